Context: an optimization exercise on an open-source flow, tuned for small area, a short achievable clock period and few clock cycles per item. The choices shown serve that exercise and are no tape-out recipe.
Where RTL was checked, it was by simulation tests only, not by an equivalence proof against the original.
The runs stand in the order in which they began. Some may have run side by side, so a run need not build on the results above it, and the first need not be the original design.
The series may have gaps, and a smaller design here may also do less where the tests do not look.
The RTL of runs 6 to 10 was laid out without a check of its function.
No activity file was given, so power comes from the tool's default toggle rates.

==> flow/design.v <==
`timescale 1ns / 1ps
`default_nettype none
package ptrf_pkg;
   localparam int PEER_SLOTS_DEFAULT = 8;
   localparam int MODE_W   = 2;
   localparam int MAC_W    = 48;
   localparam int MEMBER_W = 8;
   localparam int SEQ_W    = 32;
   localparam int STATUS_W = 3;
   localparam int SLOT_W   = 3;
   localparam logic [MODE_W-1:0] MODE_LEARN  = 2'd0;
   localparam logic [MODE_W-1:0] MODE_ACCEPT = 2'd1;
   localparam logic [MODE_W-1:0] MODE_LOOKUP = 2'd2;
   localparam logic [MODE_W-1:0] MODE_CLEAR  = 2'd3;
   localparam logic [STATUS_W-1:0] STATUS_OK          = 3'd0;
   localparam logic [STATUS_W-1:0] STATUS_MAC_REFUSED = 3'd1;
   localparam logic [STATUS_W-1:0] STATUS_UNKNOWN     = 3'd2;
   localparam logic [STATUS_W-1:0] STATUS_FULL        = 3'd3;
   localparam logic [STATUS_W-1:0] STATUS_STALE       = 3'd4;
   localparam logic [STATUS_W-1:0] STATUS_NO_MATCH    = 3'd5;
   typedef struct packed {
      logic                valid;
      logic [MAC_W-1:0]    mac;
      logic [MEMBER_W-1:0] member;
      logic [SEQ_W-1:0]    seq;
   } entry_type;
   typedef struct packed {
      logic mac_en;
      logic seq_en;
      logic set_valid;
      logic clear_all;
   } wr_type;
   typedef struct packed {
      logic mac_eq;
      logic member_eq;
      logic seq_le;
   } match_type;
endpackage
`default_nettype wire
`timescale 1ns / 1ps
`default_nettype none
module ptrf_match (
   input  logic [ptrf_pkg::MAC_W-1:0]    op_mac,
   input  logic [ptrf_pkg::MEMBER_W-1:0] op_member,
   input  logic [ptrf_pkg::SEQ_W-1:0]    op_seq,
   input  ptrf_pkg::entry_type           entry,
   output ptrf_pkg::match_type           match_res
);
   assign match_res.mac_eq    = (entry.mac == op_mac);
   assign match_res.member_eq = (entry.member == op_member);
   assign match_res.seq_le    = (op_seq <= entry.seq);
endmodule
`default_nettype wire
`timescale 1ns / 1ps
`default_nettype none
module ptrf_store #(
   parameter int PEER_SLOTS = ptrf_pkg::PEER_SLOTS_DEFAULT,
   parameter int IDX_W      = 3
) (
   input  logic                          clock,
   input  logic                          reset,
   input  logic                          rd_en,
   input  logic [IDX_W-1:0]              rd_idx,
   output ptrf_pkg::entry_type           entry,
   input  ptrf_pkg::wr_type              wr,
   input  logic [IDX_W-1:0]              wr_idx,
   input  logic [ptrf_pkg::MAC_W-1:0]    wr_mac,
   input  logic [ptrf_pkg::MEMBER_W-1:0] wr_member,
   input  logic [ptrf_pkg::SEQ_W-1:0]    wr_seq
);
   logic [ptrf_pkg::MAC_W-1:0]    mac_mem_ff    [PEER_SLOTS];
   logic [ptrf_pkg::MEMBER_W-1:0] member_mem_ff [PEER_SLOTS];
   logic [ptrf_pkg::SEQ_W-1:0]    seq_mem_ff    [PEER_SLOTS];
   logic [PEER_SLOTS-1:0] valid_ff;
   logic [PEER_SLOTS-1:0] valid_in;
   logic [PEER_SLOTS-1:0] seq_written_ff;
   logic [PEER_SLOTS-1:0] seq_written_in;
   logic                rd_valid_ff;
   logic [ptrf_pkg::MAC_W-1:0]    rd_mac_ff;
   logic [ptrf_pkg::MEMBER_W-1:0] rd_member_ff;
   logic [ptrf_pkg::SEQ_W-1:0]    rd_seq_ff;
   logic                rd_seq_written_ff;
   always_comb begin
      valid_in       = valid_ff;
      seq_written_in = seq_written_ff;
      if (wr.clear_all) begin
         valid_in = '0;
      end else if (wr.set_valid) begin
         valid_in[wr_idx] = 1'b1;
      end
      if (wr.seq_en) begin
         seq_written_in[wr_idx] = 1'b1;
      end
   end
   always_ff @(posedge clock) begin
      if (reset) begin
         valid_ff       <= '0;
         seq_written_ff <= '0;
      end else begin
         valid_ff       <= valid_in;
         seq_written_ff <= seq_written_in;
      end
   end
   always_ff @(posedge clock) begin
      if (wr.mac_en) begin
         mac_mem_ff[wr_idx]    <= wr_mac;
         member_mem_ff[wr_idx] <= wr_member;
      end
      if (wr.seq_en) begin
         seq_mem_ff[wr_idx] <= wr_seq;
      end
   end
   always_ff @(posedge clock) begin
      if (rd_en) begin
         rd_valid_ff       <= valid_ff[rd_idx];
         rd_mac_ff         <= mac_mem_ff[rd_idx];
         rd_member_ff      <= member_mem_ff[rd_idx];
         rd_seq_ff         <= seq_mem_ff[rd_idx];
         rd_seq_written_ff <= seq_written_ff[rd_idx];
      end
   end
   assign entry.valid  = rd_valid_ff;
   assign entry.mac    = rd_mac_ff;
   assign entry.member = rd_member_ff;
   assign entry.seq    = rd_seq_written_ff ? rd_seq_ff : '0;
endmodule
`default_nettype wire
`timescale 1ns / 1ps
`default_nettype none
module peer_table_replay_filter_top #(
   parameter int PEER_SLOTS = ptrf_pkg::PEER_SLOTS_DEFAULT
) (
   input  logic                          clock,
   input  logic                          reset,
   input  logic                          csr_write_enable,
   input  logic                          csr_write_data,
   input  logic                          req_valid,
   output logic                          req_stall,
   input  logic [ptrf_pkg::MODE_W-1:0]   req_mode,
   input  logic [ptrf_pkg::MAC_W-1:0]    req_peer_mac,
   input  logic [ptrf_pkg::MEMBER_W-1:0] req_member_id,
   input  logic [ptrf_pkg::SEQ_W-1:0]    req_sequence_req,
   input  logic                          req_reset_window,
   output logic                          rsp_valid,
   input  logic                          rsp_stall,
   output logic [ptrf_pkg::STATUS_W-1:0] rsp_status,
   output logic                          rsp_found,
   output logic [ptrf_pkg::SLOT_W-1:0]   rsp_slot,
   output logic [ptrf_pkg::MAC_W-1:0]    rsp_found_mac
);
   localparam int IDX_W = (PEER_SLOTS > 1) ? $clog2(PEER_SLOTS) : 1;
   localparam int CNT_W = $clog2(PEER_SLOTS + 1);
   typedef enum logic [1:0] {ST_IDLE, ST_SCAN, ST_PUT} state_type;
   typedef enum logic [1:0] {WR_NONE, WR_UPDATE, WR_SEQ, WR_NEW} wr_kind_type;
   state_type            state_ff, state_in;
   logic                 provisioned_ff;
   logic [ptrf_pkg::MODE_W-1:0]    op_mode_ff, op_mode_in;
   logic [ptrf_pkg::MAC_W-1:0]     op_mac_ff, op_mac_in;
   logic [ptrf_pkg::MEMBER_W-1:0]  op_member_ff, op_member_in;
   logic [ptrf_pkg::SEQ_W-1:0]     op_seq_ff, op_seq_in;
   logic                 op_rst_ff, op_rst_in;
   logic [CNT_W-1:0]     iss_ff, iss_in;
   logic                 chk_vld_ff, chk_vld_in;
   logic [IDX_W-1:0]     chk_idx_ff, chk_idx_in;
   logic                 free_seen_ff, free_seen_in;
   logic [IDX_W-1:0]     free_idx_ff, free_idx_in;
   wr_kind_type          wr_kind_ff, wr_kind_in;
   logic [IDX_W-1:0]     res_idx_ff, res_idx_in;
   logic [ptrf_pkg::STATUS_W-1:0]  res_status_ff, res_status_in;
   logic                 res_found_ff, res_found_in;
   logic [ptrf_pkg::MAC_W-1:0]     res_mac_ff, res_mac_in;
   logic                 rsp_valid_ff, rsp_valid_in;
   logic [ptrf_pkg::STATUS_W-1:0]  rsp_status_ff, rsp_status_in;
   logic                 rsp_found_ff, rsp_found_in;
   logic [ptrf_pkg::SLOT_W-1:0]    rsp_slot_ff, rsp_slot_in;
   logic [ptrf_pkg::MAC_W-1:0]     rsp_found_mac_ff, rsp_found_mac_in;
   logic                 req_take;
   logic                 out_free;
   logic                 rd_en;
   logic [IDX_W-1:0]     rd_idx;
   ptrf_pkg::entry_type            entry;
   ptrf_pkg::match_type            match_res;
   ptrf_pkg::wr_type               wr;
   logic                 last_slot;
   logic                 free_now;
   logic [IDX_W-1:0]     free_idx_now;
   assign req_take = req_valid && !req_stall;
   assign req_stall = (state_ff != ST_IDLE);
   assign out_free = !rsp_valid_ff || !rsp_stall;
   assign rd_en = (state_ff == ST_SCAN) && (iss_ff < CNT_W'(PEER_SLOTS));
   assign rd_idx = iss_ff[IDX_W-1:0];
   always_comb begin
      wr = '0;
      if (state_ff == ST_PUT && out_free) begin
         wr.mac_en    = (wr_kind_ff == WR_UPDATE) || (wr_kind_ff == WR_NEW);
         wr.seq_en    = (wr_kind_ff == WR_SEQ);
         wr.set_valid = (wr_kind_ff == WR_NEW);
      end
      wr.clear_all = req_take && (req_mode == ptrf_pkg::MODE_CLEAR);
   end
   ptrf_store #(
      .PEER_SLOTS (PEER_SLOTS),
      .IDX_W      (IDX_W)
   ) u_store (
      .clock     (clock),
      .reset     (reset),
      .rd_en     (rd_en),
      .rd_idx    (rd_idx),
      .entry     (entry),
      .wr        (wr),
      .wr_idx    (res_idx_ff),
      .wr_mac    (op_mac_ff),
      .wr_member (op_member_ff),
      .wr_seq    (op_seq_ff)
   );
   ptrf_match u_match (
      .op_mac    (op_mac_ff),
      .op_member (op_member_ff),
      .op_seq    (op_seq_ff),
      .entry     (entry),
      .match_res (match_res)
   );
   assign last_slot    = chk_vld_ff && (chk_idx_ff == IDX_W'(PEER_SLOTS - 1));
   assign free_now     = free_seen_ff || !entry.valid;
   assign free_idx_now = free_seen_ff ? free_idx_ff : chk_idx_ff;
   always_comb begin
      state_in         = state_ff;
      op_mode_in       = op_mode_ff;
      op_mac_in        = op_mac_ff;
      op_member_in     = op_member_ff;
      op_seq_in        = op_seq_ff;
      op_rst_in        = op_rst_ff;
      iss_in           = iss_ff;
      chk_vld_in       = 1'b0;
      chk_idx_in       = chk_idx_ff;
      free_seen_in     = free_seen_ff;
      free_idx_in      = free_idx_ff;
      wr_kind_in       = wr_kind_ff;
      res_idx_in       = res_idx_ff;
      res_status_in    = res_status_ff;
      res_found_in     = res_found_ff;
      res_mac_in       = res_mac_ff;
      rsp_valid_in     = rsp_valid_ff && rsp_stall;
      rsp_status_in    = rsp_status_ff;
      rsp_found_in     = rsp_found_ff;
      rsp_slot_in      = rsp_slot_ff;
      rsp_found_mac_in = rsp_found_mac_ff;
      case (state_ff)
         ST_IDLE: begin
            if (req_take) begin
               op_mode_in    = req_mode;
               op_mac_in     = req_peer_mac;
               op_member_in  = req_member_id;
               op_seq_in     = req_sequence_req;
               op_rst_in     = req_reset_window;
               iss_in        = '0;
               free_seen_in  = 1'b0;
               free_idx_in   = '0;
               wr_kind_in    = WR_NONE;
               res_idx_in    = '0;
               res_status_in = ptrf_pkg::STATUS_OK;
               res_found_in  = 1'b0;
               res_mac_in    = '0;
               if (req_mode == ptrf_pkg::MODE_CLEAR) begin
                  state_in = ST_PUT;
               end else begin
                  state_in = ST_SCAN;
               end
            end
         end
         ST_SCAN: begin
            if (rd_en) begin
               iss_in     = iss_ff + CNT_W'(1);
               chk_vld_in = 1'b1;
               chk_idx_in = rd_idx;
            end
            if (chk_vld_ff) begin
               case (op_mode_ff)
                  ptrf_pkg::MODE_LEARN: begin
                     if (entry.valid && (match_res.member_eq || match_res.mac_eq)) begin
                        state_in     = ST_PUT;
                        res_found_in = 1'b1;
                        res_idx_in   = chk_idx_ff;
                        if (provisioned_ff && !match_res.mac_eq) begin
                           res_status_in = ptrf_pkg::STATUS_MAC_REFUSED;
                        end else begin
                           res_status_in = ptrf_pkg::STATUS_OK;
                           wr_kind_in    = WR_UPDATE;
                        end
                     end else begin
                        free_seen_in = free_now;
                        free_idx_in  = free_idx_now;
                        if (last_slot) begin
                           state_in = ST_PUT;
                           if (provisioned_ff) begin
                              res_status_in = ptrf_pkg::STATUS_UNKNOWN;
                           end else if (free_now) begin
                              res_status_in = ptrf_pkg::STATUS_OK;
                              res_found_in  = 1'b1;
                              res_idx_in    = free_idx_now;
                              wr_kind_in    = WR_NEW;
                           end else begin
                              res_status_in = ptrf_pkg::STATUS_FULL;
                           end
                        end
                     end
                  end
                  ptrf_pkg::MODE_ACCEPT: begin
                     if (entry.valid && match_res.mac_eq) begin
                        state_in     = ST_PUT;
                        res_found_in = 1'b1;
                        res_idx_in   = chk_idx_ff;
                        if (!op_rst_ff && match_res.seq_le) begin
                           res_status_in = ptrf_pkg::STATUS_STALE;
                        end else begin
                           res_status_in = ptrf_pkg::STATUS_OK;
                           wr_kind_in    = WR_SEQ;
                        end
                     end else if (last_slot) begin
                        state_in      = ST_PUT;
                        res_status_in = ptrf_pkg::STATUS_NO_MATCH;
                     end
                  end
                  ptrf_pkg::MODE_LOOKUP: begin
                     if (entry.valid && match_res.member_eq) begin
                        state_in      = ST_PUT;
                        res_found_in  = 1'b1;
                        res_idx_in    = chk_idx_ff;
                        res_status_in = ptrf_pkg::STATUS_OK;
                        res_mac_in    = entry.mac;
                     end else if (last_slot) begin
                        state_in      = ST_PUT;
                        res_status_in = ptrf_pkg::STATUS_NO_MATCH;
                     end
                  end
                  default: begin
                     state_in = ST_PUT;
                  end
               endcase
            end
         end
         ST_PUT: begin
            if (out_free) begin
               state_in         = ST_IDLE;
               rsp_valid_in     = 1'b1;
               rsp_status_in    = res_status_ff;
               rsp_found_in     = res_found_ff;
               rsp_slot_in      = res_found_ff ? ptrf_pkg::SLOT_W'(res_idx_ff) : '0;
               rsp_found_mac_in = res_mac_ff;
            end
         end
         default: begin
            state_in = ST_IDLE;
         end
      endcase
   end
   always_ff @(posedge clock) begin
      if (reset) begin
         state_ff       <= ST_IDLE;
         provisioned_ff <= 1'b0;
         chk_vld_ff     <= 1'b0;
         rsp_valid_ff   <= 1'b0;
      end else begin
         state_ff         <= state_in;
         chk_vld_ff       <= chk_vld_in;
         rsp_valid_ff     <= rsp_valid_in;
         if (csr_write_enable) begin
            provisioned_ff <= csr_write_data;
         end
         op_mode_ff       <= op_mode_in;
         op_mac_ff        <= op_mac_in;
         op_member_ff     <= op_member_in;
         op_seq_ff        <= op_seq_in;
         op_rst_ff        <= op_rst_in;
         iss_ff           <= iss_in;
         chk_idx_ff       <= chk_idx_in;
         free_seen_ff     <= free_seen_in;
         free_idx_ff      <= free_idx_in;
         wr_kind_ff       <= wr_kind_in;
         res_idx_ff       <= res_idx_in;
         res_status_ff    <= res_status_in;
         res_found_ff     <= res_found_in;
         res_mac_ff       <= res_mac_in;
         rsp_status_ff    <= rsp_status_in;
         rsp_found_ff     <= rsp_found_in;
         rsp_slot_ff      <= rsp_slot_in;
         rsp_found_mac_ff <= rsp_found_mac_in;
      end
   end
   assign rsp_valid     = rsp_valid_ff;
   assign rsp_status    = rsp_status_ff;
   assign rsp_found     = rsp_found_ff;
   assign rsp_slot      = rsp_slot_ff;
   assign rsp_found_mac = rsp_found_mac_ff;
endmodule
`default_nettype wire
==> flow/run.sh <==
#!/bin/bash
# synth_recipe.tcl (not shown) runs the flow's synth.tcl, then flattens the netlist and writes it again
# the make line also repeats each setting of config.mk as NAME=value (left out here)
make -C /OpenROAD-flow-scripts/flow DESIGN_CONFIG=/design/flow/config.mk WORK_HOME=/design/flow/orfs CLKGATE_MAP_FILE= SYNTH_SCRIPT=/design/flow/synth_recipe.tcl finish
==> flow/config.mk <==
export PLATFORM = sky130hd
export DESIGN_NAME = peer_table_replay_filter_top
export DESIGN_NICKNAME = peer_table_replay_filter_top
export VERILOG_FILES = /design/flow/design.v
export SDC_FILE = /design/flow/constraint.sdc
export NUM_CORES = 4
export LEC_CHECK = 0
export CAP_MARGIN = 20
export CORE_MARGIN = 2
export CORE_UTILIZATION = 50
export SLEW_MARGIN = 20
==> flow/constraint.sdc <==
create_clock -name core_clock -period 5.0 [get_ports {clock}]
set_input_delay 1.0000 -clock core_clock [delete_from_list [all_inputs] [get_ports {clock}]]
set_output_delay 1.0000 -clock core_clock [all_outputs]
set_load 0.01 [all_outputs]
==> metrics.csv, run 1 <==
stage,metric,value,unit
yosys,ys_warn_count,2,
global_route,grtUsageTotal,20.1,%
timing,tightestPinTransition,1.05,ns
yosys,ys_flop_type,edfxtp_1,
power,power.density_cell_area,419,nW/µm²
yosys,netlist-cell-type-count,54,
critical_path,crit_required,5.36,ns
global_route,antenna_found_initial,1,
global_route,grt_start_max_net_pins,148,
critical_path,timing.rr.end,wr_kind_ff[0]$_SDFFCE_PP0P_,
yosys,syn_nets,1940,
status,outcome,timing/DRC/antenna clean,
job,maxCapViolCount,0,
critical_path,arrival,3.56,ns
power,p_int,14.9,mW
timing,unrepaired_setup_endpoints_after_global_routing,no,
clock_network,clkSlewWorstSetupHoldPaths,0.06,ns
timing,period_needed,3.20,ns
critical_path,rr_startpoint,u_store.rd_seq_written_ff$_DFFE_PP_,
critical_path,cp_max_fo,32,
timing,timing.final.max_slew_violations,0,
timing,finalHoldViolations,0,
timing,achievable-frequency,312,MHz
clock_network,tritoncts.num_buffers,106,
power,total_leakage_power,14.3,nW
timing,worst_hold_slack,0.417,ns
yosys,synth_edf_count,1008,
cells_and_area,final_nets,2168,
power,pwr-share-comb,7.2,%
die,fp.dieW,283,µm
placed_design,pre_cts_ws,1.38,ns
power,switching_power,4.13,mW
worst_hold_path,worst_hold_path.endpoint,rsp_found_mac_ff[36]$_DFFE_PP_,
detailed_routing,drt_first_pass_iters,5,
power,clock_group_share_of_total_power,40.0,%
placed_design,gp_congestion,0.789,
power,p_sw_share,21.7,%
clock_network,cts_post_setup_buffers_inserted,0,
detailed_routing,via_per_inst,5.62,
cells_and_area,area_overhead_vs_synth,16.7,%
worst_hold_path,worst_hold_startpoint,res_mac_ff[36]$_SDFFCE_PN0P_,
detailed_routing,antenna_violating_nets_post_route,0,
detailed_routing,routed_wirelength,79800,µm
power,max-vdd-ir-drop,0.274,mV
timing,fin_worst_skew,0.0353,ns
global_route,grt-ovfl-total,0,
clock_network,post_cts_resize_count,0,
clock_network,cts_hold_repair.buffers,0,
die,start_util,50.4,%
clock_network,cts_max_path_buffers,3,
worst_hold_path,whs_path_depth,0,
detailed_routing,drc_errors,0,
yosys,asyncSetResetFlopFracSynth,0,%
clock_network,insertion_delay,0.67,ns
clock_network,cts_root_buf,clkbuf_16,
worst_hold_path,min_path_type,reg2reg,
yosys,synth-seq-cells,1029,
critical_path,r2r_slack,1.80,ns
die,die_height,283,µm
detailed_routing,drtIter0Drc,1358,
yosys,syn-instance-count,1802,
critical_path,critical_path.endpoint_type,register,
die,core_region_area,77200,µm²
timing,setup-violations-final,0,
detailed_routing,route.vias.total,17700,
timing,maxSlewHeadroom,30.0,%
placed_design,place.detailed.hpwl,44700,µm
timing,fin_ws,1.80,ns
cells_and_area,antenna_cells_inserted,0,
clock_network,cts.htree.levels,3,
critical_path,crit_path_start_kind,register,
yosys,synthesis.area,38900,µm²
die,num_rows,102,
die,boundaryPins,154,
critical_path,ff2ff_path_depth,9,
timing,layout_worst_path_cycle_share,64.0,%
clock_network,cts_tree,done,
power,seq_power_share,52.8,%
critical_path,path_class,reg2reg,
die,die_area,80100,µm²
placed_design,port_buffers,153,
yosys,post_synth_main_area_contributors,"edfxtp_1, mux4_2, mux2_2",
cells_and_area,drive_gt1_share,22.9,%
yosys,synth-seq-area-share,78.9,%
placed_design,cell_area_after_placement,42000,µm²
yosys,fraction_of_synthesized_cell_area_taken_by_the_top_area_cell_type,77.8,%
yosys,post-synth-top-area-cell,edfxtp_1,
global_route,first_global_vias,18900,
global_route,grt_first_pass_wirelength,120000,µm
cells_and_area,most_frequent_cells_in_the_layout,"edfxtp_1, mux4_2, clkdlybuf4s50_1",
cells_and_area,finish.instance_area,45400,µm²
yosys,synthesis.area_per_instance,21.6,µm²
cells_and_area,layout_commonest_cell,edfxtp_1,
detailed_routing,wl_per_cell,25.3,µm
clock_network,total_clock_sinks,1029,
power groups by stage:
stage          Clock, mW  Sequential (mW)  Combinational (mW)
3_5_place_dp           0             10.2                1.40
3_3_place_gp           0             10.2                1.39
5_1_grt             8.13             10.1                1.49
2_1_floorplan          0             10.1               0.912
4_1_cts             7.79             10.0                1.41
6_report            7.62             10.0                1.37
per-layer routing:
metal	vias up	track usage [%]	wire length, µm
met5	-	0	0
met4	0	5.57	1790
met3	112	2.67	3190
met2	438	34.5	41200
met1	9365	27.3	33600
li1	7818	-	-
area by class of cell:
class | instances | area (µm²)
fillers | 5632 | 31800
flip-flops and latches | 1029 | 30700
multi-input cells | 693 | 8030
clock buffers | 127 | 2790
repair buffers | 188 | 1980
well taps | 1040 | 1300
clock inverters | 66 | 581
inverters | 12 | 45.0
kinds of logic (layout without fill, tap and decap cells):
kind of cell,after synthesis,count (layout),share of synthesized area [%]
XOR/XNOR,60,60,1.35
adder cells (fa/ha/maj),41,41,1.32
AND/OR/NAND/NOR,245,245,3.24
flip-flops,1029,1029,78.9
multiplexers,276,276,13.2
AO/OA/AOI/OAI,71,71,1.18
buffers and inverters,80,393,0.846
registers in the layout (all words and copies together), names as in the netlist, 32 cells and up:
register / count
op_mac_ff: 48
u_store.seq_mem_ff: 256
u_store.mac_mem_ff: 384
u_store.rd_seq_ff: 32
rsp_found_mac_ff: 48
u_store.rd_mac_ff: 48
res_mac_ff: 48
u_store.member_mem_ff: 64
op_seq_ff: 32
synthesized netlist by cell type (9+ instances only):
cell / count
a21oi_1: 40
and2_1: 54
buf_2: 23
clkbuf_1: 37
dfxtp_1: 21
edfxtp_1: 1008
ha_1: 41
inv_1: 11
mux2_2: 90
mux4_2: 180
nand2_1: 60
nand3_1: 9
nand4_1: 22
nor2_1: 55
nor3_1: 18
xnor2_1: 59
through the flow:
step | utilization [%] | total power, mW | setup TNS [ns] | cells
final | 58.8 | 19.0 | 0 | 3155
after global routing | 58.8 | 19.7 | 0 | 3155
after CTS | 58.8 | 19.2 | 0 | 3155
after detailed placement | 54.5 | 11.6 | 0 | 2962
after global placement | 54.5 | 11.6 | 0 | 2962
after floorplan | - | 11.0 | -141.26 | 1802
worst max path at each step:
stage / cells past startpoint / from / slack [ns] / endpoint
floorplan: 3 / rsp_stall / -0.86 / u_store.mac_mem_ff[2][0]$_DFFE_PP_
global route: 9 / u_store.rd_seq_written_ff$_DFFE_PP_ / 1.45 / wr_kind_ff[0]$_SDFFCE_PP0P_
detailed placement: 5 / rsp_stall / 1.38 / u_store.mac_mem_ff[7][42]$_DFFE_PP_
CTS: 9 / u_store.rd_seq_written_ff$_DFFE_PP_ / 1.65 / wr_kind_ff[0]$_SDFFCE_PP0P_
finish: 9 / u_store.rd_seq_written_ff$_DFFE_PP_ / 1.80 / wr_kind_ff[0]$_SDFFCE_PP0P_
global placement: 5 / rsp_stall / 1.39 / u_store.mac_mem_ff[7][39]$_DFFE_PP_
worst max-delay path, stage by stage (launching register included):
cell and delay, ns:
edfxtp_1 1.03, nand2_1 0.14, ha_1 0.34, nor2b_1 0.13
o211ai_1 0.15, a2111oi_0 0.11, or4b_1 0.47, a21oi_1 0.28
a21o_1 0.18, a211oi_2 0.08
Testbench counts, summed over its fixed seeds: cycles 53,179, requests 6,400.
==> run 2: changes to the inputs <==
==> flow/design.v (replaced) <==
`timescale 1ns / 1ps
`default_nettype none
package ptrf_pkg;
   localparam int PEER_SLOTS_DEFAULT = 8;
   localparam int MODE_W   = 2;
   localparam int MAC_W    = 48;
   localparam int MEMBER_W = 8;
   localparam int SEQ_W    = 32;
   localparam int STATUS_W = 3;
   localparam int SLOT_W   = 3;
   localparam logic [MODE_W-1:0] MODE_LEARN  = 2'd0;
   localparam logic [MODE_W-1:0] MODE_ACCEPT = 2'd1;
   localparam logic [MODE_W-1:0] MODE_LOOKUP = 2'd2;
   localparam logic [MODE_W-1:0] MODE_CLEAR  = 2'd3;
   localparam logic [STATUS_W-1:0] STATUS_OK          = 3'd0;
   localparam logic [STATUS_W-1:0] STATUS_MAC_REFUSED = 3'd1;
   localparam logic [STATUS_W-1:0] STATUS_UNKNOWN     = 3'd2;
   localparam logic [STATUS_W-1:0] STATUS_FULL        = 3'd3;
   localparam logic [STATUS_W-1:0] STATUS_STALE       = 3'd4;
   localparam logic [STATUS_W-1:0] STATUS_NO_MATCH    = 3'd5;
   typedef struct packed {
      logic                valid;
      logic [MAC_W-1:0]    mac;
      logic [MEMBER_W-1:0] member;
      logic [SEQ_W-1:0]    seq;
   } entry_type;
   typedef struct packed {
      logic mac_en;
      logic seq_en;
      logic set_valid;
      logic clear_all;
   } wr_type;
   typedef struct packed {
      logic mac_eq;
      logic member_eq;
      logic seq_le;
   } match_type;
endpackage
`default_nettype wire
`timescale 1ns / 1ps
`default_nettype none
module ptrf_match (
   input  logic                          valid,
   input  logic [ptrf_pkg::MAC_W-1:0]    slot_mac,
   input  logic [ptrf_pkg::MEMBER_W-1:0] slot_member,
   input  logic [ptrf_pkg::MAC_W-1:0]    op_mac,
   input  logic [ptrf_pkg::MEMBER_W-1:0] op_member,
   output logic                          mac_hit,
   output logic                          member_hit
);
   assign mac_hit    = valid && (slot_mac == op_mac);
   assign member_hit = valid && (slot_member == op_member);
endmodule
`default_nettype wire
`timescale 1ns / 1ps
`default_nettype none
module ptrf_store #(
   parameter int PEER_SLOTS = ptrf_pkg::PEER_SLOTS_DEFAULT
) (
   input  logic                                     clock,
   input  logic                                     reset,
   input  logic                                     clear_all,
   input  logic [PEER_SLOTS-1:0]                    id_we,
   input  logic [PEER_SLOTS-1:0]                    set_valid,
   input  logic [ptrf_pkg::MAC_W-1:0]               wr_mac,
   input  logic [ptrf_pkg::MEMBER_W-1:0]            wr_member,
   input  logic [PEER_SLOTS-1:0]                    seq_we,
   input  logic [ptrf_pkg::SEQ_W-1:0]               wr_seq,
   output logic [PEER_SLOTS-1:0]                    valid,
   output logic [PEER_SLOTS*ptrf_pkg::MAC_W-1:0]    mac,
   output logic [PEER_SLOTS*ptrf_pkg::MEMBER_W-1:0] member,
   output logic [PEER_SLOTS*ptrf_pkg::SEQ_W-1:0]    seq,
   output logic [PEER_SLOTS-1:0]                    seq_written
);
   always_ff @(posedge clock) begin
      if (reset) begin
         valid       <= '0;
         seq_written <= '0;
      end else begin
         if (clear_all) begin
            valid <= '0;
         end else begin
            valid <= valid | set_valid;
         end
         seq_written <= seq_written | seq_we;
      end
   end
   for (genvar s = 0; s < PEER_SLOTS; s++) begin : g_slot
      always_ff @(posedge clock) begin
         if (id_we[s]) begin
            mac[s*ptrf_pkg::MAC_W +: ptrf_pkg::MAC_W]          <= wr_mac;
            member[s*ptrf_pkg::MEMBER_W +: ptrf_pkg::MEMBER_W] <= wr_member;
         end
         if (seq_we[s]) begin
            seq[s*ptrf_pkg::SEQ_W +: ptrf_pkg::SEQ_W] <= wr_seq;
         end
      end
   end
endmodule
`default_nettype wire
`timescale 1ns / 1ps
`default_nettype none
module peer_table_replay_filter_top #(
   parameter int PEER_SLOTS = ptrf_pkg::PEER_SLOTS_DEFAULT
) (
   input  logic                          clock,
   input  logic                          reset,
   input  logic                          csr_write_enable,
   input  logic                          csr_write_data,
   input  logic                          req_valid,
   output logic                          req_stall,
   input  logic [ptrf_pkg::MODE_W-1:0]   req_mode,
   input  logic [ptrf_pkg::MAC_W-1:0]    req_peer_mac,
   input  logic [ptrf_pkg::MEMBER_W-1:0] req_member_id,
   input  logic [ptrf_pkg::SEQ_W-1:0]    req_sequence_req,
   input  logic                          req_reset_window,
   output logic                          rsp_valid,
   input  logic                          rsp_stall,
   output logic [ptrf_pkg::STATUS_W-1:0] rsp_status,
   output logic                          rsp_found,
   output logic [ptrf_pkg::SLOT_W-1:0]   rsp_slot,
   output logic [ptrf_pkg::MAC_W-1:0]    rsp_found_mac
);
   localparam int N      = PEER_SLOTS;
   localparam int MAC_W  = ptrf_pkg::MAC_W;
   localparam int MEM_W  = ptrf_pkg::MEMBER_W;
   localparam int SEQ_W  = ptrf_pkg::SEQ_W;
   localparam int SLOT_W = ptrf_pkg::SLOT_W;
   function automatic logic [N-1:0] lowest(input logic [N-1:0] v);
      logic [N-1:0] r;
      logic         seen;
      r    = '0;
      seen = 1'b0;
      for (int i = 0; i < N; i++) begin
         r[i] = v[i] && !seen;
         seen = seen || v[i];
      end
      lowest = r;
   endfunction
   function automatic logic [SLOT_W-1:0] encode(input logic [N-1:0] oh);
      logic [SLOT_W-1:0] r;
      r = '0;
      for (int i = 0; i < N; i++) begin
         if (oh[i]) r = r | SLOT_W'(i);
      end
      encode = r;
   endfunction
   logic                 provisioned_ff;
   logic                 a_vld_ff;
   logic [1:0]           a_mode_ff;
   logic [MAC_W-1:0]     a_mac_ff;
   logic [MEM_W-1:0]     a_member_ff;
   logic [SEQ_W-1:0]     a_seq_ff;
   logic                 a_rst_ff;
   logic                 c_vld_ff;
   logic                 c_acc_ff;
   logic                 c_lkp_ff;
   logic [N-1:0]         c_hit_ff;
   logic [SEQ_W-1:0]     c_seq_ff;
   logic                 c_rst_ff;
   logic [2:0]           c_status_ff;
   logic                 c_found_ff;
   logic [SLOT_W-1:0]    c_slot_ff;
   logic                 rsp_valid_ff;
   logic [2:0]           rsp_status_ff;
   logic                 rsp_found_ff;
   logic [SLOT_W-1:0]    rsp_slot_ff;
   logic [MAC_W-1:0]     rsp_mac_ff;
   logic out_free, c_free, b_adv, a_free, req_take;
   assign out_free  = !rsp_valid_ff || !rsp_stall;
   assign c_free    = !c_vld_ff || out_free;
   assign b_adv     = a_vld_ff && c_free;
   assign a_free    = !a_vld_ff || c_free;
   assign req_stall = !a_free;
   assign req_take  = req_valid && a_free;
   logic [N-1:0]         t_valid;
   logic [N*MAC_W-1:0]   t_mac;
   logic [N*MEM_W-1:0]   t_member;
   logic [N*SEQ_W-1:0]   t_seq;
   logic [N-1:0]         t_seq_written;
   logic                 clear_all;
   logic [N-1:0]         id_we, set_valid, seq_we;
   ptrf_store #(.PEER_SLOTS(N)) u_store (
      .clock       (clock),
      .reset       (reset),
      .clear_all   (clear_all),
      .id_we       (id_we),
      .set_valid   (set_valid),
      .wr_mac      (a_mac_ff),
      .wr_member   (a_member_ff),
      .seq_we      (seq_we),
      .wr_seq      (c_seq_ff),
      .valid       (t_valid),
      .mac         (t_mac),
      .member      (t_member),
      .seq         (t_seq),
      .seq_written (t_seq_written)
   );
   logic [N-1:0] mac_hit, mem_hit;
   for (genvar s = 0; s < N; s++) begin : g_match
      ptrf_match u_match (
         .valid       (t_valid[s]),
         .slot_mac    (t_mac[s*MAC_W +: MAC_W]),
         .slot_member (t_member[s*MEM_W +: MEM_W]),
         .op_mac      (a_mac_ff),
         .op_member   (a_member_ff),
         .mac_hit     (mac_hit[s]),
         .member_hit  (mem_hit[s])
      );
   end
   logic [N-1:0]      learn_oh, free_oh, mac_oh, mem_oh;
   logic              learn_found, refused;
   logic [N-1:0]      b_we, b_set, b_hit;
   logic              b_clear, b_acc, b_lkp, b_found;
   logic [2:0]        b_status;
   logic [SLOT_W-1:0] b_slot;
   always_comb begin
      learn_oh    = lowest(mac_hit | mem_hit);
      free_oh     = lowest(~t_valid);
      mac_oh      = lowest(mac_hit);
      mem_oh      = lowest(mem_hit);
      learn_found = |(mac_hit | mem_hit);
      refused     = provisioned_ff && !(|(learn_oh & mac_hit));
      b_we     = '0;
      b_set    = '0;
      b_hit    = '0;
      b_clear  = 1'b0;
      b_acc    = 1'b0;
      b_lkp    = 1'b0;
      b_found  = 1'b0;
      b_status = ptrf_pkg::STATUS_OK;
      b_slot   = '0;
      case (a_mode_ff)
         ptrf_pkg::MODE_LEARN: begin
            if (learn_found) begin
               b_found = 1'b1;
               b_slot  = encode(learn_oh);
               if (refused) begin
                  b_status = ptrf_pkg::STATUS_MAC_REFUSED;
               end else begin
                  b_we = learn_oh;
               end
            end else if (provisioned_ff) begin
               b_status = ptrf_pkg::STATUS_UNKNOWN;
            end else if (|free_oh) begin
               b_found = 1'b1;
               b_slot  = encode(free_oh);
               b_we    = free_oh;
               b_set   = free_oh;
            end else begin
               b_status = ptrf_pkg::STATUS_FULL;
            end
         end
         ptrf_pkg::MODE_ACCEPT: begin
            if (|mac_hit) begin
               b_found = 1'b1;
               b_acc   = 1'b1;
               b_hit   = mac_oh;
               b_slot  = encode(mac_oh);
            end else begin
               b_status = ptrf_pkg::STATUS_NO_MATCH;
            end
         end
         ptrf_pkg::MODE_LOOKUP: begin
            if (|mem_hit) begin
               b_found = 1'b1;
               b_lkp   = 1'b1;
               b_hit   = mem_oh;
               b_slot  = encode(mem_oh);
            end else begin
               b_status = ptrf_pkg::STATUS_NO_MATCH;
            end
         end
         default: begin
            b_clear = 1'b1;
         end
      endcase
   end
   assign id_we     = b_adv ? b_we  : '0;
   assign set_valid = b_adv ? b_set : '0;
   assign clear_all = b_adv && b_clear;
   logic [SEQ_W-1:0] cur_seq;
   logic [MAC_W-1:0] hit_mac;
   logic             stale;
   logic [2:0]       c_status;
   always_comb begin
      cur_seq = '0;
      hit_mac = '0;
      for (int s = 0; s < N; s++) begin
         if (c_hit_ff[s] && t_seq_written[s]) cur_seq = cur_seq | t_seq[s*SEQ_W +: SEQ_W];
         if (c_hit_ff[s] && c_lkp_ff)         hit_mac = hit_mac | t_mac[s*MAC_W +: MAC_W];
      end
      stale    = !c_rst_ff && (c_seq_ff <= cur_seq);
      c_status = c_status_ff;
      if (c_acc_ff) c_status = stale ? ptrf_pkg::STATUS_STALE : ptrf_pkg::STATUS_OK;
   end
   assign seq_we = (c_vld_ff && c_acc_ff && !stale && out_free) ? c_hit_ff : '0;
   always_ff @(posedge clock) begin
      if (reset) begin
         provisioned_ff <= 1'b0;
         a_vld_ff       <= 1'b0;
         c_vld_ff       <= 1'b0;
         rsp_valid_ff   <= 1'b0;
      end else begin
         if (csr_write_enable) provisioned_ff <= csr_write_data;
         if (a_free)   a_vld_ff     <= req_valid;
         if (c_free)   c_vld_ff     <= a_vld_ff;
         if (out_free) rsp_valid_ff <= c_vld_ff;
      end
   end
   always_ff @(posedge clock) begin
      if (req_take) begin
         a_mode_ff   <= req_mode;
         a_mac_ff    <= req_peer_mac;
         a_member_ff <= req_member_id;
         a_seq_ff    <= req_sequence_req;
         a_rst_ff    <= req_reset_window;
      end
      if (b_adv) begin
         c_acc_ff    <= b_acc;
         c_lkp_ff    <= b_lkp;
         c_hit_ff    <= b_hit;
         c_seq_ff    <= a_seq_ff;
         c_rst_ff    <= a_rst_ff;
         c_status_ff <= b_status;
         c_found_ff  <= b_found;
         c_slot_ff   <= b_slot;
      end
      if (out_free && c_vld_ff) begin
         rsp_status_ff <= c_status;
         rsp_found_ff  <= c_found_ff;
         rsp_slot_ff   <= c_slot_ff;
         rsp_mac_ff    <= hit_mac;
      end
   end
   assign rsp_valid     = rsp_valid_ff;
   assign rsp_status    = rsp_status_ff;
   assign rsp_found     = rsp_found_ff;
   assign rsp_slot      = rsp_slot_ff;
   assign rsp_found_mac = rsp_mac_ff;
endmodule
`default_nettype wire
--- a/flow/config.mk
+++ b/flow/config.mk
@@ -6,6 +6,8 @@
 export NUM_CORES = 4
 export LEC_CHECK = 0
+export ABC_CLOCK_PERIOD_IN_PS = 2500
 export CAP_MARGIN = 20
 export CORE_MARGIN = 2
 export CORE_UTILIZATION = 50
+export SETUP_SLACK_MARGIN = 2.0
 export SLEW_MARGIN = 20
==> metrics.csv, run 2 <==
stage,metric,value,unit,change
detailed_routing,drt_first_pass_iters,5,,unchanged
job,maxCapViolCount,0,,unchanged
detailed_routing,via_per_inst,6.79,,was 5.62
timing,layout_worst_path_cycle_share,85.1,%,was 64.0%
timing,period_needed,4.26,ns,was 3.20 ns
yosys,fraction_of_synthesized_cell_area_taken_by_the_top_area_cell_type,68.5,%,was 77.8%
critical_path,ff2ff_path_depth,15,,was 9
cells_and_area,top_register,u_store.mac,,was u_store.mac_mem_ff
yosys,synth_edf_count,900,,was 1008
timing,setup-violations-final,0,,unchanged
clock_network,total_clock_sinks,920,,was 1029
cells_and_area,final.fill_count,4897,,was 5632
critical_path,critical_path.cell_chain,"nand2b_2, nand4_1, nor4_2, buf_4, and4_1, nand4_1, or3b_1, a311o_1, and3b_2, buf_6, buf_6, o22ai_4, buf_12, buf_12, clkbuf_16",,"was nand2_1, ha_1, nor2b_1, o211ai_1, a2111oi_0, or4b_1, a21oi_1, a21o_1, a211oi_2"
global_route,grt-ovfl-total,0,,unchanged
detailed_routing,route.vias.total,29900,,was 17700
clock_network,cts_root_buf,clkbuf_16,,unchanged
critical_path,timing.critical_path.buf_inv,6,,was 0
clock_network,clkSlewWorstSetupHoldPaths,0.06,ns,about the same
yosys,netlist-cell-type-count,67,,was 54
yosys,post-synth-top-area-cell,edfxtp_1,,unchanged
global_route,grt_first_pass_wirelength,226000,µm,was 120000 µm
timing,fin_worst_skew,0.0432,ns,was 0.0353 ns
critical_path,timing.rr.end,u_store.mac[242]$_DFFE_PP_,,was wr_kind_ff[0]$_SDFFCE_PP0P_
yosys,ys_flop_type,edfxtp_1,,unchanged
timing,finalHoldViolations,0,,unchanged
die,die_height,285,µm,was 283 µm
die,start_util,50.7,%,was 50.4%
clock_network,insertion_delay,0.71,ns,was 0.67 ns
global_route,first_global_vias,28000,,was 18900
cells_and_area,most_frequent_cells_in_the_layout,"edfxtp_1, a22oi_1, buf_4",,"was edfxtp_1, mux4_2, clkdlybuf4s50_1"
timing,fin_ws,0.745,ns,was 1.80 ns
clock_network,cts.htree.levels,3,,unchanged
timing,achievable-frequency,235,MHz,was 312 MHz
global_route,antenna_found_initial,4,,was 1
yosys,most_frequent_cells_after_synthesis,"edfxtp_1, a22oi_1, xor2_1, xnor2_1, nand4_1",,"was edfxtp_1, mux4_2, mux2_2, nand2_1, xnor2_1"
cells_and_area,largest_register_ffs,384,,unchanged
placed_design,place.detailed.hpwl,105000,µm,was 44700 µm
yosys,syn-instance-count,2646,,was 1802
cells_and_area,layout_commonest_cell,edfxtp_1,,unchanged
global_route,grt_start_max_net_pins,57,,was 148
die,fp.dieW,285,µm,was 283 µm
placed_design,port_buffers,153,,unchanged
yosys,post_synth_main_area_contributors,"edfxtp_1, a22oi_1, xor2_1",,"was edfxtp_1, mux4_2, mux2_2"
yosys,asyncSetResetFlopFracSynth,0,%,unchanged
die,boundaryPins,154,,unchanged
clock_network,cts_hold_repair.buffers,0,,unchanged
clock_network,cts_max_path_buffers,3,,unchanged
detailed_routing,antenna_violating_nets_post_route,0,,unchanged
die,die_area,81100,µm²,was 80100 µm²
critical_path,rr_startpoint,a_mac_ff[33]$_DFFE_PP_,,was u_store.rd_seq_written_ff$_DFFE_PP_
cells_and_area,largest_registers_ranked_by_flip_flop_count,"u_store.mac x384, u_store.seq x256, u_store.member x64",,"was u_store.mac_mem_ff x384, u_store.seq_mem_ff x256, u_store.member_mem_ff x64"
critical_path,crit_path_end,u_store.mac[242]$_DFFE_PP_,,was wr_kind_ff[0]$_SDFFCE_PP0P_
cells_and_area,ff_latch_area,27400,µm²,was 30700 µm²
cells_and_area,drive_gt1_share,29.8,%,was 22.9%
worst_hold_path,min_path_type,reg2reg,,unchanged
detailed_routing,drtIter0Drc,5211,,was 1358
detailed_routing,wl_per_cell,39.3,µm,was 25.3 µm
critical_path,crit_path_start_kind,register,,unchanged
cells_and_area,multi_input_area,13700,µm²,was 8030 µm²
critical_path,path_class,reg2reg,,unchanged
clock_network,cts_tree,done,,unchanged
yosys,syn_nets,2779,,was 1940
detailed_routing,drc_errors,0,,unchanged
critical_path,arrival,4.64,ns,was 3.56 ns
power,clock_group_share_of_total_power,42.1,%,was 40.0%
power,power.density_cell_area,334,nW/µm²,was 419 nW/µm²
critical_path,timing.critical_path.max_delay_family,simple AND/OR/NAND/NOR gates,,was flip-flops
critical_path,path_depth,15,,was 9
critical_path,critPathSlowestCell,edfxtp_1,,unchanged
timing,unrepaired_setup_endpoints_after_global_routing,yes,,was no
power,seq_power_share,48.1,%,was 52.8%
yosys,yosys.cell_count.top_type,edfxtp_1,,unchanged
yosys,synth-seq-area-share,69.5,%,was 78.9%
timing,maxSlewHeadroom,29.7,%,was 30.0%
die,core_region_area,77700,µm²,was 77200 µm²
critical_path,crit_required,5.39,ns,was 5.36 ns
critical_path,cp_max_fo,5,,was 32
critical_path,startpoint,a_mac_ff[33]$_DFFE_PP_,,was u_store.rd_seq_written_ff$_DFFE_PP_
timing,tightestPinTransition,1.05,ns,about the same
timing,timing.final.max_slew_violations,0,,unchanged
global_route,grtUsageTotal,40.3,%,was 20.1%
yosys,synthesis.area_per_instance,14.9,µm²,was 21.6 µm²
power,total_power,18.2,mW,was 19.0 mW
critical_path,cpPeakStageDelay,0.54,ns,was 1.03 ns
power,pwr-share-comb,9.8,%,was 7.2%
timing,timing.setup.tns,0,ns,unchanged
critical_path,critical_path.endpoint_type,register,,unchanged
power,p_int,13.8,mW,was 14.9 mW
power,p_sw_share,24.5,%,was 21.7%
cells_and_area,area_overhead_vs_synth,38.2,%,was 16.7%
power,max-vdd-ir-drop,0.345,mV,was 0.274 mV
yosys,ys_warn_count,2,,unchanged
cells_and_area,final_nets,3418,,was 2168
placed_design,dp_cells,3897,,was 2962
placed_design,pre_cts_ws,0.467,ns,was 1.38 ns
yosys,synth-seq-cells,920,,was 1029
die,num_rows,102,,unchanged
yosys,synthesis.area,39400,µm²,was 38900 µm²
placed_design,gp_congestion,1.06,,was 0.789
power,total_leakage_power,18.2,nW,was 14.3 nW
critical_path,r2r_slack,0.74,ns,was 1.80 ns
power,switching_power,4.46,mW,was 4.13 mW
clock_network,tritoncts.num_buffers,96,,was 106
status,outcome,timing/DRC/antenna clean,,unchanged
cells_and_area,finish.cell_count_without_fillers,4404,,was 3155
detailed_routing,routed_wirelength,173000,µm,was 79800 µm
run 2: cell count changes after synthesis, sizes merged, moves of 38 or more:
cell / change
a22oi: +325
buf: +41
nor4: +106
nand2b: +53
xor2: +218
inv: +48
edfxtp: -108
mux4: -180
nand3: +38
mux2: -90
xnor2: +129
nand4: +113
run 2: power by group through the flow:
| stage | logic [mW] | clock network, mW | registers (mW) |
|---|---|---|---|
| floorplan | 0.598 | 0 | 8.89 |
| global placement | 1.25 | 0 | 8.97 |
| detailed placement | 1.25 | 0 | 8.97 |
| CTS | 1.58 | 7.66 | 8.76 |
| global route | 1.80 | 7.98 | 8.77 |
| finish | 1.78 | 7.67 | 8.76 |
run 2: final cells by class:
type | instances | share of cell area (%)
Inverter | 59 | 0.468
Clock inverter | 63 | 1.65
Antenna cell | 1 | 0.00459
Sequential cell | 920 | 50.3
Timing Repair Buffer | 680 | 15.4
Tap cell | 1040 | 2.39
Clock buffer | 113 | 4.52
Multi-Input combinational cell | 1528 | 25.2
run 2: worst min-delay path by stage:
stage	from	endpoint	slack (ns)	cells after the start
4_1_cts	a_seq_ff[23]$_DFFE_PP_	c_seq_ff[23]$_DFFE_PP_	0.41	0
3_5_place_dp	a_seq_ff[23]$_DFFE_PP_	c_seq_ff[23]$_DFFE_PP_	0.41	0
6_report	a_seq_ff[23]$_DFFE_PP_	c_seq_ff[23]$_DFFE_PP_	0.42	0
5_1_grt	a_seq_ff[24]$_DFFE_PP_	c_seq_ff[24]$_DFFE_PP_	0.43	0
2_1_floorplan	a_rst_ff$_DFFE_PP_	c_rst_ff$_DFFE_PP_	0.40	0
3_3_place_gp	a_seq_ff[28]$_DFFE_PP_	c_seq_ff[28]$_DFFE_PP_	0.40	0
run 2: kinds of logic (layout without fill, tap and decap cells):
group / after synthesis / after routing / synth area share (%)
and+or+nand+nor: 622 / 622 / 9.51
other: 0 / 1 / 0
adders and majority gates: 36 / 36 / 1.14
xor gates and xnor gates: 407 / 407 / 9.04
muxes: 2 / 2 / 0.0508
DFF: 920 / 920 / 69.5
buffers and inverters: 198 / 915 / 2.17
AOI/OAI and AO/OA: 461 / 461 / 8.55
run 2: what timing repair did:
action,4_1_cts,5_1_grt
setup buffers,202,59
pin swaps,92,102
gates resized for setup,400,198
gates cloned,48,21
hold endpoints to repair,0,0
endpoints found under the setup margin,739,737
run 2: per-stage QoR:
step	hold WS [ns]	utilization (%)	area (µm²)
after floorplan	0.400	-	39700
after global placement	0.403	56.3	43700
after detailed placement	0.405	56.3	43700
after CTS	0.414	67.4	52400
after global routing	0.426	70.1	54500
final	0.417	70.1	54500
run 2: metal layers:
| layer | up-vias | track usage (%) | routed length, µm |
|---|---|---|---|
| li1 | 11700 | - | - |
| met1 | 15100 | 58.6 | 65500 |
| met2 | 2586 | 58.2 | 73700 |
| met3 | 485 | 11.2 | 25700 |
| met4 | 2 | 14.3 | 8340 |
| met5 | - | 0 | 11 |
==> run 3: changes to the inputs <==
--- a/flow/config.mk
+++ b/flow/config.mk
@@ -6,8 +6,7 @@
 export NUM_CORES = 4
 export LEC_CHECK = 0
-export ABC_CLOCK_PERIOD_IN_PS = 2500
 export CAP_MARGIN = 20
 export CORE_MARGIN = 2
 export CORE_UTILIZATION = 50
-export SETUP_SLACK_MARGIN = 2.0
+export SETUP_SLACK_MARGIN = 1.0
 export SLEW_MARGIN = 20
==> metrics.csv, run 3 <==
stage,metric,value,unit,change
yosys,fraction_of_synthesized_cell_area_taken_by_the_top_area_cell_type,68.5,%,unchanged
cells_and_area,drive_gt1_share,22.1,%,was 29.8%
global_route,grt_first_pass_wirelength,205000,µm,was 226000 µm
worst_hold_path,min_path_type,reg2reg,,unchanged
critical_path,cpPeakStageDelay,0.57,ns,was 0.54 ns
timing,layout_worst_path_cycle_share,84.0,%,was 85.1%
yosys,most_frequent_cells_after_synthesis,"edfxtp_1, a22oi_1, xor2_1, xnor2_1, nand4_1",,unchanged
detailed_routing,route.vias.total,27700,,was 29900
die,die_area,81100,µm²,unchanged
timing,unrepaired_setup_endpoints_after_global_routing,yes,,unchanged
timing,finalHoldViolations,0,,unchanged
yosys,ys_warn_count,2,,unchanged
clock_network,cts_max_path_buffers,3,,unchanged
timing,timing.final.max_slew_violations,0,,unchanged
cells_and_area,top_register,u_store.mac,,unchanged
detailed_routing,route.met3.wl,20300,µm,was 25700 µm
detailed_routing,via_per_inst,6.51,,was 6.79
timing,maxSlewHeadroom,31.3,%,was 29.7%
critical_path,r2r_slack,0.80,ns,was 0.74 ns
yosys,asyncSetResetFlopFracSynth,0,%,unchanged
timing,period_needed,4.20,ns,was 4.26 ns
clock_network,tritoncts.num_buffers,98,,was 96
power,power.density_cell_area,354,nW/µm²,was 334 nW/µm²
critical_path,path_class,reg2reg,,unchanged
cells_and_area,final_core_utilization,64.8,%,was 70.1%
cells_and_area,ff_latch_area,27400,µm²,unchanged
die,num_rows,102,,unchanged
critical_path,ff2ff_path_depth,13,,was 15
critical_path,crit_required,5.36,ns,was 5.39 ns
yosys,post-synth-top-area-cell,edfxtp_1,,unchanged
detailed_routing,drc_errors,0,,unchanged
worst_hold_path,worst_hold_startpoint,a_seq_ff[12]$_DFFE_PP_,,was a_seq_ff[23]$_DFFE_PP_
job,maxCapViolCount,0,,unchanged
die,core_region_area,77700,µm²,unchanged
critical_path,crit_path_end,u_store.mac[230]$_DFFE_PP_,,was u_store.mac[242]$_DFFE_PP_
detailed_routing,dr.max_layer_used,met5,,unchanged
yosys,ys_flop_type,edfxtp_1,,unchanged
detailed_routing,routed_wirelength,155000,µm,was 173000 µm
placed_design,port_buffers,153,,unchanged
clock_network,cts_tree,done,,unchanged
detailed_routing,wirelength_met1,62300,µm,was 65500 µm
yosys,netlist-cell-type-count,67,,unchanged
yosys,post_synth_main_area_contributors,"edfxtp_1, a22oi_1, xor2_1",,unchanged
die,boundaryPins,154,,unchanged
cells_and_area,largest_register_ffs,384,,unchanged
yosys,synth_edf_count,900,,unchanged
power,total_leakage_power,16.6,nW,was 18.2 nW
global_route,grt-ovfl-total,0,,unchanged
cells_and_area,final_nets,3265,,was 3418
yosys,syn_nets,2779,,unchanged
placed_design,place.detailed.hpwl,103000,µm,was 105000 µm
critical_path,timing.rr.end,u_store.mac[230]$_DFFE_PP_,,was u_store.mac[242]$_DFFE_PP_
critical_path,rr_startpoint,a_mac_ff[18]$_DFFE_PP_,,was a_mac_ff[33]$_DFFE_PP_
cells_and_area,largest_registers_ranked_by_flip_flop_count,"u_store.mac x384, u_store.seq x256, u_store.member x64",,unchanged
critical_path,cp_max_fo,8,,was 5
global_route,antenna_found_initial,5,,was 4
die,start_util,50.7,%,unchanged
die,fp.dieW,285,µm,unchanged
global_route,first_global_vias,26200,,was 28000
timing,timing.setup.tns,0,ns,unchanged
yosys,synthesis.area_per_instance,14.9,µm²,unchanged
timing,fin_ws,0.798,ns,was 0.745 ns
cells_and_area,area_overhead_vs_synth,27.6,%,was 38.2%
cells_and_area,final.fill_count,5569,,was 4897
cells_and_area,most_frequent_cells_in_the_layout,"edfxtp_1, a22oi_1, buf_4",,unchanged
critical_path,critical_path.cell_chain,"buf_12, xnor2_1, nand3_1, nor3_2, nand4_1, nor2_1, a211o_1, a31oi_1, and3b_2, buf_6, o32ai_4, buf_12, clkbuf_16",,"was nand2b_2, nand4_1, nor4_2, buf_4, and4_1, nand4_1, or3b_1, a311o_1, and3b_2, buf_6, buf_6, o22ai_4, buf_12, buf_12, clkbuf_16"
detailed_routing,antenna_violating_nets_post_route,0,,unchanged
yosys,synth-seq-area-share,69.5,%,unchanged
clock_network,insertion_delay,0.71,ns,about the same
yosys,syn-instance-count,2646,,unchanged
global_route,grtUsageTotal,36.1,%,was 40.3%
timing,setup-violations-final,0,,unchanged
placed_design,pre_cts_ws,0.509,ns,was 0.467 ns
clock_network,cts.htree.levels,3,,unchanged
yosys,synthesis.area,39400,µm²,unchanged
cells_and_area,multi_input_area,12700,µm²,was 13700 µm²
critical_path,startpoint,a_mac_ff[18]$_DFFE_PP_,,was a_mac_ff[33]$_DFFE_PP_
global_route,grt_start_max_net_pins,57,,unchanged
timing,fin_worst_skew,0.0728,ns,was 0.0432 ns
timing,achievable-frequency,238,MHz,was 235 MHz
cells_and_area,layout_commonest_cell,edfxtp_1,,unchanged
yosys,synth-seq-cells,920,,unchanged
die,die_height,285,µm,unchanged
timing,tightestPinTransition,1.03,ns,was 1.05 ns
clock_network,clkSlewWorstSetupHoldPaths,0.06,ns,about the same
detailed_routing,drt_first_pass_iters,8,,was 5
critical_path,crit_path_start_kind,register,,unchanged
detailed_routing,dr_wl_met2,64600,µm,was 73700 µm
yosys,yosys.cell_count.top_type,edfxtp_1,,unchanged
critical_path,critical_path.endpoint_type,register,,unchanged
critical_path,arrival,4.56,ns,was 4.64 ns
placed_design,gp_congestion,1.09,,was 1.06
power,max-vdd-ir-drop,0.287,mV,was 0.345 mV
detailed_routing,drtIter0Drc,4111,,was 5211
critical_path,critPathSlowestCell,xnor2_1,,was edfxtp_1
clock_network,total_clock_sinks,920,,unchanged
detailed_routing,wl_per_cell,36.3,µm,was 39.3 µm
status,outcome,timing/DRC/antenna clean,,unchanged
critical_path,cpMostUsedCell,buf_12,,
clock_network,cts_root_buf,clkbuf_16,,unchanged
==> run 3: changes by cell type in the layout (fill, tap and decap cells not counted), moves of 11 or more <==
cell,previous run,this run
a21oi_1,15,28
a21oi_2,13,0
a22oi_1,297,325
a22oi_2,28,0
buf_12,73,37
buf_16,60,9
buf_4,268,279
buf_6,89,26
buf_8,17,4
nor4_1,69,83
xnor2_1,124,139
==> run 3: what timing repair did <==
item / in CTS / in global routing
setup buffers: 102 / 53
cloned: 3 / 22
hold buffers: 0 / 0
pin swaps: 10 / 21
hold endpoints to repair: 0 / 0
endpoints found under the setup margin: 462 / 696
gates resized for setup: 88 / 159
==> run 3: metrics by stage <==
stage | power, mW | std cells | cell area (µm²) | hold slack [ns]
3_5_place_dp | 10.2 | 3892 | 43600 | 0.405
2_1_floorplan | 9.48 | 2646 | 39600 | 0.400
5_1_grt | 18.2 | 4253 | 50300 | 0.429
4_1_cts | 17.7 | 4178 | 48400 | 0.418
3_3_place_gp | 10.2 | 3892 | 43600 | 0.402
6_report | 17.8 | 4255 | 50300 | 0.417
==> run 3: cell families after synthesis <==
logic type / Yosys count / share of synthesized area (%)
AND/OR/NAND/NOR: 622 / 9.51
multiplexers: 2 / 0.0508
adder cells (fa/ha/maj): 36 / 1.14
AO/OA/AOI/OAI: 461 / 8.55
XOR/XNOR: 407 / 9.04
buffers and inverters: 198 / 2.17
flip-flops: 920 / 69.5
==> run 3: cell type report <==
cell class / instances / area share, %
Sequential cell: 920 / 54.5
Multi-Input combinational cell: 1528 / 25.1
Timing Repair Buffer: 525 / 10.7
Clock buffer: 119 / 5.03
Tap cell: 1040 / 2.59
Clock inverter: 62 / 1.57
Inverter: 59 / 0.440
Antenna cell: 2 / 0.00994
==> run 3: report_power, final <==
group	leakage, nW	internal (mW)	switching [mW]	total [mW]
sequential	8.36	8.63	0.111	8.74
clock	1.60	4.27	3.16	7.43
combinational	6.60	0.607	1.03	1.64
==> run 3: worst min-delay path by stage <==
stage	endpoint	slack [ns]	cells after the start
detailed placement	c_seq_ff[16]$_DFFE_PP_	0.40	0
global route	c_seq_ff[0]$_DFFE_PP_	0.43	0
finish	c_seq_ff[12]$_DFFE_PP_	0.42	0
CTS	c_seq_ff[12]$_DFFE_PP_	0.42	0
floorplan	c_rst_ff$_DFFE_PP_	0.40	0
global placement	c_seq_ff[7]$_DFFE_PP_	0.40	0
==> run 3: worst max-delay path, delay by kind of cell, from the launching register on <==
kind	cells	cell delay (ns)
simple gates	5	1.46
flops	1	0.50
compound gates	3	0.48
xor+xnor	1	0.57
buf+inv	4	0.83
==> run 3: routing by layer <==
layer  vias to the layer above  GRT usage [%]
met4                         4           12.9
met2                      1905           51.2
li1                      11400              -
met1                     14000           54.1
met5                         -              0
met3                       358           9.18
==> run 4: changes to the inputs <==
--- a/flow/design.v
+++ b/flow/design.v
@@ -41,14 +41,13 @@
 `default_nettype none
 module ptrf_match (
-   input  logic                          valid,
    input  logic [ptrf_pkg::MAC_W-1:0]    slot_mac,
    input  logic [ptrf_pkg::MEMBER_W-1:0] slot_member,
    input  logic [ptrf_pkg::MAC_W-1:0]    op_mac,
    input  logic [ptrf_pkg::MEMBER_W-1:0] op_member,
-   output logic                          mac_hit,
-   output logic                          member_hit
+   output logic                          mac_eq,
+   output logic                          member_eq
 );
-   assign mac_hit    = valid && (slot_mac == op_mac);
-   assign member_hit = valid && (slot_member == op_member);
+   assign mac_eq    = (slot_mac == op_mac);
+   assign member_eq = (slot_member == op_member);
 endmodule
 `default_nettype wire
@@ -147,10 +146,15 @@
    endfunction
    logic                 provisioned_ff;
-   logic                 a_vld_ff;
-   logic [1:0]           a_mode_ff;
-   logic [MAC_W-1:0]     a_mac_ff;
-   logic [MEM_W-1:0]     a_member_ff;
-   logic [SEQ_W-1:0]     a_seq_ff;
-   logic                 a_rst_ff;
+   logic                 b_vld_ff;
+   logic [1:0]           b_mode_ff;
+   logic [MAC_W-1:0]     b_mac_ff;
+   logic [MEM_W-1:0]     b_member_ff;
+   logic [SEQ_W-1:0]     b_seq_ff;
+   logic                 b_rst_ff;
+   logic [N-1:0]         b_meq_ff;
+   logic [N-1:0]         b_keq_ff;
+   logic                 b_fwm_ff;
+   logic                 b_fwk_ff;
+   logic [N-1:0]         b_lastwe_ff;
    logic                 c_vld_ff;
    logic                 c_acc_ff;
@@ -167,11 +171,10 @@
    logic [SLOT_W-1:0]    rsp_slot_ff;
    logic [MAC_W-1:0]     rsp_mac_ff;
-   logic out_free, c_free, b_adv, a_free, req_take;
+   logic out_free, c_free, b_adv, b_free;
    assign out_free  = !rsp_valid_ff || !rsp_stall;
    assign c_free    = !c_vld_ff || out_free;
-   assign b_adv     = a_vld_ff && c_free;
-   assign a_free    = !a_vld_ff || c_free;
-   assign req_stall = !a_free;
-   assign req_take  = req_valid && a_free;
+   assign b_adv     = b_vld_ff && c_free;
+   assign b_free    = !b_vld_ff || c_free;
+   assign req_stall = !b_free;
    logic [N-1:0]         t_valid;
    logic [N*MAC_W-1:0]   t_mac;
@@ -187,6 +190,6 @@
       .id_we       (id_we),
       .set_valid   (set_valid),
-      .wr_mac      (a_mac_ff),
-      .wr_member   (a_member_ff),
+      .wr_mac      (b_mac_ff),
+      .wr_member   (b_member_ff),
       .seq_we      (seq_we),
       .wr_seq      (c_seq_ff),
@@ -197,16 +200,31 @@
       .seq_written (t_seq_written)
    );
-   logic [N-1:0] mac_hit, mem_hit;
+   logic [N-1:0] in_meq, in_keq;
+   logic         in_fwm, in_fwk;
    for (genvar s = 0; s < N; s++) begin : g_match
       ptrf_match u_match (
-         .valid       (t_valid[s]),
          .slot_mac    (t_mac[s*MAC_W +: MAC_W]),
          .slot_member (t_member[s*MEM_W +: MEM_W]),
-         .op_mac      (a_mac_ff),
-         .op_member   (a_member_ff),
-         .mac_hit     (mac_hit[s]),
-         .member_hit  (mem_hit[s])
+         .op_mac      (req_peer_mac),
+         .op_member   (req_member_id),
+         .mac_eq      (in_meq[s]),
+         .member_eq   (in_keq[s])
       );
    end
+   ptrf_match u_match_fw (
+      .slot_mac    (b_mac_ff),
+      .slot_member (b_member_ff),
+      .op_mac      (req_peer_mac),
+      .op_member   (req_member_id),
+      .mac_eq      (in_fwm),
+      .member_eq   (in_fwk)
+   );
+   logic [N-1:0] mac_hit, mem_hit;
+   always_comb begin
+      for (int s = 0; s < N; s++) begin
+         mac_hit[s] = t_valid[s] && (b_lastwe_ff[s] ? b_fwm_ff : b_meq_ff[s]);
+         mem_hit[s] = t_valid[s] && (b_lastwe_ff[s] ? b_fwk_ff : b_keq_ff[s]);
+      end
+   end
    logic [N-1:0]      learn_oh, free_oh, mac_oh, mem_oh;
    logic              learn_found, refused;
@@ -231,5 +249,5 @@
       b_status = ptrf_pkg::STATUS_OK;
       b_slot   = '0;
-      case (a_mode_ff)
+      case (b_mode_ff)
          ptrf_pkg::MODE_LEARN: begin
             if (learn_found) begin
@@ -299,21 +317,26 @@
       if (reset) begin
          provisioned_ff <= 1'b0;
-         a_vld_ff       <= 1'b0;
+         b_vld_ff       <= 1'b0;
          c_vld_ff       <= 1'b0;
          rsp_valid_ff   <= 1'b0;
       end else begin
          if (csr_write_enable) provisioned_ff <= csr_write_data;
-         if (a_free)   a_vld_ff     <= req_valid;
-         if (c_free)   c_vld_ff     <= a_vld_ff;
+         if (b_free)   b_vld_ff     <= req_valid;
+         if (c_free)   c_vld_ff     <= b_vld_ff;
          if (out_free) rsp_valid_ff <= c_vld_ff;
       end
    end
    always_ff @(posedge clock) begin
-      if (req_take) begin
-         a_mode_ff   <= req_mode;
-         a_mac_ff    <= req_peer_mac;
-         a_member_ff <= req_member_id;
-         a_seq_ff    <= req_sequence_req;
-         a_rst_ff    <= req_reset_window;
+      if (b_free) begin
+         b_mode_ff   <= req_mode;
+         b_mac_ff    <= req_peer_mac;
+         b_member_ff <= req_member_id;
+         b_seq_ff    <= req_sequence_req;
+         b_rst_ff    <= req_reset_window;
+         b_meq_ff    <= in_meq;
+         b_keq_ff    <= in_keq;
+         b_fwm_ff    <= in_fwm;
+         b_fwk_ff    <= in_fwk;
+         b_lastwe_ff <= id_we;
       end
       if (b_adv) begin
@@ -321,6 +344,6 @@
          c_lkp_ff    <= b_lkp;
          c_hit_ff    <= b_hit;
-         c_seq_ff    <= a_seq_ff;
-         c_rst_ff    <= a_rst_ff;
+         c_seq_ff    <= b_seq_ff;
+         c_rst_ff    <= b_rst_ff;
          c_status_ff <= b_status;
          c_found_ff  <= b_found;
--- a/flow/config.mk
+++ b/flow/config.mk
@@ -9,4 +9,3 @@
 export CORE_MARGIN = 2
 export CORE_UTILIZATION = 50
-export SETUP_SLACK_MARGIN = 1.0
 export SLEW_MARGIN = 20
==> metrics.csv, run 4 <==
stage,metric,value,unit,change
critical_path,crit_required,5.39,ns,was 5.36 ns
timing,finalHoldViolations,0,,unchanged
cells_and_area,largest_register_ffs,384,,unchanged
timing,unrepaired_setup_endpoints_after_global_routing,no,,was yes
global_route,grtUsageTotal,30.1,%,was 36.1%
cells_and_area,area_overhead_vs_synth,16.0,%,was 27.6%
clock_network,total_clock_sinks,946,,was 920
critical_path,startpoint,c_hit_ff[3]$_DFFE_PP_,,was a_mac_ff[18]$_DFFE_PP_
cells_and_area,top_register,u_store.mac,,unchanged
placed_design,port_buffers,153,,unchanged
yosys,syn_nets,2687,,was 2779
global_route,grt-ovfl-total,0,,unchanged
critical_path,path_class,reg2reg,,unchanged
die,core_region_area,78900,µm²,was 77700 µm²
detailed_routing,drc_errors,0,,unchanged
yosys,netlist-cell-type-count,59,,was 67
die,fp.dieW,286,µm,was 285 µm
yosys,ys_flop_type,edfxtp_1,,unchanged
power,max-vdd-ir-drop,0.290,mV,was 0.287 mV
die,die_area,81700,µm²,was 81100 µm²
detailed_routing,drtIter0Drc,3048,,was 4111
status,outcome,timing/DRC/antenna clean,,unchanged
yosys,post-synth-top-area-cell,edfxtp_1,,unchanged
die,start_util,50.4,%,was 50.7%
yosys,synth_edf_count,926,,was 900
placed_design,gp_congestion,0.964,,was 1.09
global_route,antenna_found_initial,9,,was 5
yosys,synth-seq-area-share,71.0,%,was 69.5%
cells_and_area,final.fill_count,6213,,was 5569
clock_network,cts_hold_repair.buffers,0,,unchanged
critical_path,cp_max_fo,25,,was 8
global_route,grt_first_pass_wirelength,175000,µm,was 205000 µm
timing,fin_worst_skew,0.0379,ns,was 0.0728 ns
yosys,synthesis.area_per_instance,15.6,µm²,was 14.9 µm²
yosys,yosys.cell_count.top_type,edfxtp_1,,unchanged
cells_and_area,final_core_utilization,58.5,%,was 64.8%
timing,layout_worst_path_cycle_share,90.9,%,was 84.0%
detailed_routing,via_per_inst,6.28,,was 6.51
cells_and_area,most_frequent_cells_in_the_layout,"edfxtp_1, xor2_1, a22oi_1",,"was edfxtp_1, a22oi_1, buf_4"
timing,timing.final.max_slew_violations,0,,unchanged
yosys,synthesis.area,39700,µm²,was 39400 µm²
critical_path,critical_path.cell_chain,"and2_1, buf_12, a22oi_1, and4_1, ha_1, a21oi_1, o21ai_1, a2111oi_0, a21oi_1, nor4_4, nor2_4, buf_12",,"was buf_12, xnor2_1, nand3_1, nor3_2, nand4_1, nor2_1, a211o_1, a31oi_1, and3b_2, buf_6, o32ai_4, buf_12, clkbuf_16"
critical_path,crit_path_end,u_store.seq[152]$_DFFE_PP_,,was u_store.mac[230]$_DFFE_PP_
critical_path,arrival,4.93,ns,was 4.56 ns
yosys,syn-instance-count,2554,,was 2646
job,maxCapViolCount,0,,unchanged
critical_path,critPathSlowestCell,nor4_4,,was xnor2_1
timing,setup-violations-final,0,,unchanged
clock_network,insertion_delay,0.67,ns,was 0.71 ns
timing,achievable-frequency,220,MHz,was 238 MHz
clock_network,cts_root_buf,clkbuf_16,,unchanged
power,power.density_cell_area,361,nW/µm²,was 354 nW/µm²
detailed_routing,route.vias.total,24300,,was 27700
yosys,most_frequent_cells_after_synthesis,"edfxtp_1, xor2_1, a22oi_1, clkbuf_1, nand4_1",,"was edfxtp_1, a22oi_1, xor2_1, xnor2_1, nand4_1"
critical_path,cpPeakStageDelay,0.99,ns,was 0.57 ns
detailed_routing,antenna_violating_nets_post_route,0,,unchanged
die,num_rows,103,,was 102
critical_path,timing.rr.end,u_store.seq[152]$_DFFE_PP_,,was u_store.mac[230]$_DFFE_PP_
clock_network,cts_max_path_buffers,3,,unchanged
clock_network,tritoncts.num_buffers,99,,was 98
yosys,synth-seq-cells,946,,was 920
critical_path,r2r_slack,0.46,ns,was 0.80 ns
yosys,post_synth_main_area_contributors,"edfxtp_1, xor2_1, a22oi_1",,"was edfxtp_1, a22oi_1, xor2_1"
detailed_routing,wl_per_cell,32.0,µm,was 36.3 µm
cells_and_area,final_nets,2863,,was 3265
power,total_leakage_power,14.8,nW,was 16.6 nW
placed_design,place.detailed.hpwl,82000,µm,was 103000 µm
critical_path,crit_path_start_kind,register,,unchanged
clock_network,cts_post_setup_buffers_inserted,0,,was 102
yosys,asyncSetResetFlopFracSynth,0,%,unchanged
power,total_power,16.7,mW,was 17.8 mW
timing,maxSlewHeadroom,23.7,%,was 31.3%
die,boundaryPins,154,,unchanged
detailed_routing,drt_first_pass_iters,5,,was 8
clock_network,cts_tree,done,,unchanged
cells_and_area,drive_gt1_share,8.50,%,was 22.1%
timing,period_needed,4.54,ns,was 4.20 ns
critical_path,rr_startpoint,c_hit_ff[3]$_DFFE_PP_,,was a_mac_ff[18]$_DFFE_PP_
critical_path,critical_path.endpoint_type,register,,unchanged
detailed_routing,routed_wirelength,124000,µm,was 155000 µm
yosys,ys_warn_count,2,,unchanged
timing,tightestPinTransition,1.13,ns,was 1.03 ns
clock_network,cts.htree.levels,3,,unchanged
yosys,fraction_of_synthesized_cell_area_taken_by_the_top_area_cell_type,70.0,%,was 68.5%
worst_hold_path,min_path_type,reg2reg,,unchanged
cells_and_area,layout_commonest_cell,edfxtp_1,,unchanged
critical_path,ff2ff_path_depth,12,,was 13
global_route,grt_start_max_net_pins,58,,was 57
die,die_height,286,µm,was 285 µm
clock_network,clkSlewWorstSetupHoldPaths,0.06,ns,about the same
cells_and_area,largest_registers_ranked_by_flip_flop_count,"u_store.mac x384, u_store.seq x256, u_store.member x64",,unchanged
clock_network,post_cts_resize_count,0,,was 88
global_route,first_global_vias,23700,,was 26200
## run 4: changes by cell type after synthesis, moves of 18 or more
cell | previous run | this run
xor2_1 | 219 | 432
nand2_1 | 55 | 37
xnor2_1 | 188 | 72
edfxtp_1 | 900 | 926
nand2b_1 | 54 | 7
clkbuf_1 | 67 | 122
buf_2 | 48 | 3
inv_1 | 59 | 23
nand3_1 | 48 | 26
nand4_1 | 135 | 112
## run 4: worst min-delay path by stage
| stage | endpoint | start | slack (ns) | cells after the start |
|---|---|---|---|---|
| after floorplan | c_rst_ff$_DFFE_PP_ | b_rst_ff$_DFFE_PN_ | 0.40 | 0 |
| after global placement | rsp_slot_ff[0]$_DFFE_PP_ | c_slot_ff[0]$_DFFE_PP_ | 0.40 | 0 |
| after detailed placement | c_seq_ff[13]$_DFFE_PP_ | b_seq_ff[13]$_DFFE_PN_ | 0.40 | 0 |
| after CTS | c_seq_ff[13]$_DFFE_PP_ | b_seq_ff[13]$_DFFE_PN_ | 0.42 | 0 |
| after global routing | c_seq_ff[9]$_DFFE_PP_ | b_seq_ff[9]$_DFFE_PN_ | 0.42 | 0 |
| final | c_seq_ff[26]$_DFFE_PP_ | b_seq_ff[26]$_DFFE_PN_ | 0.41 | 0 |
## run 4: final cells by class
type / instances / area [µm²] / share of cell area (%)
clock inverters: 50 / 405 / 0.879
clock buffers: 132 / 2620 / 5.69
flip-flops and latches: 946 / 28200 / 61.2
well taps: 1050 / 1310 / 2.85
diodes: 6 / 15.0 / 0.0326
inverters: 24 / 90.1 / 0.195
multi-input cells: 1443 / 11100 / 24.1
repair buffers: 216 / 2340 / 5.07
## run 4: kinds of logic (layout without fill, tap and decap cells)
family	after synthesis	count (layout)	share of synthesized area [%]
buffers and inverters	165	422	1.59
and+or+nand+nor	444	444	6.63
xor gates and xnor gates	504	504	11.1
AOI/OAI and AO/OA	441	441	8.04
adders and majority gates	36	36	1.13
other	0	6	0
DFF	946	946	71.0
muxes	18	18	0.510
## run 4: critical path, delay by kind of cell, from the launching register on
family | cells | cell delay (ns)
compound gates | 5 | 1.09
fa+ha+maj | 1 | 0.29
buf+inv | 2 | 0.48
flops | 1 | 0.43
simple gates | 4 | 1.97
## run 4: stage by stage
stage	worst slack (ns)	instances	TNS, ns	instance area (µm²)	hold slack [ns]
after global routing	0.117	3864	0	46100	0.423
final	0.457	3867	0	46100	0.414
after CTS	0.502	3861	0	46100	0.417
after global placement	0.653	3678	0	43100	0.403
after detailed placement	0.463	3679	0	43100	0.405
after floorplan	-1.71	2554	-275.85	39700	0.400
## run 4: power breakdown
part,internal [mW],switching (mW)
Clock,3.94,3.02
Combinational,0.274,0.515
Sequential,8.79,0.122
## run 4: per-layer routing
metal  global-route usage [%]  vias up  routed length [µm]
li1                         -    10400                   -
met1                     41.3    12500               49400
met2                     48.5     1213               59700
met3                     5.06      192                9930
met4                     11.6        4                4630
met5                        0        -                  27
Testbench counts for the RTL of run 4, summed over its fixed seeds: cycles 6,448, requests 6,400.
==> run 5: changes to the inputs <==
--- a/flow/config.mk
+++ b/flow/config.mk
@@ -9,3 +9,4 @@
 export CORE_MARGIN = 2
 export CORE_UTILIZATION = 50
+export SETUP_SLACK_MARGIN = 2.2
 export SLEW_MARGIN = 20
==> metrics.csv, run 5 <==
stage,metric,value,unit,change
timing,tightestPinTransition,1.04,ns,was 1.13 ns
cells_and_area,final.fill_count,5743,,was 6213
placed_design,place.detailed.hpwl,80200,µm,was 82000 µm
cells_and_area,drive_gt1_share,18.4,%,was 8.50%
timing,timing.setup.tns,0,ns,unchanged
cells_and_area,final_nets,3018,,was 2863
clock_network,cts_max_path_buffers,3,,unchanged
detailed_routing,drc_errors,0,,unchanged
critical_path,timing.critical_path.buf_inv,4,,was 2
timing,unrepaired_setup_endpoints_after_global_routing,yes,,was no
placed_design,cell_area_after_placement,42900,µm²,was 43100 µm²
critical_path,cpPeakStageDelay,0.36,ns,was 0.99 ns
global_route,grt_first_pass_wirelength,185000,µm,was 175000 µm
critical_path,timing.critical_path.max_delay_family,simple AND/OR/NAND/NOR gates,,unchanged
cells_and_area,largest_registers_ranked_by_flip_flop_count,"u_store.mac x384, u_store.seq x256, u_store.member x64",,unchanged
timing,fin_ws,1.62,ns,was 0.457 ns
timing,fin_worst_skew,0.0251,ns,was 0.0379 ns
yosys,post-synth-top-area-cell,edfxtp_1,,unchanged
critical_path,critPathSlowestCell,edfxtp_1,,was nor4_4
detailed_routing,via_per_inst,6.37,,was 6.28
yosys,syn-instance-count,2554,,unchanged
timing,worst_hold_slack,0.409,ns,was 0.414 ns
global_route,grt_start_max_net_pins,56,,was 58
yosys,asyncSetResetFlopFracSynth,0,%,unchanged
clock_network,total_clock_sinks,946,,unchanged
yosys,synth_edf_count,926,,unchanged
yosys,most_frequent_cells_after_synthesis,"edfxtp_1, xor2_1, a22oi_1, clkbuf_1, nand4_1",,unchanged
worst_hold_path,whs_path_depth,0,,unchanged
critical_path,arrival,3.74,ns,was 4.93 ns
yosys,syn_nets,2687,,unchanged
die,num_rows,103,,unchanged
placed_design,gp_congestion,0.957,,was 0.964
timing,period_needed,3.38,ns,was 4.54 ns
detailed_routing,wl_per_cell,34.4,µm,was 32.0 µm
timing,finalHoldViolations,0,,unchanged
critical_path,crit_path_start_kind,register,,unchanged
placed_design,pre_cts_ws,0.935,ns,was 0.463 ns
yosys,ys_warn_count,2,,unchanged
job,maxCapViolCount,0,,unchanged
critical_path,cp_max_fo,16,,was 25
detailed_routing,routed_wirelength,138000,µm,was 124000 µm
critical_path,critical_path.cell_chain,"and2_4, buf_12, a22oi_2, and4_1, ha_4, nand4_1, nor4_2, buf_4, a21oi_2, a21oi_2, nor4_4, buf_12, nor2_4, buf_12",,"was and2_1, buf_12, a22oi_1, and4_1, ha_1, a21oi_1, o21ai_1, a2111oi_0, a21oi_1, nor4_4, nor2_4, buf_12"
clock_network,cts.htree.levels,3,,unchanged
yosys,synthesis.area_per_instance,15.6,µm²,unchanged
yosys,post_synth_main_area_contributors,"edfxtp_1, xor2_1, a22oi_1",,unchanged
cells_and_area,finish.instance_area,50100,µm²,was 46100 µm²
yosys,netlist-cell-type-count,59,,unchanged
critical_path,crit_required,5.36,ns,was 5.39 ns
critical_path,critical_path.endpoint_type,register,,unchanged
worst_hold_path,min_path_type,reg2reg,,unchanged
die,die_area,81700,µm²,unchanged
detailed_routing,route.vias.total,25600,,was 24300
cells_and_area,top_register,u_store.mac,,unchanged
critical_path,path_depth,14,,was 12
timing,setup-violations-final,0,,unchanged
yosys,fraction_of_synthesized_cell_area_taken_by_the_top_area_cell_type,70.0,%,unchanged
critical_path,path_class,reg2reg,,unchanged
yosys,ys_flop_type,edfxtp_1,,unchanged
cells_and_area,largest_register_ffs,384,,unchanged
die,die_height,286,µm,unchanged
cells_and_area,ff_latch_area,28200,µm²,about the same
die,core_region_area,78900,µm²,unchanged
cells_and_area,most_frequent_cells_in_the_layout,"edfxtp_1, xor2_1, a22oi_1",,unchanged
global_route,antenna_found_initial,9,,unchanged
power,power.density_cell_area,345,nW/µm²,was 361 nW/µm²
yosys,synth-seq-cells,946,,unchanged
global_route,first_global_vias,24600,,was 23700
timing,maxSlewHeadroom,30.9,%,was 23.7%
timing,timing.final.max_slew_violations,0,,unchanged
timing,achievable-frequency,296,MHz,was 220 MHz
status,outcome,timing/DRC/antenna clean,,unchanged
detailed_routing,antenna_violating_nets_post_route,0,,unchanged
clock_network,insertion_delay,0.67,ns,about the same
yosys,synthesis.area,39700,µm²,unchanged
yosys,yosys.cell_count.top_type,edfxtp_1,,unchanged
power,total_leakage_power,16.5,nW,was 14.8 nW
cells_and_area,area_overhead_vs_synth,26.2,%,was 16.0%
detailed_routing,drt_first_pass_iters,6,,was 5
global_route,grt-ovfl-total,0,,unchanged
clock_network,cts_hold_repair.buffers,0,,unchanged
die,boundaryPins,154,,unchanged
critical_path,cpMostUsedCell,buf_12,,
clock_network,tritoncts.num_buffers,99,,unchanged
global_route,grtUsageTotal,32.0,%,was 30.1%
cells_and_area,layout_commonest_cell,edfxtp_1,,unchanged
die,start_util,50.4,%,unchanged
critical_path,ff2ff_path_depth,14,,was 12
detailed_routing,drtIter0Drc,3170,,was 3048
timing,layout_worst_path_cycle_share,67.6,%,was 90.9%
yosys,synth-seq-area-share,71.0,%,unchanged
cells_and_area,multi_input_area,12000,µm²,was 11100 µm²
clock_network,clkSlewWorstSetupHoldPaths,0.06,ns,about the same
clock_network,cts_root_buf,clkbuf_16,,unchanged
clock_network,cts_tree,done,,unchanged
placed_design,port_buffers,153,,unchanged
power,max-vdd-ir-drop,0.268,mV,was 0.290 mV
die,fp.dieW,286,µm,unchanged
## run 5: cell counts after synthesis
Identical to the previous run, type by type.
## run 5: power by group
part | leakage (nW) | total (mW) | switching, mW | internal [mW]
sequential | 8.76 | 8.91 | 0.121 | 8.79
combinational | 6.15 | 0.872 | 0.561 | 0.310
clock | 1.61 | 7.50 | 3.10 | 4.40
total | 16.5 | 17.3 | 3.78 | 13.5
## run 5: cells by family (layout without fill, tap and decap cells)
family	Yosys count	in the layout	share of synthesized area [%]
and+or+nand+nor	444	446	6.63
adders and majority gates	36	36	1.13
AOI/OAI and AO/OA	441	441	8.04
other	0	6	0
DFF	946	946	71.0
buffers and inverters	165	576	1.59
xor gates and xnor gates	504	504	11.1
muxes	18	18	0.510
## run 5: area by class of cell
type | instances | area share [%]
Inverter | 24 | 0.185
Antenna cell | 6 | 0.0300
Multi-Input combinational cell | 1445 | 23.9
Clock buffer | 128 | 5.35
Tap cell | 1050 | 2.62
Sequential cell | 946 | 56.3
Clock inverter | 55 | 1.22
Timing Repair Buffer | 369 | 10.4
## run 5: final timing paths
path              slack (ns)              startpoint                        end
setup / recovery        1.62   c_hit_ff[3]$_DFFE_PP_  u_store.seq[24]$_DFFE_PP_
hold / removal          0.41  b_seq_ff[29]$_DFFE_PN_     c_seq_ff[29]$_DFFE_PP_
setup reg to reg        1.62   c_hit_ff[3]$_DFFE_PP_  u_store.seq[24]$_DFFE_PP_
hold reg to reg         0.41  b_seq_ff[29]$_DFFE_PN_     c_seq_ff[29]$_DFFE_PP_
## run 5: metrics by stage
| step | utilization, % | total power, mW | instances |
|---|---|---|---|
| 3_5_place_dp | 54.4 | 9.84 | 3660 |
| 4_1_cts | 61.6 | 17.3 | 3956 |
| 2_1_floorplan | - | 9.42 | 2554 |
| 5_1_grt | 63.5 | 17.7 | 4019 |
| 3_3_place_gp | 54.4 | 9.84 | 3660 |
| 6_report | 63.6 | 17.3 | 4023 |
## run 5: routing by layer
metal / share of wire (%) / vias to the layer above / global-route usage [%] / wire [µm]
li1: - / 10700 / - / -
met1: 37 / 13100 / 42.2 / 51500
met2: 48 / 1514 / 52.3 / 66200
met3: 9.0 / 334 / 5.85 / 12400
met4: 5.9 / 2 / 14.1 / 8120
met5: 0.010 / - / 0 / 14
## run 5: worst register-to-register path: stages (launching register included)
cell and delay (ns):
edfxtp_1 0.36, and2_4 0.26, buf_12 0.17, a22oi_2 0.09, and4_1 0.24, ha_4 0.28, nand4_1 0.18, nor4_2 0.30
buf_4 0.21, a21oi_2 0.07, a21oi_2 0.22, nor4_4 0.06, buf_12 0.17, nor2_4 0.23, buf_12 0.21
## run 5: what timing repair did
item,CTS,global route
hold endpoints to repair,0,0
cloned,33,37
endpoints found under the setup margin,728,722
setup buffers,80,24
resized for setup,224,102
pin swaps,41,45
==> run 6: changes to the inputs <==
--- a/flow/design.v
+++ b/flow/design.v
@@ -69,18 +69,17 @@
    output logic [PEER_SLOTS*ptrf_pkg::MAC_W-1:0]    mac,
    output logic [PEER_SLOTS*ptrf_pkg::MEMBER_W-1:0] member,
-   output logic [PEER_SLOTS*ptrf_pkg::SEQ_W-1:0]    seq,
-   output logic [PEER_SLOTS-1:0]                    seq_written
+   output logic [PEER_SLOTS*ptrf_pkg::SEQ_W-1:0]    seq
 );
+   logic [ptrf_pkg::SEQ_W-1:0] seq_d;
+   logic [PEER_SLOTS-1:0]      seq_en;
+   assign seq_d  = reset ? '0 : wr_seq;
+   assign seq_en = seq_we | {PEER_SLOTS{reset}};
    always_ff @(posedge clock) begin
       if (reset) begin
-         valid       <= '0;
-         seq_written <= '0;
+         valid <= '0;
+      end else if (clear_all) begin
+         valid <= '0;
       end else begin
-         if (clear_all) begin
-            valid <= '0;
-         end else begin
-            valid <= valid | set_valid;
-         end
-         seq_written <= seq_written | seq_we;
+         valid <= valid | set_valid;
       end
    end
@@ -91,6 +90,6 @@
             member[s*ptrf_pkg::MEMBER_W +: ptrf_pkg::MEMBER_W] <= wr_member;
          end
-         if (seq_we[s]) begin
-            seq[s*ptrf_pkg::SEQ_W +: ptrf_pkg::SEQ_W] <= wr_seq;
+         if (seq_en[s]) begin
+            seq[s*ptrf_pkg::SEQ_W +: ptrf_pkg::SEQ_W] <= seq_d;
          end
       end
@@ -161,4 +160,7 @@
    logic                 c_lkp_ff;
    logic [N-1:0]         c_hit_ff;
+   logic [N-1:0]         c_le_ff;
+   logic                 c_fwle_ff;
+   logic [N-1:0]         c_lastswe_ff;
    logic [SEQ_W-1:0]     c_seq_ff;
    logic                 c_rst_ff;
@@ -167,4 +169,5 @@
    logic [SLOT_W-1:0]    c_slot_ff;
    logic                 rsp_valid_ff;
+   logic                 full_ff;
    logic [2:0]           rsp_status_ff;
    logic                 rsp_found_ff;
@@ -176,10 +179,9 @@
    assign b_adv     = b_vld_ff && c_free;
    assign b_free    = !b_vld_ff || c_free;
-   assign req_stall = !b_free;
+   assign req_stall = full_ff && rsp_stall;
    logic [N-1:0]         t_valid;
    logic [N*MAC_W-1:0]   t_mac;
    logic [N*MEM_W-1:0]   t_member;
    logic [N*SEQ_W-1:0]   t_seq;
-   logic [N-1:0]         t_seq_written;
    logic                 clear_all;
    logic [N-1:0]         id_we, set_valid, seq_we;
@@ -197,6 +199,5 @@
       .mac         (t_mac),
       .member      (t_member),
-      .seq         (t_seq),
-      .seq_written (t_seq_written)
+      .seq         (t_seq)
    );
    logic [N-1:0] in_meq, in_keq;
@@ -295,19 +296,26 @@
       endcase
    end
+   logic [N-1:0] b_le;
+   logic         b_fwle;
+   always_comb begin
+      for (int s = 0; s < N; s++) begin
+         b_le[s] = (b_seq_ff <= t_seq[s*SEQ_W +: SEQ_W]);
+      end
+      b_fwle = (b_seq_ff <= c_seq_ff);
+   end
    assign id_we     = b_adv ? b_we  : '0;
    assign set_valid = b_adv ? b_set : '0;
    assign clear_all = b_adv && b_clear;
-   logic [SEQ_W-1:0] cur_seq;
+   logic [N-1:0]     le_now;
    logic [MAC_W-1:0] hit_mac;
    logic             stale;
    logic [2:0]       c_status;
    always_comb begin
-      cur_seq = '0;
       hit_mac = '0;
       for (int s = 0; s < N; s++) begin
-         if (c_hit_ff[s] && t_seq_written[s]) cur_seq = cur_seq | t_seq[s*SEQ_W +: SEQ_W];
-         if (c_hit_ff[s] && c_lkp_ff)         hit_mac = hit_mac | t_mac[s*MAC_W +: MAC_W];
+         le_now[s] = c_lastswe_ff[s] ? c_fwle_ff : c_le_ff[s];
+         if (c_hit_ff[s] && c_lkp_ff) hit_mac = hit_mac | t_mac[s*MAC_W +: MAC_W];
       end
-      stale    = !c_rst_ff && (c_seq_ff <= cur_seq);
+      stale    = !c_rst_ff && |(c_hit_ff & le_now);
       c_status = c_status_ff;
       if (c_acc_ff) c_status = stale ? ptrf_pkg::STATUS_STALE : ptrf_pkg::STATUS_OK;
@@ -320,5 +328,9 @@
          c_vld_ff       <= 1'b0;
          rsp_valid_ff   <= 1'b0;
+         full_ff        <= 1'b0;
       end else begin
+         full_ff <= (b_free ? req_valid : b_vld_ff) &&
+                    (c_free ? b_vld_ff : c_vld_ff) &&
+                    (out_free ? c_vld_ff : rsp_valid_ff);
          if (csr_write_enable) provisioned_ff <= csr_write_data;
          if (b_free)   b_vld_ff     <= req_valid;
@@ -344,4 +356,7 @@
          c_lkp_ff    <= b_lkp;
          c_hit_ff    <= b_hit;
+         c_le_ff     <= b_le;
+         c_fwle_ff   <= b_fwle;
+         c_lastswe_ff <= seq_we;
          c_seq_ff    <= b_seq_ff;
          c_rst_ff    <= b_rst_ff;
--- a/flow/config.mk
+++ b/flow/config.mk
@@ -9,4 +9,4 @@
 export CORE_MARGIN = 2
 export CORE_UTILIZATION = 50
-export SETUP_SLACK_MARGIN = 2.2
+export SETUP_SLACK_MARGIN = 2.4
 export SLEW_MARGIN = 20
==> metrics.csv, run 6 <==
stage,metric,value,unit,change
cells_and_area,finish.cell_count_without_fillers,4959,,was 4023
timing,timing.setup.tns,0,ns,unchanged
cells_and_area,most_frequent_cells_in_the_layout,"edfxtp_1, xor2_1, inv_1",,"was edfxtp_1, xor2_1, a22oi_1"
die,fp.dieW,305,µm,was 286 µm
die,num_rows,110,,was 103
global_route,grt-ovfl-total,0,,unchanged
critical_path,critical_path.endpoint_type,register,,unchanged
global_route,grtUsageTotal,32.1,%,was 32.0%
global_route,first_global_vias,30000,,was 24600
timing,achievable-frequency,328,MHz,was 296 MHz
die,die_height,305,µm,was 286 µm
critical_path,cp_max_fo,8,,was 16
power,max-vdd-ir-drop,0.324,mV,was 0.268 mV
critical_path,critical_path.cell_chain,"buf_6, mux2_4, and2_4, a22o_1, a221o_1, a211o_4, buf_6, buf_6, a31o_4, buf_12, clkbuf_16",,"was and2_4, buf_12, a22oi_2, and4_1, ha_4, nand4_1, nor4_2, buf_4, a21oi_2, a21oi_2, nor4_4, buf_12, nor2_4, buf_12"
yosys,ys_flop_type,edfxtp_1,,unchanged
clock_network,total_clock_sinks,956,,was 946
placed_design,port_buffers,153,,unchanged
yosys,asyncSetResetFlopFracSynth,0,%,unchanged
yosys,yosys.cell_count.top_type,edfxtp_1,,unchanged
timing,fin_worst_skew,0.0321,ns,was 0.0251 ns
cells_and_area,final.fill_count,6829,,was 5743
cells_and_area,multi_input_area,16200,µm²,was 12000 µm²
detailed_routing,wl_per_cell,30.7,µm,was 34.4 µm
critical_path,critPathSlowestCell,edfxtp_1,,unchanged
power,power.density_cell_area,326,nW/µm²,was 345 nW/µm²
power,total_leakage_power,21.0,nW,was 16.5 nW
timing,unrepaired_setup_endpoints_after_global_routing,yes,,unchanged
detailed_routing,via_per_inst,6.12,,was 6.37
yosys,synth-seq-area-share,63.2,%,was 71.0%
cells_and_area,top_register,u_store.mac,,unchanged
worst_hold_path,min_path_type,reg2reg,,unchanged
yosys,synth_edf_count,943,,was 926
cells_and_area,area_overhead_vs_synth,22.3,%,was 26.2%
global_route,antenna_found_initial,7,,was 9
detailed_routing,antenna_violating_nets_post_route,0,,unchanged
timing,layout_worst_path_cycle_share,60.9,%,was 67.6%
yosys,post_synth_main_area_contributors,"edfxtp_1, xor2_1, ha_1",,"was edfxtp_1, xor2_1, a22oi_1"
clock_network,cts_max_path_buffers,3,,unchanged
job,maxCapViolCount,0,,unchanged
clock_network,insertion_delay,0.70,ns,was 0.67 ns
detailed_routing,drt_first_pass_iters,8,,was 6
timing,setup-violations-final,0,,unchanged
die,core_region_area,89900,µm²,was 78900 µm²
cells_and_area,final_nets,4092,,was 3018
placed_design,dp_cells,4543,,was 3660
critical_path,timing.critical_path.max_delay_family,compound AO/OA/AOI/OAI gates,,was simple AND/OR/NAND/NOR gates
yosys,fraction_of_synthesized_cell_area_taken_by_the_top_area_cell_type,62.6,%,was 70.0%
critical_path,crit_path_start_kind,register,,unchanged
cells_and_area,drive_gt1_share,15.7,%,was 18.4%
critical_path,arrival,3.49,ns,was 3.74 ns
timing,tightestPinTransition,1.14,ns,was 1.04 ns
critical_path,cpPeakStageDelay,0.40,ns,was 0.36 ns
status,outcome,timing/DRC/antenna clean,,unchanged
detailed_routing,drtIter0Drc,3642,,was 3170
yosys,post-synth-top-area-cell,edfxtp_1,,unchanged
yosys,syn_nets,3685,,was 2687
timing,finalHoldViolations,0,,unchanged
critical_path,cpMostUsedCell,buf_6,,was buf_12
yosys,synth-seq-cells,956,,was 946
yosys,most_frequent_cells_after_synthesis,"edfxtp_1, xor2_1, inv_1, ha_1, a22oi_1",,"was edfxtp_1, xor2_1, a22oi_1, clkbuf_1, nand4_1"
cells_and_area,largest_registers_ranked_by_flip_flop_count,"u_store.mac x384, u_store.seq x256, u_store.member x64",,unchanged
critical_path,timing.critical_path.buf_inv,5,,was 4
global_route,grt_first_pass_wirelength,214000,µm,was 185000 µm
timing,period_needed,3.05,ns,was 3.38 ns
cells_and_area,ff_latch_area,28600,µm²,was 28200 µm²
placed_design,pre_cts_ws,0.917,ns,was 0.935 ns
cells_and_area,largest_register_ffs,384,,unchanged
detailed_routing,drc_errors,0,,unchanged
clock_network,cts_root_buf,clkbuf_16,,unchanged
clock_network,cts_hold_repair.buffers,0,,unchanged
clock_network,cts_tree,done,,unchanged
die,boundaryPins,154,,unchanged
clock_network,tritoncts.num_buffers,100,,was 99
yosys,synthesis.area,45300,µm²,was 39700 µm²
timing,timing.final.max_slew_violations,0,,unchanged
placed_design,place.detailed.hpwl,96700,µm,was 80200 µm
cells_and_area,final_core_utilization,61.6,%,was 63.6%
critical_path,path_class,reg2reg,,unchanged
yosys,ys_warn_count,2,,unchanged
yosys,syn-instance-count,3296,,was 2554
timing,fin_ws,1.96,ns,was 1.62 ns
yosys,netlist-cell-type-count,69,,was 59
die,die_area,92900,µm²,was 81700 µm²
yosys,synthesis.area_per_instance,13.7,µm²,was 15.6 µm²
placed_design,gp_congestion,0.971,,was 0.957
power,total_power,18.1,mW,was 17.3 mW
detailed_routing,routed_wirelength,152000,µm,was 138000 µm
detailed_routing,route.vias.total,30400,,was 25600
critical_path,crit_required,5.44,ns,was 5.36 ns
timing,maxSlewHeadroom,23.8,%,was 30.9%
clock_network,clkSlewWorstSetupHoldPaths,0.06,ns,about the same
clock_network,cts.htree.levels,3,,unchanged
die,start_util,50.3,%,was 50.4%
cells_and_area,layout_commonest_cell,edfxtp_1,,unchanged
global_route,grt_start_max_net_pins,72,,was 56
## run 6: routing by layer
layer	global-route usage [%]	wire length [µm]	part of all wire, %	up-vias
met5	0	0	0	-
met4	16.6	9590	6.3	0
met3	5.16	12600	8.2	371
met2	52.8	72600	48	1566
met1	41.2	57500	38	15200
li1	-	-	-	13200
## run 6: worst paths after layout
| check | from | end | slack (ns) | cells after the start |
|---|---|---|---|---|
| min | b_rst_ff$_DFFE_PN_ | c_rst_ff$_DFFE_PP_ | 0.42 | 0 |
| max | b_fwm_ff$_DFFE_PN_ | u_store.mac[93]$_DFFE_PP_ | 1.96 | 11 |
| min reg2reg | b_rst_ff$_DFFE_PN_ | c_rst_ff$_DFFE_PP_ | 0.42 | 0 |
| max reg2reg | b_fwm_ff$_DFFE_PN_ | u_store.mac[93]$_DFFE_PP_ | 1.96 | 11 |
## run 6: cells by family (layout without fill, tap and decap cells)
family	after synthesis	in the layout	synth area share [%]
and+or+nand+nor	613	622	7.37
other	0	4	0
xor gates and xnor gates	504	504	9.76
DFF	956	956	63.2
AOI/OAI and AO/OA	497	502	7.57
muxes	26	26	0.666
adders and majority gates	292	292	8.07
buffers and inverters	408	877	3.41
## run 6: area by class of cell
type,count,area share (%)
clock buffer,119,4.65
multi-input combinational,1946,29.3
tap,1176,2.66
inverter,297,2.02
timing repair buffer,402,8.77
antenna,4,0.0181
sequential,956,51.6
clock inverter,59,0.958
## run 6: report_power, final
part	total [mW]	switching, mW	internal (mW)
registers	9.20	0.152	9.04
clock network	7.23	3.19	4.04
logic	1.63	1.04	0.593
## run 6: what timing repair did
item                       CTS  global route
setup endpoints to repair  800           560
pin swaps                   43            34
resized for setup          265            84
setup buffers              144            38
gates cloned                35            17
## run 6: through the flow
step	hold WS, ns	cell area [µm²]
final	0.421	55400
after global routing	0.427	55400
after CTS	0.424	54300
after detailed placement	0.410	48400
after global placement	0.406	48400
after floorplan	0.400	45500
==> run 7: changes to the inputs <==
--- a/flow/design.v
+++ b/flow/design.v
@@ -151,8 +151,10 @@
    logic [SEQ_W-1:0]     b_seq_ff;
    logic                 b_rst_ff;
-   logic [N-1:0]         b_meq_ff;
-   logic [N-1:0]         b_keq_ff;
+   logic [N-1:0]         b_vdm_ff;
+   logic [N-1:0]         b_vdk_ff;
+   logic [N-1:0]         b_vdl_ff;
    logic                 b_fwm_ff;
    logic                 b_fwk_ff;
+   logic                 b_fwl_ff;
    logic [N-1:0]         b_lastwe_ff;
    logic                 c_vld_ff;
@@ -160,7 +162,4 @@
    logic                 c_lkp_ff;
    logic [N-1:0]         c_hit_ff;
-   logic [N-1:0]         c_le_ff;
-   logic                 c_fwle_ff;
-   logic [N-1:0]         c_lastswe_ff;
    logic [SEQ_W-1:0]     c_seq_ff;
    logic                 c_rst_ff;
@@ -222,8 +221,15 @@
    );
    logic [N-1:0] mac_hit, mem_hit;
+   logic [N-1:0] learn_hit;
+   logic [N-1:0] in_vdm, in_vdk;
+   logic         clr_now;
+   assign clr_now = b_adv && (b_mode_ff == ptrf_pkg::MODE_CLEAR);
+   assign in_vdm  = (t_valid & in_meq) & {N{!clr_now}};
+   assign in_vdk  = (t_valid & in_keq) & {N{!clr_now}};
    always_comb begin
       for (int s = 0; s < N; s++) begin
-         mac_hit[s] = t_valid[s] && (b_lastwe_ff[s] ? b_fwm_ff : b_meq_ff[s]);
-         mem_hit[s] = t_valid[s] && (b_lastwe_ff[s] ? b_fwk_ff : b_keq_ff[s]);
+         mac_hit[s]   = b_lastwe_ff[s] ? b_fwm_ff : b_vdm_ff[s];
+         mem_hit[s]   = b_lastwe_ff[s] ? b_fwk_ff : b_vdk_ff[s];
+         learn_hit[s] = b_lastwe_ff[s] ? b_fwl_ff : b_vdl_ff[s];
       end
    end
@@ -235,9 +241,9 @@
    logic [SLOT_W-1:0] b_slot;
    always_comb begin
-      learn_oh    = lowest(mac_hit | mem_hit);
+      learn_oh    = lowest(learn_hit);
       free_oh     = lowest(~t_valid);
       mac_oh      = lowest(mac_hit);
       mem_oh      = lowest(mem_hit);
-      learn_found = |(mac_hit | mem_hit);
+      learn_found = |learn_hit;
       refused     = provisioned_ff && !(|(learn_oh & mac_hit));
       b_we     = '0;
@@ -296,26 +302,19 @@
       endcase
    end
-   logic [N-1:0] b_le;
-   logic         b_fwle;
-   always_comb begin
-      for (int s = 0; s < N; s++) begin
-         b_le[s] = (b_seq_ff <= t_seq[s*SEQ_W +: SEQ_W]);
-      end
-      b_fwle = (b_seq_ff <= c_seq_ff);
-   end
    assign id_we     = b_adv ? b_we  : '0;
    assign set_valid = b_adv ? b_set : '0;
    assign clear_all = b_adv && b_clear;
-   logic [N-1:0]     le_now;
+   logic [SEQ_W-1:0] cur_seq;
    logic [MAC_W-1:0] hit_mac;
    logic             stale;
    logic [2:0]       c_status;
    always_comb begin
+      cur_seq = '0;
       hit_mac = '0;
       for (int s = 0; s < N; s++) begin
-         le_now[s] = c_lastswe_ff[s] ? c_fwle_ff : c_le_ff[s];
+         if (c_hit_ff[s])             cur_seq = cur_seq | t_seq[s*SEQ_W +: SEQ_W];
          if (c_hit_ff[s] && c_lkp_ff) hit_mac = hit_mac | t_mac[s*MAC_W +: MAC_W];
       end
-      stale    = !c_rst_ff && |(c_hit_ff & le_now);
+      stale    = !c_rst_ff && (c_seq_ff <= cur_seq);
       c_status = c_status_ff;
       if (c_acc_ff) c_status = stale ? ptrf_pkg::STATUS_STALE : ptrf_pkg::STATUS_OK;
@@ -346,8 +345,10 @@
          b_seq_ff    <= req_sequence_req;
          b_rst_ff    <= req_reset_window;
-         b_meq_ff    <= in_meq;
-         b_keq_ff    <= in_keq;
+         b_vdm_ff    <= in_vdm;
+         b_vdk_ff    <= in_vdk;
+         b_vdl_ff    <= in_vdm | in_vdk;
          b_fwm_ff    <= in_fwm;
          b_fwk_ff    <= in_fwk;
+         b_fwl_ff    <= in_fwm || in_fwk;
          b_lastwe_ff <= id_we;
       end
@@ -356,7 +357,4 @@
          c_lkp_ff    <= b_lkp;
          c_hit_ff    <= b_hit;
-         c_le_ff     <= b_le;
-         c_fwle_ff   <= b_fwle;
-         c_lastswe_ff <= seq_we;
          c_seq_ff    <= b_seq_ff;
          c_rst_ff    <= b_rst_ff;
--- a/flow/config.mk
+++ b/flow/config.mk
@@ -8,5 +8,5 @@
 export CAP_MARGIN = 20
 export CORE_MARGIN = 2
-export CORE_UTILIZATION = 50
+export CORE_UTILIZATION = 65
 export SETUP_SLACK_MARGIN = 2.4
 export SLEW_MARGIN = 20
==> metrics.csv, run 7 <==
stage,metric,value,unit,change
clock_network,tritoncts.num_buffers,93,,was 100
die,die_area,63900,µm²,was 92900 µm²
cells_and_area,top_register,u_store.mac,,unchanged
detailed_routing,drt_first_pass_iters,6,,was 8
die,boundaryPins,154,,unchanged
clock_network,cts_max_path_buffers,3,,unchanged
critical_path,critPathSlowestCell,edfxtp_1,,unchanged
job,maxCapViolCount,0,,unchanged
global_route,antenna_found_initial,14,,was 7
global_route,grtUsageTotal,44.7,%,was 32.1%
power,total_leakage_power,17.6,nW,was 21.0 nW
global_route,gr-usage-met2,66.7,%,was 52.8%
yosys,synthesis.area,40300,µm²,was 45300 µm²
clock_network,clkSlewWorstSetupHoldPaths,0.06,ns,about the same
timing,setup-violations-final,0,,unchanged
yosys,post-synth-top-area-cell,edfxtp_1,,unchanged
die,num_rows,91,,was 110
clock_network,cts_hold_repair.buffers,0,,unchanged
yosys,synth-seq-area-share,70.4,%,was 63.2%
timing,tightestPinTransition,1.23,ns,was 1.14 ns
global_route,met1_usage,57.0,%,was 41.2%
critical_path,r2r_slack,1.44,ns,was 1.96 ns
critical_path,cp_max_fo,16,,was 8
status,outcome,timing/DRC/antenna clean,,unchanged
critical_path,cpMostUsedCell,buf_12,,was buf_6
worst_hold_path,worst_hold_startpoint,b_seq_ff[21]$_DFFE_PN_,,was b_rst_ff$_DFFE_PN_
yosys,synth_edf_count,935,,was 943
critical_path,timing.critical_path.max_delay_family,compound AO/OA/AOI/OAI gates,,unchanged
cells_and_area,final.fill_count,2949,,was 6829
global_route,grt_start_max_net_pins,112,,was 72
timing,timing.final.max_slew_violations,0,,unchanged
critical_path,critical_path.endpoint_type,register,,unchanged
placed_design,pre_cts_ws,0.734,ns,was 0.917 ns
timing,fin_worst_skew,0.0349,ns,was 0.0321 ns
detailed_routing,route.vias.total,28700,,was 30400
critical_path,critical_path.cell_chain,"buf_6, buf_16, buf_4, a22oi_1, and4_1, ha_1, nand4_1, nor3_1, a221oi_1, a21oi_1, a32o_2, buf_12, a21o_4, buf_12",,"was buf_6, mux2_4, and2_4, a22o_1, a221o_1, a211o_4, buf_6, buf_6, a31o_4, buf_12, clkbuf_16"
critical_path,path_class,reg2reg,,unchanged
detailed_routing,drc_errors,0,,unchanged
worst_hold_path,worst_hold_path.endpoint,c_seq_ff[21]$_DFFE_PP_,,was c_rst_ff$_DFFE_PP_
detailed_routing,wl_per_cell,37.8,µm,was 30.7 µm
global_route,global_route.peak_usage_layer,met2,,unchanged
critical_path,ff2ff_path_depth,14,,was 11
yosys,syn_nets,2765,,was 3685
cells_and_area,largest_register_ffs,384,,unchanged
global_route,grt_first_pass_wirelength,197000,µm,was 214000 µm
cells_and_area,drive_gt1_share,21.5,%,was 15.7%
clock_network,total_clock_sinks,948,,was 956
critical_path,timing.rr.end,u_store.seq[211]$_DFFE_PP_,,was u_store.mac[93]$_DFFE_PP_
critical_path,rr_startpoint,c_hit_ff[2]$_DFFE_PP_,,was b_fwm_ff$_DFFE_PN_
yosys,most_frequent_cells_after_synthesis,"edfxtp_1, a22oi_1, xnor2_1, xor2_1, nand4_1",,"was edfxtp_1, xor2_1, inv_1, ha_1, a22oi_1"
cells_and_area,layout_commonest_cell,edfxtp_1,,unchanged
timing,timing.setup.tns,0,ns,unchanged
yosys,post_synth_main_area_contributors,"edfxtp_1, a22oi_1, xnor2_1",,"was edfxtp_1, xor2_1, ha_1"
die,core_region_area,61500,µm²,was 89900 µm²
timing,period_needed,3.56,ns,was 3.05 ns
yosys,yosys.cell_count.top_type,edfxtp_1,,unchanged
cells_and_area,most_frequent_cells_in_the_layout,"edfxtp_1, a22oi_1, xnor2_1",,"was edfxtp_1, xor2_1, inv_1"
timing,layout_worst_path_cycle_share,71.1,%,was 60.9%
yosys,synthesis.area_per_instance,15.3,µm²,was 13.7 µm²
critical_path,arrival,3.96,ns,was 3.49 ns
yosys,ys_flop_type,edfxtp_1,,unchanged
detailed_routing,antenna_violating_nets_post_route,0,,unchanged
die,fp.dieW,253,µm,was 305 µm
detailed_routing,via_per_inst,7.35,,was 6.12
detailed_routing,routed_wirelength,148000,µm,was 152000 µm
global_route,grt-ovfl-total,0,,unchanged
clock_network,cts_root_buf,clkbuf_16,,unchanged
yosys,synth-seq-cells,948,,was 956
yosys,syn-instance-count,2631,,was 3296
cells_and_area,largest_registers_ranked_by_flip_flop_count,"u_store.mac x384, u_store.seq x256, u_store.member x64",,unchanged
die,die_height,253,µm,was 305 µm
timing,fin_ws,1.44,ns,was 1.96 ns
timing,finalHoldViolations,0,,unchanged
timing,unrepaired_setup_endpoints_after_global_routing,yes,,unchanged
global_route,grt_util_met3,12.3,%,was 5.16%
timing,maxSlewHeadroom,18.1,%,was 23.8%
cells_and_area,area_overhead_vs_synth,26.8,%,was 22.3%
critical_path,timing.critical_path.buf_inv,5,,unchanged
critical_path,cpPeakStageDelay,0.38,ns,was 0.40 ns
placed_design,gp_congestion,1.08,,was 0.971
yosys,netlist-cell-type-count,72,,was 69
yosys,ys_warn_count,2,,unchanged
clock_network,cts.htree.levels,3,,unchanged
yosys,asyncSetResetFlopFracSynth,0,%,unchanged
power,max-vdd-ir-drop,0.335,mV,was 0.324 mV
clock_network,insertion_delay,0.67,ns,was 0.70 ns
worst_hold_path,whs_path_depth,0,,unchanged
timing,achievable-frequency,281,MHz,was 328 MHz
power,power.density_cell_area,340,nW/µm²,was 326 nW/µm²
cells_and_area,final_nets,3157,,was 4092
die,start_util,65.5,%,was 50.3%
worst_hold_path,min_path_type,reg2reg,,unchanged
clock_network,cts_tree,done,,unchanged
placed_design,place.detailed.hpwl,82700,µm,was 96700 µm
yosys,fraction_of_synthesized_cell_area_taken_by_the_top_area_cell_type,69.8,%,was 62.6%
critical_path,crit_path_start_kind,register,,unchanged
critical_path,startpoint,c_hit_ff[2]$_DFFE_PP_,,was b_fwm_ff$_DFFE_PN_
detailed_routing,drtIter0Drc,4850,,was 3642
placed_design,port_buffers,153,,unchanged
critical_path,crit_required,5.40,ns,was 5.44 ns
global_route,first_global_vias,26600,,was 30000
[run 7: changes by cell type after synthesis, sizes merged, moves of 74 or more]
cell	change
ha	-255
xor2	-235
inv	-224
xnor2	+163
a22oi	+127
nor2	-74
[run 7: final cells by class]
cell class	count	area, µm²	share of cell area [%]
flip-flops and latches	948	28300	55.5
multi-input cells	1465	12400	24.4
repair buffers	442	5930	11.6
clock buffers	111	2390	4.69
well taps	790	988	1.94
clock inverters	63	638	1.25
inverters	73	278	0.544
diodes	11	27.5	0.0539
[run 7: worst max-delay path by stage]
stage	slack (ns)	endpoint	cells after the start
after floorplan	1.40	b_lastwe_ff[0]$_DFFE_PN_	5
after global placement	0.73	b_vdl_ff[4]$_DFFE_PN_	8
after detailed placement	0.73	b_vdl_ff[4]$_DFFE_PN_	8
after CTS	1.69	u_store.seq[59]$_DFFE_PP_	12
after global routing	1.37	u_store.seq[103]$_DFFE_PP_	13
final	1.44	u_store.seq[211]$_DFFE_PP_	14
[run 7: cell families (layout without fill, tap and decap cells)]
logic type | Yosys count | in the layout | share of synthesized area [%]
xor+xnor | 432 | 432 | 9.40
flops | 948 | 948 | 70.4
other cells | 0 | 11 | 0
buf+inv | 219 | 689 | 2.21
simple gates | 469 | 469 | 7.01
mux | 16 | 16 | 0.420
compound gates | 510 | 511 | 9.41
fa+ha+maj | 37 | 37 | 1.15
[run 7: worst register-to-register path: cells and delay by family, from the launching register on]
kind	cells	cell delay, ns
flops	1	0.38
simple gates	3	0.60
fa+ha+maj	1	0.29
buf+inv	5	0.82
compound gates	5	1.22
[run 7: routing by layer]
| metal | routed length, µm | up-vias | share of wire [%] |
|---|---|---|---|
| li1 | - | 11200 | - |
| met1 | 48000 | 14000 | 33 |
| met2 | 65700 | 2803 | 45 |
| met3 | 20600 | 716 | 14 |
| met4 | 13300 | 8 | 9.0 |
| met5 | 49 | - | 0.033 |
[run 7: what timing repair did]
item | in CTS | in global routing
endpoints found under the setup margin | 761 | 742
pin swaps | 50 | 51
setup buffers | 115 | 53
cloned | 50 | 12
resized for setup | 392 | 182
[run 7: power by group]
| part | leakage, nW | switching (mW) | total [mW] | internal, mW |
|---|---|---|---|---|
| sequential | 9.11 | 0.143 | 9.09 | 8.95 |
| combinational | 7.05 | 0.758 | 1.20 | 0.439 |
| clock | 1.47 | 3.12 | 7.09 | 3.97 |
| total | 17.6 | 4.02 | 17.4 | 13.4 |
[run 7: through the flow]
stage / total power [mW] / std cells / instance area (µm²) / util, % / hold slack (ns)
2_1_floorplan: 9.72 / 2631 / 40400 / - / 0.400
3_3_place_gp: 10.2 / 3487 / 42900 / 69.8 / 0.403
3_5_place_dp: 10.2 / 3488 / 42900 / 69.8 / 0.405
4_1_cts: 17.2 / 3827 / 49700 / 80.9 / 0.417
5_1_grt: 17.7 / 3896 / 51000 / 83.0 / 0.426
6_report: 17.4 / 3903 / 51000 / 83.0 / 0.415
==> run 8: changes to the inputs <==
--- a/flow/config.mk
+++ b/flow/config.mk
@@ -8,5 +8,5 @@
 export CAP_MARGIN = 20
 export CORE_MARGIN = 2
-export CORE_UTILIZATION = 65
+export CORE_UTILIZATION = 50
 export SETUP_SLACK_MARGIN = 2.4
 export SLEW_MARGIN = 20
==> metrics.csv, run 8 <==
stage,metric,value,unit,change
status,outcome,timing/DRC/antenna clean,,unchanged
detailed_routing,routed_wirelength,151000,µm,was 148000 µm
yosys,synth-seq-area-share,70.4,%,unchanged
cells_and_area,most_frequent_cells_in_the_layout,"edfxtp_1, a22oi_1, xnor2_1",,unchanged
timing,setup-violations-final,0,,unchanged
cells_and_area,layout_commonest_cell,edfxtp_1,,unchanged
timing,finalHoldViolations,0,,unchanged
yosys,most_frequent_cells_after_synthesis,"edfxtp_1, a22oi_1, xnor2_1, xor2_1, nand4_1",,unchanged
cells_and_area,largest_registers_ranked_by_flip_flop_count,"u_store.mac x384, u_store.seq x256, u_store.member x64",,unchanged
cells_and_area,area_overhead_vs_synth,26.3,%,was 26.8%
power,pwr-share-comb,6.6,%,was 6.9%
detailed_routing,via_per_inst,6.52,,was 7.35
yosys,netlist-cell-type-count,72,,unchanged
global_route,grtUsageTotal,34.9,%,was 44.7%
critical_path,startpoint,c_hit_ff[4]$_DFFE_PP_,,was c_hit_ff[2]$_DFFE_PP_
power,clock_group_share_of_total_power,41.5,%,was 40.8%
yosys,syn-instance-count,2631,,unchanged
critical_path,r2r_slack,1.55,ns,was 1.44 ns
power,total_leakage_power,17.4,nW,was 17.6 nW
die,fp.dieW,288,µm,was 253 µm
clock_network,cts_hold_repair.buffers,0,,unchanged
yosys,synthesis.area_per_instance,15.3,µm²,unchanged
power,max-vdd-ir-drop,0.364,mV,was 0.335 mV
die,die_height,288,µm,was 253 µm
global_route,grt_start_max_net_pins,67,,was 112
critical_path,critical_path.endpoint_type,register,,unchanged
die,num_rows,104,,was 91
cells_and_area,final_core_utilization,63.4,%,was 83.0%
clock_network,clkSlewWorstSetupHoldPaths,0.06,ns,about the same
yosys,synth_edf_count,935,,unchanged
detailed_routing,route.vias.total,27000,,was 28700
yosys,synth-seq-cells,948,,unchanged
job,maxCapViolCount,0,,unchanged
critical_path,critical_path.cell_chain,"buf_12, buf_6, a22oi_1, and4_1, ha_4, a21oi_1, nand2_1, a211o_1, or4_4, a32o_2, a21o_4, buf_12",,"was buf_6, buf_16, buf_4, a22oi_1, and4_1, ha_1, nand4_1, nor3_1, a221oi_1, a21oi_1, a32o_2, buf_12, a21o_4, buf_12"
yosys,asyncSetResetFlopFracSynth,0,%,unchanged
cells_and_area,top_register,u_store.mac,,unchanged
power,p_sw_share,22.5,%,was 23.1%
global_route,antenna_found_initial,5,,was 14
timing,tightestPinTransition,1.01,ns,was 1.23 ns
power,seq_power_share,52.0,%,was 52.3%
cells_and_area,largest_register_ffs,384,,unchanged
critical_path,rr_startpoint,c_hit_ff[4]$_DFFE_PP_,,was c_hit_ff[2]$_DFFE_PP_
critical_path,path_depth,12,,was 14
timing,unrepaired_setup_endpoints_after_global_routing,yes,,unchanged
worst_hold_path,min_path_type,reg2reg,,unchanged
critical_path,crit_path_end,u_store.seq[189]$_DFFE_PP_,,was u_store.seq[211]$_DFFE_PP_
placed_design,port_buffers,153,,unchanged
yosys,ys_flop_type,edfxtp_1,,unchanged
clock_network,cts_tree,done,,unchanged
critical_path,path_class,reg2reg,,unchanged
timing,period_needed,3.45,ns,was 3.56 ns
die,die_area,82800,µm²,was 63900 µm²
detailed_routing,wl_per_cell,36.3,µm,was 37.8 µm
clock_network,insertion_delay,0.67,ns,about the same
power,p_int,13.6,mW,was 13.4 mW
critical_path,cpMostUsedCell,buf_12,,unchanged
critical_path,timing.critical_path.buf_inv,3,,was 5
yosys,ys_warn_count,2,,unchanged
global_route,grt_first_pass_wirelength,201000,µm,was 197000 µm
die,core_region_area,80200,µm²,was 61500 µm²
clock_network,cts_max_path_buffers,3,,unchanged
cells_and_area,ff_latch_area,28300,µm²,about the same
die,start_util,50.2,%,was 65.5%
worst_hold_path,worst_hold_startpoint,b_seq_ff[7]$_DFFE_PN_,,was b_seq_ff[21]$_DFFE_PN_
clock_network,total_clock_sinks,948,,unchanged
timing,timing.final.max_slew_violations,0,,unchanged
critical_path,cp_max_fo,23,,was 16
detailed_routing,antenna_violating_nets_post_route,0,,unchanged
placed_design,gp_congestion,1.02,,was 1.08
power,switching_power,3.94,mW,was 4.02 mW
critical_path,ff2ff_path_depth,12,,was 14
timing,achievable-frequency,290,MHz,was 281 MHz
timing,maxSlewHeadroom,32.6,%,was 18.1%
critical_path,crit_required,5.39,ns,was 5.40 ns
critical_path,cpPeakStageDelay,0.47,ns,was 0.38 ns
global_route,grt-ovfl-total,0,,unchanged
yosys,fraction_of_synthesized_cell_area_taken_by_the_top_area_cell_type,69.8,%,unchanged
timing,fin_worst_skew,0.0235,ns,was 0.0349 ns
die,boundaryPins,154,,unchanged
critical_path,critPathSlowestCell,or4_4,,was edfxtp_1
clock_network,tritoncts.num_buffers,98,,was 93
timing,layout_worst_path_cycle_share,69.0,%,was 71.1%
yosys,synthesis.area,40300,µm²,unchanged
critical_path,crit_path_start_kind,register,,unchanged
critical_path,timing.rr.end,u_store.seq[189]$_DFFE_PP_,,was u_store.seq[211]$_DFFE_PP_
yosys,post-synth-top-area-cell,edfxtp_1,,unchanged
detailed_routing,drtIter0Drc,4015,,was 4850
cells_and_area,final_nets,3135,,was 3157
clock_network,cts_root_buf,clkbuf_16,,unchanged
cells_and_area,multi_input_area,12300,µm²,was 12400 µm²
critical_path,timing.critical_path.max_delay_family,compound AO/OA/AOI/OAI gates,,unchanged
yosys,post_synth_main_area_contributors,"edfxtp_1, a22oi_1, xnor2_1",,unchanged
timing,timing.setup.tns,0,ns,unchanged
yosys,yosys.cell_count.top_type,edfxtp_1,,unchanged
cells_and_area,drive_gt1_share,20.4,%,was 21.5%
cells_and_area,final.fill_count,5827,,was 2949
placed_design,place.detailed.hpwl,89000,µm,was 82700 µm
yosys,syn_nets,2765,,unchanged
power,power.density_cell_area,344,nW/µm²,was 340 nW/µm²
detailed_routing,drc_errors,0,,unchanged
clock_network,cts.htree.levels,3,,unchanged
detailed_routing,drt_first_pass_iters,6,,unchanged
critical_path,arrival,3.84,ns,was 3.96 ns
global_route,first_global_vias,26000,,was 26600
## run 8: final cells by class
class                      count  area share (%)
antenna                        4          0.0197
clock buffer                 128            5.19
multi-input combinational   1464            24.1
timing repair buffer         416            10.8
sequential                   948            55.7
inverter                      73           0.539
tap                         1060            2.61
clock inverter                51            1.02
## run 8: routing by layer
metal / part of all wire, % / up-vias / GRT usage [%]
met4: 7.0 / 0 / 20.3
met3: 9.7 / 385 / 6.16
met5: 0 / - / 0
met2: 46 / 1792 / 54.2
met1: 37 / 13700 / 46.6
li1: - / 11100 / -
## run 8: logic make-up after synthesis
logic type,Yosys count,share of synthesized area [%]
AO/OA/AOI/OAI,510,9.41
XOR/XNOR,432,9.40
adder cells (fa/ha/maj),37,1.15
buffers and inverters,219,2.21
flip-flops,948,70.4
multiplexers,16,0.420
AND/OR/NAND/NOR,469,7.01
## run 8: through the flow
step           worst slack [ns]  instance area (µm²)  power [mW]  hold slack, ns  std cells
5_1_grt                    1.48                50800        17.9           0.423       4141
3_3_place_gp              0.602                43400        10.2           0.405       3766
4_1_cts                    1.65                49400        17.5           0.418       4081
6_report                   1.55                50800        17.5           0.417       4144
2_1_floorplan              1.40                40400        9.72           0.400       2631
3_5_place_dp              0.596                43400        10.2           0.405       3766
## run 8: worst min path at each step
stage	endpoint	depth (start not counted)
after floorplan	c_rst_ff$_DFFE_PP_	0
after global placement	rsp_slot_ff[1]$_DFFE_PP_	0
after detailed placement	c_seq_ff[31]$_DFFE_PP_	0
after CTS	c_seq_ff[7]$_DFFE_PP_	0
after global routing	c_seq_ff[19]$_DFFE_PP_	0
final	c_seq_ff[7]$_DFFE_PP_	0
## run 8: power by group through the flow
stage          Combinational (mW)  Sequential, mW  Clock [mW]
2_1_floorplan               0.528            9.19           0
3_3_place_gp                0.992            9.25           0
3_5_place_dp                0.994            9.25           0
4_1_cts                      1.09            9.09        7.32
5_1_grt                      1.19            9.11        7.61
6_report                     1.15            9.09        7.26
## run 8: repair_timing
item,4_1_cts,5_1_grt
setup endpoints to repair,759,737
cloned,32,31
resized for setup,392,120
setup buffers,104,28
pin swaps,57,30
==> run 9: changes to the inputs <==
--- a/flow/design.v
+++ b/flow/design.v
@@ -173,4 +173,7 @@
    logic [SLOT_W-1:0]    rsp_slot_ff;
    logic [MAC_W-1:0]     rsp_mac_ff;
+   logic                 sw_pend_ff;
+   logic [N-1:0]         sw_hit_ff;
+   logic [SEQ_W-1:0]     sw_seq_ff;
    logic out_free, c_free, b_adv, b_free;
    assign out_free  = !rsp_valid_ff || !rsp_stall;
@@ -194,5 +197,5 @@
       .wr_member   (b_member_ff),
       .seq_we      (seq_we),
-      .wr_seq      (c_seq_ff),
+      .wr_seq      (sw_seq_ff),
       .valid       (t_valid),
       .mac         (t_mac),
@@ -306,4 +309,5 @@
    assign clear_all = b_adv && b_clear;
    logic [SEQ_W-1:0] cur_seq;
+   logic             fwd;
    logic [MAC_W-1:0] hit_mac;
    logic             stale;
@@ -316,9 +320,11 @@
          if (c_hit_ff[s] && c_lkp_ff) hit_mac = hit_mac | t_mac[s*MAC_W +: MAC_W];
       end
+      fwd      = sw_pend_ff && |(sw_hit_ff & c_hit_ff);
+      if (fwd) cur_seq = sw_seq_ff;
       stale    = !c_rst_ff && (c_seq_ff <= cur_seq);
       c_status = c_status_ff;
       if (c_acc_ff) c_status = stale ? ptrf_pkg::STATUS_STALE : ptrf_pkg::STATUS_OK;
    end
-   assign seq_we = (c_vld_ff && c_acc_ff && !stale && out_free) ? c_hit_ff : '0;
+   assign seq_we = sw_pend_ff ? sw_hit_ff : '0;
    always_ff @(posedge clock) begin
       if (reset) begin
@@ -328,8 +334,10 @@
          rsp_valid_ff   <= 1'b0;
          full_ff        <= 1'b0;
+         sw_pend_ff     <= 1'b0;
       end else begin
          full_ff <= (b_free ? req_valid : b_vld_ff) &&
                     (c_free ? b_vld_ff : c_vld_ff) &&
                     (out_free ? c_vld_ff : rsp_valid_ff);
+         sw_pend_ff <= c_vld_ff && c_acc_ff && !stale && out_free;
          if (csr_write_enable) provisioned_ff <= csr_write_data;
          if (b_free)   b_vld_ff     <= req_valid;
@@ -363,4 +371,6 @@
          c_slot_ff   <= b_slot;
       end
+      sw_hit_ff <= c_hit_ff;
+      sw_seq_ff <= c_seq_ff;
       if (out_free && c_vld_ff) begin
          rsp_status_ff <= c_status;
==> metrics.csv, run 9 <==
stage,metric,value,unit,change
detailed_routing,wl_per_cell,37.9,µm,was 36.3 µm
clock_network,cts_max_path_buffers,3,,unchanged
yosys,synthesis.area_per_instance,15.1,µm²,was 15.3 µm²
yosys,syn-instance-count,2750,,was 2631
yosys,asyncSetResetFlopFracSynth,0,%,unchanged
critical_path,arrival,3.66,ns,was 3.84 ns
global_route,grt_util_met3,8.81,%,was 6.16%
power,p_sw_share,22.9,%,was 22.5%
timing,setup-violations-final,0,,unchanged
clock_network,tritoncts.num_buffers,103,,was 98
global_route,grt-ovfl-total,0,,unchanged
global_route,global_route.peak_usage_layer,met2,,unchanged
cells_and_area,final_nets,3282,,was 3135
placed_design,place.detailed.hpwl,96900,µm,was 89000 µm
global_route,first_global_vias,27600,,was 26000
yosys,ys_warn_count,2,,unchanged
power,pwr-share-comb,6.7,%,was 6.6%
die,die_height,292,µm,was 288 µm
critical_path,critical_path.cell_chain,"a22oi_2, nand4_1, buf_6, buf_12, nand2_8, nand4_1, o21ai_0, ha_1, nand4_1, buf_6, nor2_2, a221o_1, a211o_1, a211o_1, o221ai_2",,"was buf_12, buf_6, a22oi_1, and4_1, ha_4, a21oi_1, nand2_1, a211o_1, or4_4, a32o_2, a21o_4, buf_12"
global_route,grt_start_max_net_pins,109,,was 67
yosys,synth-seq-cells,989,,was 948
timing,layout_worst_path_cycle_share,63.2,%,was 69.0%
critical_path,crit_required,5.50,ns,was 5.39 ns
critical_path,path_class,reg2reg,,unchanged
yosys,yosys.cell_count.top_type,edfxtp_1,,unchanged
power,switching_power,4.24,mW,was 3.94 mW
placed_design,gp_congestion,1.06,,was 1.02
cells_and_area,largest_registers_ranked_by_flip_flop_count,"u_store.mac x384, u_store.seq x256, u_store.member x64",,unchanged
yosys,fraction_of_synthesized_cell_area_taken_by_the_top_area_cell_type,67.8,%,was 69.8%
timing,timing.final.max_slew_violations,0,,unchanged
timing,period_needed,3.16,ns,was 3.45 ns
yosys,post_synth_main_area_contributors,"edfxtp_1, a22oi_1, xor2_1",,"was edfxtp_1, a22oi_1, xnor2_1"
critical_path,critical_path.endpoint_type,register,,unchanged
detailed_routing,route.vias.total,28700,,was 27000
timing,worst_hold_slack,0.380,ns,was 0.417 ns
critical_path,cp_max_fo,9,,was 23
yosys,most_frequent_cells_after_synthesis,"edfxtp_1, a22oi_1, xor2_1, xnor2_1, nand4_1",,"was edfxtp_1, a22oi_1, xnor2_1, xor2_1, nand4_1"
power,max-vdd-ir-drop,0.310,mV,was 0.364 mV
detailed_routing,antenna_violating_nets_post_route,0,,unchanged
clock_network,cts_tree,done,,unchanged
timing,fin_worst_skew,0.0487,ns,was 0.0235 ns
cells_and_area,drive_gt1_share,20.4,%,about the same
yosys,netlist-cell-type-count,80,,was 72
critical_path,crit_path_start_kind,register,,unchanged
yosys,post-synth-top-area-cell,edfxtp_1,,unchanged
cells_and_area,final.fill_count,5831,,was 5827
critical_path,critPathSlowestCell,edfxtp_1,,was or4_4
clock_network,cts_hold_repair.buffers,0,,unchanged
cells_and_area,largest_register_ffs,384,,unchanged
yosys,ys_flop_type,edfxtp_1,,unchanged
clock_network,total_clock_sinks,989,,was 948
die,fp.dieW,292,µm,was 288 µm
yosys,syn_nets,2884,,was 2765
cells_and_area,final_core_utilization,64.4,%,was 63.4%
yosys,synth_edf_count,935,,unchanged
die,start_util,50.5,%,was 50.2%
power,clock_group_share_of_total_power,42.4,%,was 41.5%
power,total_power,18.5,mW,was 17.5 mW
cells_and_area,most_frequent_cells_in_the_layout,"edfxtp_1, a22oi_1, xor2_1",,"was edfxtp_1, a22oi_1, xnor2_1"
cells_and_area,layout_commonest_cell,edfxtp_1,,unchanged
clock_network,cts_root_buf,clkbuf_16,,unchanged
cells_and_area,ff_latch_area,29200,µm²,was 28300 µm²
cells_and_area,top_register,u_store.mac,,unchanged
placed_design,port_buffers,153,,unchanged
power,p_int,14.3,mW,was 13.6 mW
timing,tightestPinTransition,1.03,ns,was 1.01 ns
power,total_leakage_power,18.4,nW,was 17.4 nW
clock_network,cts.htree.levels,3,,unchanged
clock_network,clkSlewWorstSetupHoldPaths,0.06,ns,about the same
detailed_routing,drc_errors,0,,unchanged
detailed_routing,routed_wirelength,163000,µm,was 151000 µm
power,power.density_cell_area,350,nW/µm²,was 344 nW/µm²
die,die_area,85200,µm²,was 82800 µm²
timing,unrepaired_setup_endpoints_after_global_routing,yes,,unchanged
critical_path,cpMostUsedCell,nand4_1,,was buf_12
die,core_region_area,82100,µm²,was 80200 µm²
die,num_rows,105,,was 104
cells_and_area,multi_input_area,12700,µm²,was 12300 µm²
global_route,grt_first_pass_wirelength,224000,µm,was 201000 µm
global_route,gr-usage-met2,57.0,%,was 54.2%
timing,maxSlewHeadroom,31.5,%,was 32.6%
yosys,synthesis.area,41400,µm²,was 40300 µm²
clock_network,insertion_delay,0.69,ns,was 0.67 ns
cells_and_area,area_overhead_vs_synth,27.6,%,was 26.3%
global_route,met1_usage,50.3,%,was 46.6%
status,outcome,timing/DRC/antenna clean,,unchanged
job,maxCapViolCount,0,,unchanged
timing,achievable-frequency,316,MHz,was 290 MHz
global_route,antenna_found_initial,7,,was 5
power,seq_power_share,51.0,%,was 52.0%
detailed_routing,drtIter0Drc,4128,,was 4015
timing,finalHoldViolations,0,,unchanged
yosys,synth-seq-area-share,70.4,%,about the same
global_route,grtUsageTotal,38.0,%,was 34.9%
critical_path,cpPeakStageDelay,0.47,ns,about the same
worst_hold_path,min_path_type,reg2reg,,unchanged
die,boundaryPins,154,,unchanged
detailed_routing,via_per_inst,6.67,,was 6.52
detailed_routing,drt_first_pass_iters,7,,was 6
## run 9: cell count changes after synthesis, moves of 28 or more
| cell | before | now |
|---|---|---|
| a221oi_1 | 17 | 54 |
| a22o_1 | 6 | 34 |
| a22oi_1 | 332 | 270 |
| and4_1 | 33 | 4 |
| dfxtp_1 | 13 | 54 |
| xnor2_1 | 235 | 190 |
## run 9: layout make-up
type / count / area share (%)
clock inverters: 60 / 1.35
inverters: 76 / 0.566
flip-flops and latches: 989 / 55.2
repair buffers: 445 / 11.2
clock buffers: 133 / 5.18
well taps: 1070 / 2.53
multi-input cells: 1533 / 24.0
diodes: 2 / 0.00947
## run 9: path summary, 6_finish.rpt
| kind | startpoint | endpoint | slack, ns | cells past startpoint |
|---|---|---|---|---|
| worst min-delay path | c_seq_ff[7]$_DFFE_PP_ | sw_seq_ff[7]$_DFF_P_ | 0.38 | 0 |
| worst max-delay path | c_hit_ff[1]$_DFFE_PP_ | rsp_status_ff[2]$_DFFE_PP_ | 1.84 | 15 |
| worst min register to register | c_seq_ff[7]$_DFFE_PP_ | sw_seq_ff[7]$_DFF_P_ | 0.38 | 0 |
| worst max register to register | c_hit_ff[1]$_DFFE_PP_ | rsp_status_ff[2]$_DFFE_PP_ | 1.84 | 15 |
## run 9: repair_timing
| item | 4_1_cts | 5_1_grt |
|---|---|---|
| cloned | 60 | 2 |
| pin swaps | 48 | 53 |
| setup buffers | 133 | 43 |
| resized for setup | 366 | 151 |
| endpoints found under the setup margin | 510 | 490 |
## run 9: cells by family after synthesis
family                     after synthesis  synth area share (%)
DFF                                    989                  70.4
AOI/OAI and AO/OA                      563                  10.2
and+or+nand+nor                        506                  7.16
xor gates and xnor gates               412                  8.71
buffers and inverters                  231                  2.19
adders and majority gates               37                  1.12
muxes                                   12                 0.296
## run 9: routing by layer
layer / vias up / share of wire, %
met5: - / 0.023
met4: 4 / 7.8
met3: 495 / 11
met2: 2108 / 44
met1: 14500 / 37
li1: 11600 / -
## run 9: stage by stage
stage / worst slack, ns / setup TNS, ns / cell area [µm²] / std cells
3_5_place_dp: 0.338 / 0 / 44500 / 3874
5_1_grt: 1.73 / 0 / 52900 / 4306
2_1_floorplan: -1.15 / -146.16 / 41700 / 2750
3_3_place_gp: 0.344 / 0 / 44500 / 3873
4_1_cts: 1.83 / 0 / 52100 / 4260
6_report: 1.84 / 0 / 52900 / 4308
## run 9: power by group through the flow
stage	clock (mW)	sequential, mW	combinational, mW
floorplan	0	9.56	0.552
global placement	0	9.60	1.06
detailed placement	0	9.61	1.06
CTS	7.90	9.44	1.15
global route	8.23	9.46	1.26
finish	7.85	9.44	1.23
## run 9: critical path, delay by kind of cell, from the launching register on
kind,cells,cell delay (ns)
and+or+nand+nor,5,0.49
adders and majority gates,1,0.28
AOI/OAI and AO/OA,6,1.26
DFF,1,0.47
buffers and inverters,3,0.46
==> run 10: changes to the inputs <==
--- a/flow/design.v
+++ b/flow/design.v
@@ -158,4 +158,11 @@
    logic                 b_fwl_ff;
    logic [N-1:0]         b_lastwe_ff;
+   logic [N-1:0]         b_prevwe_ff;
+   logic                 b_fpm_ff;
+   logic                 b_fpk_ff;
+   logic                 b_fpl_ff;
+   logic [N-1:0]         pw_we_ff;
+   logic [MAC_W-1:0]     pw_mac_ff;
+   logic [MEM_W-1:0]     pw_member_ff;
    logic                 c_vld_ff;
    logic                 c_acc_ff;
@@ -192,8 +199,8 @@
       .reset       (reset),
       .clear_all   (clear_all),
-      .id_we       (id_we),
+      .id_we       (pw_we_ff),
       .set_valid   (set_valid),
-      .wr_mac      (b_mac_ff),
-      .wr_member   (b_member_ff),
+      .wr_mac      (pw_mac_ff),
+      .wr_member   (pw_member_ff),
       .seq_we      (seq_we),
       .wr_seq      (sw_seq_ff),
@@ -204,5 +211,5 @@
    );
    logic [N-1:0] in_meq, in_keq;
-   logic         in_fwm, in_fwk;
+   logic         in_fwm, in_fwk, in_fpm, in_fpk;
    for (genvar s = 0; s < N; s++) begin : g_match
       ptrf_match u_match (
@@ -223,4 +230,12 @@
       .member_eq   (in_fwk)
    );
+   ptrf_match u_match_fp (
+      .slot_mac    (pw_mac_ff),
+      .slot_member (pw_member_ff),
+      .op_mac      (req_peer_mac),
+      .op_member   (req_member_id),
+      .mac_eq      (in_fpm),
+      .member_eq   (in_fpk)
+   );
    logic [N-1:0] mac_hit, mem_hit;
    logic [N-1:0] learn_hit;
@@ -232,7 +247,7 @@
    always_comb begin
       for (int s = 0; s < N; s++) begin
-         mac_hit[s]   = b_lastwe_ff[s] ? b_fwm_ff : b_vdm_ff[s];
-         mem_hit[s]   = b_lastwe_ff[s] ? b_fwk_ff : b_vdk_ff[s];
-         learn_hit[s] = b_lastwe_ff[s] ? b_fwl_ff : b_vdl_ff[s];
+         mac_hit[s]   = b_lastwe_ff[s] ? b_fwm_ff : b_prevwe_ff[s] ? b_fpm_ff : b_vdm_ff[s];
+         mem_hit[s]   = b_lastwe_ff[s] ? b_fwk_ff : b_prevwe_ff[s] ? b_fpk_ff : b_vdk_ff[s];
+         learn_hit[s] = b_lastwe_ff[s] ? b_fwl_ff : b_prevwe_ff[s] ? b_fpl_ff : b_vdl_ff[s];
       end
    end
@@ -335,4 +350,5 @@
          full_ff        <= 1'b0;
          sw_pend_ff     <= 1'b0;
+         pw_we_ff       <= '0;
       end else begin
          full_ff <= (b_free ? req_valid : b_vld_ff) &&
@@ -340,4 +356,5 @@
                     (out_free ? c_vld_ff : rsp_valid_ff);
          sw_pend_ff <= c_vld_ff && c_acc_ff && !stale && out_free;
+         pw_we_ff   <= id_we;
          if (csr_write_enable) provisioned_ff <= csr_write_data;
          if (b_free)   b_vld_ff     <= req_valid;
@@ -360,4 +377,8 @@
          b_fwl_ff    <= in_fwm || in_fwk;
          b_lastwe_ff <= id_we;
+         b_prevwe_ff <= pw_we_ff & {N{!clr_now}};
+         b_fpm_ff    <= in_fpm;
+         b_fpk_ff    <= in_fpk;
+         b_fpl_ff    <= in_fpm || in_fpk;
       end
       if (b_adv) begin
@@ -371,4 +392,6 @@
          c_slot_ff   <= b_slot;
       end
+      pw_mac_ff    <= b_mac_ff;
+      pw_member_ff <= b_member_ff;
       sw_hit_ff <= c_hit_ff;
       sw_seq_ff <= c_seq_ff;
==> metrics.csv, run 10 <==
stage,metric,value,unit,change
power,max-vdd-ir-drop,0.300,mV,was 0.310 mV
detailed_routing,antenna_violating_nets_post_route,0,,unchanged
cells_and_area,most_frequent_cells_in_the_layout,"edfxtp_1, xor2_1, a22oi_1",,"was edfxtp_1, a22oi_1, xor2_1"
critical_path,crit_path_end,rsp_status_ff[2]$_DFFE_PP_,,unchanged
global_route,grt_first_pass_wirelength,212000,µm,was 224000 µm
die,num_rows,108,,was 105
clock_network,cts_root_buf,clkbuf_16,,unchanged
detailed_routing,wl_per_cell,34.8,µm,was 37.9 µm
yosys,synth-seq-area-share,70.5,%,was 70.4%
critical_path,crit_required,5.41,ns,was 5.50 ns
yosys,netlist-cell-type-count,74,,was 80
yosys,syn_nets,3014,,was 2884
critical_path,critical_path.cell_chain,"buf_4, buf_12, a22o_1, a221oi_2, nand4_1, o21ai_2, ha_1, nand4_1, or3_4, a221oi_4, o31ai_2, o21bai_2, mux2i_1",,"was a22oi_2, nand4_1, buf_6, buf_12, nand2_8, nand4_1, o21ai_0, ha_1, nand4_1, buf_6, nor2_2, a221o_1, a211o_1, a211o_1, o221ai_2"
cells_and_area,ff_latch_area,30800,µm²,was 29200 µm²
placed_design,dp_cells,4096,,was 3874
critical_path,cpPeakStageDelay,0.49,ns,was 0.47 ns
die,boundaryPins,154,,unchanged
critical_path,path_class,reg2reg,,unchanged
timing,fin_worst_skew,0.0341,ns,was 0.0487 ns
power,power.density_cell_area,386,nW/µm²,was 350 nW/µm²
yosys,fraction_of_synthesized_cell_area_taken_by_the_top_area_cell_type,65.1,%,was 67.8%
yosys,yosys.cell_count.top_type,edfxtp_1,,unchanged
yosys,synthesis.area_per_instance,15.2,µm²,was 15.1 µm²
global_route,first_global_vias,27000,,was 27600
yosys,synthesis.area,43700,µm²,was 41400 µm²
power,total_power,20.4,mW,was 18.5 mW
timing,layout_worst_path_cycle_share,65.7,%,was 63.2%
clock_network,total_clock_sinks,1064,,was 989
timing,timing.final.max_slew_violations,0,,unchanged
clock_network,cts.htree.levels,3,,unchanged
cells_and_area,area_overhead_vs_synth,20.9,%,was 27.6%
critical_path,arrival,3.70,ns,was 3.66 ns
worst_hold_path,min_path_type,reg2reg,,unchanged
cells_and_area,finish.instance_area,52800,µm²,was 52900 µm²
global_route,global_route.peak_usage_layer,met2,,unchanged
cells_and_area,layout_commonest_cell,edfxtp_1,,unchanged
critical_path,critical_path.endpoint_type,register,,unchanged
global_route,grt_util_met3,6.68,%,was 8.81%
cells_and_area,final_core_utilization,61.0,%,was 64.4%
placed_design,port_buffers,153,,unchanged
worst_hold_path,whs_path_depth,0,,unchanged
timing,period_needed,3.29,ns,was 3.16 ns
placed_design,place.detailed.hpwl,101000,µm,was 96900 µm
die,start_util,50.4,%,was 50.5%
yosys,post-synth-top-area-cell,edfxtp_1,,unchanged
critical_path,r2r_slack,1.71,ns,was 1.84 ns
cells_and_area,multi_input_area,13500,µm²,was 12700 µm²
clock_network,insertion_delay,0.69,ns,about the same
detailed_routing,drc_errors,0,,unchanged
critical_path,ff2ff_path_depth,13,,was 15
cells_and_area,finish.cell_count_without_fillers,4396,,was 4308
yosys,asyncSetResetFlopFracSynth,0,%,unchanged
global_route,grtUsageTotal,33.7,%,was 38.0%
timing,finalHoldViolations,0,,unchanged
cells_and_area,top_register,u_store.mac,,unchanged
die,die_height,300,µm,was 292 µm
global_route,gr-usage-met2,53.3,%,was 57.0%
clock_network,cts_tree,done,,unchanged
status,outcome,timing/DRC/antenna clean,,unchanged
placed_design,cell_area_after_placement,46600,µm²,was 44500 µm²
clock_network,tritoncts.num_buffers,112,,was 103
yosys,most_frequent_cells_after_synthesis,"edfxtp_1, xor2_1, a22oi_1, xnor2_1, nand4_1",,"was edfxtp_1, a22oi_1, xor2_1, xnor2_1, nand4_1"
global_route,grt-ovfl-total,0,,unchanged
power,total_leakage_power,18.3,nW,was 18.4 nW
cells_and_area,drive_gt1_share,18.4,%,was 20.4%
detailed_routing,drt_first_pass_iters,5,,was 7
clock_network,clkSlewWorstSetupHoldPaths,0.06,ns,about the same
critical_path,cp_max_fo,34,,was 9
yosys,ys_flop_type,edfxtp_1,,unchanged
timing,tightestPinTransition,1.18,ns,was 1.03 ns
critical_path,startpoint,c_hit_ff[0]$_DFFE_PP_,,was c_hit_ff[1]$_DFFE_PP_
detailed_routing,via_per_inst,6.39,,was 6.67
global_route,antenna_found_initial,9,,was 7
yosys,synth_edf_count,946,,was 935
critical_path,cpMostUsedCell,nand4_1,,unchanged
yosys,ys_warn_count,2,,unchanged
timing,achievable-frequency,304,MHz,was 316 MHz
placed_design,gp_congestion,1.05,,was 1.06
yosys,syn-instance-count,2880,,was 2750
timing,unrepaired_setup_endpoints_after_global_routing,yes,,unchanged
global_route,met1_usage,46.0,%,was 50.3%
detailed_routing,routed_wirelength,153000,µm,was 163000 µm
critical_path,timing.rr.end,rsp_status_ff[2]$_DFFE_PP_,,unchanged
critical_path,crit_path_start_kind,register,,unchanged
global_route,grt_start_max_net_pins,115,,was 109
clock_network,cts_max_path_buffers,3,,unchanged
timing,timing.setup.tns,0,ns,unchanged
die,core_region_area,86600,µm²,was 82100 µm²
timing,setup-violations-final,0,,unchanged
critical_path,critPathSlowestCell,or3_4,,was edfxtp_1
cells_and_area,final_nets,3276,,was 3282
die,die_area,89700,µm²,was 85200 µm²
job,maxCapViolCount,0,,unchanged
yosys,synth-seq-cells,1064,,was 989
cells_and_area,largest_registers_ranked_by_flip_flop_count,"u_store.mac x384, u_store.seq x256, u_store.member x64",,unchanged
timing,maxSlewHeadroom,21.4,%,was 31.5%
detailed_routing,route.vias.total,28100,,was 28700
cells_and_area,largest_register_ffs,384,,unchanged
yosys,post_synth_main_area_contributors,"edfxtp_1, xor2_1, dfxtp_1",,"was edfxtp_1, a22oi_1, xor2_1"
detailed_routing,drtIter0Drc,3493,,was 4128
cells_and_area,final.fill_count,6614,,was 5831
critical_path,rr_startpoint,c_hit_ff[0]$_DFFE_PP_,,was c_hit_ff[1]$_DFFE_PP_
die,fp.dieW,300,µm,was 292 µm
-- run 10: how the worst min path moves through the flow --
stage	startpoint	slack (ns)	endpoint
2_1_floorplan	c_hit_ff[1]$_DFFE_PP_	0.35	sw_hit_ff[1]$_DFF_P_
3_3_place_gp	c_seq_ff[0]$_DFFE_PP_	0.37	sw_seq_ff[0]$_DFF_P_
3_5_place_dp	c_seq_ff[5]$_DFFE_PP_	0.37	sw_seq_ff[5]$_DFF_P_
4_1_cts	b_mac_ff[23]$_DFFE_PN_	0.39	pw_mac_ff[23]$_DFF_P_
5_1_grt	b_member_ff[7]$_DFFE_PN_	0.40	pw_member_ff[7]$_DFF_P_
6_report	c_seq_ff[27]$_DFFE_PP_	0.38	sw_seq_ff[27]$_DFF_P_
-- run 10: cells by family (layout without fill, tap and decap cells) --
logic type / count (synthesis) / in the layout / synth area share (%)
simple gates: 500 / 503 / 6.67
mux: 34 / 34 / 0.811
other cells: 0 / 1 / 0
compound gates: 538 / 538 / 9.10
fa+ha+maj: 37 / 37 / 1.06
flops: 1064 / 1064 / 70.5
buf+inv: 207 / 564 / 1.87
xor+xnor: 500 / 500 / 10.0
-- run 10: critical path: cells and delay by family, from the launching register on --
family	cells	cell delay, ns
flops	1	0.40
fa+ha+maj	1	0.17
compound gates	6	1.23
mux	1	0.12
simple gates	3	0.71
buf+inv	2	0.33
-- run 10: through the flow --
stage	setup WS, ns	hold WS (ns)
3_5_place_dp	0.723	0.366
4_1_cts	1.82	0.385
5_1_grt	1.66	0.400
2_1_floorplan	-1.57	0.346
3_3_place_gp	0.757	0.366
6_report	1.71	0.381
-- run 10: final cells by class --
| class | count | area share [%] |
|---|---|---|
| clock inverters | 65 | 1.70 |
| flip-flops and latches | 1064 | 58.3 |
| diodes | 1 | 0.00474 |
| well taps | 1155 | 2.74 |
| inverters | 59 | 0.434 |
| multi-input cells | 1612 | 25.5 |
| repair buffers | 293 | 5.30 |
| clock buffers | 147 | 6.00 |
-- run 10: routing by layer --
metal | routed length (µm) | part of all wire [%]
met1 | 61200 | 40
met2 | 71700 | 47
met3 | 13200 | 8.6
met4 | 6820 | 4.5
met5 | 91 | 0.059
-- run 10: timing repair --
| item | in CTS | in global routing |
|---|---|---|
| resized for setup | 264 | 202 |
| pin swaps | 32 | 65 |
| hold endpoints to repair | 0 | 0 |
| hold buffers | 0 | 0 |
| setup endpoints to repair | 63 | 44 |
| setup buffers | 29 | 52 |
| gates cloned | 6 | 0 |
-- run 10: power breakdown --
part	switching, mW	internal (mW)	leakage [nW]
logic	0.815	0.435	6.14
clock network	3.55	5.51	1.98
registers	0.165	9.92	10.1
total	4.53	15.9	18.3
==> run 11: changes to the inputs <==
--- a/flow/design.v
+++ b/flow/design.v
@@ -51,4 +51,16 @@
    assign member_eq = (slot_member == op_member);
 endmodule
+module ptrf_seq_cmp (
+   input  logic [ptrf_pkg::SEQ_W-1:0] q,
+   input  logic [ptrf_pkg::SEQ_W-1:0] t,
+   output logic                       lt_hi,
+   output logic                       eq_hi,
+   output logic                       le_lo
+);
+   localparam int H = ptrf_pkg::SEQ_W / 2;
+   assign lt_hi = (q[ptrf_pkg::SEQ_W-1:H] <  t[ptrf_pkg::SEQ_W-1:H]);
+   assign eq_hi = (q[ptrf_pkg::SEQ_W-1:H] == t[ptrf_pkg::SEQ_W-1:H]);
+   assign le_lo = (q[H-1:0] <= t[H-1:0]);
+endmodule
 `default_nettype wire
 `timescale 1ns / 1ps
@@ -176,9 +188,10 @@
    logic                 rsp_valid_ff;
    logic                 full_ff;
-   logic [2:0]           rsp_status_ff;
+   logic [1:0]           rsp_status_ff;
+   logic                 o_pa_ff, o_pb_ff, o_pc_ff, o_st2_ff, o_acc_ff;
    logic                 rsp_found_ff;
    logic [SLOT_W-1:0]    rsp_slot_ff;
    logic [MAC_W-1:0]     rsp_mac_ff;
-   logic                 sw_pend_ff;
+   logic                 sw_first_ff;
    logic [N-1:0]         sw_hit_ff;
    logic [SEQ_W-1:0]     sw_seq_ff;
@@ -324,8 +337,9 @@
    assign clear_all = b_adv && b_clear;
    logic [SEQ_W-1:0] cur_seq;
-   logic             fwd;
    logic [MAC_W-1:0] hit_mac;
-   logic             stale;
-   logic [2:0]       c_status;
+   logic             t_lt_hi, t_eq_hi, t_le_lo;
+   logic             f_lt_hi, f_eq_hi, f_le_lo;
+   logic             o_stale, o_write, fwd;
+   logic             c_accnr;
    always_comb begin
       cur_seq = '0;
@@ -335,11 +349,24 @@
          if (c_hit_ff[s] && c_lkp_ff) hit_mac = hit_mac | t_mac[s*MAC_W +: MAC_W];
       end
-      fwd      = sw_pend_ff && |(sw_hit_ff & c_hit_ff);
-      if (fwd) cur_seq = sw_seq_ff;
-      stale    = !c_rst_ff && (c_seq_ff <= cur_seq);
-      c_status = c_status_ff;
-      if (c_acc_ff) c_status = stale ? ptrf_pkg::STATUS_STALE : ptrf_pkg::STATUS_OK;
    end
-   assign seq_we = sw_pend_ff ? sw_hit_ff : '0;
+   ptrf_seq_cmp u_cmp_tab (
+      .q     (c_seq_ff),
+      .t     (cur_seq),
+      .lt_hi (t_lt_hi),
+      .eq_hi (t_eq_hi),
+      .le_lo (t_le_lo)
+   );
+   ptrf_seq_cmp u_cmp_fwd (
+      .q     (c_seq_ff),
+      .t     (sw_seq_ff),
+      .lt_hi (f_lt_hi),
+      .eq_hi (f_eq_hi),
+      .le_lo (f_le_lo)
+   );
+   assign o_stale = o_pa_ff || (o_pb_ff && o_pc_ff);
+   assign o_write = sw_first_ff && o_acc_ff && !o_stale;
+   assign fwd     = o_write && |(sw_hit_ff & c_hit_ff);
+   assign c_accnr = c_acc_ff && !c_rst_ff;
+   assign seq_we = o_write ? sw_hit_ff : '0;
    always_ff @(posedge clock) begin
       if (reset) begin
@@ -349,5 +376,5 @@
          rsp_valid_ff   <= 1'b0;
          full_ff        <= 1'b0;
-         sw_pend_ff     <= 1'b0;
+         sw_first_ff    <= 1'b0;
          pw_we_ff       <= '0;
       end else begin
@@ -355,5 +382,5 @@
                     (c_free ? b_vld_ff : c_vld_ff) &&
                     (out_free ? c_vld_ff : rsp_valid_ff);
-         sw_pend_ff <= c_vld_ff && c_acc_ff && !stale && out_free;
+         sw_first_ff <= c_vld_ff && out_free;
          pw_we_ff   <= id_we;
          if (csr_write_enable) provisioned_ff <= csr_write_data;
@@ -397,5 +424,10 @@
       sw_seq_ff <= c_seq_ff;
       if (out_free && c_vld_ff) begin
-         rsp_status_ff <= c_status;
+         rsp_status_ff <= c_acc_ff ? 2'b00 : c_status_ff[1:0];
+         o_st2_ff      <= !c_acc_ff && c_status_ff[2];
+         o_acc_ff      <= c_acc_ff;
+         o_pa_ff       <= c_accnr && (fwd ? f_lt_hi : t_lt_hi);
+         o_pb_ff       <= c_accnr && (fwd ? f_eq_hi : t_eq_hi);
+         o_pc_ff       <= fwd ? f_le_lo : t_le_lo;
          rsp_found_ff  <= c_found_ff;
          rsp_slot_ff   <= c_slot_ff;
@@ -404,5 +436,5 @@
    end
    assign rsp_valid     = rsp_valid_ff;
-   assign rsp_status    = rsp_status_ff;
+   assign rsp_status    = {o_st2_ff || o_stale, rsp_status_ff};
    assign rsp_found     = rsp_found_ff;
    assign rsp_slot      = rsp_slot_ff;
--- a/flow/config.mk
+++ b/flow/config.mk
@@ -9,4 +9,6 @@
 export CORE_MARGIN = 2
 export CORE_UTILIZATION = 50
+export CTS_BUF_LIST = sky130_fd_sc_hd__clkbuf_4 sky130_fd_sc_hd__clkbuf_8
 export SETUP_SLACK_MARGIN = 2.4
 export SLEW_MARGIN = 20
+export TNS_END_PERCENT = 10
==> metrics.csv, run 11 <==
stage,metric,value,unit,change
status,outcome,timing/DRC/antenna clean,,unchanged
clock_network,cts_tree,done,,unchanged
clock_network,cts_max_path_buffers,3,,unchanged
timing,fin_ws,2.11,ns,was 1.71 ns
yosys,synth-seq-area-share,69.7,%,was 70.5%
detailed_routing,drt_first_pass_iters,6,,was 5
cells_and_area,layout_commonest_cell,edfxtp_1,,unchanged
yosys,yosys.cell_count.top_type,edfxtp_1,,unchanged
die,num_rows,109,,was 108
yosys,syn-instance-count,2955,,was 2880
die,die_area,91000,µm²,was 89700 µm²
timing,maxSlewHeadroom,24.1,%,was 21.4%
clock_network,cts_root_buf,clkbuf_8,,was clkbuf_16
detailed_routing,via_per_inst,6.30,,was 6.39
die,fp.dieW,302,µm,was 300 µm
power,power.density_cell_area,364,nW/µm²,was 386 nW/µm²
critical_path,timing.critical_path.max_delay_family,simple AND/OR/NAND/NOR gates,,was compound AO/OA/AOI/OAI gates
critical_path,critical_path.cell_chain,"clkdlybuf4s50_1, buf_4, xor2_1, nor4_1, nand4_1, nor2_1, nor4b_1, or2_2",,"was buf_4, buf_12, a22o_1, a221oi_2, nand4_1, o21ai_2, ha_1, nand4_1, or3_4, a221oi_4, o31ai_2, o21bai_2, mux2i_1"
timing,tightestPinTransition,1.14,ns,was 1.18 ns
timing,fin_worst_skew,0.0389,ns,was 0.0341 ns
power,total_leakage_power,18.7,nW,was 18.3 nW
cells_and_area,final_nets,3479,,was 3276
clock_network,total_clock_sinks,1068,,was 1064
cells_and_area,most_frequent_cells_in_the_layout,"edfxtp_1, xor2_1, a22oi_1",,unchanged
critical_path,critical_path.endpoint_type,register,,unchanged
worst_hold_path,min_path_type,reg2reg,,unchanged
clock_network,cts.htree.levels,4,,was 3
critical_path,arrival,3.64,ns,was 3.70 ns
critical_path,path_class,in2reg,,was reg2reg
global_route,grtUsageTotal,34.6,%,was 33.7%
cells_and_area,drive_gt1_share,19.9,%,was 18.4%
global_route,antenna_found_initial,11,,was 9
timing,setup-violations-final,0,,unchanged
global_route,grt_first_pass_wirelength,218000,µm,was 212000 µm
cells_and_area,largest_register_ffs,384,,unchanged
yosys,ys_flop_type,edfxtp_1,,unchanged
clock_network,cts_hold_repair.buffers,0,,unchanged
yosys,synthesis.area,44300,µm²,was 43700 µm²
critical_path,cpPeakStageDelay,0.79,ns,was 0.49 ns
placed_design,place.detailed.hpwl,107000,µm,was 101000 µm
die,die_height,302,µm,was 300 µm
timing,timing.final.max_slew_violations,0,,unchanged
cells_and_area,largest_registers_ranked_by_flip_flop_count,"u_store.mac x384, u_store.seq x256, u_store.member x64",,unchanged
clock_network,tritoncts.num_buffers,173,,was 112
yosys,synth_edf_count,950,,was 946
yosys,most_frequent_cells_after_synthesis,"edfxtp_1, a22oi_1, xor2_1, xnor2_1, nand4_1",,"was edfxtp_1, xor2_1, a22oi_1, xnor2_1, nand4_1"
critical_path,rr_startpoint,c_hit_ff[1]$_DFFE_PP_,,was c_hit_ff[0]$_DFFE_PP_
yosys,synthesis.area_per_instance,15.0,µm²,was 15.2 µm²
die,boundaryPins,154,,unchanged
critical_path,timing.rr.end,rsp_mac_ff[17]$_DFFE_PP_,,was rsp_status_ff[2]$_DFFE_PP_
worst_hold_path,worst_hold_startpoint,b_mac_ff[4]$_DFFE_PN_,,was c_seq_ff[27]$_DFFE_PP_
placed_design,pre_cts_ws,0.469,ns,was 0.723 ns
timing,achievable-frequency,346,MHz,was 304 MHz
critical_path,startpoint,req_peer_mac[23],,was c_hit_ff[0]$_DFFE_PP_
detailed_routing,antenna_violating_nets_post_route,0,,unchanged
critical_path,critPathSlowestCell,nor4_1,,was or3_4
critical_path,ff2ff_path_depth,8,,was 13
global_route,first_global_vias,28700,,was 27000
yosys,syn_nets,3121,,was 3014
yosys,ys_warn_count,2,,unchanged
timing,period_needed,2.89,ns,was 3.29 ns
detailed_routing,drc_errors,0,,unchanged
critical_path,path_depth,8,,was 13
yosys,synth-seq-cells,1068,,was 1064
timing,timing.setup.tns,0,ns,unchanged
critical_path,crit_required,5.75,ns,was 5.41 ns
placed_design,gp_congestion,1.06,,was 1.05
yosys,post-synth-top-area-cell,edfxtp_1,,unchanged
timing,unrepaired_setup_endpoints_after_global_routing,yes,,unchanged
yosys,post_synth_main_area_contributors,"edfxtp_1, xor2_1, a22oi_1",,"was edfxtp_1, xor2_1, dfxtp_1"
global_route,grt-ovfl-total,0,,unchanged
critical_path,crit_path_start_kind,primary input,,was register
cells_and_area,top_register,u_store.mac,,unchanged
critical_path,cp_max_fo,10,,was 34
yosys,netlist-cell-type-count,69,,was 74
cells_and_area,final_core_utilization,60.3,%,was 61.0%
cells_and_area,area_overhead_vs_synth,19.8,%,was 20.9%
clock_network,insertion_delay,0.89,ns,was 0.69 ns
placed_design,port_buffers,153,,unchanged
timing,finalHoldViolations,0,,unchanged
critical_path,r2r_slack,2.23,ns,was 1.71 ns
die,core_region_area,88100,µm²,was 86600 µm²
power,max-vdd-ir-drop,0.251,mV,was 0.300 mV
timing,layout_worst_path_cycle_share,57.8,%,was 65.7%
critical_path,timing.critical_path.buf_inv,2,,unchanged
detailed_routing,wl_per_cell,34.1,µm,was 34.8 µm
die,start_util,50.3,%,was 50.4%
critical_path,crit_path_end,b_vdl_ff[4]$_DFFE_PN_,,was rsp_status_ff[2]$_DFFE_PP_
yosys,fraction_of_synthesized_cell_area_taken_by_the_top_area_cell_type,64.4,%,was 65.1%
yosys,asyncSetResetFlopFracSynth,0,%,unchanged
job,maxCapViolCount,0,,unchanged
detailed_routing,drtIter0Drc,3581,,was 3493
clock_network,clkSlewWorstSetupHoldPaths,0.06,ns,about the same
detailed_routing,routed_wirelength,158000,µm,was 153000 µm
detailed_routing,route.vias.total,29200,,was 28100
global_route,grt_start_max_net_pins,61,,was 115
run 11: layer usage:
layer  up-vias  part of all wire, %  global-route usage [%]  wire length, µm
li1      12200                    -                       -                -
met5         -                0.029                       0               45
met3       366                  9.1                    7.83            14300
met1     14900                   40                    46.4            62700
met2      1695                   46                    53.8            73000
met4         8                  4.9                    16.1             7730
run 11: cells by family after synthesis:
logic type | Yosys count | synth area share [%]
XOR/XNOR | 493 | 9.75
AO/OA/AOI/OAI | 546 | 8.97
adder cells (fa/ha/maj) | 70 | 1.97
multiplexers | 33 | 0.777
AND/OR/NAND/NOR | 512 | 6.79
buffers and inverters | 233 | 2.00
flip-flops | 1068 | 69.7
run 11: where the power goes:
part | total, mW | leakage (nW) | switching, mW | internal, mW
registers | 10.1 | 10.2 | 0.160 | 9.96
clock network | 7.89 | 1.93 | 3.55 | 4.34
logic | 1.31 | 6.64 | 0.853 | 0.461
total | 19.3 | 18.7 | 4.56 | 14.8
run 11: how the worst min path moves through the flow:
stage                        endpoint  slack (ns)  depth (start not counted)
6_report         pw_mac_ff[4]$_DFF_P_        0.37                          0
5_1_grt        b_mac_ff[38]$_DFFE_PN_        0.35                          1
4_1_cts          pw_mac_ff[6]$_DFF_P_        0.38                          0
3_5_place_dp     sw_seq_ff[0]$_DFF_P_        0.37                          0
3_3_place_gp    pw_mac_ff[29]$_DFF_P_        0.37                          0
2_1_floorplan    sw_hit_ff[0]$_DFF_P_        0.35                          0
run 11: repair_timing:
action,CTS,global route
pin swaps,59,38
cloned,6,0
resized for setup,253,97
setup buffers,48,26
endpoints found under the setup margin,237,182
run 11: layout make-up:
class | count | area [µm²]
Tap cell | 1165 | 1460
Timing Repair Buffer | 325 | 3150
Antenna cell | 8 | 20.0
Clock buffer | 263 | 3190
Clock inverter | 55 | 430
Fill cell | 6761 | 35000
Multi-Input combinational cell | 1654 | 13600
Sequential cell | 1068 | 30900
Inverter | 91 | 345
run 11: metrics by stage:
stage,power [mW],hold WS [ns],instances,area (µm²)
floorplan,10.8,0.346,2955,44400
global route,19.9,0.355,4622,53100
finish,19.3,0.372,4629,53100
detailed placement,11.5,0.368,4223,47600
global placement,11.4,0.372,4223,47600
CTS,19.4,0.385,4595,52500
Testbench counts for the RTL of run 11, summed over its fixed seeds: cycles 6,448, requests 6,400.
==> run 12: changes to the inputs <==
--- a/flow/config.mk
+++ b/flow/config.mk
@@ -9,6 +9,4 @@
 export CORE_MARGIN = 2
 export CORE_UTILIZATION = 50
-export CTS_BUF_LIST = sky130_fd_sc_hd__clkbuf_4 sky130_fd_sc_hd__clkbuf_8
 export SETUP_SLACK_MARGIN = 2.4
 export SLEW_MARGIN = 20
-export TNS_END_PERCENT = 10
==> metrics.csv, run 12 <==
stage,metric,value,unit,change
status,outcome,timing/DRC/antenna clean,,unchanged
power,power.density_cell_area,370,nW/µm²,was 364 nW/µm²
clock_network,cts_tree,done,,unchanged
critical_path,timing.critical_path.buf_inv,3,,was 2
cells_and_area,final.fill_count,6694,,was 6761
yosys,post-synth-top-area-cell,edfxtp_1,,unchanged
cells_and_area,drive_gt1_share,19.7,%,was 19.9%
cells_and_area,area_overhead_vs_synth,21.6,%,was 19.8%
timing,timing.setup.tns,0,ns,unchanged
detailed_routing,via_per_inst,6.36,,was 6.30
global_route,antenna_found_initial,8,,was 11
die,die_area,91000,µm²,unchanged
global_route,grt_start_max_net_pins,95,,was 61
yosys,most_frequent_cells_after_synthesis,"edfxtp_1, a22oi_1, xor2_1, xnor2_1, nand4_1",,unchanged
placed_design,port_buffers,153,,unchanged
detailed_routing,route.vias.total,29000,,was 29200
clock_network,clkSlewWorstSetupHoldPaths,0.06,ns,about the same
clock_network,cts_hold_repair.buffers,0,,unchanged
yosys,synthesis.area,44300,µm²,unchanged
die,core_region_area,88100,µm²,unchanged
timing,timing.final.max_slew_violations,0,,unchanged
yosys,fraction_of_synthesized_cell_area_taken_by_the_top_area_cell_type,64.4,%,unchanged
timing,achievable-frequency,365,MHz,was 346 MHz
power,seq_power_share,50.8,%,was 52.4%
clock_network,cts_max_path_buffers,3,,unchanged
yosys,yosys.cell_count.top_type,edfxtp_1,,unchanged
yosys,ys_flop_type,edfxtp_1,,unchanged
worst_hold_path,min_path_type,reg2reg,,unchanged
critical_path,critical_path.cell_chain,"buf_12, buf_4, a22oi_2, and4_4, ha_4, a21o_1, a21o_1, a221oi_4, o221ai_2, a32oi_1, buf_4",,"was clkdlybuf4s50_1, buf_4, xor2_1, nor4_1, nand4_1, nor2_1, nor4b_1, or2_2"
cells_and_area,layout_commonest_cell,edfxtp_1,,unchanged
yosys,ys_warn_count,2,,unchanged
critical_path,critPathSlowestCell,edfxtp_1,,was nor4_1
timing,finalHoldViolations,0,,unchanged
cells_and_area,final_nets,3459,,was 3479
yosys,post_synth_main_area_contributors,"edfxtp_1, xor2_1, a22oi_1",,unchanged
yosys,synth_edf_count,950,,unchanged
critical_path,path_class,reg2reg,,was in2reg
critical_path,rr_startpoint,c_hit_ff[4]$_DFFE_PP_,,was c_hit_ff[1]$_DFFE_PP_
worst_hold_path,whs_path_depth,0,,unchanged
cells_and_area,top_register,u_store.mac,,unchanged
power,total_leakage_power,18.9,nW,was 18.7 nW
clock_network,cts.htree.levels,3,,was 4
critical_path,timing.rr.end,o_pc_ff$_DFFE_PP_,,was rsp_mac_ff[17]$_DFFE_PP_
timing,maxSlewHeadroom,18.7,%,was 24.1%
critical_path,crit_path_start_kind,register,,was primary input
timing,setup-violations-final,0,,unchanged
die,fp.dieW,302,µm,unchanged
timing,period_needed,2.74,ns,was 2.89 ns
critical_path,r2r_slack,2.26,ns,was 2.23 ns
yosys,syn-instance-count,2955,,unchanged
die,boundaryPins,154,,unchanged
power,p_sw_share,22.5,%,was 23.6%
critical_path,arrival,3.27,ns,was 3.64 ns
yosys,synthesis.area_per_instance,15.0,µm²,unchanged
clock_network,cts_root_buf,clkbuf_16,,was clkbuf_8
timing,worst_hold_slack,0.383,ns,was 0.372 ns
detailed_routing,drt_first_pass_iters,5,,was 6
detailed_routing,drtIter0Drc,4037,,was 3581
power,p_int,15.4,mW,was 14.8 mW
critical_path,crit_path_end,o_pc_ff$_DFFE_PP_,,was b_vdl_ff[4]$_DFFE_PN_
clock_network,total_clock_sinks,1068,,unchanged
job,maxCapViolCount,0,,unchanged
critical_path,crit_required,5.53,ns,was 5.75 ns
yosys,netlist-cell-type-count,69,,unchanged
yosys,syn_nets,3121,,unchanged
timing,fin_worst_skew,0.0206,ns,was 0.0389 ns
timing,tightestPinTransition,1.22,ns,was 1.14 ns
critical_path,timing.critical_path.max_delay_family,compound AO/OA/AOI/OAI gates,,was simple AND/OR/NAND/NOR gates
critical_path,critical_path.endpoint_type,register,,unchanged
detailed_routing,wl_per_cell,34.7,µm,was 34.1 µm
critical_path,path_depth,11,,was 8
critical_path,ff2ff_path_depth,11,,was 8
placed_design,place.detailed.hpwl,109000,µm,was 107000 µm
critical_path,cpPeakStageDelay,0.42,ns,was 0.79 ns
die,die_height,302,µm,unchanged
power,switching_power,4.48,mW,was 4.56 mW
cells_and_area,largest_registers_ranked_by_flip_flop_count,"u_store.mac x384, u_store.seq x256, u_store.member x64",,unchanged
critical_path,startpoint,c_hit_ff[4]$_DFFE_PP_,,was req_peer_mac[23]
yosys,asyncSetResetFlopFracSynth,0,%,unchanged
timing,unrepaired_setup_endpoints_after_global_routing,yes,,unchanged
global_route,first_global_vias,27700,,was 28700
timing,layout_worst_path_cycle_share,54.8,%,was 57.8%
clock_network,insertion_delay,0.70,ns,was 0.89 ns
global_route,grtUsageTotal,34.4,%,was 34.6%
power,clock_group_share_of_total_power,42.4,%,was 40.8%
die,num_rows,109,,unchanged
die,start_util,50.3,%,unchanged
yosys,synth-seq-area-share,69.7,%,unchanged
power,max-vdd-ir-drop,0.360,mV,was 0.251 mV
detailed_routing,routed_wirelength,158000,µm,about the same
critical_path,cp_max_fo,4,,was 10
yosys,synth-seq-cells,1068,,unchanged
placed_design,gp_congestion,1.01,,was 1.06
power,pwr-share-comb,6.8,%,about the same
detailed_routing,drc_errors,0,,unchanged
cells_and_area,largest_register_ffs,384,,unchanged
clock_network,tritoncts.num_buffers,109,,was 173
cells_and_area,most_frequent_cells_in_the_layout,"edfxtp_1, a22oi_1, xor2_1",,"was edfxtp_1, xor2_1, a22oi_1"
global_route,grt-ovfl-total,0,,unchanged
global_route,grt_first_pass_wirelength,217000,µm,was 218000 µm
detailed_routing,antenna_violating_nets_post_route,0,,unchanged
## run 12: cell counts after synthesis
No cell type changed its count.
## run 12: worst reg2reg max path, stage by stage, from the launching register on
cell and delay, ns:
edfxtp_1 0.42, buf_12 0.17, buf_4 0.16, a22oi_2 0.14
and4_4 0.29, ha_4 0.21, a21o_1 0.15, a21o_1 0.20
a221oi_4 0.28, o221ai_2 0.14, a32oi_1 0.21, buf_4 0.21
## run 12: cells by family after synthesis
family	Yosys count	synth area share (%)
adder cells (fa/ha/maj)	70	1.97
multiplexers	33	0.777
AND/OR/NAND/NOR	512	6.79
buffers and inverters	233	2.00
XOR/XNOR	493	9.75
flip-flops	1068	69.7
AO/OA/AOI/OAI	546	8.97
## run 12: worst min-delay path by stage
stage | startpoint | to | slack (ns)
finish | c_seq_ff[0]$_DFFE_PP_ | sw_seq_ff[0]$_DFF_P_ | 0.38
global route | b_mac_ff[16]$_DFFE_PN_ | pw_mac_ff[16]$_DFF_P_ | 0.40
CTS | b_mac_ff[45]$_DFFE_PN_ | pw_mac_ff[45]$_DFF_P_ | 0.38
detailed placement | c_seq_ff[0]$_DFFE_PP_ | sw_seq_ff[0]$_DFF_P_ | 0.37
global placement | c_seq_ff[0]$_DFFE_PP_ | sw_seq_ff[0]$_DFF_P_ | 0.36
floorplan | c_hit_ff[0]$_DFFE_PP_ | sw_hit_ff[0]$_DFF_P_ | 0.35
## run 12: power by group through the flow
stage / combinational (mW) / clock [mW] / sequential (mW)
global placement: 1.16 / 0 / 10.3
global route: 1.40 / 8.89 / 10.1
detailed placement: 1.16 / 0 / 10.3
finish: 1.35 / 8.45 / 10.1
CTS: 1.26 / 8.52 / 10.1
floorplan: 0.596 / 0 / 10.2
## run 12: metal layers
layer	vias up	track usage (%)	wire, µm
li1	12100	-	-
met2	1655	53.8	73300
met5	-	0	82
met4	12	12.3	6950
met3	290	6.61	14300
met1	14900	48.3	63800
## run 12: per-stage QoR
stage	total power, mW	cell area (µm²)	utilization, %	cells	worst slack, ns
floorplan	10.8	44400	-	2955	1.68
global placement	11.4	47500	53.9	4218	0.779
detailed placement	11.5	47500	53.9	4218	0.859
CTS	19.9	52800	59.9	4488	2.32
global route	20.4	53800	61.1	4554	2.15
finish	19.9	53800	61.1	4556	2.26
## run 12: layout make-up
cell class	count	area, µm²	area share (%)
flip-flops and latches	1068	30900	57.4
inverters	91	374	0.695
diodes	2	5.00	0.00929
clock buffers	150	3060	5.67
repair buffers	369	3430	6.37
well taps	1165	1460	2.71
clock inverters	57	688	1.28
multi-input cells	1654	13900	25.9
## run 12: repair_timing
action,in CTS,in global routing
gates resized for setup,316,186
pin swaps,51,57
gates cloned,1,4
setup endpoints to repair,137,53
setup buffers,62,62
==> run 13: changes to the inputs <==
--- a/flow/config.mk
+++ b/flow/config.mk
@@ -9,4 +9,4 @@
 export CORE_MARGIN = 2
 export CORE_UTILIZATION = 50
-export SETUP_SLACK_MARGIN = 2.4
+export SETUP_SLACK_MARGIN = 2.7
 export SLEW_MARGIN = 20
==> metrics.csv, run 13 <==
stage,metric,value,unit,change
timing,setup-violations-final,0,,unchanged
cells_and_area,final_core_utilization,62.1,%,was 61.1%
yosys,asyncSetResetFlopFracSynth,0,%,unchanged
yosys,synth-seq-cells,1068,,unchanged
placed_design,dp_cells,4212,,was 4218
placed_design,place.detailed.hpwl,110000,µm,was 109000 µm
yosys,synth-seq-area-share,69.7,%,unchanged
critical_path,cp_max_fo,4,,unchanged
cells_and_area,layout_commonest_cell,edfxtp_1,,unchanged
cells_and_area,finish.instance_area,54700,µm²,was 53800 µm²
critical_path,crit_required,5.53,ns,about the same
yosys,ys_flop_type,edfxtp_1,,unchanged
placed_design,cell_area_after_placement,47500,µm²,about the same
yosys,fraction_of_synthesized_cell_area_taken_by_the_top_area_cell_type,64.4,%,unchanged
detailed_routing,routed_wirelength,167000,µm,was 158000 µm
clock_network,cts_max_path_buffers,3,,unchanged
critical_path,timing.critical_path.buf_inv,3,,unchanged
power,total_leakage_power,19.1,nW,was 18.9 nW
yosys,yosys.cell_count.top_type,edfxtp_1,,unchanged
global_route,grtUsageTotal,35.3,%,was 34.4%
timing,timing.final.max_slew_violations,0,,unchanged
yosys,synth_edf_count,950,,unchanged
critical_path,ff2ff_path_depth,11,,unchanged
cells_and_area,finish.cell_count_without_fillers,4575,,was 4556
power,max-vdd-ir-drop,0.347,mV,was 0.360 mV
cells_and_area,final.fill_count,6566,,was 6694
yosys,synthesis.area,44300,µm²,unchanged
clock_network,cts.htree.levels,3,,unchanged
die,num_rows,109,,unchanged
timing,period_needed,2.70,ns,was 2.74 ns
clock_network,cts_hold_repair.buffers,0,,unchanged
detailed_routing,route.vias.total,29200,,was 29000
yosys,syn_nets,3121,,unchanged
critical_path,timing.critical_path.max_delay_family,compound AO/OA/AOI/OAI gates,,unchanged
clock_network,tritoncts.num_buffers,108,,was 109
cells_and_area,largest_register_ffs,384,,unchanged
die,boundaryPins,154,,unchanged
clock_network,insertion_delay,0.72,ns,was 0.70 ns
worst_hold_path,worst_hold_startpoint,c_seq_ff[0]$_DFFE_PP_,,unchanged
critical_path,r2r_slack,2.30,ns,was 2.26 ns
die,fp.dieW,302,µm,unchanged
global_route,grt_first_pass_wirelength,221000,µm,was 217000 µm
critical_path,rr_startpoint,c_hit_ff[5]$_DFFE_PP_,,was c_hit_ff[4]$_DFFE_PP_
cells_and_area,most_frequent_cells_in_the_layout,"edfxtp_1, a22oi_1, xor2_1",,unchanged
die,start_util,50.3,%,unchanged
worst_hold_path,min_path_type,reg2reg,,unchanged
clock_network,cts_tree,done,,unchanged
yosys,post_synth_main_area_contributors,"edfxtp_1, xor2_1, a22oi_1",,unchanged
yosys,netlist-cell-type-count,69,,unchanged
cells_and_area,area_overhead_vs_synth,23.5,%,was 21.6%
global_route,antenna_found_initial,9,,was 8
timing,maxSlewHeadroom,12.4,%,was 18.7%
cells_and_area,final_nets,3477,,was 3459
placed_design,port_buffers,153,,unchanged
detailed_routing,drtIter0Drc,4228,,was 4037
status,outcome,timing/DRC/antenna clean,,unchanged
worst_hold_path,worst_hold_path.endpoint,sw_seq_ff[0]$_DFF_P_,,unchanged
critical_path,crit_path_start_kind,register,,unchanged
cells_and_area,top_register,u_store.mac,,unchanged
detailed_routing,wl_per_cell,36.4,µm,was 34.7 µm
die,die_area,91000,µm²,unchanged
yosys,syn-instance-count,2955,,unchanged
detailed_routing,antenna_violating_nets_post_route,0,,unchanged
timing,finalHoldViolations,0,,unchanged
critical_path,path_class,reg2reg,,unchanged
timing,timing.setup.tns,0,ns,unchanged
job,maxCapViolCount,0,,unchanged
critical_path,critPathSlowestCell,edfxtp_1,,unchanged
timing,achievable-frequency,370,MHz,was 365 MHz
cells_and_area,drive_gt1_share,24.9,%,was 19.7%
yosys,synthesis.area_per_instance,15.0,µm²,unchanged
global_route,grt-ovfl-total,0,,unchanged
detailed_routing,drt_first_pass_iters,6,,was 5
critical_path,cpPeakStageDelay,0.41,ns,was 0.42 ns
die,core_region_area,88100,µm²,unchanged
critical_path,critical_path.cell_chain,"buf_12, buf_4, a22oi_2, and4_4, ha_4, a21o_1, a21o_1, a221oi_2, o221ai_1, a32oi_1, buf_4",,"was buf_12, buf_4, a22oi_2, and4_4, ha_4, a21o_1, a21o_1, a221oi_4, o221ai_2, a32oi_1, buf_4"
critical_path,arrival,3.23,ns,was 3.27 ns
power,power.density_cell_area,366,nW/µm²,was 370 nW/µm²
global_route,grt_start_max_net_pins,64,,was 95
timing,unrepaired_setup_endpoints_after_global_routing,yes,,unchanged
yosys,most_frequent_cells_after_synthesis,"edfxtp_1, a22oi_1, xor2_1, xnor2_1, nand4_1",,unchanged
yosys,ys_warn_count,2,,unchanged
global_route,first_global_vias,28100,,was 27700
detailed_routing,drc_errors,0,,unchanged
cells_and_area,largest_registers_ranked_by_flip_flop_count,"u_store.mac x384, u_store.seq x256, u_store.member x64",,unchanged
timing,tightestPinTransition,1.31,ns,was 1.22 ns
worst_hold_path,whs_path_depth,0,,unchanged
timing,fin_worst_skew,0.0335,ns,was 0.0206 ns
clock_network,cts_root_buf,clkbuf_16,,unchanged
critical_path,critical_path.endpoint_type,register,,unchanged
die,die_height,302,µm,unchanged
timing,worst_hold_slack,0.381,ns,was 0.383 ns
timing,layout_worst_path_cycle_share,54.0,%,was 54.8%
placed_design,gp_congestion,1.06,,was 1.01
detailed_routing,via_per_inst,6.38,,was 6.36
yosys,post-synth-top-area-cell,edfxtp_1,,unchanged
critical_path,timing.rr.end,o_pc_ff$_DFFE_PP_,,unchanged
clock_network,clkSlewWorstSetupHoldPaths,0.06,ns,about the same
clock_network,total_clock_sinks,1068,,unchanged
[run 13: cell count changes in the layout (fill, tap and decap cells not counted), sizes merged]
| cell | previous run | this run |
|---|---|---|
| and2 | 22 | 30 |
| buf | 226 | 311 |
| clkbuf | 171 | 151 |
| clkdlybuf4s15 | 3 | 10 |
| clkdlybuf4s18 | 0 | 1 |
| clkdlybuf4s50 | 58 | 39 |
| clkinv | 34 | 38 |
| clkinvlp | 15 | 14 |
| diode | 2 | 3 |
| dlygate4sd2 | 39 | 6 |
| dlymetal6s2s | 22 | 4 |
| inv | 85 | 89 |
[run 13: layout make-up]
class | instances | area (µm²) | share of cell area, %
Antenna cell | 3 | 7.51 | 0.0137
Inverter | 91 | 380 | 0.696
Clock buffer | 142 | 2970 | 5.43
Sequential cell | 1068 | 30900 | 56.5
Clock inverter | 64 | 771 | 1.41
Timing Repair Buffer | 380 | 3350 | 6.13
Multi-Input combinational cell | 1662 | 14800 | 27.1
Tap cell | 1165 | 1460 | 2.67
[run 13: worst max path at each step]
| stage | start | endpoint | cells past startpoint |
|---|---|---|---|
| floorplan | rsp_stall | b_vdl_ff[5]$_DFFE_PN_ | 7 |
| global placement | req_peer_mac[14] | b_vdl_ff[0]$_DFFE_PN_ | 7 |
| detailed placement | req_peer_mac[14] | b_vdl_ff[0]$_DFFE_PN_ | 7 |
| CTS | c_hit_ff[5]$_DFFE_PP_ | o_pa_ff$_DFFE_PP_ | 13 |
| global route | c_hit_ff[1]$_DFFE_PP_ | o_pc_ff$_DFFE_PP_ | 12 |
| finish | c_hit_ff[5]$_DFFE_PP_ | o_pc_ff$_DFFE_PP_ | 11 |
[run 13: power by group]
group | internal, mW | switching (mW)
sequential | 9.95 | 0.163
clock | 4.94 | 3.53
combinational | 0.495 | 0.937
total | 15.4 | 4.63
[run 13: repair_timing]
action                                  CTS  global route
gates cloned                              3             7
setup buffers                           108            36
endpoints found under the setup margin  168            68
resized for setup                       747           163
pin swaps                               117            84
[run 13: stage by stage]
stage	setup slack, ns	power [mW]
6_report	2.30	20.0
2_1_floorplan	1.68	10.8
5_1_grt	2.17	20.5
4_1_cts	2.37	20.0
3_5_place_dp	0.509	11.5
3_3_place_gp	0.522	11.5
[run 13: per-layer routing]
metal,track usage [%],wire length [µm],vias up
met5,0,46,-
met2,54.9,76600,1707
li1,-,-,12200
met3,6.68,16400,342
met1,48.5,65000,14900
met4,15.7,8600,8
[run 13: cell families (layout without fill, tap and decap cells)]
family / after synthesis / count (layout) / share of synthesized area [%]
XOR/XNOR: 493 / 493 / 9.75
adder cells (fa/ha/maj): 70 / 70 / 1.97
flip-flops: 1068 / 1068 / 69.7
other: 0 / 3 / 0
multiplexers: 33 / 33 / 0.777
AO/OA/AOI/OAI: 546 / 546 / 8.97
buffers and inverters: 233 / 677 / 2.00
AND/OR/NAND/NOR: 512 / 520 / 6.79
==> run 14: changes to the inputs <==
--- a/flow/config.mk
+++ b/flow/config.mk
@@ -9,4 +9,5 @@
 export CORE_MARGIN = 2
 export CORE_UTILIZATION = 50
-export SETUP_SLACK_MARGIN = 2.7
+export PLACE_DENSITY = 0.75
+export SETUP_SLACK_MARGIN = 2.5
 export SLEW_MARGIN = 20
==> metrics.csv, run 14 <==
stage,metric,value,unit,change
critical_path,crit_required,5.51,ns,was 5.53 ns
cells_and_area,finish.cell_count_without_fillers,4557,,was 4575
cells_and_area,layout_commonest_cell,edfxtp_1,,unchanged
global_route,grtUsageTotal,32.2,%,was 35.3%
timing,setup-violations-final,0,,unchanged
timing,finalHoldViolations,0,,unchanged
cells_and_area,ff_latch_area,30900,µm²,about the same
detailed_routing,wl_per_cell,33.2,µm,was 36.4 µm
clock_network,cts_root_buf,clkbuf_16,,unchanged
critical_path,critical_path.endpoint_type,register,,unchanged
clock_network,clkSlewWorstSetupHoldPaths,0.06,ns,about the same
yosys,syn-instance-count,2955,,unchanged
detailed_routing,antenna_violating_nets_post_route,0,,unchanged
yosys,ys_flop_type,edfxtp_1,,unchanged
yosys,most_frequent_cells_after_synthesis,"edfxtp_1, a22oi_1, xor2_1, xnor2_1, nand4_1",,unchanged
cells_and_area,drive_gt1_share,20.9,%,was 24.9%
yosys,netlist-cell-type-count,69,,unchanged
yosys,synth-seq-area-share,69.7,%,unchanged
timing,timing.setup.tns,0,ns,unchanged
timing,fin_worst_skew,0.0405,ns,was 0.0335 ns
cells_and_area,area_overhead_vs_synth,22.0,%,was 23.5%
cells_and_area,most_frequent_cells_in_the_layout,"edfxtp_1, a22oi_1, xor2_1",,unchanged
placed_design,place.detailed.hpwl,98000,µm,was 110000 µm
critical_path,startpoint,c_hit_ff[2]$_DFFE_PP_,,was c_hit_ff[5]$_DFFE_PP_
status,outcome,timing/DRC/antenna clean,,unchanged
critical_path,rr_startpoint,c_hit_ff[2]$_DFFE_PP_,,was c_hit_ff[5]$_DFFE_PP_
critical_path,crit_path_start_kind,register,,unchanged
cells_and_area,final_nets,3462,,was 3477
job,maxCapViolCount,0,,unchanged
cells_and_area,largest_register_ffs,384,,unchanged
die,die_height,302,µm,unchanged
clock_network,total_clock_sinks,1068,,unchanged
timing,maxSlewHeadroom,21.5,%,was 12.4%
power,total_leakage_power,18.9,nW,was 19.1 nW
critical_path,cp_max_fo,7,,was 4
worst_hold_path,worst_hold_startpoint,b_mac_ff[38]$_DFFE_PN_,,was c_seq_ff[0]$_DFFE_PP_
yosys,synth-seq-cells,1068,,unchanged
power,p_sw_share,23.1,%,about the same
die,die_area,91000,µm²,unchanged
yosys,asyncSetResetFlopFracSynth,0,%,unchanged
yosys,fraction_of_synthesized_cell_area_taken_by_the_top_area_cell_type,64.4,%,unchanged
global_route,grt_start_max_net_pins,61,,was 64
power,max-vdd-ir-drop,0.397,mV,was 0.347 mV
cells_and_area,multi_input_area,14300,µm²,was 14800 µm²
placed_design,gp_congestion,1.07,,was 1.06
timing,timing.final.max_slew_violations,0,,unchanged
clock_network,tritoncts.num_buffers,106,,was 108
global_route,grt-ovfl-total,0,,unchanged
detailed_routing,routed_wirelength,151000,µm,was 167000 µm
yosys,yosys.cell_count.top_type,edfxtp_1,,unchanged
yosys,synth_edf_count,950,,unchanged
detailed_routing,dr_wl_met2,67900,µm,was 76600 µm
worst_hold_path,min_path_type,reg2reg,,unchanged
critical_path,path_class,reg2reg,,unchanged
cells_and_area,finish.instance_area,54000,µm²,was 54700 µm²
cells_and_area,final_core_utilization,61.3,%,was 62.1%
yosys,post-synth-top-area-cell,edfxtp_1,,unchanged
power,clock_group_share_of_total_power,41.1,%,was 42.3%
global_route,grt_first_pass_wirelength,207000,µm,was 221000 µm
power,p_int,15.0,mW,was 15.4 mW
timing,achievable-frequency,369,MHz,was 370 MHz
die,boundaryPins,154,,unchanged
detailed_routing,via_per_inst,6.53,,was 6.38
yosys,synthesis.area,44300,µm²,unchanged
critical_path,arrival,3.23,ns,about the same
placed_design,port_buffers,153,,unchanged
power,total_power,19.5,mW,was 20.0 mW
die,start_util,50.3,%,unchanged
yosys,syn_nets,3121,,unchanged
global_route,antenna_found_initial,16,,was 9
yosys,ys_warn_count,2,,unchanged
placed_design,dp_cells,4201,,was 4212
detailed_routing,route.met3.wl,18900,µm,was 16400 µm
die,num_rows,109,,unchanged
detailed_routing,drt_first_pass_iters,6,,unchanged
placed_design,cell_area_after_placement,47400,µm²,was 47500 µm²
detailed_routing,route.vias.total,29800,,was 29200
timing,layout_worst_path_cycle_share,54.3,%,was 54.0%
cells_and_area,final.fill_count,6453,,was 6566
detailed_routing,dr.max_layer_used,met5,,unchanged
die,core_region_area,88100,µm²,unchanged
global_route,first_global_vias,28100,,about the same
clock_network,insertion_delay,0.69,ns,was 0.72 ns
cells_and_area,top_register,u_store.mac,,unchanged
clock_network,cts_hold_repair.buffers,0,,unchanged
clock_network,cts_tree,done,,unchanged
power,switching_power,4.52,mW,was 4.63 mW
detailed_routing,wirelength_met1,57000,µm,was 65000 µm
timing,tightestPinTransition,1.18,ns,was 1.31 ns
power,pwr-share-comb,7.0,%,was 7.2%
detailed_routing,drc_errors,0,,unchanged
timing,unrepaired_setup_endpoints_after_global_routing,yes,,unchanged
yosys,synthesis.area_per_instance,15.0,µm²,unchanged
detailed_routing,drtIter0Drc,4553,,was 4228
clock_network,cts.htree.levels,3,,unchanged
cells_and_area,largest_registers_ranked_by_flip_flop_count,"u_store.mac x384, u_store.seq x256, u_store.member x64",,unchanged
clock_network,cts_max_path_buffers,3,,unchanged
power,power.density_cell_area,361,nW/µm²,was 366 nW/µm²
yosys,post_synth_main_area_contributors,"edfxtp_1, xor2_1, a22oi_1",,unchanged
power,seq_power_share,51.9,%,was 50.5%
timing,period_needed,2.71,ns,was 2.70 ns
die,fp.dieW,302,µm,unchanged
run 14: cells by family (layout without fill, tap and decap cells):
group / count (synthesis) / count (layout) / synth area share (%)
mux: 33 / 33 / 0.777
fa+ha+maj: 70 / 70 / 1.97
other cells: 0 / 4 / 0
compound gates: 546 / 546 / 8.97
xor+xnor: 493 / 493 / 9.75
flops: 1068 / 1068 / 69.7
buf+inv: 233 / 664 / 2.00
simple gates: 512 / 514 / 6.79
run 14: power groups by stage:
| stage | registers, mW | clock network [mW] | logic, mW |
|---|---|---|---|
| floorplan | 10.2 | 0 | 0.596 |
| global placement | 10.3 | 0 | 1.10 |
| detailed placement | 10.3 | 0 | 1.11 |
| CTS | 10.1 | 8.04 | 1.23 |
| global route | 10.1 | 8.40 | 1.40 |
| finish | 10.1 | 8.03 | 1.36 |
run 14: cell type report:
type,count,share of cell area (%)
Antenna cell,4,0.0185
Clock buffer,143,5.50
Clock inverter,57,1.00
Inverter,91,0.671
Multi-Input combinational cell,1656,26.5
Sequential cell,1068,57.2
Tap cell,1165,2.70
Timing Repair Buffer,373,6.46
run 14: timing repair:
action | CTS | global route
setup endpoints to repair | 454 | 84
cloned | 8 | 3
gates resized for setup | 358 | 238
setup buffers | 81 | 59
pin swaps | 83 | 85
run 14: critical path, stage by stage, from the launching register on:
cell and delay [ns]:
edfxtp_1 0.49, buf_12 0.20, buf_12 0.13, a22oi_2 0.15, and4_2 0.28, ha_4 0.21, nor2b_1 0.13, o21ai_1 0.14
nand2b_1 0.10, a21oi_2 0.13, o21a_1 0.19, o221ai_4 0.12, a32oi_2 0.28
run 14: worst paths after layout:
kind	to	slack (ns)	cells after the start
worst max-delay path	o_pc_ff$_DFFE_PP_	2.29	12
worst min-delay path	pw_mac_ff[38]$_DFF_P_	0.37	0
worst max register to register	o_pc_ff$_DFFE_PP_	2.29	12
worst min register to register	pw_mac_ff[38]$_DFF_P_	0.37	0
run 14: metrics by stage:
stage	hold WS, ns	worst slack [ns]
after floorplan	0.346	1.68
after global placement	0.366	0.829
after detailed placement	0.374	0.808
after CTS	0.372	2.32
after global routing	0.392	2.20
final	0.372	2.29
run 14: per-layer routing:
layer	vias to the layer above	track usage, %
li1	12200	-
met1	14900	44.3
met2	2268	49.5
met3	431	8.39
met4	16	12.3
met5	-	0
==> run 15: changes to the inputs <==
--- a/flow/config.mk
+++ b/flow/config.mk
@@ -9,5 +9,6 @@
 export CORE_MARGIN = 2
 export CORE_UTILIZATION = 50
-export PLACE_DENSITY = 0.75
+export CTS_CLUSTER_DIAMETER = 60
+export CTS_CLUSTER_SIZE = 24
 export SETUP_SLACK_MARGIN = 2.5
 export SLEW_MARGIN = 20
==> metrics.csv, run 15 <==
stage,metric,value,unit,change
yosys,synth-seq-cells,1068,,unchanged
placed_design,gp_congestion,1.01,,was 1.07
cells_and_area,largest_register_ffs,384,,unchanged
cells_and_area,finish.instance_area,53700,µm²,was 54000 µm²
critical_path,path_class,reg2reg,,unchanged
status,outcome,timing/DRC/antenna clean,,unchanged
timing,layout_worst_path_cycle_share,54.2,%,was 54.3%
global_route,antenna_found_initial,6,,was 16
placed_design,place.detailed.hpwl,109000,µm,was 98000 µm
critical_path,crit_required,5.51,ns,about the same
cells_and_area,area_overhead_vs_synth,21.2,%,was 22.0%
cells_and_area,largest_registers_ranked_by_flip_flop_count,"u_store.mac x384, u_store.seq x256, u_store.member x64",,unchanged
timing,achievable-frequency,369,MHz,about the same
die,die_area,91000,µm²,unchanged
timing,timing.setup.tns,0,ns,unchanged
power,max-vdd-ir-drop,0.327,mV,was 0.397 mV
die,core_region_area,88100,µm²,unchanged
yosys,ys_flop_type,edfxtp_1,,unchanged
yosys,post-synth-top-area-cell,edfxtp_1,,unchanged
yosys,fraction_of_synthesized_cell_area_taken_by_the_top_area_cell_type,64.4,%,unchanged
yosys,synth_edf_count,950,,unchanged
power,total_leakage_power,18.7,nW,was 18.9 nW
cells_and_area,most_frequent_cells_in_the_layout,"edfxtp_1, a22oi_1, xor2_1",,unchanged
yosys,netlist-cell-type-count,69,,unchanged
detailed_routing,drc_errors,0,,unchanged
yosys,syn-instance-count,2955,,unchanged
detailed_routing,route.vias.total,28800,,was 29800
die,num_rows,109,,unchanged
job,maxCapViolCount,0,,unchanged
detailed_routing,drt_first_pass_iters,6,,unchanged
timing,setup-violations-final,0,,unchanged
timing,period_needed,2.71,ns,about the same
yosys,synthesis.area,44300,µm²,unchanged
critical_path,cp_max_fo,9,,was 7
yosys,synth-seq-area-share,69.7,%,unchanged
timing,worst_hold_slack,0.391,ns,was 0.372 ns
timing,fin_worst_skew,0.0308,ns,was 0.0405 ns
detailed_routing,routed_wirelength,161000,µm,was 151000 µm
detailed_routing,drtIter0Drc,4049,,was 4553
detailed_routing,via_per_inst,6.39,,was 6.53
power,total_power,18.5,mW,was 19.5 mW
yosys,yosys.cell_count.top_type,edfxtp_1,,unchanged
die,fp.dieW,302,µm,unchanged
critical_path,critPathSlowestCell,edfxtp_1,,unchanged
critical_path,crit_path_start_kind,register,,unchanged
timing,finalHoldViolations,0,,unchanged
cells_and_area,multi_input_area,14500,µm²,was 14300 µm²
global_route,first_global_vias,27600,,was 28100
global_route,grtUsageTotal,34.5,%,was 32.2%
yosys,most_frequent_cells_after_synthesis,"edfxtp_1, a22oi_1, xor2_1, xnor2_1, nand4_1",,unchanged
global_route,grt_first_pass_wirelength,217000,µm,was 207000 µm
clock_network,cts_max_path_buffers,3,,unchanged
cells_and_area,top_register,u_store.mac,,unchanged
critical_path,critical_path.cell_chain,"buf_12, buf_12, a22oi_2, and4_4, ha_4, a21o_1, a21o_1, a221oi_2, o221ai_1, a32oi_1, buf_4",,"was buf_12, buf_12, a22oi_2, and4_2, ha_4, nor2b_1, o21ai_1, nand2b_1, a21oi_2, o21a_1, o221ai_4, a32oi_2"
global_route,grt-ovfl-total,0,,unchanged
die,start_util,50.3,%,unchanged
placed_design,port_buffers,153,,unchanged
clock_network,cts.htree.levels,3,,unchanged
timing,tightestPinTransition,1.25,ns,was 1.18 ns
cells_and_area,drive_gt1_share,20.9,%,about the same
detailed_routing,wl_per_cell,35.7,µm,was 33.2 µm
power,power.density_cell_area,344,nW/µm²,was 361 nW/µm²
timing,maxSlewHeadroom,16.8,%,was 21.5%
critical_path,critical_path.endpoint_type,register,,unchanged
timing,timing.final.max_slew_violations,0,,unchanged
clock_network,clkSlewWorstSetupHoldPaths,0.08,ns,was 0.06 ns
critical_path,cpPeakStageDelay,0.42,ns,was 0.49 ns
yosys,syn_nets,3121,,unchanged
cells_and_area,ff_latch_area,30900,µm²,about the same
placed_design,cell_area_after_placement,47500,µm²,was 47400 µm²
die,die_height,302,µm,unchanged
timing,unrepaired_setup_endpoints_after_global_routing,yes,,unchanged
clock_network,cts_hold_repair.buffers,0,,unchanged
clock_network,insertion_delay,0.67,ns,was 0.69 ns
cells_and_area,final.fill_count,6660,,was 6453
clock_network,tritoncts.num_buffers,78,,was 106
cells_and_area,final_nets,3447,,was 3462
yosys,ys_warn_count,2,,unchanged
die,boundaryPins,154,,unchanged
yosys,post_synth_main_area_contributors,"edfxtp_1, xor2_1, a22oi_1",,unchanged
detailed_routing,antenna_violating_nets_post_route,0,,unchanged
clock_network,cts_tree,done,,unchanged
yosys,synthesis.area_per_instance,15.0,µm²,unchanged
clock_network,total_clock_sinks,1068,,unchanged
clock_network,cts_root_buf,clkbuf_16,,unchanged
yosys,asyncSetResetFlopFracSynth,0,%,unchanged
cells_and_area,layout_commonest_cell,edfxtp_1,,unchanged
global_route,grt_start_max_net_pins,95,,was 61
critical_path,arrival,3.22,ns,was 3.23 ns
cells_and_area,final_core_utilization,60.9,%,was 61.3%
worst_hold_path,min_path_type,reg2reg,,unchanged
==> run 15: cell counts after synthesis <==
No cell type changed its count.
==> run 15: power by group <==
group          total (mW)  leakage, nW  internal (mW)  switching, mW
sequential           10.1         10.2           9.94          0.162
clock                6.97         1.37           3.37           3.60
combinational        1.40         7.15          0.501          0.897
total                18.5         18.7           13.8           4.66
==> run 15: repair_timing <==
| action | in CTS | in global routing |
|---|---|---|
| gates resized for setup | 439 | 208 |
| setup buffers | 91 | 45 |
| endpoints found under the setup margin | 416 | 48 |
| gates cloned | 6 | 6 |
| pin swaps | 73 | 71 |
==> run 15: worst paths after layout <==
path	slack (ns)	startpoint	cells past startpoint	end
min	0.39	c_seq_ff[0]$_DFFE_PP_	0	sw_seq_ff[0]$_DFF_P_
min reg2reg	0.39	c_seq_ff[0]$_DFFE_PP_	0	sw_seq_ff[0]$_DFF_P_
max reg2reg	2.29	c_hit_ff[5]$_DFFE_PP_	11	o_pc_ff$_DFFE_PP_
max	2.29	c_hit_ff[5]$_DFFE_PP_	11	o_pc_ff$_DFFE_PP_
==> run 15: cell families after synthesis <==
family                   share of synthesized area [%]
flip-flops                                        69.7
AO/OA/AOI/OAI                                     8.97
AND/OR/NAND/NOR                                   6.79
XOR/XNOR                                          9.75
buffers and inverters                             2.00
adder cells (fa/ha/maj)                           1.97
multiplexers                                     0.777
==> run 15: final cells by class <==
| type | count | area share (%) |
|---|---|---|
| sequential | 1068 | 57.6 |
| multi-input combinational | 1657 | 27.0 |
| timing repair buffer | 385 | 6.68 |
| clock buffer | 87 | 3.86 |
| tap | 1165 | 2.72 |
| clock inverter | 59 | 1.42 |
| inverter | 91 | 0.702 |
| antenna | 2 | 0.00933 |
==> run 15: through the flow <==
stage	worst slack [ns]	std cells
6_report	2.29	4514
5_1_grt	2.20	4512
4_1_cts	2.34	4461
3_5_place_dp	0.859	4218
3_3_place_gp	0.779	4218
2_1_floorplan	1.68	2955
==> run 15: worst max-delay path: cells and delay by family, from the launching register on <==
family,cells,cell delay (ns)
and+or+nand+nor,1,0.29
adders and majority gates,1,0.21
buffers and inverters,3,0.51
DFF,1,0.42
AOI/OAI and AO/OA,6,1.12
==> run 15: routing by layer <==
| layer | track usage (%) | wire, µm | vias to the layer above | share of wire [%] |
|---|---|---|---|---|
| li1 | - | - | 12100 | - |
| met3 | 6.42 | 14800 | 306 | 9.2 |
| met4 | 12.4 | 6970 | 10 | 4.3 |
| met5 | 0.741 | 145 | - | 0.090 |
| met2 | 54.8 | 75200 | 1571 | 47 |
| met1 | 47.6 | 63900 | 14800 | 40 |
==> run 16: changes to the inputs <==
--- a/flow/config.mk
+++ b/flow/config.mk
@@ -9,6 +9,7 @@
 export CORE_MARGIN = 2
 export CORE_UTILIZATION = 50
-export CTS_CLUSTER_DIAMETER = 60
-export CTS_CLUSTER_SIZE = 24
+export CTS_BUF_LIST = sky130_fd_sc_hd__clkbuf_8
+export CTS_CLUSTER_DIAMETER = 50
+export CTS_CLUSTER_SIZE = 20
 export SETUP_SLACK_MARGIN = 2.5
 export SLEW_MARGIN = 20
==> metrics.csv, run 16 <==
stage,metric,value,unit,change
die,core_region_area,88100,µm²,unchanged
die,die_area,91000,µm²,unchanged
yosys,ys_warn_count,2,,unchanged
yosys,fraction_of_synthesized_cell_area_taken_by_the_top_area_cell_type,64.4,%,unchanged
yosys,post-synth-top-area-cell,edfxtp_1,,unchanged
detailed_routing,wirelength_met1,64300,µm,was 63900 µm
yosys,compound_gate_fraction_of_synth_area,8.97,%,unchanged
cells_and_area,drive_gt1_share,20.8,%,was 20.9%
critical_path,timing.rr.end,pw_we_ff[2]$_SDFF_PP0_,,was o_pc_ff$_DFFE_PP_
yosys,synth_comb_area_leader,XOR/XNOR gates,,unchanged
global_route,antenna_found_initial,8,,was 6
timing,finalHoldViolations,0,,unchanged
cells_and_area,largest_register_ffs,384,,unchanged
yosys,yosys.cell_count.top_type,edfxtp_1,,unchanged
yosys,synth-seq-area-share,69.7,%,unchanged
critical_path,critical_path.cell_chain,"buf_6, mux2i_4, o21ai_4, nor4_4, buf_4, nand4_4, or3_4, or3_4, o22ai_4",,"was buf_12, buf_12, a22oi_2, and4_4, ha_4, a21o_1, a21o_1, a221oi_2, o221ai_1, a32oi_1, buf_4"
yosys,synth_mux_area_share,0.777,%,unchanged
timing,unrepaired_setup_endpoints_after_global_routing,yes,,unchanged
timing,period_needed,2.72,ns,was 2.71 ns
timing,setup-violations-final,0,,unchanged
placed_design,port_buffers,153,,unchanged
clock_network,cts_root_buf,clkbuf_8,,was clkbuf_16
status,outcome,timing/DRC/antenna clean,,unchanged
detailed_routing,via_per_inst,6.32,,was 6.39
critical_path,critical_path.endpoint_type,register,,unchanged
yosys,yosys.area_share.adder,1.97,%,unchanged
critical_path,rr_startpoint,b_fpl_ff$_DFFE_PN_,,was c_hit_ff[5]$_DFFE_PP_
global_route,grt_start_max_net_pins,95,,unchanged
yosys,asyncSetResetFlopFracSynth,0,%,unchanged
placed_design,dp_cells,4218,,unchanged
critical_path,crit_path_start_kind,register,,unchanged
job,maxCapViolCount,0,,unchanged
cells_and_area,finish.instance_area,52600,µm²,was 53700 µm²
worst_hold_path,min_path_type,reg2reg,,unchanged
die,boundaryPins,154,,unchanged
yosys,syn_nets,3121,,unchanged
clock_network,cts_max_path_buffers,3,,unchanged
yosys,netlist-cell-type-count,69,,unchanged
critical_path,path_class,reg2reg,,unchanged
detailed_routing,routed_wirelength,158000,µm,was 161000 µm
power,total_leakage_power,18.2,nW,was 18.7 nW
timing,tightestPinTransition,1.20,ns,was 1.25 ns
critical_path,critPathSlowestCell,edfxtp_1,,unchanged
clock_network,total_clock_sinks,1068,,unchanged
critical_path,crit_required,5.70,ns,was 5.51 ns
placed_design,gp_congestion,1.01,,unchanged
clock_network,clkSlewWorstSetupHoldPaths,0.11,ns,was 0.08 ns
timing,timing.setup.tns,0,ns,unchanged
timing,fin_worst_skew,0.0291,ns,was 0.0308 ns
power,switching_power,4.56,mW,was 4.66 mW
worst_hold_path,whs_path_depth,0,,unchanged
worst_hold_path,worst_hold_startpoint,b_mac_ff[34]$_DFFE_PN_,,was c_seq_ff[0]$_DFFE_PP_
cells_and_area,largest_registers_ranked_by_flip_flop_count,"u_store.mac x384, u_store.seq x256, u_store.member x64",,unchanged
detailed_routing,dr_wl_met2,73500,µm,was 75200 µm
placed_design,cell_area_after_placement,47500,µm²,unchanged
yosys,post_synth_main_area_contributors,"edfxtp_1, xor2_1, a22oi_1",,unchanged
clock_network,cts.htree.levels,3,,unchanged
yosys,syn-instance-count,2955,,unchanged
critical_path,cpMostUsedCell,or3_4,,
cells_and_area,final_nets,3445,,was 3447
power,seq_power_share,56.9,%,was 54.7%
detailed_routing,route.vias.total,28700,,was 28800
die,start_util,50.3,%,unchanged
detailed_routing,drc_errors,0,,unchanged
detailed_routing,route.met3.wl,13300,µm,was 14800 µm
global_route,grtUsageTotal,34.3,%,was 34.5%
power,clock_group_share_of_total_power,35.6,%,was 37.7%
clock_network,cts_tree,done,,unchanged
detailed_routing,antenna_violating_nets_post_route,0,,unchanged
yosys,synthesis.area,44300,µm²,unchanged
timing,achievable-frequency,367,MHz,was 369 MHz
worst_hold_path,worst_hold_path.endpoint,pw_mac_ff[34]$_DFF_P_,,was sw_seq_ff[0]$_DFF_P_
die,die_height,302,µm,unchanged
critical_path,cp_max_fo,7,,was 9
critical_path,cpPeakStageDelay,0.55,ns,was 0.42 ns
global_route,grt_first_pass_wirelength,216000,µm,was 217000 µm
yosys,ys_flop_type,edfxtp_1,,unchanged
critical_path,arrival,3.42,ns,was 3.22 ns
cells_and_area,area_overhead_vs_synth,18.8,%,was 21.2%
clock_network,tritoncts.num_buffers,110,,was 78
cells_and_area,layout_commonest_cell,edfxtp_1,,unchanged
detailed_routing,wl_per_cell,34.8,µm,was 35.7 µm
cells_and_area,top_register,u_store.mac,,unchanged
yosys,synth_simple_gate_area_share,6.79,%,unchanged
critical_path,ff2ff_path_depth,9,,was 11
global_route,grt-ovfl-total,0,,unchanged
die,fp.dieW,302,µm,unchanged
detailed_routing,drt_first_pass_iters,6,,unchanged
power,power.density_cell_area,338,nW/µm²,was 344 nW/µm²
timing,maxSlewHeadroom,20.3,%,was 16.8%
critical_path,r2r_slack,2.28,ns,was 2.29 ns
cells_and_area,finish.cell_count_without_fillers,4544,,was 4514
power,p_sw_share,25.7,%,was 25.2%
yosys,synthXorXnorAreaFrac,9.75,%,unchanged
die,num_rows,109,,unchanged
power,max-vdd-ir-drop,0.276,mV,was 0.327 mV
detailed_routing,dr.max_layer_used,met5,,unchanged
yosys,synth_edf_count,950,,unchanged
yosys,most_frequent_cells_after_synthesis,"edfxtp_1, a22oi_1, xor2_1, xnor2_1, nand4_1",,unchanged
timing,timing.final.max_slew_violations,0,,unchanged
yosys,synthesis.area_per_instance,15.0,µm²,unchanged
yosys,synth-seq-cells,1068,,unchanged
clock_network,insertion_delay,0.80,ns,was 0.67 ns
power,p_int,13.2,mW,was 13.8 mW
placed_design,place.detailed.hpwl,109000,µm,unchanged
power,pwr-share-comb,7.5,%,was 7.6%
timing,layout_worst_path_cycle_share,54.5,%,was 54.2%
cells_and_area,most_frequent_cells_in_the_layout,"edfxtp_1, a22oi_1, xor2_1",,unchanged
global_route,first_global_vias,27400,,was 27600
detailed_routing,drtIter0Drc,3769,,was 4049
## run 16: worst max-delay path: cells and delay by family (launching register included)
kind / cells / cell delay, ns
DFF: 1 / 0.55
AOI/OAI and AO/OA: 2 / 0.31
muxes: 1 / 0.18
and+or+nand+nor: 4 / 1.21
buffers and inverters: 2 / 0.37
## run 16: cell type report
class | instances | area, µm²
Timing Repair Buffer | 354 | 3290
Antenna cell | 4 | 10.0
Tap cell | 1165 | 1460
Fill cell | 6795 | 35500
Clock inverter | 95 | 1000
Inverter | 91 | 374
Sequential cell | 1068 | 30900
Clock buffer | 113 | 1560
Multi-Input combinational cell | 1654 | 14000
## run 16: repair_timing
item | in CTS | in global routing
endpoints found under the setup margin | 413 | 61
resized for setup | 395 | 193
pin swaps | 42 | 78
setup buffers | 62 | 48
hold buffers | 0 | 0
endpoints found under the hold margin | 0 | 0
cloned | 0 | 4
## run 16: layer usage
layer  GRT usage, %  vias up
li1               -    12100
met1           48.1    14800
met2           53.4     1544
met3           6.45      281
met4           12.8        8
met5              0        -
## run 16: how the worst max path moves through the flow
stage,start,to,slack [ns],cells past startpoint
detailed placement,req_peer_mac[11],b_vdl_ff[3]$_DFFE_PN_,0.86,7
global route,b_fpl_ff$_DFFE_PN_,pw_we_ff[2]$_SDFF_PP0_,2.21,9
floorplan,rsp_stall,b_vdl_ff[5]$_DFFE_PN_,1.68,7
finish,b_fpl_ff$_DFFE_PN_,pw_we_ff[2]$_SDFF_PP0_,2.28,9
CTS,c_hit_ff[4]$_DFFE_PP_,o_pc_ff$_DFFE_PP_,2.26,11
global placement,req_peer_mac[4],b_fwl_ff$_DFFE_PN_,0.78,7
## run 16: cells by family (layout without fill, tap and decap cells)
family	after synthesis	in the layout
AOI/OAI and AO/OA	546	546
xor gates and xnor gates	493	493
adders and majority gates	70	70
buffers and inverters	233	653
DFF	1068	1068
muxes	33	33
other	0	4
and+or+nand+nor	512	512
## run 16: power by group through the flow
stage | sequential, mW | combinational [mW] | clock (mW)
floorplan | 10.2 | 0.596 | 0
global placement | 10.3 | 1.16 | 0
detailed placement | 10.3 | 1.16 | 0
CTS | 10.1 | 1.25 | 6.40
global route | 10.1 | 1.38 | 6.76
finish | 10.1 | 1.33 | 6.33
## run 16: stage by stage
step	hold WS [ns]	util, %	power, mW	setup slack (ns)
after floorplan	0.346	-	10.8	1.68
after global placement	0.364	53.9	11.4	0.779
after detailed placement	0.374	53.9	11.5	0.859
after CTS	0.370	58.4	17.7	2.26
after global routing	0.365	59.7	18.3	2.21
final	0.373	59.7	17.8	2.28
==> run 17: changes to the inputs <==
--- a/flow/config.mk
+++ b/flow/config.mk
@@ -10,6 +10,4 @@
 export CORE_UTILIZATION = 50
 export CTS_BUF_LIST = sky130_fd_sc_hd__clkbuf_8
-export CTS_CLUSTER_DIAMETER = 50
-export CTS_CLUSTER_SIZE = 20
 export SETUP_SLACK_MARGIN = 2.5
 export SLEW_MARGIN = 20
==> metrics.csv, run 17 <==
stage,metric,value,unit,change
critical_path,ff2ff_path_depth,11,,was 9
detailed_routing,routed_wirelength,159000,µm,was 158000 µm
timing,fin_ws,2.32,ns,was 2.28 ns
die,start_util,50.3,%,unchanged
critical_path,cpPeakStageDelay,0.41,ns,was 0.55 ns
global_route,grt_start_max_net_pins,95,,unchanged
cells_and_area,layout_commonest_cell,edfxtp_1,,unchanged
yosys,netlist-cell-type-count,69,,unchanged
power,power.density_cell_area,354,nW/µm²,was 338 nW/µm²
yosys,synth-seq-area-share,69.7,%,unchanged
yosys,yosys.cell_count.top_type,edfxtp_1,,unchanged
cells_and_area,final.fill_count,6709,,was 6795
clock_network,insertion_delay,0.87,ns,was 0.80 ns
critical_path,startpoint,o_pc_ff$_DFFE_PP_,,was b_fpl_ff$_DFFE_PN_
critical_path,path_depth,3,,was 9
timing,setup-violations-final,0,,unchanged
cells_and_area,largest_register_ffs,384,,unchanged
timing,unrepaired_setup_endpoints_after_global_routing,yes,,unchanged
critical_path,critPathSlowestCell,edfxtp_1,,unchanged
critical_path,timing.critical_path.buf_inv,1,,was 2
critical_path,path_class,reg2out,,was reg2reg
global_route,grt_first_pass_wirelength,217000,µm,was 216000 µm
global_route,grt-ovfl-total,0,,unchanged
die,die_area,91000,µm²,unchanged
timing,tightestPinTransition,1.19,ns,was 1.20 ns
yosys,asyncSetResetFlopFracSynth,0,%,unchanged
critical_path,crit_required,4.00,ns,was 5.70 ns
cells_and_area,largest_registers_ranked_by_flip_flop_count,"u_store.mac x384, u_store.seq x256, u_store.member x64",,unchanged
placed_design,gp_congestion,1.01,,unchanged
yosys,ys_flop_type,edfxtp_1,,unchanged
clock_network,cts_max_path_buffers,3,,unchanged
clock_network,cts.htree.levels,4,,was 3
cells_and_area,finish.cell_count_without_fillers,4660,,was 4544
cells_and_area,area_overhead_vs_synth,20.4,%,was 18.8%
detailed_routing,wl_per_cell,34.2,µm,was 34.8 µm
detailed_routing,drt_first_pass_iters,6,,unchanged
yosys,synth_edf_count,950,,unchanged
yosys,post-synth-top-area-cell,edfxtp_1,,unchanged
yosys,synthesis.area,44300,µm²,unchanged
detailed_routing,drtIter0Drc,3649,,was 3769
placed_design,dp_cells,4218,,unchanged
yosys,syn_nets,3121,,unchanged
detailed_routing,via_per_inst,6.26,,was 6.32
cells_and_area,most_frequent_cells_in_the_layout,"edfxtp_1, a22oi_1, xor2_1",,unchanged
critical_path,timing.rr.end,o_pc_ff$_DFFE_PP_,,was pw_we_ff[2]$_SDFF_PP0_
critical_path,timing.critical_path.max_delay_family,flip-flops,,was simple AND/OR/NAND/NOR gates
placed_design,pre_cts_ws,0.859,ns,unchanged
timing,finalHoldViolations,0,,unchanged
timing,worst_hold_slack,0.383,ns,was 0.373 ns
critical_path,critical_path.endpoint_type,output port,,was register
timing,achievable-frequency,373,MHz,was 367 MHz
die,boundaryPins,154,,unchanged
cells_and_area,top_register,u_store.mac,,unchanged
yosys,ys_warn_count,2,,unchanged
power,total_power,18.9,mW,was 17.8 mW
global_route,first_global_vias,28000,,was 27400
yosys,post_synth_main_area_contributors,"edfxtp_1, xor2_1, a22oi_1",,unchanged
critical_path,r2r_slack,2.35,ns,was 2.28 ns
yosys,synth-seq-cells,1068,,unchanged
yosys,most_frequent_cells_after_synthesis,"edfxtp_1, a22oi_1, xor2_1, xnor2_1, nand4_1",,unchanged
clock_network,clkSlewWorstSetupHoldPaths,0.06,ns,was 0.11 ns
cells_and_area,final_nets,3513,,was 3445
critical_path,cp_max_fo,2,,was 7
die,fp.dieW,302,µm,unchanged
die,num_rows,109,,unchanged
placed_design,place.detailed.hpwl,109000,µm,unchanged
global_route,grtUsageTotal,34.6,%,was 34.3%
clock_network,cts_tree,done,,unchanged
yosys,synthesis.area_per_instance,15.0,µm²,unchanged
clock_network,total_clock_sinks,1068,,unchanged
timing,period_needed,2.68,ns,was 2.72 ns
status,outcome,timing/DRC/antenna clean,,unchanged
global_route,antenna_found_initial,6,,was 8
power,total_leakage_power,19.0,nW,was 18.2 nW
detailed_routing,drc_errors,0,,unchanged
timing,layout_worst_path_cycle_share,53.7,%,was 54.5%
detailed_routing,antenna_violating_nets_post_route,0,,unchanged
critical_path,rr_startpoint,c_hit_ff[5]$_DFFE_PP_,,was b_fpl_ff$_DFFE_PN_
worst_hold_path,min_path_type,reg2reg,,unchanged
timing,fin_worst_skew,0.0366,ns,was 0.0291 ns
timing,maxSlewHeadroom,20.5,%,was 20.3%
critical_path,crit_path_start_kind,register,,unchanged
cells_and_area,drive_gt1_share,22.0,%,was 20.8%
placed_design,port_buffers,153,,unchanged
clock_network,cts_root_buf,clkbuf_8,,unchanged
timing,timing.setup.tns,0,ns,unchanged
critical_path,crit_path_end,rsp_status[2],,was pw_we_ff[2]$_SDFF_PP0_
power,max-vdd-ir-drop,0.313,mV,was 0.276 mV
clock_network,tritoncts.num_buffers,172,,was 110
detailed_routing,route.vias.total,29200,,was 28700
yosys,fraction_of_synthesized_cell_area_taken_by_the_top_area_cell_type,64.4,%,unchanged
timing,timing.final.max_slew_violations,0,,unchanged
die,die_height,302,µm,unchanged
job,maxCapViolCount,0,,unchanged
critical_path,critical_path.cell_chain,"a21oi_4, nand2b_1, buf_2",,"was buf_6, mux2i_4, o21ai_4, nor4_4, buf_4, nand4_4, or3_4, or3_4, o22ai_4"
critical_path,arrival,1.68,ns,was 3.42 ns
die,core_region_area,88100,µm²,unchanged
yosys,syn-instance-count,2955,,unchanged
[run 17: cell counts after synthesis]
Identical to the previous run, type by type.
[run 17: repair_timing]
action | 4_1_cts | 5_1_grt
endpoints found under the setup margin | 413 | 50
pin swaps | 42 | 76
gates resized for setup | 451 | 199
cloned | 0 | 4
setup buffers | 56 | 60
hold buffers | 0 | 0
[run 17: how the worst min path moves through the flow]
stage | startpoint | endpoint | cells past startpoint | slack, ns
finish | c_seq_ff[0]$_DFFE_PP_ | sw_seq_ff[0]$_DFF_P_ | 0 | 0.38
global route | b_mac_ff[16]$_DFFE_PN_ | pw_mac_ff[16]$_DFF_P_ | 0 | 0.40
CTS | b_mac_ff[27]$_DFFE_PN_ | pw_mac_ff[27]$_DFF_P_ | 0 | 0.39
detailed placement | c_seq_ff[0]$_DFFE_PP_ | sw_seq_ff[0]$_DFF_P_ | 0 | 0.37
global placement | c_seq_ff[0]$_DFFE_PP_ | sw_seq_ff[0]$_DFF_P_ | 0 | 0.36
floorplan | c_hit_ff[0]$_DFFE_PP_ | sw_hit_ff[0]$_DFF_P_ | 0 | 0.35
[run 17: cells by family (layout without fill, tap and decap cells)]
kind of cell | after synthesis | count (layout) | share of synthesized area [%]
AOI/OAI and AO/OA | 546 | 546 | 8.97
xor gates and xnor gates | 493 | 493 | 9.75
adders and majority gates | 70 | 70 | 1.97
buffers and inverters | 233 | 770 | 2.00
DFF | 1068 | 1068 | 69.7
muxes | 33 | 33 | 0.777
other | 0 | 3 | 0
and+or+nand+nor | 512 | 512 | 6.79
[run 17: report_power, final]
group | switching (mW) | internal, mW | total, mW
registers | 0.161 | 9.96 | 10.1
clock network | 3.48 | 3.97 | 7.44
logic | 0.863 | 0.467 | 1.33
total | 4.50 | 14.4 | 18.9
[run 17: final cells by class]
cell class              count  area (µm²)  area share (%)
repair buffers            360        3120            5.86
flip-flops and latches   1068       30900            57.9
multi-input cells        1654       14000            26.3
well taps                1165        1460            2.73
clock inverters           118         662            1.24
inverters                  91         368           0.690
diodes                      3        7.51          0.0141
clock buffers             201        2770            5.19
[run 17: metrics by stage]
step | cell area, µm² | utilization (%)
floorplan | 44400 | -
global placement | 47500 | 53.9
detailed placement | 47500 | 53.9
CTS | 52000 | 59.0
global route | 53300 | 60.5
finish | 53300 | 60.5
[run 17: worst reg2reg max path: stages, from the launching register on]
cell and delay, ns:
edfxtp_1 0.41, buf_12 0.16, buf_6 0.15, a22oi_1 0.20, and4_4 0.28, ha_1 0.17, nand4_1 0.13, nor2_2 0.16
nand3_2 0.09, or3_1 0.37, a32oi_1 0.20, buf_4 0.20
[run 17: metal layers]
metal / wire length (µm) / vias up / share of wire, % / track usage [%]
met5: 66 / - / 0.041 / 0
met4: 7360 / 8 / 4.6 / 14.0
met3: 15000 / 344 / 9.4 / 8.35
met2: 73500 / 1662 / 46 / 53.7
met1: 63400 / 14900 / 40 / 46.9
li1: - / 12300 / - / -
==> run 18: changes to the inputs <==
--- a/flow/config.mk
+++ b/flow/config.mk
@@ -8,5 +8,5 @@
 export CAP_MARGIN = 20
 export CORE_MARGIN = 2
-export CORE_UTILIZATION = 50
+export CORE_UTILIZATION = 60
 export CTS_BUF_LIST = sky130_fd_sc_hd__clkbuf_8
 export SETUP_SLACK_MARGIN = 2.5
==> metrics.csv, run 18 <==
stage,metric,value,unit,change
status,outcome,timing/DRC/antenna clean,,unchanged
yosys,post_synth_main_area_contributors,"edfxtp_1, xor2_1, a22oi_1",,unchanged
timing,achievable-frequency,340,MHz,was 373 MHz
yosys,ys_flop_type,edfxtp_1,,unchanged
clock_network,total_clock_sinks,1068,,unchanged
detailed_routing,drt_first_pass_iters,17,,was 6
die,fp.dieW,276,µm,was 302 µm
yosys,synth_edf_count,950,,unchanged
power,p_int,14.2,mW,was 14.4 mW
placed_design,place.detailed.hpwl,103000,µm,was 109000 µm
yosys,syn-instance-count,2955,,unchanged
cells_and_area,largest_registers_ranked_by_flip_flop_count,"u_store.mac x384, u_store.seq x256, u_store.member x64",,unchanged
placed_design,port_buffers,153,,unchanged
job,maxCapViolCount,0,,unchanged
timing,layout_worst_path_cycle_share,58.8,%,was 53.7%
power,clock_group_share_of_total_power,39.0,%,was 39.4%
yosys,fraction_of_synthesized_cell_area_taken_by_the_top_area_cell_type,64.4,%,unchanged
cells_and_area,drive_gt1_share,20.8,%,was 22.0%
yosys,ys_warn_count,2,,unchanged
clock_network,cts_root_buf,clkbuf_8,,unchanged
cells_and_area,largest_register_ffs,384,,unchanged
clock_network,cts_tree,done,,unchanged
yosys,synthesis.area,44300,µm²,unchanged
cells_and_area,final_nets,3478,,was 3513
detailed_routing,antenna_violating_nets_post_route,0,,unchanged
cells_and_area,finish.cell_count_without_fillers,4412,,was 4660
die,boundaryPins,154,,unchanged
yosys,asyncSetResetFlopFracSynth,0,%,unchanged
detailed_routing,drc_errors,0,,unchanged
global_route,grt_start_max_net_pins,124,,was 95
power,seq_power_share,54.0,%,was 53.6%
timing,maxSlewHeadroom,18.2,%,was 20.5%
critical_path,ff2ff_path_depth,10,,was 11
timing,tightestPinTransition,1.23,ns,was 1.19 ns
power,max-vdd-ir-drop,0.365,mV,was 0.313 mV
detailed_routing,wl_per_cell,34.8,µm,was 34.2 µm
yosys,post-synth-top-area-cell,edfxtp_1,,unchanged
detailed_routing,via_per_inst,6.75,,was 6.26
global_route,first_global_vias,28600,,was 28000
critical_path,critical_path.endpoint_type,register,,was output port
die,die_area,76000,µm²,was 91000 µm²
critical_path,arrival,3.51,ns,was 1.68 ns
placed_design,gp_congestion,1.07,,was 1.01
critical_path,path_class,reg2reg,,was reg2out
global_route,antenna_found_initial,11,,was 6
detailed_routing,drtIter0Drc,4888,,was 3649
timing,finalHoldViolations,0,,unchanged
die,start_util,60.6,%,was 50.3%
clock_network,tritoncts.num_buffers,163,,was 172
yosys,synth-seq-area-share,69.7,%,unchanged
yosys,yosys.cell_count.top_type,edfxtp_1,,unchanged
clock_network,cts.htree.levels,4,,unchanged
global_route,grtUsageTotal,40.0,%,was 34.6%
yosys,netlist-cell-type-count,69,,unchanged
yosys,synth-seq-cells,1068,,unchanged
timing,setup-violations-final,0,,unchanged
critical_path,crit_path_start_kind,register,,unchanged
detailed_routing,routed_wirelength,154000,µm,was 159000 µm
clock_network,cts_max_path_buffers,3,,unchanged
worst_hold_path,whs_path_depth,0,,unchanged
power,total_leakage_power,18.7,nW,was 19.0 nW
placed_design,dp_cells,3997,,was 4218
yosys,most_frequent_cells_after_synthesis,"edfxtp_1, a22oi_1, xor2_1, xnor2_1, nand4_1",,unchanged
power,power.density_cell_area,355,nW/µm²,was 354 nW/µm²
die,die_height,276,µm,was 302 µm
power,switching_power,4.53,mW,was 4.50 mW
timing,timing.setup.tns,0,ns,unchanged
critical_path,crit_required,5.57,ns,was 4.00 ns
cells_and_area,area_overhead_vs_synth,19.5,%,was 20.4%
cells_and_area,layout_commonest_cell,edfxtp_1,,unchanged
clock_network,clkSlewWorstSetupHoldPaths,0.06,ns,about the same
clock_network,cts_hold_repair.buffers,0,,unchanged
clock_network,insertion_delay,0.82,ns,was 0.87 ns
die,num_rows,99,,was 109
yosys,syn_nets,3121,,unchanged
timing,timing.final.max_slew_violations,0,,unchanged
power,total_power,18.8,mW,was 18.9 mW
timing,period_needed,2.94,ns,was 2.68 ns
die,core_region_area,73100,µm²,was 88100 µm²
power,pwr-share-comb,7.0,%,about the same
yosys,synthesis.area_per_instance,15.0,µm²,unchanged
detailed_routing,route.vias.total,29800,,was 29200
timing,unrepaired_setup_endpoints_after_global_routing,yes,,unchanged
cells_and_area,most_frequent_cells_in_the_layout,"edfxtp_1, a22oi_1, xor2_1",,unchanged
cells_and_area,top_register,u_store.mac,,unchanged
critical_path,cp_max_fo,8,,was 2
power,p_sw_share,24.1,%,was 23.8%
worst_hold_path,min_path_type,reg2reg,,unchanged
global_route,grt_first_pass_wirelength,211000,µm,was 217000 µm
global_route,grt-ovfl-total,0,,unchanged
timing,fin_worst_skew,0.0333,ns,was 0.0366 ns
## run 18: cell counts after synthesis
Identical to the previous run, type by type.
## run 18: metrics by stage
step | cell area, µm² | utilization [%] | setup WS (ns) | hold slack [ns]
final | 52900 | 72.4 | 2.06 | 0.381
after global routing | 52900 | 72.4 | 2.05 | 0.387
after CTS | 52200 | 71.5 | 2.24 | 0.386
after detailed placement | 47200 | 64.6 | 0.715 | 0.368
after global placement | 47200 | 64.6 | 0.691 | 0.366
after floorplan | 44400 | - | 1.68 | 0.346
## run 18: cells by family after synthesis
logic type      after synthesis  share of synthesized area, %
mux                          33                         0.777
simple gates                512                          6.79
compound gates              546                          8.97
xor+xnor                    493                          9.75
fa+ha+maj                    70                          1.97
flops                      1068                          69.7
buf+inv                     233                          2.00
## run 18: area by class of cell
| class | count | area (µm²) |
|---|---|---|
| Antenna cell | 4 | 10.0 |
| Sequential cell | 1068 | 30900 |
| Inverter | 91 | 352 |
| Clock buffer | 191 | 2630 |
| Clock inverter | 111 | 678 |
| Fill cell | 4466 | 20200 |
| Multi-Input combinational cell | 1655 | 14100 |
| Timing Repair Buffer | 333 | 3080 |
| Tap cell | 959 | 1200 |
## run 18: path summary, 6_finish.rpt
path,slack (ns),to,from
max,2.06,o_pc_ff$_DFFE_PP_,c_hit_ff[4]$_DFFE_PP_
min,0.38,sw_seq_ff[0]$_DFF_P_,c_seq_ff[0]$_DFFE_PP_
max reg2reg,2.06,o_pc_ff$_DFFE_PP_,c_hit_ff[4]$_DFFE_PP_
min reg2reg,0.38,sw_seq_ff[0]$_DFF_P_,c_seq_ff[0]$_DFFE_PP_
## run 18: timing repair
action	in CTS	in global routing
resized for setup	422	134
setup buffers	82	24
pin swaps	76	48
endpoints found under the setup margin	158	55
gates cloned	2	1
## run 18: metal layers
layer  up-vias  routed length, µm  track usage (%)
met5         -                 84                0
met4        14               9730             21.2
met3       456              17100             8.96
met2      2234              70400             62.3
met1     14900              56200             53.0
li1      12200                  -                -
## run 18: power groups by stage
stage	clock [mW]	combinational (mW)	sequential, mW
floorplan	0	0.596	10.2
global placement	0	1.11	10.3
detailed placement	0	1.13	10.3
CTS	7.32	1.24	10.1
global route	7.75	1.35	10.1
finish	7.32	1.32	10.1
## run 18: critical path, stage by stage, from the launching register on
cell and delay (ns):
edfxtp_1 0.35, buf_4 0.18, buf_6 0.15, buf_4 0.14, a22oi_1 0.21, and4_2 0.32, ha_4 0.22, a21o_1 0.18
a221oi_4 0.30, o221ai_4 0.17, a32oi_4 0.47
==> run 19: changes to the inputs <==
--- a/flow/config.mk
+++ b/flow/config.mk
@@ -6,7 +6,8 @@
 export NUM_CORES = 4
 export LEC_CHECK = 0
+export ABC_AREA = 1
 export CAP_MARGIN = 20
 export CORE_MARGIN = 2
-export CORE_UTILIZATION = 60
+export CORE_UTILIZATION = 50
 export CTS_BUF_LIST = sky130_fd_sc_hd__clkbuf_8
 export SETUP_SLACK_MARGIN = 2.5
==> metrics.csv, run 19 <==
stage,metric,value,unit,change
yosys,most_frequent_cells_after_synthesis,"edfxtp_1, nand2_1, inv_1, o22ai_1, nor2_1",,"was edfxtp_1, a22oi_1, xor2_1, xnor2_1, nand4_1"
global_route,grt_first_pass_wirelength,263000,µm,was 211000 µm
die,fp.dieW,306,µm,was 276 µm
yosys,synth-seq-cells,1068,,unchanged
yosys,post_synth_main_area_contributors,"edfxtp_1, dfxtp_1, nand2_1",,"was edfxtp_1, xor2_1, a22oi_1"
die,die_height,306,µm,was 276 µm
timing,fin_worst_skew,0.0509,ns,was 0.0333 ns
yosys,synth_edf_count,950,,unchanged
critical_path,cpMostUsedCell,nand3_1,,was buf_4
detailed_routing,route.vias.total,35100,,was 29800
detailed_routing,via_per_inst,6.45,,was 6.75
yosys,yosys.cell_count.top_type,edfxtp_1,,unchanged
placed_design,cell_area_after_placement,49200,µm²,was 47200 µm²
critical_path,timing.critical_path.max_delay_family,compound AO/OA/AOI/OAI gates,,unchanged
yosys,post-synth-top-area-cell,edfxtp_1,,unchanged
clock_network,cts_tree,done,,unchanged
power,max-vdd-ir-drop,0.260,mV,was 0.365 mV
yosys,synthesis.area_per_instance,12.2,µm²,was 15.0 µm²
detailed_routing,routed_wirelength,193000,µm,was 154000 µm
detailed_routing,drtIter0Drc,5828,,was 4888
cells_and_area,finish.instance_area,53900,µm²,was 52900 µm²
critical_path,arrival,3.61,ns,was 3.51 ns
cells_and_area,drive_gt1_share,18.3,%,was 20.8%
global_route,grt-ovfl-total,0,,unchanged
detailed_routing,dr_wl_met2,80900,µm,was 70400 µm
timing,maxSlewHeadroom,17.5,%,was 18.2%
detailed_routing,drc_errors,0,,unchanged
yosys,synth-seq-area-share,67.6,%,was 69.7%
timing,layout_worst_path_cycle_share,59.2,%,was 58.8%
yosys,fraction_of_synthesized_cell_area_taken_by_the_top_area_cell_type,62.4,%,was 64.4%
cells_and_area,layout_commonest_cell,edfxtp_1,,unchanged
die,die_area,93900,µm²,was 76000 µm²
timing,finalHoldViolations,0,,unchanged
detailed_routing,route.met3.wl,24900,µm,was 17100 µm
yosys,asyncSetResetFlopFracSynth,0,%,unchanged
yosys,netlist-cell-type-count,62,,was 69
global_route,first_global_vias,33100,,was 28600
detailed_routing,antenna_violating_nets_post_route,0,,unchanged
timing,setup-violations-final,0,,unchanged
clock_network,clkSlewWorstSetupHoldPaths,0.06,ns,about the same
die,core_region_area,90300,µm²,was 73100 µm²
placed_design,gp_congestion,1.18,,was 1.07
status,outcome,timing/DRC/antenna clean,,unchanged
timing,timing.final.max_slew_violations,0,,unchanged
timing,period_needed,2.96,ns,was 2.94 ns
global_route,antenna_found_initial,15,,was 11
yosys,ys_warn_count,2,,unchanged
clock_network,cts_hold_repair.buffers,0,,unchanged
clock_network,insertion_delay,0.92,ns,was 0.82 ns
placed_design,port_buffers,153,,unchanged
die,start_util,50.6,%,was 60.6%
critical_path,critPathSlowestCell,edfxtp_1,,was a32oi_4
critical_path,critical_path.cell_chain,"buf_12, buf_6, nand2_1, nand3_1, a221oi_2, a21bo_2, a221oi_4, ha_4, a21oi_1, nor2_1, a211oi_2, o21ai_0, nand3_1, nand3_1, nand3_1, nand2_2, inv_1",,"was buf_4, buf_6, buf_4, a22oi_1, and4_2, ha_4, a21o_1, a221oi_4, o221ai_4, a32oi_4"
yosys,syn_nets,3907,,was 3121
detailed_routing,dr.max_layer_used,met5,,unchanged
cells_and_area,largest_registers_ranked_by_flip_flop_count,"u_store.mac x384, u_store.seq x256, u_store.member x64",,unchanged
cells_and_area,largest_register_ffs,384,,unchanged
critical_path,path_class,reg2reg,,unchanged
cells_and_area,top_register,u_store.mac,,unchanged
job,maxCapViolCount,0,,unchanged
power,power.density_cell_area,351,nW/µm²,was 355 nW/µm²
clock_network,cts.htree.levels,4,,unchanged
clock_network,cts_root_buf,clkbuf_8,,unchanged
critical_path,timing.critical_path.buf_inv,3,,unchanged
global_route,grtUsageTotal,40.9,%,was 40.0%
critical_path,crit_required,5.65,ns,was 5.57 ns
die,num_rows,110,,was 99
clock_network,total_clock_sinks,1068,,unchanged
yosys,ys_flop_type,edfxtp_1,,unchanged
global_route,grt_start_max_net_pins,55,,was 124
timing,unrepaired_setup_endpoints_after_global_routing,yes,,unchanged
detailed_routing,wirelength_met1,72900,µm,was 56200 µm
cells_and_area,finish.cell_count_without_fillers,5438,,was 4412
cells_and_area,most_frequent_cells_in_the_layout,"edfxtp_1, nand2_1, inv_1",,"was edfxtp_1, a22oi_1, xor2_1"
placed_design,place.detailed.hpwl,141000,µm,was 103000 µm
critical_path,crit_path_start_kind,register,,unchanged
timing,tightestPinTransition,1.24,ns,was 1.23 ns
yosys,synthesis.area,45700,µm²,was 44300 µm²
critical_path,cpPeakStageDelay,0.42,ns,was 0.47 ns
die,boundaryPins,154,,unchanged
clock_network,cts_max_path_buffers,3,,unchanged
cells_and_area,area_overhead_vs_synth,17.8,%,was 19.5%
detailed_routing,wl_per_cell,35.5,µm,was 34.8 µm
critical_path,cp_max_fo,14,,was 8
placed_design,dp_cells,5042,,was 3997
cells_and_area,final_nets,4284,,was 3478
detailed_routing,drt_first_pass_iters,7,,was 17
cells_and_area,final_core_utilization,59.7,%,was 72.4%
timing,achievable-frequency,338,MHz,was 340 MHz
worst_hold_path,min_path_type,reg2reg,,unchanged
clock_network,tritoncts.num_buffers,171,,was 163
critical_path,critical_path.endpoint_type,register,,unchanged
timing,timing.setup.tns,0,ns,unchanged
power,total_leakage_power,20.5,nW,was 18.7 nW
yosys,syn-instance-count,3741,,was 2955
run 19: cell type report:
| class | instances | area (µm²) |
|---|---|---|
| inverters | 441 | 1790 |
| well taps | 1176 | 1470 |
| multi-input cells | 2079 | 13300 |
| flip-flops and latches | 1068 | 30900 |
| clock buffers | 179 | 2460 |
| repair buffers | 357 | 3020 |
| clock inverters | 133 | 852 |
| fillers | 7421 | 36400 |
| diodes | 5 | 12.5 |
run 19: logic make-up (layout without fill, tap and decap cells):
kind of cell    count (synthesis)  in the layout  synth area share [%]
flops                        1068           1068                  67.6
simple gates                 1003           1003                  9.97
compound gates                822            822                  11.9
buf+inv                       594           1110                  5.11
xor+xnor                      185            185                  3.54
fa+ha+maj                      69             69                  1.89
other cells                     0              5                     0
run 19: layer usage:
metal | vias to the layer above | track usage [%]
li1 | 14500 | -
met5 | - | 0
met4 | 14 | 25.0
met3 | 681 | 12.4
met2 | 2862 | 58.8
met1 | 17000 | 54.6
run 19: final timing paths:
path / startpoint / to / slack, ns / cells past startpoint
worst max register to register: c_hit_ff[0]$_DFFE_PP_ / o_pc_ff$_DFFE_PP_ / 2.04 / 17
worst min-delay path: c_seq_ff[0]$_DFFE_PP_ / sw_seq_ff[0]$_DFF_P_ / 0.37 / 0
worst min register to register: c_seq_ff[0]$_DFFE_PP_ / sw_seq_ff[0]$_DFF_P_ / 0.37 / 0
worst max-delay path: c_hit_ff[0]$_DFFE_PP_ / o_pc_ff$_DFFE_PP_ / 2.04 / 17
run 19: report_power, final:
group	internal, mW	switching (mW)	total (mW)
clock network	3.74	3.63	7.36
registers	9.97	0.182	10.1
logic	0.465	0.928	1.39
total	14.2	4.74	18.9
run 19: per-stage QoR:
stage	hold WS, ns	worst slack [ns]	power, mW
after global placement	0.366	0.805	11.5
final	0.367	2.04	18.9
after global routing	0.373	1.81	19.4
after detailed placement	0.365	0.843	11.6
after CTS	0.370	2.04	18.9
after floorplan	0.346	1.29	10.9
run 19: timing repair:
item / CTS / global route
setup endpoints to repair: 389 / 107
pin swaps: 23 / 13
hold endpoints to repair: 0 / 0
setup buffers: 52 / 25
cloned: 1 / 0
gates resized for setup: 382 / 94
==> run 20: changes to the inputs <==
--- a/flow/config.mk
+++ b/flow/config.mk
@@ -6,9 +6,8 @@
 export NUM_CORES = 4
 export LEC_CHECK = 0
-export ABC_AREA = 1
 export CAP_MARGIN = 20
 export CORE_MARGIN = 2
 export CORE_UTILIZATION = 50
 export CTS_BUF_LIST = sky130_fd_sc_hd__clkbuf_8
-export SETUP_SLACK_MARGIN = 2.5
+export SETUP_SLACK_MARGIN = 2.3
 export SLEW_MARGIN = 20
==> metrics.csv, run 20 <==
stage,metric,value,unit,change
critical_path,cp_max_fo,11,,was 14
critical_path,arrival,3.55,ns,was 3.61 ns
yosys,synthesis.area,44300,µm²,was 45700 µm²
cells_and_area,final_core_utilization,59.7,%,about the same
clock_network,clkSlewWorstSetupHoldPaths,0.06,ns,about the same
yosys,synth-seq-area-share,69.7,%,was 67.6%
yosys,synth_edf_count,950,,unchanged
cells_and_area,finish.cell_count_without_fillers,4631,,was 5438
detailed_routing,drtIter0Drc,3747,,was 5828
critical_path,path_class,in2reg,,was reg2reg
clock_network,cts_hold_repair.buffers,0,,unchanged
placed_design,port_buffers,153,,unchanged
worst_hold_path,min_path_type,reg2reg,,unchanged
yosys,syn-instance-count,2955,,was 3741
critical_path,ff2ff_path_depth,8,,was 17
timing,unrepaired_setup_endpoints_after_global_routing,yes,,unchanged
die,die_height,302,µm,was 306 µm
yosys,synth-seq-cells,1068,,unchanged
global_route,grt_first_pass_wirelength,217000,µm,was 263000 µm
timing,tightestPinTransition,1.05,ns,was 1.24 ns
timing,achievable-frequency,351,MHz,was 338 MHz
die,boundaryPins,154,,unchanged
timing,layout_worst_path_cycle_share,57.1,%,was 59.2%
yosys,asyncSetResetFlopFracSynth,0,%,unchanged
global_route,antenna_found_initial,9,,was 15
cells_and_area,top_register,u_store.mac,,unchanged
die,core_region_area,88100,µm²,was 90300 µm²
yosys,synthesis.area_per_instance,15.0,µm²,was 12.2 µm²
clock_network,insertion_delay,0.87,ns,was 0.92 ns
clock_network,cts_max_path_buffers,3,,unchanged
cells_and_area,largest_registers_ranked_by_flip_flop_count,"u_store.mac x384, u_store.seq x256, u_store.member x64",,unchanged
die,start_util,50.3,%,was 50.6%
cells_and_area,area_overhead_vs_synth,18.8,%,was 17.8%
cells_and_area,layout_commonest_cell,edfxtp_1,,unchanged
yosys,ys_flop_type,edfxtp_1,,unchanged
placed_design,gp_congestion,1.07,,was 1.18
global_route,grt-ovfl-total,0,,unchanged
die,die_area,91000,µm²,was 93900 µm²
timing,fin_worst_skew,0.0390,ns,was 0.0509 ns
critical_path,critical_path.endpoint_type,register,,unchanged
cells_and_area,largest_register_ffs,384,,unchanged
critical_path,r2r_slack,2.29,ns,was 2.04 ns
cells_and_area,drive_gt1_share,17.1,%,was 18.3%
cells_and_area,most_frequent_cells_in_the_layout,"edfxtp_1, a22oi_1, xor2_1",,"was edfxtp_1, nand2_1, inv_1"
detailed_routing,route.vias.total,29000,,was 35100
yosys,most_frequent_cells_after_synthesis,"edfxtp_1, a22oi_1, xor2_1, xnor2_1, nand4_1",,"was edfxtp_1, nand2_1, inv_1, o22ai_1, nor2_1"
clock_network,cts.htree.levels,4,,unchanged
cells_and_area,final_nets,3472,,was 4284
detailed_routing,drc_errors,0,,unchanged
global_route,first_global_vias,28300,,was 33100
timing,maxSlewHeadroom,29.6,%,was 17.5%
yosys,ys_warn_count,2,,unchanged
timing,timing.setup.tns,0,ns,unchanged
placed_design,dp_cells,4232,,was 5042
critical_path,startpoint,req_peer_mac[25],,was c_hit_ff[0]$_DFFE_PP_
status,outcome,timing/DRC/antenna clean,,unchanged
yosys,post-synth-top-area-cell,edfxtp_1,,unchanged
placed_design,place.detailed.hpwl,109000,µm,was 141000 µm
clock_network,total_clock_sinks,1068,,unchanged
critical_path,rr_startpoint,b_fpl_ff$_DFFE_PN_,,was c_hit_ff[0]$_DFFE_PP_
detailed_routing,via_per_inst,6.27,,was 6.45
critical_path,crit_path_end,b_vdl_ff[6]$_DFFE_PN_,,was o_pc_ff$_DFFE_PP_
clock_network,tritoncts.num_buffers,174,,was 171
critical_path,crit_path_start_kind,primary input,,was register
die,fp.dieW,302,µm,was 306 µm
job,maxCapViolCount,0,,unchanged
power,total_leakage_power,18.6,nW,was 20.5 nW
critical_path,crit_required,5.70,ns,was 5.65 ns
yosys,netlist-cell-type-count,69,,was 62
timing,timing.final.max_slew_violations,0,,unchanged
yosys,post_synth_main_area_contributors,"edfxtp_1, xor2_1, a22oi_1",,"was edfxtp_1, dfxtp_1, nand2_1"
detailed_routing,routed_wirelength,158000,µm,was 193000 µm
critical_path,timing.rr.end,pw_we_ff[2]$_SDFF_PP0_,,was o_pc_ff$_DFFE_PP_
clock_network,cts_root_buf,clkbuf_8,,unchanged
detailed_routing,drt_first_pass_iters,5,,was 7
power,power.density_cell_area,361,nW/µm²,was 351 nW/µm²
timing,period_needed,2.85,ns,was 2.96 ns
global_route,grt_start_max_net_pins,57,,was 55
global_route,grtUsageTotal,34.5,%,was 40.9%
yosys,yosys.cell_count.top_type,edfxtp_1,,unchanged
yosys,syn_nets,3121,,was 3907
yosys,fraction_of_synthesized_cell_area_taken_by_the_top_area_cell_type,64.4,%,was 62.4%
detailed_routing,wl_per_cell,34.2,µm,was 35.5 µm
power,total_power,19.0,mW,was 18.9 mW
detailed_routing,antenna_violating_nets_post_route,0,,unchanged
clock_network,cts_tree,done,,unchanged
power,max-vdd-ir-drop,0.251,mV,was 0.260 mV
die,num_rows,109,,was 110
timing,setup-violations-final,0,,unchanged
timing,finalHoldViolations,0,,unchanged
[run 20: changes by cell type after synthesis, sizes merged, moves of 129 or more]
| cell | delta |
|---|---|
| nor2 | -132 |
| inv | -343 |
| o22ai | -191 |
| nand2 | -424 |
| nand3 | -129 |
| a22oi | +332 |
| a221oi | -135 |
| xor2 | +242 |
| o21ai | -136 |
[run 20: final cells by class]
class | count | area [µm²]
diodes | 10 | 25.0
clock buffers | 194 | 2670
repair buffers | 317 | 2950
multi-input cells | 1654 | 13500
fillers | 6901 | 35500
well taps | 1165 | 1460
inverters | 91 | 349
flip-flops and latches | 1068 | 30900
clock inverters | 132 | 817
[run 20: per-layer routing]
metal,routed length [µm],global-route usage [%]
met4,7260,15.6
met2,73400,53.7
met5,42,0
met1,63300,46.2
met3,14200,8.17
[run 20: what timing repair did]
action / CTS / global route
resized for setup: 193 / 124
pin swaps: 26 / 49
setup buffers: 27 / 32
cloned: 4 / 0
setup endpoints to repair: 137 / 57
[run 20: worst min-delay path by stage]
stage	slack [ns]	end	from	depth (start not counted)
2_1_floorplan	0.35	sw_hit_ff[0]$_DFF_P_	c_hit_ff[0]$_DFFE_PP_	0
3_3_place_gp	0.37	pw_member_ff[7]$_DFF_P_	b_member_ff[7]$_DFFE_PN_	0
3_5_place_dp	0.37	pw_mac_ff[15]$_DFF_P_	b_mac_ff[15]$_DFFE_PN_	0
4_1_cts	0.38	pw_mac_ff[32]$_DFF_P_	b_mac_ff[32]$_DFFE_PN_	0
5_1_grt	0.39	pw_mac_ff[32]$_DFF_P_	b_mac_ff[32]$_DFFE_PN_	0
6_report	0.38	sw_seq_ff[0]$_DFF_P_	c_seq_ff[0]$_DFFE_PP_	0
[run 20: per-stage QoR]
step	instance area, µm²	hold slack (ns)	setup WS (ns)
after CTS	51800	0.378	2.22
final	52600	0.379	2.15
after floorplan	44400	0.346	1.68
after global routing	52600	0.389	2.16
after detailed placement	47600	0.374	0.751
after global placement	47600	0.371	0.512
[run 20: power by group]
| part | switching, mW | total, mW | internal [mW] |
|---|---|---|---|
| Sequential | 0.159 | 10.1 | 9.96 |
| Clock | 3.56 | 7.60 | 4.04 |
| Combinational | 0.847 | 1.29 | 0.445 |
[run 20: kinds of logic (layout without fill, tap and decap cells)]
| logic type | count (synthesis) | after routing | share of synthesized area, % |
|---|---|---|---|
| flip-flops | 1068 | 1068 | 69.7 |
| AO/OA/AOI/OAI | 546 | 546 | 8.97 |
| AND/OR/NAND/NOR | 512 | 512 | 6.79 |
| XOR/XNOR | 493 | 493 | 9.75 |
| buffers and inverters | 233 | 734 | 2.00 |
| adder cells (fa/ha/maj) | 70 | 70 | 1.97 |
| multiplexers | 33 | 33 | 0.777 |
| other | 0 | 10 | 0 |
[run 20: critical path: stages]
cell             delay (ns)
clkdlybuf4s15_1        0.50
xnor2_1                0.81
nand4_1                0.20
nor4_1                 0.34
buf_4                  0.23
nand4_1                0.17
buf_4                  0.19
o21bai_1               0.12
==> run 21: changes to the inputs <==
--- a/flow/config.mk
+++ b/flow/config.mk
@@ -10,4 +10,4 @@
 export CORE_UTILIZATION = 50
 export CTS_BUF_LIST = sky130_fd_sc_hd__clkbuf_8
-export SETUP_SLACK_MARGIN = 2.3
+export SETUP_SLACK_MARGIN = 2.7
 export SLEW_MARGIN = 20
==> metrics.csv, run 21 <==
stage,metric,value,unit,change
status,outcome,timing/DRC/antenna clean,,unchanged
die,core_region_area,88100,µm²,unchanged
timing,fin_ws,2.28,ns,was 2.15 ns
critical_path,critical_path.cell_chain,"buf_12, buf_12, a22oi_2, and4_4, ha_4, a21o_1, a21o_1, a221oi_2, o221ai_1, a32oi_1, buf_4",,"was clkdlybuf4s15_1, xnor2_1, nand4_1, nor4_1, buf_4, nand4_1, buf_4, o21bai_1"
cells_and_area,final_core_utilization,61.9,%,was 59.7%
global_route,grt_start_max_net_pins,64,,was 57
global_route,grtUsageTotal,36.9,%,was 34.5%
yosys,asyncSetResetFlopFracSynth,0,%,unchanged
critical_path,critPathSlowestCell,edfxtp_1,,was xnor2_1
timing,timing.setup.tns,0,ns,unchanged
timing,timing.final.max_slew_violations,0,,unchanged
global_route,grt_first_pass_wirelength,229000,µm,was 217000 µm
power,total_power,19.0,mW,about the same
cells_and_area,largest_registers_ranked_by_flip_flop_count,"u_store.mac x384, u_store.seq x256, u_store.member x64",,unchanged
timing,period_needed,2.72,ns,was 2.85 ns
clock_network,total_clock_sinks,1068,,unchanged
detailed_routing,route.vias.total,29700,,was 29000
die,num_rows,109,,unchanged
clock_network,cts_tree,done,,unchanged
cells_and_area,finish.instance_area,54500,µm²,was 52600 µm²
placed_design,port_buffers,153,,unchanged
timing,layout_worst_path_cycle_share,54.3,%,was 57.1%
cells_and_area,drive_gt1_share,25.9,%,was 17.1%
clock_network,cts_hold_repair.buffers,0,,unchanged
global_route,first_global_vias,29100,,was 28300
critical_path,crit_path_start_kind,register,,was primary input
global_route,grt-ovfl-total,0,,unchanged
clock_network,cts_max_path_buffers,3,,unchanged
timing,tightestPinTransition,1.21,ns,was 1.05 ns
yosys,syn-instance-count,2955,,unchanged
cells_and_area,most_frequent_cells_in_the_layout,"edfxtp_1, a22oi_1, xor2_1",,unchanged
yosys,ys_flop_type,edfxtp_1,,unchanged
yosys,synth_edf_count,950,,unchanged
timing,setup-violations-final,0,,unchanged
job,maxCapViolCount,0,,unchanged
power,total_leakage_power,19.4,nW,was 18.6 nW
timing,unrepaired_setup_endpoints_after_global_routing,yes,,unchanged
yosys,ys_warn_count,2,,unchanged
clock_network,clkSlewWorstSetupHoldPaths,0.06,ns,about the same
global_route,antenna_found_initial,11,,was 9
yosys,synthesis.area_per_instance,15.0,µm²,unchanged
critical_path,timing.critical_path.max_delay_family,compound AO/OA/AOI/OAI gates,,was buffers and inverters
timing,achievable-frequency,368,MHz,was 351 MHz
yosys,post_synth_main_area_contributors,"edfxtp_1, xor2_1, a22oi_1",,unchanged
critical_path,critical_path.endpoint_type,register,,unchanged
cells_and_area,area_overhead_vs_synth,23.1,%,was 18.8%
cells_and_area,largest_register_ffs,384,,unchanged
die,die_area,91000,µm²,unchanged
detailed_routing,wl_per_cell,35.9,µm,was 34.2 µm
critical_path,path_class,reg2reg,,was in2reg
critical_path,timing.critical_path.buf_inv,3,,unchanged
die,start_util,50.3,%,unchanged
clock_network,cts.htree.levels,4,,unchanged
detailed_routing,drc_errors,0,,unchanged
die,fp.dieW,302,µm,unchanged
cells_and_area,final_nets,3561,,was 3472
clock_network,insertion_delay,0.88,ns,was 0.87 ns
timing,maxSlewHeadroom,19.1,%,was 29.6%
yosys,fraction_of_synthesized_cell_area_taken_by_the_top_area_cell_type,64.4,%,unchanged
yosys,synth-seq-cells,1068,,unchanged
placed_design,place.detailed.hpwl,110000,µm,was 109000 µm
die,boundaryPins,154,,unchanged
yosys,netlist-cell-type-count,69,,unchanged
yosys,yosys.cell_count.top_type,edfxtp_1,,unchanged
placed_design,cell_area_after_placement,47500,µm²,was 47600 µm²
placed_design,gp_congestion,1.06,,was 1.07
critical_path,cpPeakStageDelay,0.43,ns,was 0.81 ns
detailed_routing,drtIter0Drc,3914,,was 3747
timing,finalHoldViolations,0,,unchanged
yosys,most_frequent_cells_after_synthesis,"edfxtp_1, a22oi_1, xor2_1, xnor2_1, nand4_1",,unchanged
detailed_routing,antenna_violating_nets_post_route,0,,unchanged
critical_path,arrival,3.44,ns,was 3.55 ns
detailed_routing,via_per_inst,6.30,,was 6.27
yosys,synthesis.area,44300,µm²,unchanged
cells_and_area,layout_commonest_cell,edfxtp_1,,unchanged
yosys,post-synth-top-area-cell,edfxtp_1,,unchanged
placed_design,pre_cts_ws,0.509,ns,was 0.751 ns
clock_network,cts_root_buf,clkbuf_8,,unchanged
critical_path,crit_required,5.72,ns,was 5.70 ns
worst_hold_path,min_path_type,reg2reg,,unchanged
power,power.density_cell_area,348,nW/µm²,was 361 nW/µm²
critical_path,cp_max_fo,7,,was 11
yosys,syn_nets,3121,,unchanged
power,max-vdd-ir-drop,0.274,mV,was 0.251 mV
timing,fin_worst_skew,0.0264,ns,was 0.0390 ns
detailed_routing,drt_first_pass_iters,6,,was 5
cells_and_area,top_register,u_store.mac,,unchanged
die,die_height,302,µm,unchanged
clock_network,tritoncts.num_buffers,170,,was 174
detailed_routing,routed_wirelength,169000,µm,was 158000 µm
yosys,synth-seq-area-share,69.7,%,unchanged
## run 21: cell families after synthesis
logic type	Yosys count	synth area share, %
flops	1068	69.7
compound gates	546	8.97
simple gates	512	6.79
xor+xnor	493	9.75
buf+inv	233	2.00
fa+ha+maj	70	1.97
mux	33	0.777
## run 21: timing repair
action | CTS | global route
setup buffers | 114 | 45
setup endpoints to repair | 181 | 120
gates resized for setup | 700 | 152
gates cloned | 12 | 5
endpoints found under the hold margin | 0 | 0
pin swaps | 127 | 65
## run 21: path summary, 6_finish.rpt
kind,slack [ns],depth (start not counted),start,endpoint
worst max-delay path,2.28,11,c_hit_ff[4]$_DFFE_PP_,o_pc_ff$_DFFE_PP_
worst min-delay path,0.37,0,c_seq_ff[0]$_DFFE_PP_,sw_seq_ff[0]$_DFF_P_
worst max register to register,2.28,11,c_hit_ff[4]$_DFFE_PP_,o_pc_ff$_DFFE_PP_
worst min register to register,0.37,0,c_seq_ff[0]$_DFFE_PP_,sw_seq_ff[0]$_DFF_P_
## run 21: per-layer routing
| metal | global-route usage (%) | vias to the layer above | share of wire [%] |
|---|---|---|---|
| li1 | - | 12400 | - |
| met1 | 48.9 | 15200 | 39 |
| met2 | 57.0 | 1770 | 46 |
| met3 | 9.03 | 403 | 9.7 |
| met4 | 18.4 | 10 | 5.4 |
| met5 | 0 | - | 0.038 |
## run 21: metrics by stage
step                hold WS [ns]  instances
floorplan                  0.346       2955
global placement           0.368       4212
detailed placement         0.366       4212
CTS                        0.378       4658
global route               0.394       4712
finish                     0.374       4716
## run 21: final cells by class
class | count | area, µm²
flip-flops and latches | 1068 | 30900
diodes | 8 | 20.0
clock inverters | 133 | 821
repair buffers | 400 | 3700
clock buffers | 187 | 2570
inverters | 91 | 373
fillers | 6681 | 33600
well taps | 1165 | 1460
multi-input cells | 1664 | 14700
## run 21: worst reg2reg max path, stage by stage, from the launching register on
cell and delay (ns):
edfxtp_1 0.43, buf_12 0.16, buf_12 0.14, a22oi_2 0.16, and4_4 0.28, ha_4 0.22, a21o_1 0.15, a21o_1 0.17
a221oi_2 0.27, o221ai_1 0.15, a32oi_1 0.23, buf_4 0.22
## run 21: where the power goes
group | switching [mW] | total [mW] | internal, mW
combinational | 0.933 | 1.43 | 0.501
sequential | 0.165 | 10.1 | 9.96
clock | 3.55 | 7.44 | 3.88

-- static timing again, ports no longer ideal --
Ports are ideal in the flow. The routed layouts listed here were re-timed in OpenROAD.
Step 1: set_driving_cell puts a clkbuf_16 on clock and a buf_2 on each other input, an assumption about the parent block.
Step 2 moves the port delays by t, midway between the first and last clock arrival at a register: inputs arrive t later, outputs are due t later. That takes back most of the time a late clock gives input paths.
a / b / c = ideal / step 1 / step 2; a / b = the first two.
run | t, ns | setup slack, ns | worst hold slack (ns) | cell pins on the clock port's net
run 1 | 0.721 | 1.799 / 1.799 / 1.342 | 0.417 / 0.417 / 0.417 | 1
run 2 | 0.764 | 0.745 / 0.745 / 0.745 | 0.417 / 0.417 / 0.417 | 1
run 3 | 0.746 | 0.798 / 0.798 / 0.798 | 0.417 / 0.417 / 0.417 | 1
run 4 | 0.720 | 0.457 / 0.457 / 0.457 | 0.414 / 0.414 / 0.414 | 1
run 5 | 0.728 | 1.619 / 1.619 / 1.424 | 0.409 / 0.409 / 0.409 | 1
run 6 | 0.754 | 1.955 / 1.955 / 1.484 | 0.421 / 0.421 / 0.421 | 1
run 7 | 0.726 | 1.445 / 1.445 / 1.445 | 0.415 / 0.415 / 0.415 | 1
run 8 | 0.730 | 1.548 / 1.548 / 1.548 | 0.417 / 0.417 / 0.417 | 1
run 9 | 0.734 | 1.840 / 1.840 / 1.636 | 0.380 / 0.380 / 0.380 | 1
run 10 | 0.749 | 1.714 / 1.714 / 1.637 | 0.381 / 0.381 / 0.381 | 1
run 11 | 0.937 | 2.109 / 2.151 / 1.214 | 0.372 / 0.367 / 0.372 | 1
run 12 | 0.760 | 2.259 / 2.259 / 1.629 | 0.383 / 0.383 / 0.383 | 1
run 13 | 0.771 | 2.298 / 2.298 / 1.826 | 0.381 / 0.381 / 0.381 | 1
run 14 | 0.740 | 2.286 / 2.286 / 1.655 | 0.372 / 0.372 / 0.372 | 1
run 15 | 0.726 | 2.291 / 2.291 / 1.717 | 0.391 / 0.391 / 0.391 | 1
run 16 | 0.851 | 2.276 / 2.276 / 1.590 | 0.373 / 0.373 / 0.373 | 1
run 17 | 0.917 | 2.317 / 2.249 / 1.492 | 0.383 / 0.383 / 0.383 | 1
run 18 | 0.867 | 2.058 / 2.058 / 1.554 | 0.381 / 0.381 / 0.381 | 1
run 19 | 0.963 | 2.041 / 2.041 / 1.482 | 0.367 / 0.367 / 0.367 | 1
run 20 | 0.918 | 2.147 / 2.190 / 1.271 | 0.379 / 0.379 / 0.379 | 1
run 21 | 0.933 | 2.283 / 2.241 / 1.678 | 0.374 / 0.374 / 0.374 | 1
After both steps setup and hold are still met in every run listed. The setup slack of run 11, which loses most, moves by +0.042 ns with the drivers and by -0.895 ns with both steps.
